This is an optimization exercise on Yosys and OpenROAD, whose aim is a short achievable clock period and few clock cycles per item, not a production implementation.
Where RTL was checked, it was by simulation tests only, not by an equivalence proof against the original.
Order is by start time. A run may have started before the one above it ended, and the first run may already hold edits.
Not every run is shown, and edits may drop behaviour that the tests do not exercise.
Function not checked in runs 1, 4, 5, 7, 10 and 11: the RTL went through the layout flow alone.
In runs 5 and 7 to 16 the design's own scripts or RTL, not TritonCTS, make the clock network.
The clock input has no modelled driver; a real chip could not lean on it and would need a root buffer or a full tree.
Power figures rest on the tool's default switching activity, not on a simulated workload.

`run.sh`:
```
#!/bin/bash
# synth_recipe.tcl (not shown) runs the flow's synth.tcl, then flattens the netlist and writes it again
# the make line also repeats each setting of config.mk as NAME=value (left out here)
make -C /OpenROAD-flow-scripts/flow DESIGN_CONFIG=/design/flow/config.mk WORK_HOME=/design/flow/orfs CLKGATE_MAP_FILE= SYNTH_SCRIPT=/design/flow/synth_recipe.tcl finish
```
`config.mk`:
```
export PLATFORM = sky130hd
export DESIGN_NAME = three_class_quantum_scheduler
export DESIGN_NICKNAME = three_class_quantum_scheduler
export VERILOG_FILES = /design/flow/design.v
export SDC_FILE = /design/flow/constraint.sdc
export NUM_CORES = 4
export LEC_CHECK = 0
export ABC_CLOCK_PERIOD_IN_PS = 5000
export CAP_MARGIN = 20
export CORE_MARGIN = 2
export CORE_UTILIZATION = 40
export SLEW_MARGIN = 20
```
`constraint.sdc`:
```
create_clock -name core_clock -period 10.0 [get_ports {clk}]
set_input_delay 2.0000 -clock core_clock [delete_from_list [all_inputs] [get_ports {clk}]]
set_output_delay 2.0000 -clock core_clock [all_outputs]
set_load 0.01 [all_outputs]
```
`design.v`:
```
package tcqs_pkg;
  localparam int QUEUE_DEPTH = 32;
  localparam int TIME_BITS   = 16;
  localparam int PID_BITS    = 8;
  localparam int NUM_Q       = 3;
  localparam int PTR_W       = (QUEUE_DEPTH > 1) ? $clog2(QUEUE_DEPTH) : 1;
  localparam int CNT_W       = $clog2(QUEUE_DEPTH + 1);
  localparam int ADDR_W      = 2 + PTR_W;
  localparam int MEM_DEPTH   = 3 * (1 << PTR_W);
  localparam logic [1:0] REG_SILVER_QUANTUM = 2'd0;
  localparam logic [1:0] REG_BRONZE_QUANTUM = 2'd1;
  localparam logic [1:0] REG_DRAW_LIMIT     = 2'd2;
  localparam logic [TIME_BITS-1:0] SILVER_QUANTUM_RST = TIME_BITS'(300);
  localparam logic [TIME_BITS-1:0] BRONZE_QUANTUM_RST = TIME_BITS'(400);
  localparam logic [4:0]           DRAW_LIMIT_RST     = 5'd10;
  localparam logic CMD_ADD      = 1'b0;
  localparam logic CMD_DISPATCH = 1'b1;
  localparam logic [1:0] CLS_GOLD   = 2'd0;
  localparam logic [1:0] CLS_SILVER = 2'd1;
  localparam logic [1:0] CLS_BRONZE = 2'd2;
  localparam logic [1:0] ST_ADDED = 2'd0;
  localparam logic [1:0] ST_DISP  = 2'd1;
  localparam logic [1:0] ST_IDLE  = 2'd2;
  localparam logic [1:0] ST_FULL  = 2'd3;
  typedef logic [PTR_W-1:0] ptr_t;
  typedef logic [CNT_W-1:0] cnt_t;
  typedef struct packed {
    logic [PID_BITS-1:0]  pid;
    logic [TIME_BITS-1:0] burst;
  } entry_t;
  typedef struct packed {
    logic       en;
    logic [1:0] q;
    logic       pop;
    logic       push;
  } ptr_upd_t;
endpackage
import tcqs_pkg::*;
module tcqs_ofifo
#(
  parameter int W  = 46,
  parameter int AW = 3
)
(
  input  logic         clk,
  input  logic         rst,       
  input  logic         rst_n,     
  input  logic         in_v,
  input  logic [W-1:0] in_d,
  input  logic         out_ready,
  output logic         out_valid,
  output logic [W-1:0] out_d
);
  localparam int D = 1 << AW;
  logic [W-1:0]  mem [0:D-1];
  logic [AW-1:0] rd_r, wr_r;
  logic [AW:0]   cnt_r;
  logic          ov_r;
  logic [W-1:0]  od_r;
  logic [W-1:0]  nxt_d;
  logic          fne;
  logic          free;
  logic          bypass, rd;
  assign fne    = (cnt_r != '0);
  assign free   = !ov_r || out_ready;
  assign nxt_d  = fne ? mem[rd_r] : in_d;
  assign rd     = free && fne;
  assign bypass = free && !fne && in_v;
  always_ff @(posedge clk) begin
    if (in_v) mem[wr_r] <= in_d;
  end
  always_ff @(posedge clk) begin
    if (free) od_r <= nxt_d;
  end
  always_ff @(posedge clk) begin
    if (rst) begin
      rd_r  <= '0;
      wr_r  <= '0;
      cnt_r <= '0;
    end else begin
      if (rd) rd_r <= rd_r + 1'b1;
      if (in_v && !bypass) wr_r <= wr_r + 1'b1;
      cnt_r <= cnt_r + (AW+1)'(in_v && !bypass) - (AW+1)'(rd);
    end
  end
  always_ff @(posedge clk) begin
    if (!rst_n || rst) ov_r <= 1'b0;
    else if (free)     ov_r <= fne || in_v;
  end
  assign out_valid = ov_r;
  assign out_d     = od_r;
endmodule
import tcqs_pkg::*;
module tcqs_squeue
#(
  parameter bit ROT = 1'b1
)
(
  input  logic                       clk,
  input  logic                       rst,
  input  logic                       pop,
  input  logic                       push,
  input  logic                       is_add,
  input  logic [tcqs_pkg::PID_BITS-1:0]  add_pid,
  input  logic [tcqs_pkg::TIME_BITS-1:0] add_burst,
  input  logic                       add_f,
  input  logic [tcqs_pkg::TIME_BITS-1:0] quant,
  output logic [tcqs_pkg::PID_BITS-1:0]  head_pid,
  output logic [tcqs_pkg::TIME_BITS-1:0] head_burst,
  output logic [tcqs_pkg::TIME_BITS-1:0] rot_burst,
  output logic                       head_f,
  output logic                       ne,
  output logic                       full,
  output logic                       ne_nxt
);
  localparam int D = QUEUE_DEPTH;
  localparam int W = PID_BITS + TIME_BITS;
  logic [W-1:0] ent [0:D-1];
  logic [D-1:0] occ;
  logic         hf_r;
  logic [W-1:0] new_e;
  logic         new_f;
  logic         rot_f;
  assign head_pid   = ent[0][W-1:TIME_BITS];
  assign head_burst = ent[0][TIME_BITS-1:0];
  assign rot_burst  = head_burst - quant;
  assign rot_f      = ({1'b0, head_burst} <= {quant, 1'b0});
  assign ne         = occ[0];
  assign full       = occ[D-1];
  assign head_f     = ROT ? hf_r : 1'b1;
  always_comb begin
    if (is_add || !ROT) begin
      new_e = {add_pid, add_burst};
      new_f = add_f;
    end else begin
      new_e = {head_pid, rot_burst};
      new_f = rot_f;
    end
  end
  always_ff @(posedge clk) begin
    for (int k = 0; k < D; k++) begin
      if (pop) begin
        if (k < D-1 && occ[(k < D-1) ? k+1 : k]) ent[k] <= ent[(k < D-1) ? k+1 : k];
        else                                      ent[k] <= new_e;
      end else if (push && !occ[k]) begin
        ent[k] <= new_e;
      end
    end
  end
  always_ff @(posedge clk) begin
    if (rst) begin
      occ <= '0;
    end else if (pop && !push) begin
      occ <= {1'b0, occ[D-1:1]};
    end else if (push && !pop) begin
      occ <= {occ[D-2:0], 1'b1} | occ;
    end
  end
  assign ne_nxt = (pop && !push) ? occ[1] : (push ? 1'b1 : occ[0]);
  generate
    if (ROT) begin : g_hf
      logic [TIME_BITS-1:0] b1;
      assign b1 = ent[1][TIME_BITS-1:0];
      always_ff @(posedge clk) begin
        if (pop) begin
          hf_r <= occ[1] ? (b1 <= quant) : new_f;
        end else if (push && !occ[0]) begin
          hf_r <= new_f;
        end else begin
          hf_r <= (head_burst <= quant);
        end
      end
    end else begin : g_nohf
      assign hf_r = 1'b1;
    end
  endgenerate
endmodule
import tcqs_pkg::*;
module three_class_quantum_scheduler
(
  input  logic                 clk,
  input  logic                 rst_n,
  input  logic                 in_valid,
  output logic                 in_ready,
  input  logic                 in_command,
  input  logic [tcqs_pkg::PID_BITS-1:0]  in_process_id,
  input  logic [1:0]           in_process_class,
  input  logic [tcqs_pkg::TIME_BITS-1:0] in_burst_time,
  input  logic [4:0]           in_random_draw,
  output logic                 out_valid,
  input  logic                 out_ready,
  output logic [1:0]           out_status,
  output logic [tcqs_pkg::PID_BITS-1:0]  out_run_process_id,
  output logic [1:0]           out_run_class,
  output logic [tcqs_pkg::TIME_BITS-1:0] out_granted_time,
  output logic [tcqs_pkg::TIME_BITS-1:0] out_remaining_time,
  output logic                 out_finished,
  output logic                 out_all_empty,
  input  logic                 cfg_valid,
  output logic                 cfg_ready,
  input  logic [1:0]           cfg_index,
  input  logic [tcqs_pkg::TIME_BITS-1:0] cfg_data
);
  localparam int RES_W = 2 + PID_BITS + 2 + TIME_BITS + TIME_BITS + 1 + 1;
  localparam int FAW   = 3;
  localparam int CAP   = (1 << FAW) + 1;    
  localparam int NW    = 5;
  logic                 rst_q;
  logic                 cfgv_q;
  logic [1:0]           cfgi_q;
  logic [TIME_BITS-1:0] cfgd_q;
  logic [TIME_BITS-1:0] silver_q_r, bronze_q_r;
  logic [4:0]           limit_r;
  always_ff @(posedge clk) begin
    rst_q  <= !rst_n;
    cfgv_q <= cfg_valid;
    cfgi_q <= cfg_index;
    cfgd_q <= cfg_data;
  end
  always_ff @(posedge clk) begin
    if (rst_q) begin
      silver_q_r <= SILVER_QUANTUM_RST;
      bronze_q_r <= BRONZE_QUANTUM_RST;
      limit_r    <= DRAW_LIMIT_RST;
    end else if (cfgv_q) begin
      case (cfgi_q)
        REG_SILVER_QUANTUM: silver_q_r <= cfgd_q;
        REG_BRONZE_QUANTUM: bronze_q_r <= cfgd_q;
        REG_DRAW_LIMIT:     limit_r    <= cfgd_q[4:0];
        default: ;
      endcase
    end
  end
  assign cfg_ready = 1'b1;
  logic                 in_ready_r;
  logic                 v0;
  logic                 r0_cmd;
  logic [PID_BITS-1:0]  r0_pid;
  logic [1:0]           r0_cls;
  logic [TIME_BITS-1:0] r0_burst;
  logic [4:0]           r0_draw;
  logic                 tk_q;
  logic [NW-1:0]        owed_q;
  logic                 ov;
  always_ff @(posedge clk) begin
    v0       <= in_valid && in_ready_r && rst_n;
    r0_cmd   <= in_command;
    r0_pid   <= in_process_id;
    r0_cls   <= in_process_class;
    r0_burst <= in_burst_time;
    r0_draw  <= in_random_draw;
    tk_q     <= ov && out_ready;
  end
  always_ff @(posedge clk) begin
    if (rst_q) owed_q <= '0;
    else       owed_q <= owed_q + NW'(v0) - NW'(tk_q);
  end
  always_ff @(posedge clk) begin
    in_ready_r <= rst_n &&
                  (rst_q || ((owed_q + NW'(v0) + NW'(in_ready_r)) < NW'(CAP)));
  end
  assign in_ready = in_ready_r;
  logic                 v1;
  logic                 add_g1, add_s1, add_b1, add1;
  logic                 disp1, disp_s1, disp_b1;
  logic [PID_BITS-1:0]  pid1;
  logic [TIME_BITS-1:0] burst1;
  logic                 fadd1;
  always_ff @(posedge clk) begin
    if (rst_q) begin
      v1 <= 1'b0;
    end else begin
      v1 <= v0;
    end
    add1    <= v0 && (r0_cmd == CMD_ADD);
    add_g1  <= v0 && (r0_cmd == CMD_ADD) && (r0_cls == 2'd0);
    add_s1  <= v0 && (r0_cmd == CMD_ADD) && (r0_cls == 2'd1);
    add_b1  <= v0 && (r0_cmd == CMD_ADD) && r0_cls[1];
    disp1   <= v0 && (r0_cmd == CMD_DISPATCH);
    disp_b1 <= v0 && (r0_cmd == CMD_DISPATCH) && (r0_draw <= limit_r);
    disp_s1 <= v0 && (r0_cmd == CMD_DISPATCH) && !(r0_draw <= limit_r);
    pid1    <= r0_pid;
    burst1  <= r0_burst;
    fadd1   <= (r0_cls == 2'd1) ? (r0_burst <= silver_q_r) : (r0_burst <= bronze_q_r);
  end
  logic                 pop_g, push_g, pop_s, push_s, pop_b, push_b;
  logic [PID_BITS-1:0]  hp_g, hp_s, hp_b;
  logic [TIME_BITS-1:0] hb_g, hb_s, hb_b;
  logic [TIME_BITS-1:0] rot_g, rot_s, rot_b;
  logic                 hf_g, hf_s, hf_b;
  logic                 ne_g, ne_s, ne_b;
  logic                 full_g, full_s, full_b;
  logic                 nn_g, nn_s, nn_b;
  logic                 live;
  assign live   = v1 && !rst_q;
  assign pop_g  = live && disp1 && ne_g;
  assign push_g = live && add_g1 && !full_g;
  assign pop_s  = live && disp_s1 && !ne_g && ne_s;
  assign push_s = live && ((add_s1 && !full_s) || (pop_s && !hf_s));
  assign pop_b  = live && disp_b1 && !ne_g && ne_b;
  assign push_b = live && ((add_b1 && !full_b) || (pop_b && !hf_b));
  tcqs_squeue #(.ROT(1'b0)) u_qg (
    .clk(clk), .rst(rst_q), .pop(pop_g), .push(push_g), .is_add(add1),
    .add_pid(pid1), .add_burst(burst1), .add_f(fadd1), .quant(bronze_q_r),
    .head_pid(hp_g), .head_burst(hb_g), .rot_burst(rot_g), .head_f(hf_g),
    .ne(ne_g), .full(full_g), .ne_nxt(nn_g)
  );
  tcqs_squeue #(.ROT(1'b1)) u_qs (
    .clk(clk), .rst(rst_q), .pop(pop_s), .push(push_s), .is_add(add1),
    .add_pid(pid1), .add_burst(burst1), .add_f(fadd1), .quant(silver_q_r),
    .head_pid(hp_s), .head_burst(hb_s), .rot_burst(rot_s), .head_f(hf_s),
    .ne(ne_s), .full(full_s), .ne_nxt(nn_s)
  );
  tcqs_squeue #(.ROT(1'b1)) u_qb (
    .clk(clk), .rst(rst_q), .pop(pop_b), .push(push_b), .is_add(add1),
    .add_pid(pid1), .add_burst(burst1), .add_f(fadd1), .quant(bronze_q_r),
    .head_pid(hp_b), .head_burst(hb_b), .rot_burst(rot_b), .head_f(hf_b),
    .ne(ne_b), .full(full_b), .ne_nxt(nn_b)
  );
  logic                 add_full, any_pop;
  logic [1:0]           res_status;
  logic [PID_BITS-1:0]  res_pid;
  logic [1:0]           res_class;
  logic [TIME_BITS-1:0] res_grant;
  logic [TIME_BITS-1:0] res_remain;
  logic                 res_fin;
  logic                 res_empty;
  always_comb begin
    add_full   = (add_g1 && full_g) || (add_s1 && full_s) || (add_b1 && full_b);
    any_pop    = pop_g || pop_s || pop_b;
    res_status = {add_full || (disp1 && !any_pop), add_full || any_pop};
    res_pid    = ({PID_BITS{pop_g}} & hp_g) | ({PID_BITS{pop_s}} & hp_s) |
                 ({PID_BITS{pop_b}} & hp_b);
    res_class  = {pop_b, pop_s};
    res_fin    = pop_g || (pop_s && hf_s) || (pop_b && hf_b);
    res_grant  = ({TIME_BITS{pop_g}} & hb_g) |
                 ({TIME_BITS{pop_s}} & (hf_s ? hb_s : silver_q_r)) |
                 ({TIME_BITS{pop_b}} & (hf_b ? hb_b : bronze_q_r));
    res_remain = ({TIME_BITS{pop_s && !hf_s}} & rot_s) |
                 ({TIME_BITS{pop_b && !hf_b}} & rot_b);
    res_empty  = !(nn_g || nn_s || nn_b);
  end
  logic             v3;
  logic [RES_W-1:0] res3;
  always_ff @(posedge clk) begin
    if (rst_q) v3 <= 1'b0;
    else       v3 <= v1;
    res3 <= {res_status, res_pid, res_class, res_grant, res_remain, res_fin, res_empty};
  end
  logic [RES_W-1:0] od;
  tcqs_ofifo #(.W(RES_W), .AW(FAW)) u_ofifo (
    .clk(clk), .rst(rst_q), .rst_n(rst_n), .in_v(v3), .in_d(res3),
    .out_ready(out_ready), .out_valid(ov), .out_d(od)
  );
  assign out_valid = ov;
  assign {out_status, out_run_process_id, out_run_class, out_granted_time,
          out_remaining_time, out_finished, out_all_empty} = od;
endmodule
```
==> flow_metrics.py, run 1 <==
metrics = {
    "timing": {
        "slew_headroom": 0.198,
        "rsz0062_at_grt": "false",
        "min_period_ps": 5210,
        "setup_viol": 0,
        "setup_ws_ps": 4790,
        "tns_ps": 0,
        "worstMarginPinSlew_ps": 1200,
        "worst_hold_slack_ps": 318,
        "clock.fmax_mhz": 192,
        "skew_ps": 98.5,
        "hold_viol": 0,
        "fin_crit_sh": 0.521,
        "drv_slew": 0,
    },
    "placement": {
        "globalplace.congestion": 0.880,
        "io_buffers": 102,
        "dp.cells": 13100,
        "hpwlAfterDp_mm": 179,
        "pre_cts_ws_ps": 4680,
        "placed_area_um2": 131000,
    },
    "critical_path": {
        "worstSetupPathType": "flop to flop",
        "cp-start-kind": "flop",
        "timing.critical_path.buf_inv": 1,
        "cp.arrival_ps": 5920,
        "crit_slowest_cell": "ha_1",
        "cpPeakStageDelay_ps": 1060,
        "path_cells": "nand2b_1 > nor2_1 > and3_2 > nand2b_1 > a21o_2 > buf_4 > ha_1 > nand2b_2 > nor2_1 > nor3_1",
        "end_kind": "flop",
        "crit_family": "simple AND/OR/NAND/NOR gates",
        "cp.required_ps": 10700,
        "crit_fanout": 62,
    },
    "synthesis": {
        "synth_area_um2": 125000,
        "synth_ff_type": "edfxtp_1",
        "ys_warn_count": 6,
        "syn_inst": 9411,
        "async_reset_ff_frac": 0,
        "ys_seq_area_frac": 0.698,
        "avgSynthCellArea_um2": 13.3,
        "ys_types": 78,
        "yosys_register_bits": 3007,
        "syn_nets": 9620,
        "synth-edff-count": 2718,
    },
    "cells_and_area": {
        "drive_gt1_frac": 0.188,
        "fin_cells": 13700,
        "finalNetCount": 9474,
        "nFillCells": 27200,
        "design_area_um2": 142000,
        "syn2layout_area_growth_pct": 13.5,
        "post-route-util": 0.456,
    },
    "pwr": {
        "power.switching_mw": 6.32,
        "power_frac_comb": 0.065,
        "vdd.ir_drop.worst_mv": 0.173,
        "pwr-share-clk": 0.436,
        "p_leak_nw": 48.4,
        "powerDensity_nw_per_um2": 198,
        "power.internal_mw": 21.8,
        "power.total_mw": 28.1,
        "power_frac_seq": 0.499,
        "switching_share": 0.225,
    },
    "routing": {
        "post_drt_wl_per_cell_um": 21.5,
        "firstDrtPassIters": 7,
        "viasPerCell": 5.38,
        "drc": 0,
        "antenna_left": 0,
        "vias": 73700,
        "drt-initial-drc-count": 6894,
        "routed_wl_mm": 294,
    },
    "clocking": {
        "clk_pin_slew_ps": 60,
        "clock_path_buffers": 4,
        "cts_root_buffer": "clkbuf_16",
        "cts_hold_buf": 0,
        "clk_latency_ps": 920,
        "numCtsBuffers": 325,
        "cts_setup_buffers": 0,
        "clock-sinks": 3007,
        "cts_max_level": 5,
        "cts_tree": "done",
        "cts_resized": 0,
    },
    "global_routing": {
        "use_met1": 0.254,
        "grt_pass1_vias": 73100,
        "grt.busiest_layer": "met2",
        "use_met3": 0.0254,
        "grtUsageMet2": 0.290,
        "track_usage": 0.181,
        "grt.overflow.total": 0,
        "grt_antenna_before_repair": 25,
        "grt_max_degree": 93,
        "grt_first_pass_wirelength_mm": 449,
    },
    "worst_hold_path": {
        "hold_class": "flop to flop",
    },
    "floorplanning": {
        "dieHeight_um": 564,
        "die_area_um2": 318000,
        "start_util": 0.402,
        "ioPinCount": 104,
        "core_area_um2": 312000,
        "die_w_um": 564,
        "rows": 205,
    },
    "run": {
        "max_cap_violations": 0,
    },
    "status": {
        "status": "timing/DRC/antenna clean",
    },
}
## synth_stat cells, drive strengths merged, types with 18 or more instances
cell type | count | area, µm²
nor2b | 21 | 131
nand2b | 27 | 169
buf | 254 | 1240
nand2 | 450 | 1740
mux2 | 806 | 9080
mux4 | 92 | 2070
nor3 | 119 | 601
edfxtp | 2718 | 81600
dfxtp | 289 | 5790
o21a | 22 | 165
nand3 | 18 | 90.1
a21oi | 1277 | 6390
nand4 | 19 | 119
o21ai | 422 | 2110
a21o | 36 | 270
xor2 | 20 | 175
ha | 151 | 1890
nor2 | 1723 | 6470
and2 | 73 | 457
inv | 126 | 473
clkbuf | 488 | 1840
mux2i | 103 | 1030
## path summary, 6_finish.rpt
kind,from,end,slack [ps],depth (start not counted)
min,r0_pid[4],pid1[4],320,0
min reg2reg,r0_pid[4],pid1[4],320,0
max,rst_q,u_qs.occ[30],4790,10
max reg2reg,rst_q,u_qs.occ[30],4790,10
## power groups by stage
| stage | combinational (mW) | sequential (mW) | clock, mW |
|---|---|---|---|
| 6_report | 1.83 | 14.0 | 12.3 |
| 5_1_grt | 2.00 | 14.0 | 13.0 |
| 4_1_cts | 1.80 | 14.1 | 12.5 |
| 3_5_place_dp | 1.79 | 14.3 | 0 |
| 3_3_place_gp | 1.77 | 14.3 | 0 |
| 2_1_floorplan | 1.14 | 14.2 | 0 |
## state kept, by name, summed over array words and instances, names as in the netlist, 16 cells and up, named ones only
name / count
silver_q_r: 16
res3: 46
r0_burst: 16
u_qg.occ: 32
cfgd_q: 16
u_qg.ent: 768
u_qs.occ: 32
u_qb.ent: 768
u_qb.occ: 32
u_qs.ent: 768
bronze_q_r: 16
u_ofifo.mem: 368
u_ofifo.od_r: 46
burst1: 16
## kinds of logic after synthesis
| group | Yosys count | share of synthesized area |
|---|---|---|
| compound gates | 1845 | 0.0776 |
| xor+xnor | 33 | 0.00231 |
| fa+ha+maj | 154 | 0.0156 |
| buf+inv | 869 | 0.0284 |
| flops | 3007 | 0.698 |
| mux | 1001 | 0.0973 |
| other cells | 1 | 0.0000299 |
| simple gates | 2501 | 0.0809 |
## placed cells by master, fill, tap and decap left out, drive strengths merged, types with 32 or more instances in the layout
cell,synthesis,final
a21oi,1277,1277
nor2,1723,1723
clkdlybuf4s50,0,102
mux4,92,92
mux2,806,806
o21ai,422,422
bufinv,0,32
edfxtp,2718,2718
a21o,36,36
inv,126,141
buf,254,167
clkinv,1,118
nand2,450,450
ha,151,151
and2,73,73
dfxtp,289,289
nor3,119,119
mux2i,103,103
clkbuf,488,412
## area by class of cell
| type | instances | area (µm²) | area share |
|---|---|---|---|
| diodes | 7 | 17.5 | 0.000123 |
| clock buffers | 412 | 8730 | 0.0614 |
| clock inverters | 182 | 2250 | 0.0158 |
| inverters | 127 | 477 | 0.00335 |
| multi-input cells | 5535 | 35600 | 0.251 |
| flip-flops and latches | 3007 | 87400 | 0.615 |
| well taps | 4140 | 5180 | 0.0364 |
| repair buffers | 269 | 2440 | 0.0172 |
## worst register-to-register path: cells and delay by family, from the launching register on
kind,cells,cell delay [ps]
AO/OA/AOI/OAI,1,230
adder cells (fa/ha/maj),1,1140
buffers and inverters,1,720
AND/OR/NAND/NOR,7,2140
flip-flops,1,800
## metal layers
metal | vias up | wire, µm
met5 | - | 14
met4 | 2 | 8150
met3 | 434 | 17700
met2 | 2099 | 137000
met1 | 37200 | 130000
li1 | 33900 | -
==> run 2: changes to the inputs <==
--- a/design.v
+++ b/design.v
@@ -123,8 +123,7 @@
   logic         rot_f;
   assign head_pid   = ent[0][W-1:TIME_BITS];
   assign head_burst = ent[0][TIME_BITS-1:0];
-  assign rot_burst  = head_burst - quant;
-  assign rot_f      = ({1'b0, head_burst} <= {quant, 1'b0});
+  assign rot_f      = (rot_burst <= quant);
   assign ne         = occ[0];
   assign full       = occ[D-1];
   assign head_f     = ROT ? hf_r : 1'b1;
@@ -159,19 +158,29 @@
   assign ne_nxt = (pop && !push) ? occ[1] : (push ? 1'b1 : occ[0]);
   generate
     if (ROT) begin : g_hf
-      logic [TIME_BITS-1:0] b1;
-      assign b1 = ent[1][TIME_BITS-1:0];
+      logic [TIME_BITS-1:0] b1, hr_r;
+      assign b1        = ent[1][TIME_BITS-1:0];
+      assign rot_burst = hr_r;
       always_ff @(posedge clk) begin
         if (pop) begin
-          hf_r <= occ[1] ? (b1 <= quant) : new_f;
+          if (occ[1]) begin
+            hf_r <= (b1 <= quant);
+            hr_r <= b1 - quant;
+          end else begin
+            hf_r <= new_f;
+            hr_r <= hr_r - quant;
+          end
         end else if (push && !occ[0]) begin
           hf_r <= new_f;
+          hr_r <= add_burst - quant;
         end else begin
           hf_r <= (head_burst <= quant);
+          hr_r <= head_burst - quant;
         end
       end
     end else begin : g_nohf
-      assign hf_r = 1'b1;
+      assign hf_r      = 1'b1;
+      assign rot_burst = '0;
     end
   endgenerate
 endmodule
@@ -291,14 +300,12 @@
   logic                 ne_g, ne_s, ne_b;
   logic                 full_g, full_s, full_b;
   logic                 nn_g, nn_s, nn_b;
-  logic                 live;
-  assign live   = v1 && !rst_q;
-  assign pop_g  = live && disp1 && ne_g;
-  assign push_g = live && add_g1 && !full_g;
-  assign pop_s  = live && disp_s1 && !ne_g && ne_s;
-  assign push_s = live && ((add_s1 && !full_s) || (pop_s && !hf_s));
-  assign pop_b  = live && disp_b1 && !ne_g && ne_b;
-  assign push_b = live && ((add_b1 && !full_b) || (pop_b && !hf_b));
+  assign pop_g  = disp1 && ne_g;
+  assign push_g = add_g1 && !full_g;
+  assign pop_s  = disp_s1 && !ne_g && ne_s;
+  assign push_s = (add_s1 && !full_s) || (pop_s && !hf_s);
+  assign pop_b  = disp_b1 && !ne_g && ne_b;
+  assign push_b = (add_b1 && !full_b) || (pop_b && !hf_b);
   tcqs_squeue #(.ROT(1'b0)) u_qg (
     .clk(clk), .rst(rst_q), .pop(pop_g), .push(push_g), .is_add(add1),
     .add_pid(pid1), .add_burst(burst1), .add_f(fadd1), .quant(bronze_q_r),
==> flow/run.sh (new file) <==
#!/bin/bash
# Own layout flow: the standard ORFS layout (standard.sh, unchanged synthesis,
# same SDC and clock period), with repair_timing asked to keep a larger setup
# margin so the resizer keeps optimising paths well inside the 10 ns period.
set -euo pipefail
MARGIN=${TCQS_SETUP_MARGIN:-6.8}
bash standard.sh SETUP_SLACK_MARGIN=$MARGIN finish > standard_flow.log 2>&1
==> standard.sh (new file) <==
#!/bin/bash
# synth_recipe.tcl (not shown) runs the flow's synth.tcl, then flattens the netlist and writes it again
# the make line also repeats each setting of config.mk as NAME=value (left out here)
make -C /OpenROAD-flow-scripts/flow DESIGN_CONFIG=/design/flow/config.mk WORK_HOME=/design/flow/orfs CLKGATE_MAP_FILE= SYNTH_SCRIPT=/design/flow/synth_recipe.tcl "${@:-finish}"
--- a/config.mk
+++ b/config.mk
@@ -5,7 +5,7 @@
 export SDC_FILE = /design/flow/constraint.sdc
 export NUM_CORES = 4
 export LEC_CHECK = 0
-export ABC_CLOCK_PERIOD_IN_PS = 5000
+export ABC_CLOCK_PERIOD_IN_PS = 2000
 export CAP_MARGIN = 20
 export CORE_MARGIN = 2
 export CORE_UTILIZATION = 40
removed: run.sh
==> run 2 against run 1 <==
Net effect:
- still clean
- synthesized cell count is 4.2% higher
- final cell count is 3.8% higher
- sequential power is 3% higher
- first-iteration DRC count is 13% higher
- via count is 5.7% higher
- flip-flop and latch count is 32 higher
- critical path type is now flop to primary output
- critical endpoint is now out_status[1]
==> flow_metrics.py, run 2 <==
metrics = {
    "status": {
        "status": "timing/DRC/antenna clean",
    },
    "routing": {
        "vias": 77800,
        "viasPerCell": 5.48,
        "routed_wl_mm": 311,
        "drc": 0,
        "drt-initial-drc-count": 7785,
        "post_drt_wl_per_cell_um": 21.9,
        "antenna_left": 0,
        "firstDrtPassIters": 7,
    },
    "timing": {
        "skew_ps": 109,
        "setup_ws_ps": 6530,
        "fin_crit_sh": 0.347,
        "min_period_ps": 3470,
        "worstMarginPinSlew_ps": 1130,
        "clock.fmax_mhz": 288,
        "drv_slew": 0,
        "slew_headroom": 0.240,
        "setup_viol": 0,
        "tns_ps": 0,
        "hold_viol": 0,
        "rsz0062_at_grt": "true",
    },
    "critical_path": {
        "endpoint": "out_status[1]",
        "timing.critical_path.buf_inv": 1,
        "rr_startpoint": "u_qs.ent[0][0]",
        "crit_fanout": 1,
        "crit_slowest_cell": "edfxtp_1",
        "crit_family": "flip-flops",
        "cpPeakStageDelay_ps": 370,
        "end_kind": "primary output",
        "rr_endpoint": "u_qs.hf_r",
        "worst-path-stages": 1,
        "cp-start-kind": "flop",
        "path_cells": "buf_2",
        "r2r_setup_slack_ps": 6830,
        "worstSetupStartpoint": "u_ofifo.od_r[45]",
        "cp.arrival_ps": 1470,
        "reg2reg_depth": 13,
        "cp.required_ps": 8000,
        "worstSetupPathType": "flop to primary output",
    },
    "synthesis": {
        "yosysMostFrequentCell": "edfxtp_1",
        "synth_top_area_share": 0.638,
        "synth_top_area_cell": "edfxtp_1",
        "avgSynthCellArea_um2": 13.0,
        "synth_ff_type": "edfxtp_1",
        "synth-edff-count": 2718,
        "async_reset_ff_frac": 0,
        "syn_inst": 9806,
        "syn_nets": 10100,
        "ys_types": 80,
        "ys_seq_area_frac": 0.688,
        "netlist_top_cells_count": "edfxtp_1, nor2_1, a21oi_1, mux2_2, clkbuf_1",
        "ys_warn_count": 6,
        "yosys_register_bits": 3039,
        "synth.area.top_cells": "edfxtp_1, mux2_2, a21oi_1",
        "synth_area_um2": 128000,
    },
    "clocking": {
        "clk_pin_slew_ps": 60,
        "clock_path_buffers": 4,
        "cts_tree": "done",
        "cts_hold_buf": 0,
        "cts_max_level": 5,
        "clk_latency_ps": 930,
        "numCtsBuffers": 326,
        "clock-sinks": 3039,
        "cts_root_buffer": "clkbuf_16",
    },
    "global_routing": {
        "track_usage": 0.187,
        "grt_antenna_before_repair": 30,
        "grt_first_pass_wirelength_mm": 473,
        "grt_pass1_vias": 76700,
        "grt_max_degree": 74,
        "grt.overflow.total": 0,
    },
    "cells_and_area": {
        "design_area_um2": 146000,
        "regArea_um2": 88100,
        "finalNetCount": 9993,
        "top_regs": "u_qb.ent: 768 flops, u_qg.ent: 768 flops, u_qs.ent: 768 flops",
        "multi_input_area_um2": 38300,
        "syn2layout_area_growth_pct": 14.0,
        "final_cell_mix": "edfxtp_1, nor2_1, a21oi_1",
        "mostFrequentLayoutCell": "edfxtp_1",
        "drive_gt1_frac": 0.191,
        "post-route-util": 0.459,
        "nFillCells": 28000,
    },
    "placement": {
        "pre_cts_ws_ps": 5420,
        "placed_area_um2": 134000,
        "globalplace.congestion": 0.914,
        "hpwlAfterDp_mm": 189,
        "io_buffers": 102,
    },
    "floorplanning": {
        "core_area_um2": 318000,
        "ioPinCount": 104,
        "rows": 207,
        "start_util": 0.402,
        "dieHeight_um": 570,
        "die_w_um": 570,
        "die_area_um2": 324000,
    },
    "pwr": {
        "p_leak_nw": 48.8,
        "vdd.ir_drop.worst_mv": 0.164,
        "power.total_mw": 28.6,
        "powerDensity_nw_per_um2": 196,
    },
    "worst_hold_path": {
        "hold_class": "flop to flop",
    },
    "run": {
        "max_cap_violations": 0,
    },
}
## run 2: cell count changes in the layout (fill, tap and decap cells not counted), moves of 24 or more
cell and change:
mux2_2 -61, xor2_1 +28, xnor2_1 +53, buf_2 +47, mux2i_4 +29, clkdlybuf4s50_1 -49, o21ai_0 -189, buf_4 +77
ha_1 +25, nand2_2 -24, nor2_1 +199, a21oi_1 +369, nand2_1 -151, and2_1 -57
## run 2: kinds of logic (layout without fill, tap and decap cells)
| family | count (synthesis) | after routing | synth area share |
|---|---|---|---|
| AOI/OAI and AO/OA | 2119 | 2119 | 0.0889 |
| xor gates and xnor gates | 114 | 114 | 0.00780 |
| adders and majority gates | 192 | 192 | 0.0193 |
| buffers and inverters | 898 | 1103 | 0.0267 |
| DFF | 3039 | 3039 | 0.688 |
| muxes | 972 | 972 | 0.0923 |
| other | 1 | 12 | 0.0000293 |
| and+or+nand+nor | 2471 | 2473 | 0.0767 |
## run 2: worst min path at each step
stage	startpoint	endpoint	slack, ps	depth (start not counted)
4_1_cts	r0_pid[0]	pid1[0]	320	0
3_5_place_dp	r0_pid[7]	pid1[7]	310	0
5_1_grt	r0_pid[0]	pid1[0]	330	0
6_report	r0_pid[0]	pid1[0]	310	0
2_1_floorplan	r0_pid[0]	pid1[0]	310	0
3_3_place_gp	r0_pid[1]	pid1[1]	310	0
## run 2: layout make-up
class,count,share of cell area
repair buffers,352,0.0197
multi-input cells,5871,0.262
clock buffers,422,0.0602
flip-flops and latches,3039,0.604
diodes,11,0.000189
well taps,4180,0.0359
inverters,156,0.00414
clock inverters,173,0.0133
## run 2: what timing repair did
item | in CTS | in global routing
gates resized for setup | 236 | 82
setup buffers | 14 | 11
setup endpoints to repair | 887 | 563
pin swaps | 5 | 21
cloned | 2 | 0
## run 2: report_power, final
group	internal [mW]	switching [mW]
Combinational	0.857	1.32
Clock	6.86	5.16
Sequential	14.2	0.216
Total	21.9	6.70
## run 2: per-layer routing
layer / vias to the layer above / wire length [µm] / GRT usage
met5: - / 27 / 0
met4: 4 / 9290 / 0.0582
met3: 513 / 20600 / 0.0301
met2: 2533 / 143000 / 0.297
met1: 39200 / 138000 / 0.263
li1: 35600 / - / -
## run 2: stage by stage
stage / hold WS [ps] / std cells
after floorplan: 310 / 9806
final: 315 / 14200
after global placement: 313 / 13600
after global routing: 327 / 14200
after CTS: 322 / 14200
after detailed placement: 313 / 13600
Testbench counts for the RTL of run 2, summed over its fixed seeds: cycles 12,840, items 12,800.
==> run 3: changes to the inputs <==
==> run.sh (new file) <==
#!/bin/bash
# synth_recipe.tcl (not shown) runs the flow's synth.tcl, then flattens the netlist and writes it again
# the make line also repeats each setting of config.mk as NAME=value (left out here)
make -C /OpenROAD-flow-scripts/flow DESIGN_CONFIG=/design/flow/config.mk WORK_HOME=/design/flow/orfs CLKGATE_MAP_FILE= SYNTH_SCRIPT=/design/flow/synth_recipe.tcl finish
--- a/config.mk
+++ b/config.mk
@@ -9,4 +9,5 @@
 export CAP_MARGIN = 20
 export CORE_MARGIN = 2
 export CORE_UTILIZATION = 40
+export SETUP_SLACK_MARGIN = 5
 export SLEW_MARGIN = 20
removed: flow/run.sh
removed: standard.sh
==> run 3 against run 2 <==
Net effect:
- critical path type is now input pin to flop
- design area shrank 0.21%
- critical endpoint is now u_ofifo.cnt_r[2]
- largest power group unchanged
- clock skew fell by 11 ps
- still clean on timing, DRC and antenna
- count of clock-buffer cells in the layout is 13 lower
==> flow_metrics.py, run 3 <==
metrics = {
    "cells_and_area": {
        "top_regs": "u_qb.ent: 768 flops, u_qg.ent: 768 flops, u_qs.ent: 768 flops",
        "drive_gt1_frac": 0.179,
        "design_area_um2": 146000,
        "multi_input_area_um2": 37900,
        "syn2layout_area_growth_pct": 13.8,
        "final_cell_mix": "edfxtp_1, nor2_1, a21oi_1",
        "regArea_um2": 88100,
        "finalNetCount": 9967,
        "nFillCells": 28000,
        "mostFrequentLayoutCell": "edfxtp_1",
    },
    "critical_path": {
        "crit_slowest_cell": "buf_4",
        "cp.arrival_ps": 4760,
        "crit_family": "buffers and inverters",
        "crit_fanout": 48,
        "cp-start-kind": "input pin",
        "worstSetupPathType": "input pin to flop",
        "path_cells": "clkdlybuf4s50_1 > nand2b_2 > buf_4 > nor2b_1 > ha_1 > inv_1 > ha_1 > inv_1 > fa_1 > xor2_1 > nor2_1",
        "cp.required_ps": 10770,
        "timing.critical_path.buf_inv": 4,
        "end_kind": "flop",
        "cpPeakStageDelay_ps": 490,
    },
    "routing": {
        "antenna_left": 0,
        "viasPerCell": 5.51,
        "drt-initial-drc-count": 7398,
        "vias": 78200,
        "routed_wl_mm": 313,
        "firstDrtPassIters": 7,
        "post_drt_wl_per_cell_um": 22.0,
        "drc": 0,
    },
    "synthesis": {
        "avgSynthCellArea_um2": 13.0,
        "yosysMostFrequentCell": "edfxtp_1",
        "ys_types": 80,
        "synth.area.top_cells": "edfxtp_1, mux2_2, a21oi_1",
        "synth_top_area_share": 0.638,
        "synth_area_um2": 128000,
        "syn_nets": 10100,
        "syn_inst": 9806,
        "async_reset_ff_frac": 0,
        "ys_seq_area_frac": 0.688,
        "synth-edff-count": 2718,
        "ys_warn_count": 6,
        "netlist_top_cells_count": "edfxtp_1, nor2_1, a21oi_1, mux2_2, clkbuf_1",
        "yosys_register_bits": 3039,
        "synth_top_area_cell": "edfxtp_1",
        "synth_ff_type": "edfxtp_1",
    },
    "pwr": {
        "vdd.ir_drop.worst_mv": 0.161,
        "power.total_mw": 28.9,
        "powerDensity_nw_per_um2": 199,
        "p_leak_nw": 48.7,
    },
    "timing": {
        "rsz0062_at_grt": "false",
        "tns_ps": 0,
        "drv_slew": 0,
        "slew_headroom": 0.254,
        "min_period_ps": 3990,
        "hold_viol": 0,
        "setup_viol": 0,
        "skew_ps": 97.3,
        "worstMarginPinSlew_ps": 1110,
        "clock.fmax_mhz": 251,
        "fin_crit_sh": 0.399,
    },
    "global_routing": {
        "grt_max_degree": 70,
        "grt_first_pass_wirelength_mm": 475,
        "grt_pass1_vias": 76600,
        "grt_antenna_before_repair": 26,
        "grt.overflow.total": 0,
        "track_usage": 0.188,
    },
    "clocking": {
        "cts_root_buffer": "clkbuf_16",
        "clk_latency_ps": 940,
        "cts_hold_buf": 0,
        "cts_setup_buffers": 0,
        "clock_path_buffers": 4,
        "cts_resized": 0,
        "numCtsBuffers": 326,
        "cts_tree": "done",
        "clock-sinks": 3039,
        "clk_pin_slew_ps": 60,
        "cts_max_level": 5,
    },
    "run": {
        "max_cap_violations": 0,
    },
    "floorplanning": {
        "rows": 207,
        "ioPinCount": 104,
        "die_area_um2": 324000,
        "die_w_um": 570,
        "start_util": 0.402,
        "dieHeight_um": 570,
        "core_area_um2": 318000,
    },
    "status": {
        "status": "timing/DRC/antenna clean",
    },
    "placement": {
        "io_buffers": 102,
        "globalplace.congestion": 0.891,
        "hpwlAfterDp_mm": 192,
        "placed_area_um2": 134000,
    },
    "worst_hold_path": {
        "hold_class": "flop to flop",
    },
}
[run 3: cell counts after synthesis]
No cell type changed its count.
[run 3: final timing paths]
path / depth (start not counted) / slack (ps) / endpoint / startpoint
worst min-delay path: 0 / 330 / pid1[7] / r0_pid[7]
worst min register to register: 0 / 330 / pid1[7] / r0_pid[7]
worst max register to register: 8 / 6360 / u_qg.occ[1] / u_qg.occ[0]
worst max-delay path: 11 / 6010 / u_ofifo.cnt_r[2] / out_ready
[run 3: cell families after synthesis]
kind of cell / count (synthesis) / share of synthesized area
fa+ha+maj: 192 / 0.0193
buf+inv: 898 / 0.0267
xor+xnor: 114 / 0.00780
simple gates: 2471 / 0.0767
mux: 972 / 0.0923
compound gates: 2119 / 0.0889
flops: 3039 / 0.688
other cells: 1 / 0.0000293
[run 3: cell type report]
class	instances	area share
Clock buffer	409	0.0599
Multi-Input combinational cell	5869	0.260
Sequential cell	3039	0.605
Inverter	156	0.00402
Clock inverter	195	0.0153
Timing Repair Buffer	328	0.0189
Antenna cell	13	0.000224
Tap cell	4180	0.0359
[run 3: layer usage]
layer  up-vias  GRT usage  part of all wire
met3       486     0.0303             0.066
met2      2499      0.297              0.46
met4         2     0.0554             0.028
met1     39600      0.268              0.45
li1      35600          -                 -
met5         -          0          0.000042
[run 3: power breakdown]
| part | internal [mW] | switching (mW) | leakage (nW) |
|---|---|---|---|
| Sequential | 14.2 | 0.200 | 26.5 |
| Combinational | 0.913 | 1.34 | 16.9 |
| Clock | 7.18 | 5.11 | 5.34 |
| Total | 22.3 | 6.65 | 48.7 |
[run 3: through the flow]
step / instances / setup slack, ps / hold WS [ps] / utilization
floorplan: 9806 / 5210 / 310 / -
global placement: 13600 / 4920 / 319 / 0.422
detailed placement: 13600 / 5120 / 315 / 0.422
CTS: 14200 / 6070 / 325 / 0.457
global route: 14200 / 5840 / 331 / 0.458
finish: 14200 / 6010 / 327 / 0.458
==> run 4: changes to the inputs <==
--- a/design.v
+++ b/design.v
@@ -53,39 +53,42 @@
 );
   localparam int D = 1 << AW;
   logic [W-1:0]  mem [0:D-1];
-  logic [AW-1:0] rd_r, wr_r;
+  logic [AW-1:0] rd_r, rd1_r, wr_r;
   logic [AW:0]   cnt_r;
   logic          ov_r;
   logic [W-1:0]  od_r;
-  logic [W-1:0]  nxt_d;
-  logic          fne;
-  logic          free;
-  logic          bypass, rd;
-  assign fne    = (cnt_r != '0);
-  assign free   = !ov_r || out_ready;
-  assign nxt_d  = fne ? mem[rd_r] : in_d;
-  assign rd     = free && fne;
-  assign bypass = free && !fne && in_v;
+  logic          take;
+  logic          ge1, ge2;
+  logic [W-1:0]  cur_d, nxt_d;
+  assign take  = ov_r && out_ready;
+  assign ge1   = (cnt_r != '0);
+  assign ge2   = (cnt_r > (AW+1)'(1));
+  assign cur_d = ge1 ? mem[rd_r]  : in_d;
+  assign nxt_d = ge2 ? mem[rd1_r] : in_d;
   always_ff @(posedge clk) begin
     if (in_v) mem[wr_r] <= in_d;
   end
   always_ff @(posedge clk) begin
-    if (free) od_r <= nxt_d;
+    od_r <= take ? nxt_d : cur_d;
   end
   always_ff @(posedge clk) begin
     if (rst) begin
       rd_r  <= '0;
+      rd1_r <= AW'(1);
       wr_r  <= '0;
       cnt_r <= '0;
     end else begin
-      if (rd) rd_r <= rd_r + 1'b1;
-      if (in_v && !bypass) wr_r <= wr_r + 1'b1;
-      cnt_r <= cnt_r + (AW+1)'(in_v && !bypass) - (AW+1)'(rd);
+      if (take) begin
+        rd_r  <= rd1_r;
+        rd1_r <= rd1_r + 1'b1;
+      end
+      if (in_v) wr_r <= wr_r + 1'b1;
+      cnt_r <= take ? (cnt_r + (AW+1)'(in_v) - (AW+1)'(1)) : (cnt_r + (AW+1)'(in_v));
     end
   end
   always_ff @(posedge clk) begin
     if (!rst_n || rst) ov_r <= 1'b0;
-    else if (free)     ov_r <= fne || in_v;
+    else               ov_r <= ge2 || in_v || (ge1 && !out_ready);
   end
   assign out_valid = ov_r;
   assign out_d     = od_r;
@@ -104,6 +107,7 @@
   input  logic [tcqs_pkg::PID_BITS-1:0]  add_pid,
   input  logic [tcqs_pkg::TIME_BITS-1:0] add_burst,
   input  logic                       add_f,
+  input  logic [tcqs_pkg::TIME_BITS-1:0] add_rem,    
   input  logic [tcqs_pkg::TIME_BITS-1:0] quant,
   output logic [tcqs_pkg::PID_BITS-1:0]  head_pid,
   output logic [tcqs_pkg::TIME_BITS-1:0] head_burst,
@@ -172,7 +176,7 @@
           end
         end else if (push && !occ[0]) begin
           hf_r <= new_f;
-          hr_r <= add_burst - quant;
+          hr_r <= add_rem;
         end else begin
           hf_r <= (head_burst <= quant);
           hr_r <= head_burst - quant;
@@ -212,7 +216,7 @@
 );
   localparam int RES_W = 2 + PID_BITS + 2 + TIME_BITS + TIME_BITS + 1 + 1;
   localparam int FAW   = 3;
-  localparam int CAP   = (1 << FAW) + 1;    
+  localparam int CAP   = (1 << FAW);        
   localparam int NW    = 5;
   logic                 rst_q;
   logic                 cfgv_q;
@@ -265,8 +269,7 @@
     else       owed_q <= owed_q + NW'(v0) - NW'(tk_q);
   end
   always_ff @(posedge clk) begin
-    in_ready_r <= rst_n &&
-                  (rst_q || ((owed_q + NW'(v0) + NW'(in_ready_r)) < NW'(CAP)));
+    in_ready_r <= !rst_n || rst_q || ((owed_q + NW'(v0) + NW'(in_ready_r)) < NW'(CAP));
   end
   assign in_ready = in_ready_r;
   logic                 v1;
@@ -275,6 +278,7 @@
   logic [PID_BITS-1:0]  pid1;
   logic [TIME_BITS-1:0] burst1;
   logic                 fadd1;
+  logic [TIME_BITS-1:0] addr1_s, addr1_b;
   always_ff @(posedge clk) begin
     if (rst_q) begin
       v1 <= 1'b0;
@@ -291,6 +295,8 @@
     pid1    <= r0_pid;
     burst1  <= r0_burst;
     fadd1   <= (r0_cls == 2'd1) ? (r0_burst <= silver_q_r) : (r0_burst <= bronze_q_r);
+    addr1_s <= r0_burst - silver_q_r;
+    addr1_b <= r0_burst - bronze_q_r;
   end
   logic                 pop_g, push_g, pop_s, push_s, pop_b, push_b;
   logic [PID_BITS-1:0]  hp_g, hp_s, hp_b;
@@ -308,19 +314,19 @@
   assign push_b = (add_b1 && !full_b) || (pop_b && !hf_b);
   tcqs_squeue #(.ROT(1'b0)) u_qg (
     .clk(clk), .rst(rst_q), .pop(pop_g), .push(push_g), .is_add(add1),
-    .add_pid(pid1), .add_burst(burst1), .add_f(fadd1), .quant(bronze_q_r),
+    .add_pid(pid1), .add_burst(burst1), .add_f(fadd1), .add_rem(addr1_b), .quant(bronze_q_r),
     .head_pid(hp_g), .head_burst(hb_g), .rot_burst(rot_g), .head_f(hf_g),
     .ne(ne_g), .full(full_g), .ne_nxt(nn_g)
   );
   tcqs_squeue #(.ROT(1'b1)) u_qs (
     .clk(clk), .rst(rst_q), .pop(pop_s), .push(push_s), .is_add(add1),
-    .add_pid(pid1), .add_burst(burst1), .add_f(fadd1), .quant(silver_q_r),
+    .add_pid(pid1), .add_burst(burst1), .add_f(fadd1), .add_rem(addr1_s), .quant(silver_q_r),
     .head_pid(hp_s), .head_burst(hb_s), .rot_burst(rot_s), .head_f(hf_s),
     .ne(ne_s), .full(full_s), .ne_nxt(nn_s)
   );
   tcqs_squeue #(.ROT(1'b1)) u_qb (
     .clk(clk), .rst(rst_q), .pop(pop_b), .push(push_b), .is_add(add1),
-    .add_pid(pid1), .add_burst(burst1), .add_f(fadd1), .quant(bronze_q_r),
+    .add_pid(pid1), .add_burst(burst1), .add_f(fadd1), .add_rem(addr1_b), .quant(bronze_q_r),
     .head_pid(hp_b), .head_burst(hb_b), .rot_burst(rot_b), .head_f(hf_b),
     .ne(ne_b), .full(full_b), .ne_nxt(nn_b)
   );
==> flow/run.sh (new file) <==
#!/bin/bash
# Own layout flow: the standard ORFS layout (standard.sh: unchanged synthesis,
# same SDC and clock period) with two changes:
#  - the clock tree is built by flow/manual_cts.tcl (balanced inverter tree by
#    recursive bisection) in place of TritonCTS;
#  - repair_timing keeps a larger setup margin, so the resizer keeps optimising
#    paths well inside the 10 ns period.
set -euo pipefail
here=$(pwd)
bash standard.sh SETUP_SLACK_MARGIN=7.1 PRE_CTS_TCL="$here/flow/manual_cts.tcl" finish > standard_flow.log 2>&1
==> flow/manual_cts.tcl (new file) <==
# Clock tree built by recursive bisection, used in place of clock_tree_synthesis.
# The flip-flop clock pins are split in halves along the longer side of their
# bounding box until each group has at most ctsm_levels(0) pins; each group gets
# a driver cell at its centre. Those drivers are grouped the same way for the
# next level, and so on; one root cell at the middle of the last level drives
# them from the clock port. Every flip-flop sits behind the same number of
# stages. Sourced as PRE_CTS_TCL; clock_tree_synthesis and
# repair_clock_inverters then become no-ops.

set ctsm_block  [ord::get_db_block]
# group size limit per level, leaves first; then the buffer cell per level, root last
# (an even number of inverting stages, so every flip-flop sees the clock's rising edge)
set ctsm_levels {24 4 4}
set ctsm_cells  {sky130_fd_sc_hd__inv_16 sky130_fd_sc_hd__inv_16 sky130_fd_sc_hd__inv_16 sky130_fd_sc_hd__inv_16}
if {[info exists ::env(CTSM_LEVELS)]} { set ctsm_levels $::env(CTSM_LEVELS) }
if {[info exists ::env(CTSM_CELLS)]} { set ctsm_cells $::env(CTSM_CELLS) }
set ctsm_count 0

proc ctsm_split {items maxn} {
  # items: list of {x y obj}; returns a list of groups
  if {[llength $items] <= $maxn} { return [list $items] }
  set xs [lmap i $items {lindex $i 0}]
  set ys [lmap i $items {lindex $i 1}]
  set dx [expr {[tcl::mathfunc::max {*}$xs] - [tcl::mathfunc::min {*}$xs]}]
  set dy [expr {[tcl::mathfunc::max {*}$ys] - [tcl::mathfunc::min {*}$ys]}]
  set key [expr {$dx >= $dy ? 0 : 1}]
  set sorted [lsort -integer -index $key $items]
  set h [expr {[llength $sorted] / 2}]
  return [concat [ctsm_split [lrange $sorted 0 [expr {$h - 1}]] $maxn] \
                 [ctsm_split [lrange $sorted $h end] $maxn]]
}

proc ctsm_center {group} {
  set sx 0; set sy 0
  foreach i $group { set sx [expr {$sx + [lindex $i 0]}]; set sy [expr {$sy + [lindex $i 1]}] }
  set n [llength $group]
  return [list [expr {$sx / $n}] [expr {$sy / $n}]]
}

proc ctsm_buffer {prefix xy cell} {
  global ctsm_block ctsm_count
  set ctsm_master [[ord::get_db] findMaster $cell]
  incr ctsm_count
  set name "${prefix}_${ctsm_count}"
  set inst [odb::dbInst_create $ctsm_block $ctsm_master $name]
  set w [$ctsm_master getWidth]
  set h [$ctsm_master getHeight]
  $inst setLocation [expr {[lindex $xy 0] - $w / 2}] [expr {[lindex $xy 1] - $h / 2}]
  $inst setPlacementStatus PLACED
  set net [odb::dbNet_create $ctsm_block "${name}_net"]
  $net setSigType CLOCK
  foreach it [$inst getITerms] { if {[$it isOutputSignal]} { $it connect $net } }
  return [list $inst $net]
}

proc ctsm_input {inst} {
  foreach it [$inst getITerms] { if {[$it isInputSignal]} { return $it } }
}

proc ctsm_build {} {
  global ctsm_block ctsm_levels ctsm_cells
  set clk [$ctsm_block findNet clk]
  set items {}
  foreach it [$clk getITerms] {
    if {![$it isInputSignal]} { continue }
    set xy [$it getAvgXY]
    if {[lindex $xy 0]} {
      lappend items [list [lindex $xy 1] [lindex $xy 2] $it]
    } else {
      set loc [[$it getInst] getLocation]
      lappend items [list [lindex $loc 0] [lindex $loc 1] $it]
    }
  }
  puts "manual cts: [llength $items] clock sinks"
  set lvl 0
  foreach maxn $ctsm_levels {
    set next {}
    foreach g [ctsm_split $items $maxn] {
      set xy [ctsm_center $g]
      lassign [ctsm_buffer clkl$lvl $xy [lindex $ctsm_cells $lvl]] inst net
      foreach i $g {
        set it [lindex $i 2]
        if {[$it getNet] ne "NULL"} { $it disconnect }
        $it connect $net
      }
      lappend next [list {*}$xy [ctsm_input $inst]]
    }
    puts "manual cts: level $lvl, [llength $next] buffers"
    set items $next
    incr lvl
  }
  set xy [ctsm_center $items]
  lassign [ctsm_buffer clkroot $xy [lindex $ctsm_cells $lvl]] inst net
  foreach i $items { [lindex $i 2] connect $net }
  [ctsm_input $inst] connect $clk
  $clk setSigType CLOCK
}

ctsm_build
rename clock_tree_synthesis ctsm_orig_cts
rename repair_clock_inverters ctsm_orig_rci
proc repair_clock_inverters {args} {
  puts "manual cts: repair_clock_inverters skipped"
}
proc clock_tree_synthesis {args} {
  puts "manual cts: clock_tree_synthesis $args skipped"
  set_propagated_clock [all_clocks]
}
==> standard.sh (new file) <==
#!/bin/bash
# synth_recipe.tcl (not shown) runs the flow's synth.tcl, then flattens the netlist and writes it again
# the make line also repeats each setting of config.mk as NAME=value (left out here)
make -C /OpenROAD-flow-scripts/flow DESIGN_CONFIG=/design/flow/config.mk WORK_HOME=/design/flow/orfs CLKGATE_MAP_FILE= SYNTH_SCRIPT=/design/flow/synth_recipe.tcl "${@:-finish}"
--- a/config.mk
+++ b/config.mk
@@ -8,6 +8,5 @@
 export ABC_CLOCK_PERIOD_IN_PS = 2000
 export CAP_MARGIN = 20
 export CORE_MARGIN = 2
-export CORE_UTILIZATION = 40
-export SETUP_SLACK_MARGIN = 5
+export CORE_UTILIZATION = 55
 export SLEW_MARGIN = 20
removed: run.sh
==> run 4 against run 3 <==
Net effect:
- the flow now stops in clock tree synthesis (4_1_cts)
- synthesized area increased by 2.6%
- synthesized cell count increased by 2.9%
==> flow_metrics.py, run 4 <==
metrics = {
    "placement": {
        "globalplace.congestion": 0.940,
        "hpwlAfterDp_mm": 192,
        "io_buffers": 102,
        "pre_cts_ws_ps": 5520,
    },
    "synthesis": {
        "async_reset_ff_frac": 0,
        "synth_top_area_share": 0.611,
        "synth_area_um2": 131000,
        "ys_types": 88,
        "syn_inst": 10100,
        "synth-edff-count": 2672,
        "ys_warn_count": 6,
        "avgSynthCellArea_um2": 13.0,
        "ys_seq_area_frac": 0.673,
        "synth.area.top_cells": "edfxtp_1, mux2_2, a21oi_1",
        "yosysMostFrequentCell": "edfxtp_1",
        "yosys_register_bits": 3077,
        "netlist_top_cells_count": "edfxtp_1, nor2_1, a21oi_1, mux2_2, clkbuf_1",
        "syn_nets": 10300,
        "synth_ff_type": "edfxtp_1",
        "synth_top_area_cell": "edfxtp_1",
    },
    "status": {
        "status": "aborted with a tool error",
        "error_line": "Error: cts.tcl, 6 can't read \"ctsm_block\": no such variable",
        "stop_stage": "clock tree synthesis (4_1_cts)",
    },
    "floorplanning": {
        "start_util": 0.552,
        "ioPinCount": 104,
        "dieHeight_um": 493,
        "rows": 179,
        "die_w_um": 493,
    },
}
==> run 4: changes by cell type after synthesis, moves of 46 or more <==
cell,change
buf_2,+146
clkbuf_1,-90
nand2_1,-46
nor2_1,+49
mux4_2,+92
edfxtp_1,-46
dfxtp_1,+84
==> run 4: how the worst max path moves through the flow <==
stage,start,to,slack (ps),cells after the start
floorplan,v3,u_ofifo.mem[4][0],7030,2
global placement,u_qg.occ[0],u_qb.occ[30],5670,9
detailed placement,u_qg.occ[0],u_qb.occ[26],5520,9
==> run 4: power by group through the flow <==
stage	sequential, mW	combinational (mW)	clock (mW)
detailed placement	14.8	1.67	0
global placement	14.8	1.63	0
floorplan	14.7	1.10	0
==> run 4: stage by stage <==
stage / power, mW / cell area [µm²] / utilization / std cells / hold WS, ps
3_3_place_gp: 16.4 / 136000 / 0.572 / 12800 / 310
3_5_place_dp: 16.5 / 136000 / 0.573 / 12800 / 316
2_1_floorplan: 15.8 / 131000 / - / 10100 / 310
==> run 4: cell families after synthesis <==
family                     Yosys count  share of synthesized area
xor gates and xnor gates            98                    0.00654
AOI/OAI and AO/OA                 2196                     0.0907
other                                1                  0.0000286
muxes                             1107                      0.109
adders and majority gates          157                     0.0154
DFF                               3077                      0.673
and+or+nand+nor                   2518                     0.0769
buffers and inverters              934                     0.0283
==> run 5: changes to the inputs <==
--- a/flow/manual_cts.tcl
+++ b/flow/manual_cts.tcl
@@ -7,14 +7,14 @@
 # stages. Sourced as PRE_CTS_TCL; clock_tree_synthesis and
 # repair_clock_inverters then become no-ops.
 
-set ctsm_block  [ord::get_db_block]
+set ::ctsm_block  [ord::get_db_block]
 # group size limit per level, leaves first; then the buffer cell per level, root last
 # (an even number of inverting stages, so every flip-flop sees the clock's rising edge)
-set ctsm_levels {24 4 4}
-set ctsm_cells  {sky130_fd_sc_hd__inv_16 sky130_fd_sc_hd__inv_16 sky130_fd_sc_hd__inv_16 sky130_fd_sc_hd__inv_16}
-if {[info exists ::env(CTSM_LEVELS)]} { set ctsm_levels $::env(CTSM_LEVELS) }
-if {[info exists ::env(CTSM_CELLS)]} { set ctsm_cells $::env(CTSM_CELLS) }
-set ctsm_count 0
+set ::ctsm_levels {24 4 4}
+set ::ctsm_cells  {sky130_fd_sc_hd__inv_16 sky130_fd_sc_hd__inv_16 sky130_fd_sc_hd__inv_16 sky130_fd_sc_hd__inv_16}
+if {[info exists ::env(CTSM_LEVELS)]} { set ::ctsm_levels $::env(CTSM_LEVELS) }
+if {[info exists ::env(CTSM_CELLS)]} { set ::ctsm_cells $::env(CTSM_CELLS) }
+set ::ctsm_count 0
 
 proc ctsm_split {items maxn} {
   # items: list of {x y obj}; returns a list of groups
==> run 5 against run 4 <==
Net effect:
- the run now finishes clean
- synthesized area is the same
- synthesized cell count is the same
==> flow_metrics.py, run 5 <==
metrics = {
    "status": {
        "status": "timing/DRC/antenna clean",
    },
    "pwr": {
        "powerDensity_nw_per_um2": 163,
        "vdd.ir_drop.worst_mv": 0.311,
        "p_leak_nw": 48.1,
        "power.total_mw": 23.0,
    },
    "cells_and_area": {
        "drive_gt1_frac": 0.180,
        "finalNetCount": 10100,
        "syn2layout_area_growth_pct": 7.41,
        "top_regs": "u_qb.ent: 768 flops, u_qg.ent: 768 flops, u_qs.ent: 768 flops",
        "mostFrequentLayoutCell": "edfxtp_1",
        "nFillCells": 18800,
        "final_cell_mix": "edfxtp_1, nor2_1, a21oi_1",
        "post-route-util": 0.593,
    },
    "routing": {
        "drt-initial-drc-count": 7595,
        "antenna_left": 0,
        "drc": 0,
        "vias": 79400,
        "firstDrtPassIters": 9,
        "viasPerCell": 6.10,
        "post_drt_wl_per_cell_um": 24.6,
        "routed_wl_mm": 320,
    },
    "floorplanning": {
        "start_util": 0.552,
        "core_area_um2": 238000,
        "ioPinCount": 104,
        "rows": 179,
        "dieHeight_um": 493,
        "die_w_um": 493,
        "die_area_um2": 243000,
    },
    "global_routing": {
        "grt_first_pass_wirelength_mm": 484,
        "grt_antenna_before_repair": 16,
        "grt_max_degree": 78,
        "grt.overflow.total": 0,
        "track_usage": 0.257,
        "grt_pass1_vias": 77300,
    },
    "critical_path": {
        "cp.required_ps": 8000,
        "cp.arrival_ps": 1180,
        "cp-start-kind": "flop",
        "cpPeakStageDelay_ps": 380,
        "rr_endpoint": "addr1_s[15]",
        "crit_family": "flip-flops",
        "path_cells": "buf_6",
        "worst-path-stages": 1,
        "worstSetupPathType": "flop to primary output",
        "crit_slowest_cell": "dfxtp_4",
        "rr_startpoint": "silver_q_r[1]",
        "reg2reg_depth": 12,
        "crit_fanout": 1,
        "end_kind": "primary output",
        "timing.critical_path.buf_inv": 1,
        "r2r_setup_slack_ps": 7070,
    },
    "worst_hold_path": {
        "min_from": "r0_pid[3]",
        "hold_class": "flop to flop",
        "worstHoldPathCells": 0,
        "min_to": "pid1[3]",
    },
    "timing": {
        "min_period_ps": 3180,
        "worst_hold_slack_ps": 287,
        "fin_crit_sh": 0.318,
        "skew_ps": 125,
        "slew_headroom": 0.0961,
        "setup_ws_ps": 6820,
        "hold_viol": 0,
        "setup_viol": 0,
        "tns_ps": 0,
        "worstMarginPinSlew_ps": 1340,
        "rsz0062_at_grt": "true",
        "clock.fmax_mhz": 314,
        "drv_slew": 0,
    },
    "synthesis": {
        "syn_inst": 10100,
        "async_reset_ff_frac": 0,
        "synth_xor_area_frac": 0.00654,
        "synth-edff-count": 2672,
        "syn_nets": 10300,
        "synth_area_um2": 131000,
        "synth_comb_area_leader": "multiplexers",
        "netlist_top_cells_count": "edfxtp_1, nor2_1, a21oi_1, mux2_2, clkbuf_1",
        "ys_seq_area_frac": 0.673,
        "synthAdderAreaFrac": 0.0154,
        "ys_types": 88,
        "synth_top_area_share": 0.611,
        "muxShareOfSynthArea": 0.109,
        "yosysMostFrequentCell": "edfxtp_1",
        "synth_top_area_cell": "edfxtp_1",
        "avgSynthCellArea_um2": 13.0,
        "ys_warn_count": 6,
        "synth_ff_type": "edfxtp_1",
        "synth.area.top_cells": "edfxtp_1, mux2_2, a21oi_1",
        "synth_compound_area_frac": 0.0907,
        "synthSimpleGateAreaFrac": 0.0769,
        "yosys_register_bits": 3077,
    },
    "clocking": {
        "clk_latency_ps": 700,
        "cts_hold_buf": 0,
        "clk_pin_slew_ps": 80,
    },
    "placement": {
        "globalplace.congestion": 0.940,
        "io_buffers": 102,
        "pre_cts_ws_ps": 5520,
        "hpwlAfterDp_mm": 192,
    },
    "run": {
        "max_cap_violations": 0,
    },
}
## run 5: power by group
part / internal, mW / total, mW / switching (mW)
combinational: 0.669 / 1.74 / 1.07
clock: 1.20 / 6.73 / 5.53
sequential: 14.3 / 14.5 / 0.217
## run 5: final cells by class
cell class | count | area, µm² | area share
well taps | 3167 | 3960 | 0.0281
multi-input cells | 6079 | 40900 | 0.290
flip-flops and latches | 3077 | 88500 | 0.628
inverters | 332 | 4270 | 0.0303
repair buffers | 364 | 3360 | 0.0238
diodes | 3 | 7.51 | 0.0000532
## run 5: per-stage QoR
stage | cell area [µm²] | std cells
floorplan | 131000 | 10100
global placement | 136000 | 12800
CTS | 141000 | 13000
detailed placement | 136000 | 12800
finish | 141000 | 13000
global route | 141000 | 13000
## run 5: cells by family after synthesis
family,count (synthesis)
AOI/OAI and AO/OA,2196
and+or+nand+nor,2518
xor gates and xnor gates,98
muxes,1107
buffers and inverters,934
DFF,3077
other,1
adders and majority gates,157
## run 5: how the worst max path moves through the flow
stage,from,to,slack [ps]
global placement,u_qg.occ[0],u_qb.occ[30],5670
detailed placement,u_qg.occ[0],u_qb.occ[26],5520
finish,u_ofifo.od_r[4],out_remaining_time[2],6820
CTS,u_ofifo.od_r[4],out_remaining_time[2],6760
floorplan,v3,u_ofifo.mem[4][0],7030
global route,u_ofifo.od_r[4],out_remaining_time[2],6780
## run 5: timing repair
item / in CTS / in global routing
pin swaps: 9 / 30
endpoints found under the setup margin: 2505 / 246
cloned: 6 / 0
resized for setup: 364 / 65
setup buffers: 15 / 15
## run 5: layer usage
metal  track usage  vias up  part of all wire
li1              -    36200                 -
met1         0.373    40400              0.44
met2         0.414     2242              0.47
met3        0.0332      491             0.059
met4        0.0681        8             0.031
met5             0        -           0.00017
==> run 6: changes to the inputs <==
--- a/design.v
+++ b/design.v
@@ -83,7 +83,7 @@
         rd1_r <= rd1_r + 1'b1;
       end
       if (in_v) wr_r <= wr_r + 1'b1;
-      cnt_r <= take ? (cnt_r + (AW+1)'(in_v) - (AW+1)'(1)) : (cnt_r + (AW+1)'(in_v));
+      cnt_r <= cnt_r + (AW+1)'(in_v) - (AW+1)'(take);
     end
   end
   always_ff @(posedge clk) begin
==> flow/run.sh (replaced) <==
#!/bin/bash
# Own layout flow: the standard ORFS layout (standard.sh, unchanged synthesis,
# same SDC and clock period), with repair_timing asked to keep a larger setup
# margin so the resizer keeps optimising paths well inside the 10 ns period.
set -euo pipefail
MARGIN=${TCQS_SETUP_MARGIN:-7.0}
bash standard.sh SETUP_SLACK_MARGIN=$MARGIN finish > standard_flow.log 2>&1
--- a/config.mk
+++ b/config.mk
@@ -8,5 +8,5 @@
 export ABC_CLOCK_PERIOD_IN_PS = 2000
 export CAP_MARGIN = 20
 export CORE_MARGIN = 2
-export CORE_UTILIZATION = 55
+export CORE_UTILIZATION = 40
 export SLEW_MARGIN = 20
removed: flow/manual_cts.tcl
==> run 6 against run 5 <==
Net effect:
- critical path depth stayed put
- sequential power hardly changed
- flip-flop and latch count stayed put
- synthesized cell count is 1.1% lower
- power is 26% higher
- register-to-register slack worse by 20 ps
- setup slack worse by 240 ps
- critical endpoint is now out_run_process_id[2]
- synthesized area is 0.38% lower
- final cell count is 11% higher
- die area is 37% higher
- sequential share of layout area is 3.2 points lower
- clock power is 77% higher
==> flow_metrics.py, run 6 <==
metrics = {
    "synthesis": {
        "synth_ff_type": "edfxtp_1",
        "netlist_top_cells_count": "edfxtp_1, nor2_1, a21oi_1, mux2_2, clkbuf_1",
        "synth.area.top_cells": "edfxtp_1, mux2_2, a21oi_1",
        "syn_inst": 9975,
        "synth_top_area_cell": "edfxtp_1",
        "ys_types": 75,
        "synth_top_area_share": 0.614,
        "yosysMostFrequentCell": "edfxtp_1",
        "synth-edff-count": 2672,
        "ys_warn_count": 6,
        "ys_seq_area_frac": 0.676,
        "synth_area_um2": 131000,
        "async_reset_ff_frac": 0,
        "yosys_register_bits": 3077,
        "avgSynthCellArea_um2": 13.1,
        "syn_nets": 10200,
    },
    "cells_and_area": {
        "final_cell_mix": "edfxtp_1, nor2_1, a21oi_1",
        "drive_gt1_frac": 0.203,
        "finalNetCount": 10100,
        "mostFrequentLayoutCell": "edfxtp_1",
        "design_area_um2": 149000,
        "post-route-util": 0.458,
        "syn2layout_area_growth_pct": 13.7,
        "top_regs": "u_qb.ent: 768 flops, u_qg.ent: 768 flops, u_qs.ent: 768 flops",
        "fin_cells": 14500,
    },
    "placement": {
        "globalplace.congestion": 0.912,
        "placed_area_um2": 137000,
        "pre_cts_ws_ps": 5620,
        "dp.cells": 13800,
        "hpwlAfterDp_mm": 202,
        "io_buffers": 102,
    },
    "worst_hold_path": {
        "worstHoldPathCells": 0,
        "hold_class": "flop to flop",
        "min_from": "r0_pid[7]",
    },
    "global_routing": {
        "grt_pass1_vias": 78800,
        "grt_antenna_before_repair": 20,
        "grt_max_degree": 65,
        "grt.overflow.total": 0,
        "track_usage": 0.195,
        "grt_first_pass_wirelength_mm": 498,
    },
    "floorplanning": {
        "rows": 209,
        "ioPinCount": 104,
        "start_util": 0.403,
        "dieHeight_um": 576,
        "die_area_um2": 331000,
        "core_area_um2": 325000,
        "die_w_um": 576,
    },
    "critical_path": {
        "crit_family": "flip-flops",
        "timing.critical_path.buf_inv": 1,
        "path_cells": "buf_6",
        "cpPeakStageDelay_ps": 370,
        "cp.arrival_ps": 1430,
        "end_kind": "primary output",
        "reg2reg_depth": 12,
        "cp.required_ps": 8000,
        "worst-path-stages": 1,
        "worstSetupPathType": "flop to primary output",
        "endpoint": "out_run_process_id[2]",
        "crit_fanout": 1,
        "r2r_setup_slack_ps": 7050,
        "worstSetupStartpoint": "u_ofifo.od_r[38]",
        "rr_endpoint": "u_qb.g_hf.hr_r[15]",
        "cp-start-kind": "flop",
        "crit_slowest_cell": "dfxtp_2",
        "rr_startpoint": "bronze_q_r[1]",
    },
    "timing": {
        "clock.fmax_mhz": 292,
        "slew_headroom": 0.171,
        "worstMarginPinSlew_ps": 1230,
        "setup_ws_ps": 6570,
        "tns_ps": 0,
        "min_period_ps": 3430,
        "setup_viol": 0,
        "rsz0062_at_grt": "true",
        "skew_ps": 69.4,
        "drv_slew": 0,
        "hold_viol": 0,
        "fin_crit_sh": 0.343,
    },
    "pwr": {
        "p_leak_nw": 50.8,
        "power_frac_seq": 0.508,
        "pwr-share-clk": 0.410,
        "vdd.ir_drop.worst_mv": 0.133,
        "switching_share": 0.236,
        "power.internal_mw": 22.1,
        "powerDensity_nw_per_um2": 194,
        "power.switching_mw": 6.82,
        "power_frac_comb": 0.082,
    },
    "routing": {
        "post_drt_wl_per_cell_um": 23.0,
        "viasPerCell": 5.53,
        "firstDrtPassIters": 8,
        "drc": 0,
        "drt-initial-drc-count": 7144,
        "antenna_left": 0,
        "vias": 80100,
        "routed_wl_mm": 334,
    },
    "clocking": {
        "cts_tree": "done",
        "clock_path_buffers": 4,
        "cts_max_level": 5,
        "clk_pin_slew_ps": 60,
        "clk_latency_ps": 960,
        "cts_root_buffer": "clkbuf_16",
        "cts_hold_buf": 0,
        "numCtsBuffers": 328,
        "clock-sinks": 3077,
    },
    "run": {
        "max_cap_violations": 0,
    },
    "status": {
        "status": "timing/DRC/antenna clean",
    },
}
## run 6: changes by cell type in the layout (fill, tap and decap cells not counted), sizes merged, moves of 26 or more
cell,change
clkinv,+132
clkbuf,+448
a21oi,-26
o21ai,-59
nor2,-47
inv,-164
o22ai,+44
## run 6: per-stage QoR
stage          power (mW)  hold slack [ps]
5_1_grt              29.8              335
6_report             28.9              326
4_1_cts              29.1              328
3_3_place_gp         17.2              317
3_5_place_dp         17.2              313
2_1_floorplan        16.2              310
## run 6: metal layers
layer	global-route usage	wire [µm]	vias to the layer above
li1	-	-	36300
met1	0.266	145000	40600
met2	0.316	157000	2597
met3	0.0294	20300	601
met4	0.0685	11800	2
met5	0	13	-
## run 6: how the worst min path moves through the flow
stage,to,slack [ps]
after global placement,pid1[7],320
after CTS,pid1[7],330
after global routing,pid1[4],340
final,pid1[7],330
after detailed placement,pid1[3],310
after floorplan,pid1[0],310
## run 6: area by class of cell
type	count	area, µm²
Fill cell	28800	176000
Multi-Input combinational cell	5964	40500
Timing Repair Buffer	352	3130
Antenna cell	5	12.5
Tap cell	4325	5410
Timing Repair inverter	1	8.76
Clock buffer	447	9140
Inverter	160	632
Clock inverter	154	1340
Sequential cell	3077	88500
## run 6: kinds of logic (layout without fill, tap and decap cells)
group                    after synthesis  count (layout)  share of synthesized area
AO/OA/AOI/OAI                       2150            2150                     0.0891
XOR/XNOR                             108             108                    0.00723
adder cells (fa/ha/maj)              160             160                     0.0158
buffers and inverters                936            1114                     0.0283
flip-flops                          3077            3077                      0.676
multiplexers                        1112            1112                      0.110
other                                  1               6                  0.0000287
AND/OR/NAND/NOR                     2431            2433                     0.0738
## run 6: power groups by stage
| stage | registers, mW | clock network [mW] | logic, mW |
|---|---|---|---|
| after CTS | 14.7 | 12.1 | 2.32 |
| after floorplan | 14.8 | 0 | 1.38 |
| after detailed placement | 14.9 | 0 | 2.28 |
| final | 14.7 | 11.9 | 2.36 |
| after global routing | 14.7 | 12.6 | 2.54 |
| after global placement | 14.9 | 0 | 2.24 |
## run 6: what timing repair did
action / in CTS / in global routing
cloned: 3 / 1
setup buffers: 13 / 15
endpoints found under the setup margin: 2453 / 202
resized for setup: 398 / 52
pin swaps: 3 / 14
Testbench counts for the RTL of run 6, summed over its fixed seeds: cycles 12,832, items 12,800.
==> run 7: changes to the inputs <==
--- a/design.v
+++ b/design.v
@@ -83,7 +83,7 @@
         rd1_r <= rd1_r + 1'b1;
       end
       if (in_v) wr_r <= wr_r + 1'b1;
-      cnt_r <= cnt_r + (AW+1)'(in_v) - (AW+1)'(take);
+      cnt_r <= take ? (cnt_r + (AW+1)'(in_v) - (AW+1)'(1)) : (cnt_r + (AW+1)'(in_v));
     end
   end
   always_ff @(posedge clk) begin
==> flow/run.sh (replaced) <==
#!/bin/bash
# Own layout flow: the standard ORFS layout (standard.sh: unchanged synthesis,
# same SDC and clock period) with two changes:
#  - the clock tree is built by flow/manual_cts.tcl (balanced inverter tree by
#    recursive bisection) in place of TritonCTS;
#  - repair_timing keeps a larger setup margin, so the resizer keeps optimising
#    paths well inside the 10 ns period.
set -euo pipefail
here=$(pwd)
bash standard.sh SETUP_SLACK_MARGIN=7.1 PRE_CTS_TCL="$here/flow/manual_cts.tcl" finish > standard_flow.log 2>&1
==> flow/manual_cts.tcl (new file) <==
# Clock tree built by recursive bisection, used in place of clock_tree_synthesis.
# The flip-flop clock pins are split in halves along the longer side of their
# bounding box until each group has at most ctsm_levels(0) pins; each group gets
# a driver cell at its centre. Those drivers are grouped the same way for the
# next level, and so on; one root cell at the middle of the last level drives
# them from the clock port. Every flip-flop sits behind the same number of
# stages. Sourced as PRE_CTS_TCL; clock_tree_synthesis and
# repair_clock_inverters then become no-ops.

# first put the flip-flops that drive output ports next to their port buffers
source [file join [file dirname [info script]] outflops.tcl]

set ::ctsm_block  [ord::get_db_block]
# group size limit per level, leaves first; then the buffer cell per level, root last
# (an even number of inverting stages, so every flip-flop sees the clock's rising edge)
set ::ctsm_levels {26 4 4}
set ::ctsm_cells  {sky130_fd_sc_hd__inv_16 sky130_fd_sc_hd__inv_16 sky130_fd_sc_hd__inv_16 sky130_fd_sc_hd__inv_16}
if {[info exists ::env(CTSM_LEVELS)]} { set ::ctsm_levels $::env(CTSM_LEVELS) }
if {[info exists ::env(CTSM_CELLS)]} { set ::ctsm_cells $::env(CTSM_CELLS) }
set ::ctsm_count 0

proc ctsm_split {items maxn} {
  # items: list of {x y obj}; returns a list of groups
  if {[llength $items] <= $maxn} { return [list $items] }
  set xs [lmap i $items {lindex $i 0}]
  set ys [lmap i $items {lindex $i 1}]
  set dx [expr {[tcl::mathfunc::max {*}$xs] - [tcl::mathfunc::min {*}$xs]}]
  set dy [expr {[tcl::mathfunc::max {*}$ys] - [tcl::mathfunc::min {*}$ys]}]
  set key [expr {$dx >= $dy ? 0 : 1}]
  set sorted [lsort -integer -index $key $items]
  set h [expr {[llength $sorted] / 2}]
  return [concat [ctsm_split [lrange $sorted 0 [expr {$h - 1}]] $maxn] \
                 [ctsm_split [lrange $sorted $h end] $maxn]]
}

proc ctsm_center {group} {
  set sx 0; set sy 0
  foreach i $group { set sx [expr {$sx + [lindex $i 0]}]; set sy [expr {$sy + [lindex $i 1]}] }
  set n [llength $group]
  return [list [expr {$sx / $n}] [expr {$sy / $n}]]
}

proc ctsm_buffer {prefix xy cell} {
  global ctsm_block ctsm_count
  set ctsm_master [[ord::get_db] findMaster $cell]
  incr ctsm_count
  set name "${prefix}_${ctsm_count}"
  set inst [odb::dbInst_create $ctsm_block $ctsm_master $name]
  set w [$ctsm_master getWidth]
  set h [$ctsm_master getHeight]
  $inst setLocation [expr {[lindex $xy 0] - $w / 2}] [expr {[lindex $xy 1] - $h / 2}]
  $inst setPlacementStatus PLACED
  set net [odb::dbNet_create $ctsm_block "${name}_net"]
  $net setSigType CLOCK
  foreach it [$inst getITerms] { if {[$it isOutputSignal]} { $it connect $net } }
  return [list $inst $net]
}

proc ctsm_input {inst} {
  foreach it [$inst getITerms] { if {[$it isInputSignal]} { return $it } }
}

proc ctsm_build {} {
  global ctsm_block ctsm_levels ctsm_cells
  set clk [$ctsm_block findNet clk]
  set items {}
  foreach it [$clk getITerms] {
    if {![$it isInputSignal]} { continue }
    set xy [$it getAvgXY]
    if {[lindex $xy 0]} {
      lappend items [list [lindex $xy 1] [lindex $xy 2] $it]
    } else {
      set loc [[$it getInst] getLocation]
      lappend items [list [lindex $loc 0] [lindex $loc 1] $it]
    }
  }
  puts "manual cts: [llength $items] clock sinks"
  set lvl 0
  foreach maxn $ctsm_levels {
    set next {}
    foreach g [ctsm_split $items $maxn] {
      set xy [ctsm_center $g]
      lassign [ctsm_buffer clkl$lvl $xy [lindex $ctsm_cells $lvl]] inst net
      foreach i $g {
        set it [lindex $i 2]
        if {[$it getNet] ne "NULL"} { $it disconnect }
        $it connect $net
      }
      lappend next [list {*}$xy [ctsm_input $inst]]
    }
    puts "manual cts: level $lvl, [llength $next] buffers"
    set items $next
    incr lvl
  }
  set xy [ctsm_center $items]
  lassign [ctsm_buffer clkroot $xy [lindex $ctsm_cells $lvl]] inst net
  foreach i $items { [lindex $i 2] connect $net }
  [ctsm_input $inst] connect $clk
  $clk setSigType CLOCK
}

ctsm_build
rename clock_tree_synthesis ctsm_orig_cts
rename repair_clock_inverters ctsm_orig_rci
proc repair_clock_inverters {args} {
  puts "manual cts: repair_clock_inverters skipped"
}
proc clock_tree_synthesis {args} {
  puts "manual cts: clock_tree_synthesis $args skipped"
  set_propagated_clock [all_clocks]
}
==> flow/outflops.tcl (new file) <==
# Placement tweak run before the clock tree (from manual_cts.tcl): move each flip-flop that only drives an output port's buffer next to that buffer.
proc oflop_move {} {
  set block [ord::get_db_block]
  set moved 0
  foreach bt [$block getBTerms] {
    if {[$bt getIoType] ne "OUTPUT"} { continue }
    set net [$bt getNet]
    if {$net eq "NULL"} { continue }
    set buf ""
    foreach it [$net getITerms] { if {[$it isOutputSignal]} { set buf [$it getInst] } }
    if {$buf eq ""} { continue }
    set bin ""
    foreach it [$buf getITerms] { if {[$it isInputSignal]} { set bin $it } }
    if {$bin eq "" || [$bin getNet] eq "NULL"} { continue }
    set dnet [$bin getNet]
    set loads 0; set drv ""
    foreach it [$dnet getITerms] {
      if {[$it isOutputSignal]} { set drv [$it getInst] } else { incr loads }
    }
    if {$drv eq "" || $loads != 1 || ![[$drv getMaster] isSequential]} { continue }
    lassign [$buf getLocation] bx by
    set w [[$drv getMaster] getWidth]
    $drv setLocation [expr {$bx - $w}] $by
    incr moved
  }
  puts "output flops moved next to their port buffers: $moved"
}
oflop_move
--- a/config.mk
+++ b/config.mk
@@ -8,5 +8,5 @@
 export ABC_CLOCK_PERIOD_IN_PS = 2000
 export CAP_MARGIN = 20
 export CORE_MARGIN = 2
-export CORE_UTILIZATION = 40
+export CORE_UTILIZATION = 55
 export SLEW_MARGIN = 20
==> run 7 against run 6 <==
Net effect:
- still clean
- fmax increased by 14%
- die area shrank 27%
- worst hold slack improved by 3.3 ps
- synthesized area is 0.38% higher
- power fell by 22%
- sequential power hardly changed
- sequential share of layout area is 3.4 points higher
- routed wire length fell by 4.3%
- utilization rose by 13 points
- design area is 5.5% lower
- largest cell class unchanged
==> flow_metrics.py, run 7 <==
metrics = {
    "synthesis": {
        "synth.area.top_cells": "edfxtp_1, mux2_2, a21oi_1",
        "async_reset_ff_frac": 0,
        "avgSynthCellArea_um2": 13.0,
        "synth-edff-count": 2672,
        "ys_seq_area_frac": 0.673,
        "synth_area_um2": 131000,
        "ys_warn_count": 6,
        "yosysMostFrequentCell": "edfxtp_1",
        "syn_inst": 10100,
        "synth_top_area_share": 0.611,
        "synth_ff_type": "edfxtp_1",
        "yosys_register_bits": 3077,
        "syn_nets": 10300,
        "synth_top_area_cell": "edfxtp_1",
        "netlist_top_cells_count": "edfxtp_1, nor2_1, a21oi_1, mux2_2, clkbuf_1",
        "ys_types": 88,
    },
    "routing": {
        "drt-initial-drc-count": 7385,
        "routed_wl_mm": 319,
        "firstDrtPassIters": 8,
        "drc": 0,
        "viasPerCell": 6.09,
        "vias": 79200,
        "post_drt_wl_per_cell_um": 24.6,
        "antenna_left": 0,
    },
    "worst_hold_path": {
        "hold_class": "flop to flop",
        "worstHoldPathCells": 0,
    },
    "critical_path": {
        "crit_slowest_cell": "dfxtp_2",
        "timing.critical_path.buf_inv": 1,
        "r2r_setup_slack_ps": 7110,
        "cp.required_ps": 8000,
        "cp-start-kind": "flop",
        "cpPeakStageDelay_ps": 360,
        "reg2reg_depth": 12,
        "path_cells": "buf_6",
        "crit_fanout": 2,
        "worst-path-stages": 1,
        "crit_family": "flip-flops",
        "cp.arrival_ps": 1010,
        "end_kind": "primary output",
        "worstSetupPathType": "flop to primary output",
    },
    "placement": {
        "hpwlAfterDp_mm": 192,
        "globalplace.congestion": 0.940,
        "io_buffers": 102,
    },
    "pwr": {
        "switching_share": 0.292,
        "power.internal_mw": 16.0,
        "pwr-share-clk": 0.284,
        "power.switching_mw": 6.63,
        "vdd.ir_drop.worst_mv": 0.220,
        "power_frac_comb": 0.077,
        "powerDensity_nw_per_um2": 161,
        "p_leak_nw": 47.9,
        "power_frac_seq": 0.639,
    },
    "floorplanning": {
        "start_util": 0.552,
        "core_area_um2": 238000,
        "rows": 179,
        "die_w_um": 493,
        "ioPinCount": 104,
        "die_area_um2": 243000,
        "dieHeight_um": 493,
    },
    "timing": {
        "fin_crit_sh": 0.301,
        "min_period_ps": 3010,
        "worstMarginPinSlew_ps": 1100,
        "slew_headroom": 0.267,
        "setup_viol": 0,
        "tns_ps": 0,
        "hold_viol": 0,
        "rsz0062_at_grt": "true",
        "clock.fmax_mhz": 332,
        "skew_ps": 41.8,
        "drv_slew": 0,
    },
    "cells_and_area": {
        "drive_gt1_frac": 0.177,
        "nFillCells": 18900,
        "post-route-util": 0.591,
        "top_regs": "u_qb.ent: 768 flops, u_qg.ent: 768 flops, u_qs.ent: 768 flops",
        "mostFrequentLayoutCell": "edfxtp_1",
        "syn2layout_area_growth_pct": 7.06,
        "finalNetCount": 10100,
        "final_cell_mix": "edfxtp_1, nor2_1, a21oi_1",
    },
    "run": {
        "max_cap_violations": 0,
    },
    "clocking": {
        "clk_latency_ps": 580,
        "clk_pin_slew_ps": 80,
        "cts_hold_buf": 0,
    },
    "global_routing": {
        "grt_pass1_vias": 77000,
        "track_usage": 0.258,
        "grt.overflow.total": 0,
        "grt_antenna_before_repair": 16,
        "grt_max_degree": 78,
        "grt_first_pass_wirelength_mm": 484,
    },
    "status": {
        "status": "timing/DRC/antenna clean",
    },
}
==> run 7: path summary, 6_finish.rpt <==
check,endpoint,startpoint
max,out_valid,u_ofifo.ov_r
min,pid1[6],r0_pid[6]
max reg2reg,addr1_s[15],silver_q_r[1]
min reg2reg,pid1[6],r0_pid[6]
==> run 7: final cells by class <==
type                       instances  area, µm²  area share
antenna                            5       12.5   0.0000890
inverter                         317       3970      0.0282
multi-input combinational       6079      40900       0.291
sequential                      3077      88400       0.629
tap                             3167       3960      0.0282
timing repair buffer             364       3240      0.0231
==> run 7: layer usage <==
| metal | track usage | up-vias | part of all wire |
|---|---|---|---|
| li1 | - | 36200 | - |
| met3 | 0.0320 | 474 | 0.059 |
| met2 | 0.416 | 2163 | 0.47 |
| met5 | 0 | - | 0.00020 |
| met1 | 0.375 | 40300 | 0.44 |
| met4 | 0.0653 | 10 | 0.031 |
==> run 7: kinds of logic after synthesis <==
| family | count (synthesis) | synth area share |
|---|---|---|
| flip-flops | 3077 | 0.673 |
| AND/OR/NAND/NOR | 2518 | 0.0769 |
| AO/OA/AOI/OAI | 2196 | 0.0907 |
| multiplexers | 1107 | 0.109 |
| buffers and inverters | 934 | 0.0283 |
| adder cells (fa/ha/maj) | 157 | 0.0154 |
| XOR/XNOR | 98 | 0.00654 |
| other | 1 | 0.0000286 |
==> run 7: timing repair <==
action | CTS | global route
pin swaps | 7 | 17
setup buffers | 14 | 14
endpoints found under the setup margin | 2500 | 240
gates resized for setup | 319 | 65
hold endpoints to repair | 0 | 0
cloned | 8 | 0
==> run 7: per-stage QoR <==
stage               cell area (µm²)  worst slack, ps  hold slack [ps]  std cells  power [mW]
finish                       141000             6990              329      13000        22.7
global route                 141000             6950              333      13000        23.5
CTS                          140000             6950              331      13000        22.9
detailed placement           136000             5520              316      12800        16.5
global placement             136000             5670              310      12800        16.4
floorplan                    131000             7030              310      10100        15.8
==> run 7: power groups by stage <==
stage	registers (mW)	clock network, mW	logic, mW
6_report	14.5	6.45	1.75
5_1_grt	14.5	7.07	1.89
4_1_cts	14.5	6.64	1.72
3_5_place_dp	14.8	0	1.67
3_3_place_gp	14.8	0	1.63
2_1_floorplan	14.7	0	1.10
==> run 8: changes to the inputs <==
--- a/design.v
+++ b/design.v
@@ -127,7 +127,7 @@
   logic         rot_f;
   assign head_pid   = ent[0][W-1:TIME_BITS];
   assign head_burst = ent[0][TIME_BITS-1:0];
-  assign rot_f      = (rot_burst <= quant);
+  tcqs_sub #(.W(TIME_BITS)) u_rotf (.a(quant), .b(rot_burst), .d(), .ge(rot_f));
   assign ne         = occ[0];
   assign full       = occ[D-1];
   assign head_f     = ROT ? hf_r : 1'b1;
@@ -163,23 +163,30 @@
   generate
     if (ROT) begin : g_hf
       logic [TIME_BITS-1:0] b1, hr_r;
+      logic [TIME_BITS-1:0] b1_rem, hr_rem, h_rem;
+      logic                 b1_fit, h_fit;
       assign b1        = ent[1][TIME_BITS-1:0];
       assign rot_burst = hr_r;
+      tcqs_sub #(.W(TIME_BITS)) u_b1r (.a(b1),         .b(quant), .d(b1_rem), .ge());
+      tcqs_sub #(.W(TIME_BITS)) u_b1f (.a(quant),      .b(b1),    .d(),       .ge(b1_fit));
+      tcqs_sub #(.W(TIME_BITS)) u_hrr (.a(hr_r),       .b(quant), .d(hr_rem), .ge());
+      tcqs_sub #(.W(TIME_BITS)) u_h0r (.a(head_burst), .b(quant), .d(h_rem),  .ge());
+      tcqs_sub #(.W(TIME_BITS)) u_h0f (.a(quant),      .b(head_burst), .d(),  .ge(h_fit));
       always_ff @(posedge clk) begin
         if (pop) begin
           if (occ[1]) begin
-            hf_r <= (b1 <= quant);
-            hr_r <= b1 - quant;
+            hf_r <= b1_fit;
+            hr_r <= b1_rem;
           end else begin
             hf_r <= new_f;
-            hr_r <= hr_r - quant;
+            hr_r <= hr_rem;
           end
         end else if (push && !occ[0]) begin
           hf_r <= new_f;
           hr_r <= add_rem;
         end else begin
-          hf_r <= (head_burst <= quant);
-          hr_r <= head_burst - quant;
+          hf_r <= h_fit;
+          hr_r <= h_rem;
         end
       end
     end else begin : g_nohf
@@ -188,6 +195,39 @@
     end
   endgenerate
 endmodule
+module tcqs_sub
+#(
+  parameter int W = 16
+)
+(
+  input  logic [W-1:0] a,
+  input  logic [W-1:0] b,
+  output logic [W-1:0] d,
+  output logic         ge
+);
+  localparam int L = $clog2(W);
+  logic [W-1:0]       p;
+  logic [L:0][W-1:0]  gg, pp;
+  assign p = a ^ ~b;
+  always_comb begin
+    gg[0] = a & ~b;
+    pp[0] = p;
+    gg[0][0] = gg[0][0] | p[0];       
+    for (int k = 0; k < L; k++) begin
+      for (int i = 0; i < W; i++) begin
+        if (i >= (1 << k)) begin
+          gg[k+1][i] = gg[k][i] | (pp[k][i] & gg[k][i - (1 << k)]);
+          pp[k+1][i] = pp[k][i] & pp[k][i - (1 << k)];
+        end else begin
+          gg[k+1][i] = gg[k][i];
+          pp[k+1][i] = pp[k][i];
+        end
+      end
+    end
+  end
+  assign d  = p ^ {gg[L][W-2:0], 1'b1};
+  assign ge = gg[L][W-1];
+endmodule
 import tcqs_pkg::*;
 module three_class_quantum_scheduler
 (
@@ -279,6 +319,12 @@
   logic [TIME_BITS-1:0] burst1;
   logic                 fadd1;
   logic [TIME_BITS-1:0] addr1_s, addr1_b;
+  logic [TIME_BITS-1:0] rem0_s, rem0_b;
+  logic                 fit0_s, fit0_b;
+  tcqs_sub #(.W(TIME_BITS)) u_r0rs (.a(r0_burst),   .b(silver_q_r), .d(rem0_s), .ge());
+  tcqs_sub #(.W(TIME_BITS)) u_r0rb (.a(r0_burst),   .b(bronze_q_r), .d(rem0_b), .ge());
+  tcqs_sub #(.W(TIME_BITS)) u_r0fs (.a(silver_q_r), .b(r0_burst),   .d(),       .ge(fit0_s));
+  tcqs_sub #(.W(TIME_BITS)) u_r0fb (.a(bronze_q_r), .b(r0_burst),   .d(),       .ge(fit0_b));
   always_ff @(posedge clk) begin
     if (rst_q) begin
       v1 <= 1'b0;
@@ -294,9 +340,9 @@
     disp_s1 <= v0 && (r0_cmd == CMD_DISPATCH) && !(r0_draw <= limit_r);
     pid1    <= r0_pid;
     burst1  <= r0_burst;
-    fadd1   <= (r0_cls == 2'd1) ? (r0_burst <= silver_q_r) : (r0_burst <= bronze_q_r);
-    addr1_s <= r0_burst - silver_q_r;
-    addr1_b <= r0_burst - bronze_q_r;
+    fadd1   <= (r0_cls == 2'd1) ? fit0_s : fit0_b;
+    addr1_s <= rem0_s;
+    addr1_b <= rem0_b;
   end
   logic                 pop_g, push_g, pop_s, push_s, pop_b, push_b;
   logic [PID_BITS-1:0]  hp_g, hp_s, hp_b;
--- a/flow/run.sh
+++ b/flow/run.sh
@@ -7,4 +7,4 @@
 #    paths well inside the 10 ns period.
 set -euo pipefail
 here=$(pwd)
-bash standard.sh SETUP_SLACK_MARGIN=7.1 PRE_CTS_TCL="$here/flow/manual_cts.tcl" finish > standard_flow.log 2>&1
+bash standard.sh SETUP_SLACK_MARGIN=7.2 PRE_CTS_TCL="$here/flow/manual_cts.tcl" finish > standard_flow.log 2>&1
--- a/config.mk
+++ b/config.mk
@@ -8,5 +8,5 @@
 export ABC_CLOCK_PERIOD_IN_PS = 2000
 export CAP_MARGIN = 20
 export CORE_MARGIN = 2
-export CORE_UTILIZATION = 55
+export CORE_UTILIZATION = 65
 export SLEW_MARGIN = 20
==> run 8 against run 7 <==
Net effect:
- utilization up 10 points
- sequential share of layout area down 0.71 points
- via count up 3.4%
- critical endpoint is now in_ready
- largest power group unchanged
- highest routed layer unchanged
==> flow_metrics.py, run 8 <==
metrics = {
    "floorplanning": {
        "ioPinCount": 104,
        "die_area_um2": 209000,
        "core_area_um2": 204000,
        "start_util": 0.653,
        "die_w_um": 457,
        "dieHeight_um": 457,
        "rows": 166,
    },
    "synthesis": {
        "synth_area_um2": 133000,
        "synth_top_area_share": 0.601,
        "async_reset_ff_frac": 0,
        "yosys_register_bits": 3077,
        "ys_seq_area_frac": 0.662,
        "avgSynthCellArea_um2": 12.9,
        "syn_nets": 10700,
        "synth_ff_type": "edfxtp_1",
        "synth.area.top_cells": "edfxtp_1, a21oi_1, mux2_2",
        "ys_warn_count": 7,
        "synth-edff-count": 2672,
        "yosysMostFrequentCell": "edfxtp_1",
        "ys_types": 79,
        "syn_inst": 10400,
        "synth_top_area_cell": "edfxtp_1",
        "netlist_top_cells_count": "edfxtp_1, nor2_1, a21oi_1, mux2_2, clkbuf_1",
    },
    "pwr": {
        "power_frac_seq": 0.640,
        "vdd.ir_drop.worst_mv": 0.216,
        "power.internal_mw": 16.1,
        "switching_share": 0.293,
        "power.total_mw": 22.7,
        "p_leak_nw": 49.6,
        "power.switching_mw": 6.65,
        "powerDensity_nw_per_um2": 160,
        "power_frac_comb": 0.078,
        "pwr-share-clk": 0.283,
    },
    "global_routing": {
        "grt_pass1_vias": 79700,
        "grt.overflow.total": 0,
        "grt_max_degree": 64,
        "grt_antenna_before_repair": 10,
        "track_usage": 0.303,
        "grt_first_pass_wirelength_mm": 489,
    },
    "routing": {
        "antenna_left": 0,
        "viasPerCell": 6.39,
        "firstDrtPassIters": 10,
        "vias": 81900,
        "drt-initial-drc-count": 7818,
        "routed_wl_mm": 326,
        "post_drt_wl_per_cell_um": 25.4,
        "drc": 0,
    },
    "cells_and_area": {
        "drive_gt1_frac": 0.176,
        "syn2layout_area_growth_pct": 6.58,
        "post-route-util": 0.696,
        "design_area_um2": 142000,
        "finalNetCount": 10400,
        "final_cell_mix": "edfxtp_1, nor2_1, a21oi_1",
        "top_regs": "u_qb.ent: 768 flops, u_qg.ent: 768 flops, u_qs.ent: 768 flops",
        "mostFrequentLayoutCell": "edfxtp_1",
    },
    "timing": {
        "tns_ps": 0,
        "drv_slew": 0,
        "skew_ps": 39.9,
        "setup_viol": 0,
        "fin_crit_sh": 0.315,
        "worstMarginPinSlew_ps": 1190,
        "rsz0062_at_grt": "true",
        "hold_viol": 0,
        "min_period_ps": 3150,
        "slew_headroom": 0.209,
        "clock.fmax_mhz": 317,
    },
    "worst_hold_path": {
        "hold_class": "flop to flop",
        "min_from": "r0_pid[3]",
    },
    "critical_path": {
        "cp.arrival_ps": 1150,
        "worstSetupPathType": "flop to primary output",
        "timing.critical_path.buf_inv": 1,
        "worstSetupStartpoint": "in_ready_r",
        "crit_family": "flip-flops",
        "crit_fanout": 2,
        "cpPeakStageDelay_ps": 450,
        "cp-start-kind": "flop",
        "path_cells": "buf_6",
        "end_kind": "primary output",
        "cp.required_ps": 8000,
        "crit_slowest_cell": "dfxtp_4",
        "rr_startpoint": "u_qg.occ[0]",
    },
    "status": {
        "status": "timing/DRC/antenna clean",
    },
    "clocking": {
        "clk_pin_slew_ps": 80,
        "clk_latency_ps": 580,
    },
    "placement": {
        "hpwlAfterDp_mm": 202,
        "io_buffers": 102,
        "placed_area_um2": 138000,
        "globalplace.congestion": 0.959,
    },
    "run": {
        "max_cap_violations": 0,
    },
}
==> run 8: cell count changes after synthesis, sizes merged, moves of 16 or more <==
cell | previous run | this run
o221ai | 1 | 17
clkbuf | 569 | 514
nand2 | 231 | 272
o21a | 46 | 67
a21oi | 1679 | 1700
inv | 148 | 242
buf | 217 | 271
ha | 149 | 269
==> run 8: timing repair <==
item,in CTS,in global routing
gates cloned,4,3
hold buffers,0,0
gates resized for setup,366,103
setup buffers,10,17
endpoints found under the setup margin,2433,222
pin swaps,2,10
==> run 8: path summary, 6_finish.rpt <==
kind | end | slack, ps | depth (start not counted)
setup / recovery | in_ready | 6850 | 1
hold / removal | pid1[3] | 330 | 0
setup reg to reg | res3[19] | 7180 | 4
hold reg to reg | pid1[3] | 330 | 0
==> run 8: final cells by class <==
| cell class | instances | area [µm²] |
|---|---|---|
| Antenna cell | 6 | 15.0 |
| Timing Repair Buffer | 362 | 3220 |
| Timing Repair inverter | 1 | 7.51 |
| Multi-Input combinational cell | 6259 | 42800 |
| Tap cell | 2688 | 3360 |
| Inverter | 414 | 4330 |
| Sequential cell | 3077 | 88500 |
| Fill cell | 14300 | 62100 |
==> run 8: cells by family (layout without fill, tap and decap cells) <==
kind of cell | count (synthesis) | after routing | synth area share
buffers and inverters | 1030 | 777 | 0.0312
DFF | 3077 | 3077 | 0.662
AOI/OAI and AO/OA | 2243 | 2243 | 0.0909
adders and majority gates | 277 | 277 | 0.0264
other | 1 | 7 | 0.0000281
and+or+nand+nor | 2528 | 2529 | 0.0756
muxes | 1108 | 1108 | 0.107
xor gates and xnor gates | 101 | 101 | 0.00663
==> run 8: metal layers <==
layer / track usage / wire length, µm / up-vias
met2: 0.501 / 158000 / 2865
met4: 0.0958 / 12000 / 4
met1: 0.427 / 135000 / 41500
li1: - / - / 37000
met5: 0 / 28 / -
met3: 0.0329 / 21300 / 546
==> run 8: power groups by stage <==
stage | clock network, mW | registers [mW] | logic [mW]
3_3_place_gp | 0 | 14.8 | 1.65
5_1_grt | 6.96 | 14.5 | 1.91
4_1_cts | 6.55 | 14.5 | 1.73
6_report | 6.42 | 14.5 | 1.76
2_1_floorplan | 0 | 14.7 | 1.12
3_5_place_dp | 0 | 14.8 | 1.70
==> run 8: per-stage QoR <==
| step | std cells | setup slack (ps) | hold WS [ps] |
|---|---|---|---|
| after global routing | 12800 | 6800 | 337 |
| final | 12800 | 6850 | 328 |
| after global placement | 12600 | 5980 | 311 |
| after floorplan | 10400 | 7020 | 310 |
| after CTS | 12800 | 6810 | 328 |
| after detailed placement | 12600 | 5940 | 312 |
Testbench counts for the RTL of run 8, summed over its fixed seeds: cycles 12,832, items 12,800.
==> run 9: changes to the inputs <==
--- a/config.mk
+++ b/config.mk
@@ -8,5 +8,5 @@
 export ABC_CLOCK_PERIOD_IN_PS = 2000
 export CAP_MARGIN = 20
 export CORE_MARGIN = 2
-export CORE_UTILIZATION = 65
+export CORE_UTILIZATION = 55
 export SLEW_MARGIN = 20
==> run 9 against run 8 <==
Net effect:
- clock power rose by 0.6%
- critical endpoint is now out_valid
- first-iteration DRC count is 4.3% lower
- worst hold slack gained 2.3 ps
- sequential power about the same
- still clean on timing, DRC and antenna
- critical path type unchanged
- largest cell class unchanged
- setup slack better by 130 ps
- clock skew up 4.8 ps
- die area grew 18%
- highest routed layer unchanged
- sequential share of layout area fell by 0.38 points
- largest power group unchanged
- power increased by 0.31%
==> flow_metrics.py, run 9 <==
metrics = {
    "floorplanning": {
        "ioPinCount": 104,
        "die_w_um": 497,
        "die_area_um2": 247000,
        "core_area_um2": 241000,
        "dieHeight_um": 497,
        "rows": 180,
        "start_util": 0.554,
    },
    "synthesis": {
        "synth_top_area_cell": "edfxtp_1",
        "synth.area.top_cells": "edfxtp_1, a21oi_1, mux2_2",
        "yosys_register_bits": 3077,
        "syn_nets": 10700,
        "synth-edff-count": 2672,
        "async_reset_ff_frac": 0,
        "synth_area_um2": 133000,
        "synth_ff_type": "edfxtp_1",
        "ys_warn_count": 7,
        "netlist_top_cells_count": "edfxtp_1, nor2_1, a21oi_1, mux2_2, clkbuf_1",
        "syn_inst": 10400,
        "ys_seq_area_frac": 0.662,
        "avgSynthCellArea_um2": 12.9,
        "synth_top_area_share": 0.601,
        "ys_types": 79,
        "yosysMostFrequentCell": "edfxtp_1",
    },
    "run": {
        "max_cap_violations": 0,
    },
    "clocking": {
        "clk_latency_ps": 590,
        "cts_hold_buf": 0,
        "clk_pin_slew_ps": 80,
    },
    "timing": {
        "rsz0062_at_grt": "true",
        "setup_viol": 0,
        "skew_ps": 44.8,
        "clock.fmax_mhz": 331,
        "drv_slew": 0,
        "tns_ps": 0,
        "slew_headroom": 0.236,
        "fin_crit_sh": 0.303,
        "min_period_ps": 3030,
        "setup_ws_ps": 6970,
        "hold_viol": 0,
        "worstMarginPinSlew_ps": 1150,
    },
    "placement": {
        "io_buffers": 102,
        "hpwlAfterDp_mm": 205,
        "pre_cts_ws_ps": 5490,
        "globalplace.congestion": 0.914,
        "dp.cells": 13100,
    },
    "routing": {
        "post_drt_wl_per_cell_um": 25.0,
        "routed_wl_mm": 333,
        "drt-initial-drc-count": 7482,
        "viasPerCell": 6.06,
        "drc": 0,
        "vias": 80600,
        "firstDrtPassIters": 9,
        "antenna_left": 0,
    },
    "cells_and_area": {
        "finalNetCount": 10500,
        "regArea_um2": 88500,
        "final_cell_mix": "edfxtp_1, nor2_1, a21oi_1",
        "top_regs": "u_qb.ent: 768 flops, u_qg.ent: 768 flops, u_qs.ent: 768 flops",
        "mostFrequentLayoutCell": "edfxtp_1",
        "fin_cells": 13300,
        "multi_input_area_um2": 42800,
        "nFillCells": 19100,
        "drive_gt1_frac": 0.177,
        "post-route-util": 0.594,
        "syn2layout_area_growth_pct": 7.21,
    },
    "global_routing": {
        "grt_max_degree": 66,
        "grt_antenna_before_repair": 9,
        "grt.overflow.total": 0,
        "track_usage": 0.262,
        "grt_pass1_vias": 78700,
        "grt_first_pass_wirelength_mm": 496,
    },
    "critical_path": {
        "cp.arrival_ps": 1030,
        "r2r_setup_slack_ps": 7210,
        "reg2reg_depth": 9,
        "cp.required_ps": 8000,
        "crit_slowest_cell": "dfxtp_4",
        "rr_startpoint": "r0_burst[2]",
        "cpPeakStageDelay_ps": 350,
        "path_cells": "buf_6",
        "rr_endpoint": "addr1_s[14]",
        "worstSetupPathType": "flop to primary output",
        "crit_fanout": 2,
        "end_kind": "primary output",
        "cp-start-kind": "flop",
        "timing.critical_path.buf_inv": 1,
        "crit_family": "flip-flops",
    },
    "pwr": {
        "p_leak_nw": 49.5,
        "vdd.ir_drop.worst_mv": 0.180,
        "powerDensity_nw_per_um2": 159,
    },
    "worst_hold_path": {
        "hold_class": "flop to flop",
        "worstHoldPathCells": 0,
        "min_from": "r0_pid[0]",
        "min_to": "pid1[0]",
    },
    "status": {
        "status": "timing/DRC/antenna clean",
    },
}
-- run 9: report_power, final --
part | switching (mW) | internal [mW] | leakage (nW)
Sequential | 0.226 | 14.3 | 28.0
Combinational | 1.11 | 0.678 | 19.9
Clock | 5.36 | 1.10 | 1.65
-- run 9: per-layer routing --
metal  vias up  GRT usage  part of all wire
li1      36900          -                 -
met1     41100      0.374              0.44
met2      2111      0.439              0.48
met3       420     0.0233             0.051
met4         4     0.0636             0.028
met5         -          0          0.000081
-- run 9: what timing repair did --
item	CTS	global route
endpoints found under the hold margin	0	0
setup endpoints to repair	2647	219
pin swaps	7	14
gates resized for setup	359	111
setup buffers	9	21
cloned	8	4
-- run 9: per-stage QoR --
stage / power, mW / cell area [µm²] / hold slack, ps
3_5_place_dp: 16.5 / 138000 / 313
4_1_cts: 22.9 / 142000 / 329
3_3_place_gp: 16.5 / 138000 / 311
6_report: 22.8 / 143000 / 330
5_1_grt: 23.6 / 143000 / 333
2_1_floorplan: 15.8 / 134000 / 310
-- run 9: worst max path at each step --
stage,from,endpoint,slack (ps),cells after the start
6_report,u_ofifo.ov_r,out_valid,6970,1
3_3_place_gp,u_qg.occ[0],u_qs.occ[7],5720,13
4_1_cts,u_ofifo.ov_r,out_valid,6930,1
5_1_grt,u_ofifo.ov_r,out_valid,6920,1
3_5_place_dp,u_qg.occ[0],u_qs.occ[25],5490,13
2_1_floorplan,v3,u_ofifo.mem[1][0],7020,2
-- run 9: kinds of logic (layout without fill, tap and decap cells) --
logic type               after synthesis  after routing  synth area share
flip-flops                          3077           3077             0.662
AND/OR/NAND/NOR                     2528           2528            0.0756
AO/OA/AOI/OAI                       2243           2243            0.0909
multiplexers                        1108           1108             0.107
buffers and inverters               1030            784            0.0312
adder cells (fa/ha/maj)              277            277            0.0264
XOR/XNOR                             101            101           0.00663
other                                  1              5         0.0000281
-- run 9: final cells by class --
class | instances | share of cell area
diodes | 4 | 0.0000699
inverters | 414 | 0.0304
multi-input cells | 6258 | 0.299
flip-flops and latches | 3077 | 0.618
well taps | 3185 | 0.0278
repair buffers | 369 | 0.0238
repair inverters | 1 | 0.000114
==> run 10: changes to the inputs <==
--- a/design.v
+++ b/design.v
@@ -49,6 +49,7 @@
   input  logic [W-1:0] in_d,
   input  logic         out_ready,
   output logic         out_valid,
+  output logic         taken,     
   output logic [W-1:0] out_d
 );
   localparam int D = 1 << AW;
@@ -60,7 +61,7 @@
   logic          take;
   logic          ge1, ge2;
   logic [W-1:0]  cur_d, nxt_d;
-  assign take  = ov_r && out_ready;
+  assign take  = ge1 && out_ready;
   assign ge1   = (cnt_r != '0);
   assign ge2   = (cnt_r > (AW+1)'(1));
   assign cur_d = ge1 ? mem[rd_r]  : in_d;
@@ -69,7 +70,7 @@
     if (in_v) mem[wr_r] <= in_d;
   end
   always_ff @(posedge clk) begin
-    od_r <= take ? nxt_d : cur_d;
+    od_r <= out_ready ? nxt_d : cur_d;
   end
   always_ff @(posedge clk) begin
     if (rst) begin
@@ -91,6 +92,7 @@
     else               ov_r <= ge2 || in_v || (ge1 && !out_ready);
   end
   assign out_valid = ov_r;
+  assign taken     = take && !rst;
   assign out_d     = od_r;
 endmodule
 import tcqs_pkg::*;
@@ -295,21 +297,24 @@
   logic                 tk_q;
   logic [NW-1:0]        owed_q;
   logic                 ov;
+  logic                 taken;
   always_ff @(posedge clk) begin
-    v0       <= in_valid && in_ready_r && rst_n;
+    v0       <= in_valid && rdy_q && rst_n;
     r0_cmd   <= in_command;
     r0_pid   <= in_process_id;
     r0_cls   <= in_process_class;
     r0_burst <= in_burst_time;
     r0_draw  <= in_random_draw;
-    tk_q     <= ov && out_ready;
+    tk_q     <= taken;
   end
   always_ff @(posedge clk) begin
     if (rst_q) owed_q <= '0;
     else       owed_q <= owed_q + NW'(v0) - NW'(tk_q);
   end
+  logic rdy_q;
   always_ff @(posedge clk) begin
     in_ready_r <= !rst_n || rst_q || ((owed_q + NW'(v0) + NW'(in_ready_r)) < NW'(CAP));
+    rdy_q      <= !rst_n || rst_q || ((owed_q + NW'(v0) + NW'(rdy_q)) < NW'(CAP));
   end
   assign in_ready = in_ready_r;
   logic                 v1;
@@ -409,7 +414,7 @@
   logic [RES_W-1:0] od;
   tcqs_ofifo #(.W(RES_W), .AW(FAW)) u_ofifo (
     .clk(clk), .rst(rst_q), .rst_n(rst_n), .in_v(v3), .in_d(res3),
-    .out_ready(out_ready), .out_valid(ov), .out_d(od)
+    .out_ready(out_ready), .out_valid(ov), .taken(taken), .out_d(od)
   );
   assign out_valid = ov;
   assign {out_status, out_run_process_id, out_run_class, out_granted_time,
==> run 10 against run 9 <==
Net effect:
- utilization up 0.071 points
- register-to-register slack got worse by 40 ps
- worst hold slack got worse by 2.5 ps
- via count grew 0.87%
- setup slack better by 4.6 ps
- sequential power is essentially flat
- die area up 0.23%
- global-route usage increased by 0.37 points
- first-iteration DRC count increased by 3.2%
- sequential share of layout area is 0.45 points lower
==> flow_metrics.py, run 10 <==
metrics = {
    "clocking": {
        "clk_pin_slew_ps": 80,
        "cts_hold_buf": 0,
        "clk_latency_ps": 600,
    },
    "synthesis": {
        "ys_seq_area_frac": 0.661,
        "synth_area_um2": 134000,
        "avgSynthCellArea_um2": 12.8,
        "yosys_register_bits": 3078,
        "synth_top_area_share": 0.600,
        "ys_warn_count": 7,
        "synth_top_area_cell": "edfxtp_1",
        "yosysMostFrequentCell": "edfxtp_1",
        "netlist_top_cells_count": "edfxtp_1, nor2_1, a21oi_1, mux2_2, clkbuf_1",
        "synth.area.top_cells": "edfxtp_1, mux2_2, a21oi_1",
        "ys_types": 80,
        "synth-edff-count": 2672,
        "async_reset_ff_frac": 0,
        "syn_inst": 10500,
        "synth_ff_type": "edfxtp_1",
        "syn_nets": 10800,
    },
    "timing": {
        "skew_ps": 50.8,
        "slew_headroom": 0.215,
        "drv_slew": 0,
        "tns_ps": 0,
        "rsz0062_at_grt": "true",
        "setup_viol": 0,
        "worstMarginPinSlew_ps": 1180,
        "hold_viol": 0,
        "fin_crit_sh": 0.302,
        "clock.fmax_mhz": 331,
        "min_period_ps": 3020,
    },
    "floorplanning": {
        "start_util": 0.552,
        "die_w_um": 497,
        "dieHeight_um": 497,
        "core_area_um2": 243000,
        "die_area_um2": 247000,
        "ioPinCount": 104,
        "rows": 181,
    },
    "critical_path": {
        "rr_startpoint": "silver_q_r[1]",
        "path_cells": "buf_6",
        "cp-start-kind": "flop",
        "endpoint": "out_all_empty",
        "rr_endpoint": "u_qs.g_hf.hr_r[14]",
        "crit_family": "flip-flops",
        "cp.arrival_ps": 1020,
        "end_kind": "primary output",
        "worstSetupStartpoint": "u_ofifo.od_r[0]",
        "r2r_setup_slack_ps": 7170,
        "timing.critical_path.buf_inv": 1,
        "crit_fanout": 1,
        "worstSetupPathType": "flop to primary output",
        "cp.required_ps": 8000,
        "cpPeakStageDelay_ps": 330,
        "worst-path-stages": 1,
        "reg2reg_depth": 12,
        "crit_slowest_cell": "dfxtp_2",
    },
    "placement": {
        "io_buffers": 102,
        "globalplace.congestion": 0.947,
        "placed_area_um2": 139000,
        "hpwlAfterDp_mm": 209,
    },
    "status": {
        "status": "timing/DRC/antenna clean",
    },
    "worst_hold_path": {
        "hold_class": "flop to flop",
    },
    "cells_and_area": {
        "finalNetCount": 10600,
        "drive_gt1_frac": 0.185,
        "mostFrequentLayoutCell": "edfxtp_1",
        "design_area_um2": 144000,
        "top_regs": "u_qb.ent: 768 flops, u_qg.ent: 768 flops, u_qs.ent: 768 flops",
        "syn2layout_area_growth_pct": 7.79,
        "final_cell_mix": "edfxtp_1, nor2_1, a21oi_1",
    },
    "global_routing": {
        "grt_max_degree": 65,
        "grt_pass1_vias": 79900,
        "grt.overflow.total": 0,
        "grt_antenna_before_repair": 6,
        "track_usage": 0.266,
        "grt_first_pass_wirelength_mm": 508,
    },
    "routing": {
        "viasPerCell": 6.05,
        "drc": 0,
        "routed_wl_mm": 339,
        "antenna_left": 0,
        "firstDrtPassIters": 8,
        "vias": 81300,
        "post_drt_wl_per_cell_um": 25.2,
        "drt-initial-drc-count": 7721,
    },
    "pwr": {
        "powerDensity_nw_per_um2": 173,
        "p_leak_nw": 49.7,
        "vdd.ir_drop.worst_mv": 0.212,
    },
    "run": {
        "max_cap_violations": 0,
    },
}
run 10: worst min path at each step:
stage	startpoint	end	slack, ps	depth (start not counted)
after CTS	r0_pid[5]	pid1[5]	330	0
after global routing	r0_pid[5]	pid1[5]	330	0
after global placement	r0_pid[1]	pid1[1]	310	0
after detailed placement	r0_pid[5]	pid1[5]	310	0
after floorplan	r0_pid[0]	pid1[0]	310	0
final	r0_pid[7]	pid1[7]	330	0
run 10: metrics by stage:
stage / cells / total power [mW] / util / hold WS (ps) / setup WS (ps)
CTS: 13400 / 25.1 / 0.590 / 329 / 6950
detailed placement: 13200 / 18.5 / 0.572 / 313 / 5700
global route: 13400 / 25.9 / 0.594 / 332 / 6950
floorplan: 10500 / 17.2 / - / 310 / 7020
global placement: 13200 / 18.4 / 0.571 / 312 / 6050
finish: 13400 / 24.9 / 0.595 / 328 / 6980
run 10: area by class of cell:
type	instances	area [µm²]
diodes	4	10.0
fillers	19100	98300
repair buffers	396	3440
well taps	3202	4010
flip-flops and latches	3078	88500
multi-input cells	6334	43900
inverters	417	4350
run 10: cells by family after synthesis:
family,count (synthesis),share of synthesized area
buf+inv,1053,0.0304
compound gates,2227,0.0906
mux,1114,0.108
other cells,1,0.0000280
flops,3078,0.661
simple gates,2621,0.0784
xor+xnor,94,0.00615
fa+ha+maj,277,0.0264
run 10: repair_timing:
action	CTS	global route
setup buffers	32	31
hold endpoints to repair	0	0
gates cloned	0	2
setup endpoints to repair	2075	690
gates resized for setup	415	151
pin swaps	30	56
run 10: per-layer routing:
| layer | track usage | up-vias | part of all wire |
|---|---|---|---|
| met5 | 0 | - | 0 |
| met4 | 0.0780 | 0 | 0.035 |
| met3 | 0.0235 | 507 | 0.051 |
| met2 | 0.444 | 2282 | 0.49 |
| met1 | 0.375 | 41300 | 0.43 |
| li1 | - | 37300 | - |
run 10: power breakdown:
part	switching (mW)	internal, mW	leakage, nW
Sequential	0.320	14.5	27.9
Clock	5.37	1.10	1.65
Combinational	2.21	1.48	20.1
Total	7.90	17.0	49.7
==> run 11: changes to the inputs <==
--- a/design.v
+++ b/design.v
@@ -261,63 +261,47 @@
   localparam int CAP   = (1 << FAW);        
   localparam int NW    = 5;
   logic                 rst_q;
-  logic                 cfgv_q;
-  logic [1:0]           cfgi_q;
-  logic [TIME_BITS-1:0] cfgd_q;
   logic [TIME_BITS-1:0] silver_q_r, bronze_q_r;
   logic [4:0]           limit_r;
   always_ff @(posedge clk) begin
-    rst_q  <= !rst_n;
-    cfgv_q <= cfg_valid;
-    cfgi_q <= cfg_index;
-    cfgd_q <= cfg_data;
+    rst_q <= !rst_n;
   end
   always_ff @(posedge clk) begin
-    if (rst_q) begin
+    if (!rst_n) begin
       silver_q_r <= SILVER_QUANTUM_RST;
       bronze_q_r <= BRONZE_QUANTUM_RST;
       limit_r    <= DRAW_LIMIT_RST;
-    end else if (cfgv_q) begin
-      case (cfgi_q)
-        REG_SILVER_QUANTUM: silver_q_r <= cfgd_q;
-        REG_BRONZE_QUANTUM: bronze_q_r <= cfgd_q;
-        REG_DRAW_LIMIT:     limit_r    <= cfgd_q[4:0];
+    end else if (cfg_valid) begin
+      case (cfg_index)
+        REG_SILVER_QUANTUM: silver_q_r <= cfg_data;
+        REG_BRONZE_QUANTUM: bronze_q_r <= cfg_data;
+        REG_DRAW_LIMIT:     limit_r    <= cfg_data[4:0];
         default: ;
       endcase
     end
   end
   assign cfg_ready = 1'b1;
   logic                 in_ready_r;
-  logic                 v0;
-  logic                 r0_cmd;
-  logic [PID_BITS-1:0]  r0_pid;
-  logic [1:0]           r0_cls;
-  logic [TIME_BITS-1:0] r0_burst;
-  logic [4:0]           r0_draw;
+  logic                 rdy_q;
+  logic                 acc;
+  logic                 v1;
   logic                 tk_q;
   logic [NW-1:0]        owed_q;
   logic                 ov;
   logic                 taken;
+  assign acc = in_valid && rdy_q && rst_n;
   always_ff @(posedge clk) begin
-    v0       <= in_valid && rdy_q && rst_n;
-    r0_cmd   <= in_command;
-    r0_pid   <= in_process_id;
-    r0_cls   <= in_process_class;
-    r0_burst <= in_burst_time;
-    r0_draw  <= in_random_draw;
-    tk_q     <= taken;
+    tk_q <= taken;
   end
   always_ff @(posedge clk) begin
     if (rst_q) owed_q <= '0;
-    else       owed_q <= owed_q + NW'(v0) - NW'(tk_q);
+    else       owed_q <= owed_q + NW'(v1) - NW'(tk_q);
   end
-  logic rdy_q;
   always_ff @(posedge clk) begin
-    in_ready_r <= !rst_n || rst_q || ((owed_q + NW'(v0) + NW'(in_ready_r)) < NW'(CAP));
-    rdy_q      <= !rst_n || rst_q || ((owed_q + NW'(v0) + NW'(rdy_q)) < NW'(CAP));
+    in_ready_r <= !rst_n || rst_q || ((owed_q + NW'(v1) + NW'(in_ready_r)) < NW'(CAP));
+    rdy_q      <= !rst_n || rst_q || ((owed_q + NW'(v1) + NW'(rdy_q)) < NW'(CAP));
   end
   assign in_ready = in_ready_r;
-  logic                 v1;
   logic                 add_g1, add_s1, add_b1, add1;
   logic                 disp1, disp_s1, disp_b1;
   logic [PID_BITS-1:0]  pid1;
@@ -326,26 +310,26 @@
   logic [TIME_BITS-1:0] addr1_s, addr1_b;
   logic [TIME_BITS-1:0] rem0_s, rem0_b;
   logic                 fit0_s, fit0_b;
-  tcqs_sub #(.W(TIME_BITS)) u_r0rs (.a(r0_burst),   .b(silver_q_r), .d(rem0_s), .ge());
-  tcqs_sub #(.W(TIME_BITS)) u_r0rb (.a(r0_burst),   .b(bronze_q_r), .d(rem0_b), .ge());
-  tcqs_sub #(.W(TIME_BITS)) u_r0fs (.a(silver_q_r), .b(r0_burst),   .d(),       .ge(fit0_s));
-  tcqs_sub #(.W(TIME_BITS)) u_r0fb (.a(bronze_q_r), .b(r0_burst),   .d(),       .ge(fit0_b));
-  always_ff @(posedge clk) begin
-    if (rst_q) begin
-      v1 <= 1'b0;
-    end else begin
-      v1 <= v0;
-    end
-    add1    <= v0 && (r0_cmd == CMD_ADD);
-    add_g1  <= v0 && (r0_cmd == CMD_ADD) && (r0_cls == 2'd0);
-    add_s1  <= v0 && (r0_cmd == CMD_ADD) && (r0_cls == 2'd1);
-    add_b1  <= v0 && (r0_cmd == CMD_ADD) && r0_cls[1];
-    disp1   <= v0 && (r0_cmd == CMD_DISPATCH);
-    disp_b1 <= v0 && (r0_cmd == CMD_DISPATCH) && (r0_draw <= limit_r);
-    disp_s1 <= v0 && (r0_cmd == CMD_DISPATCH) && !(r0_draw <= limit_r);
-    pid1    <= r0_pid;
-    burst1  <= r0_burst;
-    fadd1   <= (r0_cls == 2'd1) ? fit0_s : fit0_b;
+  logic                 is_add, is_disp, draw_b;
+  tcqs_sub #(.W(TIME_BITS)) u_r0rs (.a(in_burst_time), .b(silver_q_r),    .d(rem0_s), .ge());
+  tcqs_sub #(.W(TIME_BITS)) u_r0rb (.a(in_burst_time), .b(bronze_q_r),    .d(rem0_b), .ge());
+  tcqs_sub #(.W(TIME_BITS)) u_r0fs (.a(silver_q_r),    .b(in_burst_time), .d(),       .ge(fit0_s));
+  tcqs_sub #(.W(TIME_BITS)) u_r0fb (.a(bronze_q_r),    .b(in_burst_time), .d(),       .ge(fit0_b));
+  assign is_add  = acc && (in_command == CMD_ADD);
+  assign is_disp = acc && (in_command == CMD_DISPATCH);
+  assign draw_b  = (in_random_draw <= limit_r);
+  always_ff @(posedge clk) begin
+    v1      <= acc;
+    add1    <= is_add;
+    add_g1  <= is_add && (in_process_class == 2'd0);
+    add_s1  <= is_add && (in_process_class == 2'd1);
+    add_b1  <= is_add && in_process_class[1];
+    disp1   <= is_disp;
+    disp_b1 <= is_disp && draw_b;
+    disp_s1 <= is_disp && !draw_b;
+    pid1    <= in_process_id;
+    burst1  <= in_burst_time;
+    fadd1   <= (in_process_class == 2'd1) ? fit0_s : fit0_b;
     addr1_s <= rem0_s;
     addr1_b <= rem0_b;
   end
@@ -404,16 +388,10 @@
                  ({TIME_BITS{pop_b && !hf_b}} & rot_b);
     res_empty  = !(nn_g || nn_s || nn_b);
   end
-  logic             v3;
-  logic [RES_W-1:0] res3;
-  always_ff @(posedge clk) begin
-    if (rst_q) v3 <= 1'b0;
-    else       v3 <= v1;
-    res3 <= {res_status, res_pid, res_class, res_grant, res_remain, res_fin, res_empty};
-  end
   logic [RES_W-1:0] od;
   tcqs_ofifo #(.W(RES_W), .AW(FAW)) u_ofifo (
-    .clk(clk), .rst(rst_q), .rst_n(rst_n), .in_v(v3), .in_d(res3),
+    .clk(clk), .rst(rst_q), .rst_n(rst_n), .in_v(v1),
+    .in_d({res_status, res_pid, res_class, res_grant, res_remain, res_fin, res_empty}),
     .out_ready(out_ready), .out_valid(ov), .taken(taken), .out_d(od)
   );
   assign out_valid = ov;
==> run 11 against run 10 <==
Net effect:
- utilization rose by 0.55 points
- critical path type is now input pin to flop
- flip-flop and latch count fell by 99
- largest power group unchanged
- critical endpoint is now addr1_b[14]
- via count fell by 0.69%
- clock skew fell by 13 ps
- sequential share of layout area fell by 0.76 points
- sequential power fell by 3%
- fmax fell by 21%
- register-to-register slack got worse by 90 ps
- design area fell by 1.0%
- largest cell class unchanged
- combinational power rose by 11%
- power fell by 0.39%
- still clean on timing, DRC and antenna
- first-iteration DRC count fell by 10%
==> flow_metrics.py, run 11 <==
metrics = {
    "status": {
        "status": "timing/DRC/antenna clean",
    },
    "synthesis": {
        "ys_seq_area_frac": 0.656,
        "async_reset_ff_frac": 0,
        "synth_compound_area_frac": 0.0929,
        "synth_top_area_cell": "edfxtp_1",
        "yosys_register_bits": 2979,
        "synth_ff_type": "edfxtp_1",
        "avgSynthCellArea_um2": 12.8,
        "yosysMostFrequentCell": "edfxtp_1",
        "syn_nets": 10600,
        "synth_xor_area_frac": 0.00672,
        "ys_types": 84,
        "synthAdderAreaFrac": 0.0268,
        "synth_comb_area_leader": "multiplexers",
        "netlist_top_cells_count": "edfxtp_1, nor2_1, a21oi_1, mux2_2, clkbuf_1",
        "muxShareOfSynthArea": 0.109,
        "synth-edff-count": 2672,
        "syn_inst": 10300,
        "synth_area_um2": 132000,
        "synthSimpleGateAreaFrac": 0.0774,
        "ys_warn_count": 7,
        "synth.area.top_cells": "edfxtp_1, mux2_2, a21oi_1",
        "synth_top_area_share": 0.610,
    },
    "global_routing": {
        "grt_max_degree": 91,
        "grt_first_pass_wirelength_mm": 503,
        "grt_pass1_vias": 79300,
        "grt_antenna_before_repair": 33,
        "grt.overflow.total": 0,
        "track_usage": 0.269,
    },
    "timing": {
        "slew_headroom": 0.206,
        "clock.fmax_mhz": 262,
        "setup_viol": 0,
        "min_period_ps": 3820,
        "drv_slew": 0,
        "skew_ps": 37.4,
        "tns_ps": 0,
        "fin_crit_sh": 0.382,
        "setup_ws_ps": 6180,
        "rsz0062_at_grt": "true",
        "hold_viol": 0,
        "worstMarginPinSlew_ps": 1190,
    },
    "cells_and_area": {
        "top_regs": "u_qb.ent: 768 flops, u_qg.ent: 768 flops, u_qs.ent: 768 flops",
        "fin_cells": 13300,
        "drive_gt1_frac": 0.196,
        "final_cell_mix": "edfxtp_1, nor2_1, a21oi_1",
        "mostFrequentLayoutCell": "edfxtp_1",
        "finalNetCount": 10500,
        "multi_input_area_um2": 43700,
        "syn2layout_area_growth_pct": 8.43,
        "nFillCells": 18900,
        "regArea_um2": 86500,
    },
    "critical_path": {
        "path_cells": "buf_2 > buf_8 > inv_2 > ha_4 > nor2b_4 > o21ai_2 > a21boi_2 > o211ai_2 > a21oi_2 > or4b_4 > a31o_1 > a21oi_2 > xnor2_1",
        "worst_path_most_repeated_cell": "a21oi_2",
        "crit_fanout": 4,
        "end_kind": "flop",
        "cp-start-kind": "input pin",
        "worstSetupPathType": "input pin to flop",
        "cpPeakStageDelay_ps": 490,
        "cp.required_ps": 10510,
        "crit_slowest_cell": "or4b_4",
        "cp.arrival_ps": 4330,
    },
    "placement": {
        "io_buffers": 102,
        "dp.cells": 13000,
        "hpwlAfterDp_mm": 206,
        "pre_cts_ws_ps": 4930,
        "globalplace.congestion": 0.908,
    },
    "floorplanning": {
        "rows": 179,
        "dieHeight_um": 493,
        "core_area_um2": 238000,
        "ioPinCount": 104,
        "start_util": 0.553,
        "die_area_um2": 243000,
        "die_w_um": 493,
    },
    "routing": {
        "vias": 80800,
        "antenna_left": 0,
        "firstDrtPassIters": 17,
        "drt-initial-drc-count": 6949,
        "routed_wl_mm": 336,
        "post_drt_wl_per_cell_um": 25.2,
        "drc": 0,
        "viasPerCell": 6.06,
    },
    "run": {
        "max_cap_violations": 0,
    },
    "pwr": {
        "p_leak_nw": 48.8,
        "powerDensity_nw_per_um2": 174,
        "vdd.ir_drop.worst_mv": 0.343,
    },
    "clocking": {
        "clk_latency_ps": 580,
        "clk_pin_slew_ps": 100,
    },
    "worst_hold_path": {
        "hold_class": "flop to flop",
    },
}
[run 11: cells by family (layout without fill, tap and decap cells)]
kind of cell	after synthesis	in the layout
AOI/OAI and AO/OA	2237	2237
adders and majority gates	277	277
muxes	1112	1112
xor gates and xnor gates	101	101
other	1	7
and+or+nand+nor	2551	2552
DFF	2979	2979
buffers and inverters	1040	888
[run 11: worst max-delay path: cells and delay by family]
family / cells / cell delay, ps
AOI/OAI and AO/OA: 6 / 990
buffers and inverters: 3 / 340
and+or+nand+nor: 2 / 620
adders and majority gates: 1 / 260
xor gates and xnor gates: 1 / 130
[run 11: final timing paths]
kind	from	to	slack, ps	cells past startpoint
worst max-delay path	in_burst_time[2]	addr1_b[14]	6180	13
worst min-delay path	u_ofifo.rd_r[2]	flop	450	2
worst max register to register	bronze_q_r[3]	u_qb.g_hf.hr_r[15]	7080	11
worst min register to register	u_ofifo.rd_r[2]	flop	450	2
[run 11: layout make-up]
type	count	area share
flip-flops and latches	2979	0.606
multi-input cells	6280	0.306
inverters	410	0.0307
repair buffers	477	0.0291
well taps	3167	0.0278
diodes	6	0.000105
repair inverters	1	0.0000614
[run 11: per-layer routing]
layer  wire, µm  vias up  share of wire  track usage
li1           -    37000              -            -
met1     143000    41100           0.43        0.375
met2     165000     2126           0.49        0.454
met3      16700      503          0.050       0.0243
met4      11100        6          0.033       0.0732
met5         41        -        0.00012            0
[run 11: per-stage QoR]
stage | instance area, µm² | utilization | total power [mW] | hold slack, ps
after floorplan | 132000 | - | 17.0 | 413
after global placement | 137000 | 0.574 | 18.3 | 434
after CTS | 141000 | 0.595 | 25.0 | 455
after detailed placement | 137000 | 0.575 | 18.4 | 444
final | 143000 | 0.600 | 24.8 | 453
after global routing | 143000 | 0.600 | 25.8 | 488
[run 11: report_power, final]
part	switching [mW]	total (mW)	internal, mW
clock	5.27	6.37	1.10
sequential	0.285	14.4	14.1
combinational	2.46	4.11	1.65
[run 11: repair_timing]
action                                  CTS  global route
setup endpoints to repair              3453           411
pin swaps                                62            90
cloned                                    4             4
gates resized for setup                 497           131
hold buffers                              0             0
endpoints found under the hold margin     0             0
setup buffers                            46            67
==> run 12: changes to the inputs <==
--- a/design.v
+++ b/design.v
@@ -108,8 +108,6 @@
   input  logic                       is_add,
   input  logic [tcqs_pkg::PID_BITS-1:0]  add_pid,
   input  logic [tcqs_pkg::TIME_BITS-1:0] add_burst,
-  input  logic                       add_f,
-  input  logic [tcqs_pkg::TIME_BITS-1:0] add_rem,    
   input  logic [tcqs_pkg::TIME_BITS-1:0] quant,
   output logic [tcqs_pkg::PID_BITS-1:0]  head_pid,
   output logic [tcqs_pkg::TIME_BITS-1:0] head_burst,
@@ -127,8 +125,12 @@
   logic [W-1:0] new_e;
   logic         new_f;
   logic         rot_f;
+  logic         add_f;                        
+  logic [TIME_BITS-1:0] add_rem;              
   assign head_pid   = ent[0][W-1:TIME_BITS];
   assign head_burst = ent[0][TIME_BITS-1:0];
+  tcqs_sub #(.W(TIME_BITS)) u_addf (.a(quant), .b(add_burst), .d(), .ge(add_f));
+  tcqs_sub #(.W(TIME_BITS)) u_addr (.a(add_burst), .b(quant), .d(add_rem), .ge());
   tcqs_sub #(.W(TIME_BITS)) u_rotf (.a(quant), .b(rot_burst), .d(), .ge(rot_f));
   assign ne         = occ[0];
   assign full       = occ[D-1];
@@ -306,15 +308,7 @@
   logic                 disp1, disp_s1, disp_b1;
   logic [PID_BITS-1:0]  pid1;
   logic [TIME_BITS-1:0] burst1;
-  logic                 fadd1;
-  logic [TIME_BITS-1:0] addr1_s, addr1_b;
-  logic [TIME_BITS-1:0] rem0_s, rem0_b;
-  logic                 fit0_s, fit0_b;
   logic                 is_add, is_disp, draw_b;
-  tcqs_sub #(.W(TIME_BITS)) u_r0rs (.a(in_burst_time), .b(silver_q_r),    .d(rem0_s), .ge());
-  tcqs_sub #(.W(TIME_BITS)) u_r0rb (.a(in_burst_time), .b(bronze_q_r),    .d(rem0_b), .ge());
-  tcqs_sub #(.W(TIME_BITS)) u_r0fs (.a(silver_q_r),    .b(in_burst_time), .d(),       .ge(fit0_s));
-  tcqs_sub #(.W(TIME_BITS)) u_r0fb (.a(bronze_q_r),    .b(in_burst_time), .d(),       .ge(fit0_b));
   assign is_add  = acc && (in_command == CMD_ADD);
   assign is_disp = acc && (in_command == CMD_DISPATCH);
   assign draw_b  = (in_random_draw <= limit_r);
@@ -329,9 +323,6 @@
     disp_s1 <= is_disp && !draw_b;
     pid1    <= in_process_id;
     burst1  <= in_burst_time;
-    fadd1   <= (in_process_class == 2'd1) ? fit0_s : fit0_b;
-    addr1_s <= rem0_s;
-    addr1_b <= rem0_b;
   end
   logic                 pop_g, push_g, pop_s, push_s, pop_b, push_b;
   logic [PID_BITS-1:0]  hp_g, hp_s, hp_b;
@@ -349,19 +340,19 @@
   assign push_b = (add_b1 && !full_b) || (pop_b && !hf_b);
   tcqs_squeue #(.ROT(1'b0)) u_qg (
     .clk(clk), .rst(rst_q), .pop(pop_g), .push(push_g), .is_add(add1),
-    .add_pid(pid1), .add_burst(burst1), .add_f(fadd1), .add_rem(addr1_b), .quant(bronze_q_r),
+    .add_pid(pid1), .add_burst(burst1), .quant(bronze_q_r),
     .head_pid(hp_g), .head_burst(hb_g), .rot_burst(rot_g), .head_f(hf_g),
     .ne(ne_g), .full(full_g), .ne_nxt(nn_g)
   );
   tcqs_squeue #(.ROT(1'b1)) u_qs (
     .clk(clk), .rst(rst_q), .pop(pop_s), .push(push_s), .is_add(add1),
-    .add_pid(pid1), .add_burst(burst1), .add_f(fadd1), .add_rem(addr1_s), .quant(silver_q_r),
+    .add_pid(pid1), .add_burst(burst1), .quant(silver_q_r),
     .head_pid(hp_s), .head_burst(hb_s), .rot_burst(rot_s), .head_f(hf_s),
     .ne(ne_s), .full(full_s), .ne_nxt(nn_s)
   );
   tcqs_squeue #(.ROT(1'b1)) u_qb (
     .clk(clk), .rst(rst_q), .pop(pop_b), .push(push_b), .is_add(add1),
-    .add_pid(pid1), .add_burst(burst1), .add_f(fadd1), .add_rem(addr1_b), .quant(bronze_q_r),
+    .add_pid(pid1), .add_burst(burst1), .quant(bronze_q_r),
     .head_pid(hp_b), .head_burst(hb_b), .rot_burst(rot_b), .head_f(hf_b),
     .ne(ne_b), .full(full_b), .ne_nxt(nn_b)
   );
==> run 12 against run 11 <==
Net effect:
- largest cell class unchanged
- die area is 0.51% lower
- clock power hardly changed
- setup slack better by 760 ps
==> flow_metrics.py, run 12 <==
metrics = {
    "floorplanning": {
        "start_util": 0.552,
        "dieHeight_um": 492,
        "core_area_um2": 237000,
        "die_w_um": 492,
        "die_area_um2": 242000,
        "ioPinCount": 104,
        "rows": 179,
    },
    "synthesis": {
        "ys_seq_area_frac": 0.655,
        "netlist_top_cells_count": "edfxtp_1, nor2_1, a21oi_1, mux2_2, clkbuf_1",
        "synth_comb_area_leader": "multiplexers",
        "synth_top_area_share": 0.613,
        "synth-edff-count": 2672,
        "syn_nets": 10600,
        "ys_warn_count": 7,
        "muxShareOfSynthArea": 0.109,
        "async_reset_ff_frac": 0,
        "synth_area_um2": 131000,
        "synth_compound_area_frac": 0.0942,
        "yosys_register_bits": 2946,
        "synthAdderAreaFrac": 0.0269,
        "avgSynthCellArea_um2": 12.8,
        "ys_types": 82,
        "yosysMostFrequentCell": "edfxtp_1",
        "syn_inst": 10200,
        "synthSimpleGateAreaFrac": 0.0771,
        "synth_ff_type": "edfxtp_1",
        "synth_top_area_cell": "edfxtp_1",
        "synth.area.top_cells": "edfxtp_1, mux2_2, a21oi_1",
        "synth_xor_area_frac": 0.00689,
    },
    "clocking": {
        "cts_hold_buf": 0,
        "clk_latency_ps": 600,
        "clk_pin_slew_ps": 90,
    },
    "timing": {
        "slew_headroom": 0.269,
        "clock.fmax_mhz": 326,
        "drv_slew": 0,
        "worstMarginPinSlew_ps": 1100,
        "tns_ps": 0,
        "skew_ps": 51.0,
        "setup_viol": 0,
        "hold_viol": 0,
        "fin_crit_sh": 0.307,
        "rsz0062_at_grt": "true",
        "worst_hold_slack_ps": 463,
        "min_period_ps": 3070,
    },
    "critical_path": {
        "endpoint": "in_ready",
        "cp.required_ps": 8000,
        "crit_family": "flip-flops",
        "worstSetupPathType": "flop to primary output",
        "cp-start-kind": "flop",
        "cp.arrival_ps": 1070,
        "crit_slowest_cell": "dfxtp_4",
        "end_kind": "primary output",
        "worstSetupStartpoint": "in_ready_r",
        "cpPeakStageDelay_ps": 390,
        "timing.critical_path.buf_inv": 1,
        "rr_startpoint": "u_qg.occ[0]",
        "worst-path-stages": 1,
        "rr_endpoint": "u_ofifo.od_r[0]",
        "path_cells": "buf_6",
        "crit_fanout": 2,
        "reg2reg_depth": 12,
        "r2r_setup_slack_ps": 6980,
    },
    "placement": {
        "io_buffers": 102,
        "globalplace.congestion": 0.935,
        "hpwlAfterDp_mm": 216,
    },
    "global_routing": {
        "track_usage": 0.278,
        "grt_max_degree": 91,
        "grt_antenna_before_repair": 22,
        "grt_first_pass_wirelength_mm": 511,
        "grt_pass1_vias": 77300,
        "grt.overflow.total": 0,
    },
    "pwr": {
        "p_leak_nw": 49.0,
        "powerDensity_nw_per_um2": 173,
        "vdd.ir_drop.worst_mv": 0.233,
    },
    "cells_and_area": {
        "post-route-util": 0.604,
        "drive_gt1_frac": 0.207,
        "final_cell_mix": "edfxtp_1, nor2_1, a21oi_1",
        "mostFrequentLayoutCell": "edfxtp_1",
        "syn2layout_area_growth_pct": 9.43,
        "top_regs": "u_qb.ent: 768 flops, u_qg.ent: 768 flops, u_qs.ent: 768 flops",
        "finalNetCount": 10400,
    },
    "routing": {
        "drc": 0,
        "routed_wl_mm": 349,
        "vias": 81000,
        "firstDrtPassIters": 8,
        "post_drt_wl_per_cell_um": 26.3,
        "antenna_left": 0,
        "drt-initial-drc-count": 7701,
        "viasPerCell": 6.10,
    },
    "worst_hold_path": {
        "hold_class": "flop to flop",
    },
    "status": {
        "status": "timing/DRC/antenna clean",
    },
    "run": {
        "max_cap_violations": 0,
    },
}
==> run 12: cell types whose count changed after synthesis, sizes merged, moves of 19 or more <==
cell	previous run	this run
nor3	127	148
o21ai	261	225
o22ai	7	26
dfxtp	307	274
buf	137	163
nor2	1961	1926
clkbuf	662	634
==> run 12: how the worst min path moves through the flow <==
stage                         start    to  slack (ps)  cells after the start
detailed placement  u_ofifo.rd_r[1]  flop         450                      2
floorplan           u_ofifo.rd_r[0]  flop         440                      2
CTS                 u_ofifo.rd_r[1]  flop         460                      2
global placement    u_ofifo.rd_r[1]  flop         430                      2
global route        u_ofifo.rd_r[2]  flop         480                      2
finish              u_ofifo.rd_r[0]  flop         460                      2
==> run 12: final cells by class <==
type	count	area (µm²)
fillers	18700	94100
repair buffers	496	4710
multi-input cells	6260	44300
flip-flops and latches	2946	85900
well taps	3167	3960
inverters	399	4330
repair inverters	1	8.76
diodes	9	22.5
==> run 12: timing repair <==
item | CTS | global route
gates resized for setup | 568 | 202
setup buffers | 57 | 55
pin swaps | 57 | 95
endpoints found under the hold margin | 0 | 0
gates cloned | 11 | 7
endpoints found under the setup margin | 1845 | 418
==> run 12: metrics by stage <==
step | setup WS [ps] | total power [mW] | cell area, µm² | instances
3_5_place_dp | 5770 | 18.3 | 136000 | 13000
2_1_floorplan | 6940 | 16.9 | 131000 | 10200
6_report | 6930 | 24.8 | 143000 | 13300
4_1_cts | 6890 | 24.8 | 142000 | 13200
5_1_grt | 6890 | 25.7 | 143000 | 13300
3_3_place_gp | 5630 | 18.2 | 136000 | 13000
==> run 12: routing by layer <==
layer,GRT usage,part of all wire
met1,0.405,0.43
met2,0.447,0.47
met3,0.0255,0.058
met4,0.0859,0.041
met5,0,0.000060
==> run 12: report_power, final <==
| group | switching (mW) | total, mW | internal, mW |
|---|---|---|---|
| clock network | 5.24 | 6.34 | 1.10 |
| logic | 2.50 | 4.21 | 1.71 |
| registers | 0.309 | 14.2 | 13.9 |
| total | 8.06 | 24.8 | 16.7 |
==> run 12: cell families (layout without fill, tap and decap cells) <==
| logic type | Yosys count | after routing |
|---|---|---|
| other | 1 | 10 |
| flip-flops | 2946 | 2946 |
| AO/OA/AOI/OAI | 2235 | 2235 |
| multiplexers | 1109 | 1109 |
| adder cells (fa/ha/maj) | 277 | 277 |
| XOR/XNOR | 103 | 103 |
| buffers and inverters | 1027 | 896 |
| AND/OR/NAND/NOR | 2532 | 2535 |
Testbench counts for the RTL of run 12, summed over its fixed seeds: cycles 12,816, items 12,800.
==> run 13: changes to the inputs <==
--- a/config.mk
+++ b/config.mk
@@ -5,7 +5,7 @@
 export SDC_FILE = /design/flow/constraint.sdc
 export NUM_CORES = 4
 export LEC_CHECK = 0
-export ABC_CLOCK_PERIOD_IN_PS = 2000
+export ABC_CLOCK_PERIOD_IN_PS = 1000
 export CAP_MARGIN = 20
 export CORE_MARGIN = 2
 export CORE_UTILIZATION = 55
==> run 13 against run 12 <==
Net effect:
- design area unchanged
- largest cell class unchanged
- combinational power about the same
- largest power group unchanged
- clock skew unchanged
==> flow_metrics.py, run 13 <==
metrics = {
    "status": {
        "status": "timing/DRC/antenna clean",
    },
    "synthesis": {
        "netlist_top_cells_count": "edfxtp_1, nor2_1, a21oi_1, mux2_2, clkbuf_1",
        "synthSimpleGateAreaFrac": 0.0771,
        "synth_xor_area_frac": 0.00689,
        "synth_top_area_cell": "edfxtp_1",
        "synthAdderAreaFrac": 0.0269,
        "muxShareOfSynthArea": 0.109,
        "synth_compound_area_frac": 0.0942,
        "synth-edff-count": 2672,
        "synth_comb_area_leader": "multiplexers",
        "syn_nets": 10600,
        "ys_seq_area_frac": 0.655,
        "syn_inst": 10200,
        "ys_warn_count": 7,
        "avgSynthCellArea_um2": 12.8,
        "synth_top_area_share": 0.613,
        "async_reset_ff_frac": 0,
        "synth_area_um2": 131000,
        "yosys_register_bits": 2946,
        "ys_types": 82,
        "synth_ff_type": "edfxtp_1",
        "yosysMostFrequentCell": "edfxtp_1",
        "synth.area.top_cells": "edfxtp_1, mux2_2, a21oi_1",
    },
    "timing": {
        "rsz0062_at_grt": "true",
        "setup_viol": 0,
        "worstMarginPinSlew_ps": 1100,
        "slew_headroom": 0.269,
        "skew_ps": 51.0,
        "min_period_ps": 3070,
        "drv_slew": 0,
        "hold_viol": 0,
        "tns_ps": 0,
        "clock.fmax_mhz": 326,
        "fin_crit_sh": 0.307,
    },
    "worst_hold_path": {
        "hold_class": "flop to flop",
        "worstHoldPathCells": 2,
        "min_from": "u_ofifo.rd_r[0]",
    },
    "critical_path": {
        "worstSetupPathType": "flop to primary output",
        "r2r_setup_slack_ps": 6980,
        "reg2reg_depth": 12,
        "timing.critical_path.buf_inv": 1,
        "rr_endpoint": "u_ofifo.od_r[0]",
        "rr_startpoint": "u_qg.occ[0]",
        "cpPeakStageDelay_ps": 390,
        "crit_family": "flip-flops",
        "path_cells": "buf_6",
        "crit_fanout": 2,
        "cp-start-kind": "flop",
        "cp.arrival_ps": 1070,
        "cp.required_ps": 8000,
        "crit_slowest_cell": "dfxtp_4",
        "end_kind": "primary output",
    },
    "floorplanning": {
        "rows": 179,
        "die_area_um2": 242000,
        "core_area_um2": 237000,
        "die_w_um": 492,
        "start_util": 0.552,
        "ioPinCount": 104,
        "dieHeight_um": 492,
    },
    "placement": {
        "placed_area_um2": 136000,
        "globalplace.congestion": 0.935,
        "hpwlAfterDp_mm": 216,
        "io_buffers": 102,
    },
    "routing": {
        "post_drt_wl_per_cell_um": 26.3,
        "vias": 81000,
        "drc": 0,
        "firstDrtPassIters": 8,
        "antenna_left": 0,
        "routed_wl_mm": 349,
        "drt-initial-drc-count": 7701,
        "viasPerCell": 6.10,
    },
    "cells_and_area": {
        "post-route-util": 0.604,
        "top_regs": "u_qb.ent: 768 flops, u_qg.ent: 768 flops, u_qs.ent: 768 flops",
        "design_area_um2": 143000,
        "final_cell_mix": "edfxtp_1, nor2_1, a21oi_1",
        "multi_input_area_um2": 44300,
        "mostFrequentLayoutCell": "edfxtp_1",
        "finalNetCount": 10400,
        "syn2layout_area_growth_pct": 9.43,
        "drive_gt1_frac": 0.207,
        "regArea_um2": 85900,
        "nFillCells": 18700,
    },
    "global_routing": {
        "grt_antenna_before_repair": 22,
        "grt.overflow.total": 0,
        "grt_pass1_vias": 77300,
        "grt_first_pass_wirelength_mm": 511,
        "track_usage": 0.278,
        "grt_max_degree": 91,
    },
    "pwr": {
        "power.total_mw": 24.8,
        "p_leak_nw": 49.0,
        "powerDensity_nw_per_um2": 173,
        "vdd.ir_drop.worst_mv": 0.233,
    },
    "run": {
        "max_cap_violations": 0,
    },
    "clocking": {
        "clk_pin_slew_ps": 90,
        "clk_latency_ps": 600,
    },
}
==> run 13: timing repair <==
action / 4_1_cts / 5_1_grt
gates cloned: 11 / 7
setup buffers: 57 / 55
hold buffers: 0 / 0
setup endpoints to repair: 1845 / 418
gates resized for setup: 568 / 202
pin swaps: 57 / 95
==> run 13: cell families after synthesis <==
group,Yosys count
simple gates,2532
fa+ha+maj,277
mux,1109
other cells,1
buf+inv,1027
flops,2946
compound gates,2235
xor+xnor,103
==> run 13: per-stage QoR <==
step | hold slack [ps] | instances | worst slack, ps
after floorplan | 436 | 10200 | 6940
after global placement | 434 | 13000 | 5630
after detailed placement | 450 | 13000 | 5770
after CTS | 463 | 13200 | 6890
after global routing | 476 | 13300 | 6890
final | 463 | 13300 | 6930
==> run 13: where the power goes <==
part | total [mW] | internal, mW | switching (mW)
Clock | 6.34 | 1.10 | 5.24
Sequential | 14.2 | 13.9 | 0.309
Combinational | 4.21 | 1.71 | 2.50
==> run 13: layout make-up <==
type	count	share of cell area
antenna	9	0.000157
inverter	399	0.0302
multi-input combinational	6260	0.309
sequential	2946	0.600
tap	3167	0.0277
timing repair buffer	496	0.0329
timing repair inverter	1	0.0000611
==> run 13: how the worst max path moves through the flow <==
stage                      startpoint               to  slack [ps]  depth (start not counted)
finish                     in_ready_r         in_ready        6930                          1
global route               in_ready_r         in_ready        6890                          1
CTS                       u_qs.occ[0]  u_ofifo.od_r[0]        6890                         12
detailed placement  in_random_draw[1]          disp_s1        5770                          9
global placement    in_random_draw[1]          disp_s1        5630                          9
floorplan           in_random_draw[1]          disp_s1        6940                          8
==> run 13: worst reg2reg max path, delay by kind of cell, from the launching register on <==
| family | cells | cell delay [ps] |
|---|---|---|
| AOI/OAI and AO/OA | 3 | 630 |
| adders and majority gates | 1 | 200 |
| buffers and inverters | 5 | 810 |
| DFF | 1 | 310 |
| and+or+nand+nor | 3 | 940 |
==> run 13: routing by layer <==
layer / wire [µm] / vias up / track usage / part of all wire
li1: - / 36900 / - / -
met1: 152000 / 40900 / 0.405 / 0.43
met2: 163000 / 2615 / 0.447 / 0.47
met3: 20300 / 551 / 0.0255 / 0.058
met4: 14400 / 4 / 0.0859 / 0.041
met5: 21 / - / 0 / 0.000060
==> run 14: changes to the inputs <==
--- a/design.v
+++ b/design.v
@@ -379,10 +379,16 @@
                  ({TIME_BITS{pop_b && !hf_b}} & rot_b);
     res_empty  = !(nn_g || nn_s || nn_b);
   end
+  logic             v3;
+  logic [RES_W-1:0] res3;
+  always_ff @(posedge clk) begin
+    if (rst_q) v3 <= 1'b0;
+    else       v3 <= v1;
+    res3 <= {res_status, res_pid, res_class, res_grant, res_remain, res_fin, res_empty};
+  end
   logic [RES_W-1:0] od;
   tcqs_ofifo #(.W(RES_W), .AW(FAW)) u_ofifo (
-    .clk(clk), .rst(rst_q), .rst_n(rst_n), .in_v(v1),
-    .in_d({res_status, res_pid, res_class, res_grant, res_remain, res_fin, res_empty}),
+    .clk(clk), .rst(rst_q), .rst_n(rst_n), .in_v(v3), .in_d(res3),
     .out_ready(out_ready), .out_valid(ov), .taken(taken), .out_d(od)
   );
   assign out_valid = ov;
--- a/config.mk
+++ b/config.mk
@@ -5,7 +5,7 @@
 export SDC_FILE = /design/flow/constraint.sdc
 export NUM_CORES = 4
 export LEC_CHECK = 0
-export ABC_CLOCK_PERIOD_IN_PS = 1000
+export ABC_CLOCK_PERIOD_IN_PS = 2000
 export CAP_MARGIN = 20
 export CORE_MARGIN = 2
 export CORE_UTILIZATION = 55
==> run 14 against run 13 <==
Net effect:
- worst hold slack lost 11 ps
- clock power rose by 0.6%
- sequential share of layout area up 0.79 points
- global-route usage down 0.39 points
- power fell by 1.0%
- sequential power barely moved
- clock skew down 10 ps
- first-iteration DRC count is 0.62% higher
- still clean
- utilization decreased by 0.35 points
==> flow_metrics.py, run 14 <==
metrics = {
    "floorplanning": {
        "dieHeight_um": 494,
        "start_util": 0.554,
        "die_area_um2": 244000,
        "rows": 179,
        "core_area_um2": 238000,
        "ioPinCount": 104,
        "die_w_um": 494,
    },
    "synthesis": {
        "synthSimpleGateAreaFrac": 0.0778,
        "syn_inst": 10300,
        "syn_nets": 10700,
        "synth.area.top_cells": "edfxtp_1, mux2_2, a21oi_1",
        "synthAdderAreaFrac": 0.0267,
        "yosys_register_bits": 2993,
        "synth-edff-count": 2672,
        "synth_xor_area_frac": 0.00637,
        "async_reset_ff_frac": 0,
        "synth_top_area_share": 0.608,
        "ys_seq_area_frac": 0.657,
        "netlist_top_cells_count": "edfxtp_1, nor2_1, a21oi_1, mux2_2, clkbuf_1",
        "synth_compound_area_frac": 0.0932,
        "synth_comb_area_leader": "multiplexers",
        "yosysMostFrequentCell": "edfxtp_1",
        "synth_area_um2": 132000,
        "ys_warn_count": 7,
        "ys_types": 82,
        "avgSynthCellArea_um2": 12.8,
        "synth_top_area_cell": "edfxtp_1",
        "synth_ff_type": "edfxtp_1",
        "muxShareOfSynthArea": 0.109,
    },
    "routing": {
        "vias": 81600,
        "drt-initial-drc-count": 7749,
        "viasPerCell": 6.12,
        "antenna_left": 0,
        "post_drt_wl_per_cell_um": 26.0,
        "drc": 0,
        "firstDrtPassIters": 6,
        "routed_wl_mm": 346,
    },
    "critical_path": {
        "crit_slowest_cell": "dfxtp_4",
        "cp.required_ps": 8000,
        "end_kind": "primary output",
        "crit_family": "flip-flops",
        "cp-start-kind": "flop",
        "worstSetupPathType": "flop to primary output",
        "endpoint": "in_ready",
        "reg2reg_depth": 11,
        "cpPeakStageDelay_ps": 390,
        "crit_fanout": 2,
        "worstSetupStartpoint": "in_ready_r",
        "path_cells": "buf_6",
        "r2r_setup_slack_ps": 7180,
        "timing.critical_path.buf_inv": 1,
        "rr_startpoint": "silver_q_r[3]",
        "worst-path-stages": 1,
        "cp.arrival_ps": 1050,
        "rr_endpoint": "u_qs.g_hf.hr_r[15]",
    },
    "timing": {
        "clock.fmax_mhz": 328,
        "worst_hold_slack_ps": 452,
        "worstMarginPinSlew_ps": 1170,
        "skew_ps": 40.9,
        "tns_ps": 0,
        "drv_slew": 0,
        "min_period_ps": 3050,
        "setup_viol": 0,
        "slew_headroom": 0.221,
        "rsz0062_at_grt": "true",
        "hold_viol": 0,
        "fin_crit_sh": 0.305,
    },
    "clocking": {
        "clk_latency_ps": 590,
        "clk_pin_slew_ps": 80,
        "cts_hold_buf": 0,
    },
    "placement": {
        "hpwlAfterDp_mm": 210,
        "placed_area_um2": 137000,
        "globalplace.congestion": 0.923,
        "dp.cells": 13100,
        "io_buffers": 102,
    },
    "global_routing": {
        "grt.overflow.total": 0,
        "grt_first_pass_wirelength_mm": 512,
        "grt_pass1_vias": 79700,
        "grt_antenna_before_repair": 14,
        "grt_max_degree": 95,
        "track_usage": 0.274,
    },
    "cells_and_area": {
        "final_cell_mix": "edfxtp_1, nor2_1, a21oi_1",
        "mostFrequentLayoutCell": "edfxtp_1",
        "design_area_um2": 143000,
        "top_regs": "u_qb.ent: 768 flops, u_qg.ent: 768 flops, u_qs.ent: 768 flops",
        "syn2layout_area_growth_pct": 8.32,
        "drive_gt1_frac": 0.190,
        "finalNetCount": 10500,
        "fin_cells": 13300,
    },
    "pwr": {
        "powerDensity_nw_per_um2": 172,
        "p_leak_nw": 49.7,
        "vdd.ir_drop.worst_mv": 0.243,
    },
    "worst_hold_path": {
        "hold_class": "flop to flop",
    },
    "run": {
        "max_cap_violations": 0,
    },
    "status": {
        "status": "timing/DRC/antenna clean",
    },
}
[run 14: changes by cell type in the layout (fill, tap and decap cells not counted), moves of 20 or more]
cell / previous run / this run
a221oi_1: 14 / 45
buf_4: 318 / 287
dfxtp_1: 183 / 242
dfxtp_2: 62 / 42
ha_4: 44 / 23
nor2_1: 1910 / 1944
o21ai_0: 96 / 120
[run 14: final cells by class]
class / count / area, µm²
antenna: 9 / 22.5
multi-input combinational: 6295 / 43600
sequential: 2993 / 86900
timing repair buffer: 454 / 4150
timing repair inverter: 1 / 7.51
tap: 3167 / 3960
inverter: 412 / 4360
fill: 18800 / 95300
[run 14: logic make-up after synthesis]
family                   count (synthesis)
other                                    1
flip-flops                            2993
multiplexers                          1116
AND/OR/NAND/NOR                       2568
AO/OA/AOI/OAI                         2234
buffers and inverters                 1034
XOR/XNOR                                96
adder cells (fa/ha/maj)                277
[run 14: worst min-delay path by stage]
stage | cells after the start | slack, ps | start | to
2_1_floorplan | 2 | 430 | u_qg.ent[0][16] | res3[36]
5_1_grt | 2 | 480 | u_ofifo.rd_r[2] | flop
4_1_cts | 2 | 450 | u_ofifo.rd_r[2] | flop
3_3_place_gp | 2 | 430 | u_ofifo.rd_r[2] | flop
3_5_place_dp | 2 | 440 | u_ofifo.rd_r[2] | flop
6_report | 2 | 450 | u_ofifo.rd_r[1] | flop
[run 14: routing by layer]
metal	vias to the layer above	wire length, µm	track usage
li1	37100	-	-
met1	41400	149000	0.395
met2	2586	163000	0.445
met3	490	21400	0.0305
met4	0	11700	0.0762
met5	-	0	0
[run 14: metrics by stage]
step | utilization | total power [mW] | setup slack [ps]
2_1_floorplan | - | 16.9 | 6940
3_3_place_gp | 0.574 | 18.2 | 5120
3_5_place_dp | 0.576 | 18.2 | 5000
4_1_cts | 0.594 | 24.6 | 6890
5_1_grt | 0.600 | 25.4 | 6910
6_report | 0.600 | 24.5 | 6950
[run 14: where the power goes]
part | internal, mW | leakage, nW | switching (mW)
Clock | 1.10 | 1.65 | 5.28
Sequential | 14.1 | 27.5 | 0.351
Combinational | 1.48 | 20.5 | 2.22
Total | 16.7 | 49.7 | 7.85
[run 14: timing repair]
item / 4_1_cts / 5_1_grt
gates cloned: 4 / 11
resized for setup: 435 / 157
pin swaps: 25 / 41
endpoints found under the setup margin: 2643 / 272
setup buffers: 27 / 57
Testbench counts for the RTL of run 14, summed over its fixed seeds: cycles 12,824, items 12,800.
==> run 15: changes to the inputs <==
--- a/flow/run.sh
+++ b/flow/run.sh
@@ -7,4 +7,4 @@
 #    paths well inside the 10 ns period.
 set -euo pipefail
 here=$(pwd)
-bash standard.sh SETUP_SLACK_MARGIN=7.2 PRE_CTS_TCL="$here/flow/manual_cts.tcl" finish > standard_flow.log 2>&1
+bash standard.sh SETUP_SLACK_MARGIN=7.3 PRE_CTS_TCL="$here/flow/manual_cts.tcl" finish > standard_flow.log 2>&1
==> run 15 against run 14 <==
Net effect:
- still clean on timing, DRC and antenna
- sequential power about the same
- clock power rose by 0.9%
- die area did not move
- critical path depth unchanged
- flip-flop and latch count unchanged
- synthesized cell count unchanged
- first-iteration DRC count is 2.2% higher
- synthesized area stayed put
- power up 0.66%
- fmax shrank 0.90%
- design area grew 0.49%
- critical endpoint unchanged
==> flow_metrics.py, run 15 <==
metrics = {
    "synthesis": {
        "synth.area.top_cells": "edfxtp_1, mux2_2, a21oi_1",
        "synth-edff-count": 2672,
        "avgSynthCellArea_um2": 12.8,
        "yosys_register_bits": 2993,
        "synth_ff_type": "edfxtp_1",
        "syn_nets": 10700,
        "ys_seq_area_frac": 0.657,
        "ys_types": 82,
        "synth_top_area_cell": "edfxtp_1",
        "syn_inst": 10300,
        "synth_area_um2": 132000,
        "ys_warn_count": 7,
        "netlist_top_cells_count": "edfxtp_1, nor2_1, a21oi_1, mux2_2, clkbuf_1",
        "synth_top_area_share": 0.608,
        "yosysMostFrequentCell": "edfxtp_1",
        "async_reset_ff_frac": 0,
    },
    "timing": {
        "hold_viol": 0,
        "clock.fmax_mhz": 325,
        "rsz0062_at_grt": "true",
        "min_period_ps": 3080,
        "drv_slew": 0,
        "fin_crit_sh": 0.308,
        "slew_headroom": 0.339,
        "worst_hold_slack_ps": 462,
        "skew_ps": 53.3,
        "tns_ps": 0,
        "worstMarginPinSlew_ps": 978,
        "setup_viol": 0,
    },
    "status": {
        "status": "timing/DRC/antenna clean",
    },
    "placement": {
        "globalplace.congestion": 0.927,
        "placed_area_um2": 137000,
        "io_buffers": 102,
        "dp.cells": 13100,
        "hpwlAfterDp_mm": 211,
    },
    "clocking": {
        "clk_pin_slew_ps": 80,
        "cts_hold_buf": 0,
        "clk_latency_ps": 600,
    },
    "cells_and_area": {
        "finalNetCount": 10500,
        "regArea_um2": 86900,
        "design_area_um2": 144000,
        "mostFrequentLayoutCell": "edfxtp_1",
        "fin_cells": 13300,
        "nFillCells": 18800,
        "multi_input_area_um2": 44200,
        "top_regs": "u_qb.ent: 768 flops, u_qg.ent: 768 flops, u_qs.ent: 768 flops",
        "syn2layout_area_growth_pct": 8.85,
        "final_cell_mix": "edfxtp_1, nor2_1, a21oi_1",
        "drive_gt1_frac": 0.201,
    },
    "global_routing": {
        "grt_antenna_before_repair": 20,
        "grt.overflow.total": 0,
        "grt_first_pass_wirelength_mm": 521,
        "grt_pass1_vias": 79900,
        "track_usage": 0.281,
        "grt_max_degree": 64,
    },
    "floorplanning": {
        "die_w_um": 494,
        "core_area_um2": 238000,
        "die_area_um2": 244000,
        "start_util": 0.554,
        "ioPinCount": 104,
        "rows": 179,
        "dieHeight_um": 494,
    },
    "critical_path": {
        "end_kind": "primary output",
        "timing.critical_path.buf_inv": 1,
        "cp.arrival_ps": 1080,
        "cp.required_ps": 8000,
        "path_cells": "buf_6",
        "crit_family": "flip-flops",
        "crit_fanout": 2,
        "worstSetupStartpoint": "in_ready_r",
        "worstSetupPathType": "flop to primary output",
        "rr_startpoint": "silver_q_r[1]",
        "cpPeakStageDelay_ps": 390,
        "crit_slowest_cell": "dfxtp_4",
        "cp-start-kind": "flop",
    },
    "routing": {
        "firstDrtPassIters": 7,
        "drc": 0,
        "routed_wl_mm": 350,
        "viasPerCell": 6.13,
        "antenna_left": 0,
        "post_drt_wl_per_cell_um": 26.3,
        "drt-initial-drc-count": 7917,
        "vias": 81800,
    },
    "pwr": {
        "powerDensity_nw_per_um2": 172,
        "vdd.ir_drop.worst_mv": 0.249,
        "p_leak_nw": 49.8,
    },
    "worst_hold_path": {
        "min_from": "u_ofifo.rd_r[2]",
        "hold_class": "flop to flop",
    },
    "run": {
        "max_cap_violations": 0,
    },
}
## run 15: path summary, 6_finish.rpt
| kind | endpoint | slack (ps) | cells after the start |
|---|---|---|---|
| worst max-delay path | in_ready | 6920 | 1 |
| worst max register to register | u_qs.g_hf.hr_r[11] | 7200 | 11 |
| worst min register to register | flop | 460 | 2 |
| worst min-delay path | flop | 460 | 2 |
## run 15: what timing repair did
item,CTS,global route
resized for setup,554,167
setup buffers,71,42
cloned,8,2
pin swaps,42,57
setup endpoints to repair,2483,677
## run 15: cell type report
cell class              instances  share of cell area
well taps                    3167              0.0276
multi-input cells            6293               0.307
repair inverters                1           0.0000522
repair buffers                478              0.0299
inverters                     412              0.0305
diodes                          5           0.0000871
flip-flops and latches       2993               0.605
## run 15: layer usage
layer / part of all wire / GRT usage
met4: 0.031 / 0.0671
met1: 0.43 / 0.404
met5: 0.000074 / 0
met3: 0.057 / 0.0271
met2: 0.48 / 0.463
## run 15: per-stage QoR
stage	util	power, mW	setup slack (ps)
finish	0.603	24.7	6920
global route	0.603	25.6	6890
CTS	0.598	24.8	6890
detailed placement	0.576	18.2	5920
global placement	0.575	18.1	6030
floorplan	-	16.9	6940
## run 15: cells by family (layout without fill, tap and decap cells)
group / after synthesis / count (layout) / synth area share
compound gates: 2234 / 2234 / 0.0932
fa+ha+maj: 277 / 277 / 0.0267
flops: 2993 / 2993 / 0.657
xor+xnor: 96 / 96 / 0.00637
mux: 1116 / 1116 / 0.109
simple gates: 2568 / 2569 / 0.0778
buf+inv: 1034 / 891 / 0.0302
other cells: 1 / 6 / 0.0000284
## run 15: tightest hold or removal path, delay by kind of cell, from the launching register on
kind             cells  cell delay (ps)
AO/OA/AOI/OAI        1               70
AND/OR/NAND/NOR      1               50
flip-flops           1              300
## run 15: power by group
group / switching [mW] / internal (mW)
registers: 0.312 / 14.1
clock network: 5.34 / 1.10
logic: 2.31 / 1.53
total: 7.96 / 16.7
==> run 16: changes to the inputs <==
--- a/flow/run.sh
+++ b/flow/run.sh
@@ -7,4 +7,4 @@
 #    paths well inside the 10 ns period.
 set -euo pipefail
 here=$(pwd)
-bash standard.sh SETUP_SLACK_MARGIN=7.3 PRE_CTS_TCL="$here/flow/manual_cts.tcl" finish > standard_flow.log 2>&1
+bash standard.sh SETUP_SLACK_MARGIN=7.2 PRE_CTS_TCL="$here/flow/manual_cts.tcl" finish > standard_flow.log 2>&1
--- a/flow/outflops.tcl
+++ b/flow/outflops.tcl
@@ -1,4 +1,5 @@
-# Placement tweak run before the clock tree (from manual_cts.tcl): move each flip-flop that only drives an output port's buffer next to that buffer.
+# Placement tweak run before the clock tree (from manual_cts.tcl): move each flip-flop that drives an output port's buffer (and at most one other
+# load) next to that buffer.
 proc oflop_move {} {
   set block [ord::get_db_block]
   set moved 0
@@ -17,7 +18,7 @@
     foreach it [$dnet getITerms] {
       if {[$it isOutputSignal]} { set drv [$it getInst] } else { incr loads }
     }
-    if {$drv eq "" || $loads != 1 || ![[$drv getMaster] isSequential]} { continue }
+    if {$drv eq "" || $loads > 2 || ![[$drv getMaster] isSequential]} { continue }
     lassign [$buf getLocation] bx by
     set w [[$drv getMaster] getWidth]
     $drv setLocation [expr {$bx - $w}] $by
==> run 16 against run 15 <==
Net effect:
- die area is the same
- synthesized area did not move
- final cell count down 0.16%
- setup slack improved by 68 ps
- critical path depth is the same
- sequential power about the same
- combinational power is 4% lower
- largest power group unchanged
- highest routed layer unchanged
==> flow_metrics.py, run 16 <==
metrics = {
    "status": {
        "status": "timing/DRC/antenna clean",
    },
    "synthesis": {
        "synth_area_um2": 132000,
        "synth_top_area_share": 0.608,
        "synth_top_area_cell": "edfxtp_1",
        "netlist_top_cells_count": "edfxtp_1, nor2_1, a21oi_1, mux2_2, clkbuf_1",
        "async_reset_ff_frac": 0,
        "synth_ff_type": "edfxtp_1",
        "yosys_register_bits": 2993,
        "synth.area.top_cells": "edfxtp_1, mux2_2, a21oi_1",
        "synth-edff-count": 2672,
        "syn_nets": 10700,
        "avgSynthCellArea_um2": 12.8,
        "yosysMostFrequentCell": "edfxtp_1",
        "ys_seq_area_frac": 0.657,
        "syn_inst": 10300,
        "ys_warn_count": 7,
        "ys_types": 82,
    },
    "critical_path": {
        "crit_slowest_cell": "dfxtp_4",
        "cpPeakStageDelay_ps": 350,
        "end_kind": "primary output",
        "cp-start-kind": "flop",
        "timing.critical_path.buf_inv": 1,
        "cp.required_ps": 8000,
        "crit_family": "flip-flops",
        "path_cells": "buf_6",
        "crit_fanout": 2,
        "cp.arrival_ps": 1010,
        "worstSetupPathType": "flop to primary output",
    },
    "timing": {
        "slew_headroom": 0.228,
        "hold_viol": 0,
        "fin_crit_sh": 0.301,
        "clock.fmax_mhz": 332,
        "rsz0062_at_grt": "true",
        "setup_viol": 0,
        "tns_ps": 0,
        "worstMarginPinSlew_ps": 1160,
        "drv_slew": 0,
        "skew_ps": 43.5,
        "min_period_ps": 3010,
    },
    "routing": {
        "drt-initial-drc-count": 7489,
        "firstDrtPassIters": 6,
        "routed_wl_mm": 346,
        "drc": 0,
        "post_drt_wl_per_cell_um": 26.0,
        "antenna_left": 0,
        "vias": 81700,
        "viasPerCell": 6.13,
    },
    "pwr": {
        "vdd.ir_drop.worst_mv": 0.242,
        "power.total_mw": 24.5,
        "powerDensity_nw_per_um2": 172,
        "p_leak_nw": 49.7,
    },
    "floorplanning": {
        "die_area_um2": 244000,
        "dieHeight_um": 494,
        "ioPinCount": 104,
        "core_area_um2": 238000,
        "rows": 179,
        "start_util": 0.554,
        "die_w_um": 494,
    },
    "worst_hold_path": {
        "hold_class": "flop to flop",
    },
    "global_routing": {
        "grt_antenna_before_repair": 12,
        "track_usage": 0.274,
        "grt_first_pass_wirelength_mm": 512,
        "grt.overflow.total": 0,
        "grt_max_degree": 95,
        "grt_pass1_vias": 79700,
    },
    "run": {
        "max_cap_violations": 0,
    },
    "cells_and_area": {
        "mostFrequentLayoutCell": "edfxtp_1",
        "top_regs": "u_qb.ent: 768 flops, u_qg.ent: 768 flops, u_qs.ent: 768 flops",
        "final_cell_mix": "edfxtp_1, nor2_1, a21oi_1",
        "syn2layout_area_growth_pct": 8.30,
        "multi_input_area_um2": 43600,
        "finalNetCount": 10500,
        "regArea_um2": 86900,
        "fin_cells": 13300,
        "drive_gt1_frac": 0.191,
        "nFillCells": 18800,
    },
    "clocking": {
        "clk_pin_slew_ps": 80,
        "clk_latency_ps": 590,
    },
    "placement": {
        "io_buffers": 102,
        "hpwlAfterDp_mm": 210,
        "globalplace.congestion": 0.923,
        "dp.cells": 13100,
    },
}
==> run 16: cell count changes in the layout (fill, tap and decap cells not counted), sizes merged, moves of 3 or more <==
cell | before | now
diode | 5 | 8
clkinvlp | 19 | 16
nand2b | 33 | 36
bufbuf | 6 | 2
clkbuf | 5 | 10
inv | 393 | 397
buf | 417 | 389
==> run 16: stage by stage <==
step	utilization	hold WS, ps	worst slack [ps]	instance area (µm²)
6_report	0.600	452	6990	143000
5_1_grt	0.600	476	6950	143000
4_1_cts	0.594	453	6950	142000
3_5_place_dp	0.576	441	5000	137000
3_3_place_gp	0.574	432	5120	137000
2_1_floorplan	-	430	6940	132000
==> run 16: path summary, 6_finish.rpt <==
path                                      start                  to  depth (start not counted)  slack, ps
worst max-delay path                 in_ready_r            in_ready                          1       6990
worst min-delay path            u_ofifo.rd_r[1]                flop                          2        450
worst max register to register    silver_q_r[3]  u_qs.g_hf.hr_r[15]                         11       7150
worst min register to register  u_ofifo.rd_r[1]                flop                          2        450
==> run 16: cell type report <==
type | count | share of cell area
Multi-Input combinational cell | 6295 | 0.305
Timing Repair Buffer | 452 | 0.0289
Inverter | 412 | 0.0305
Tap cell | 3167 | 0.0277
Antenna cell | 8 | 0.000140
Sequential cell | 2993 | 0.608
Timing Repair inverter | 1 | 0.0000525
==> run 16: what timing repair did <==
| action | in CTS | in global routing |
|---|---|---|
| setup endpoints to repair | 2643 | 251 |
| resized for setup | 435 | 152 |
| setup buffers | 26 | 56 |
| hold buffers | 0 | 0 |
| endpoints found under the hold margin | 0 | 0 |
| pin swaps | 25 | 40 |
| gates cloned | 4 | 11 |
==> run 16: power breakdown <==
part           leakage (nW)  total (mW)  internal [mW]  switching, mW
Sequential             27.5        14.5           14.1          0.361
Clock                  1.65        6.38           1.10           5.28
Combinational          20.5        3.68           1.47           2.21
Total                  49.7        24.5           16.7           7.85
==> run 16: kinds of logic (layout without fill, tap and decap cells) <==
family | count (synthesis) | count (layout) | share of synthesized area
AOI/OAI and AO/OA | 2234 | 2234 | 0.0932
buffers and inverters | 1034 | 865 | 0.0302
muxes | 1116 | 1116 | 0.109
xor gates and xnor gates | 96 | 96 | 0.00637
and+or+nand+nor | 2568 | 2571 | 0.0778
adders and majority gates | 277 | 277 | 0.0267
other | 1 | 9 | 0.0000284
DFF | 2993 | 2993 | 0.657
==> run 16: routing by layer <==
metal,global-route usage,part of all wire,up-vias
met5,0,0.000026,-
met4,0.0739,0.032,2
li1,-,-,37100
met2,0.447,0.47,2563
met1,0.395,0.43,41500
met3,0.0303,0.061,495

[static timing again, ports no longer ideal]
How much do the figures lean on ideal ports? The routed layouts below were timed once more, with nothing changed but the port constraints. Step 1: set_driving_cell puts a clkbuf_16 on clk and a buf_2 on each other input, an assumption about the parent block. Step 2, shift: input delay + t, output delay - t, t = (earliest + latest rising clock arrival at the registers) / 2. This alone moves slack from input paths to output paths. Slacks: ideal ports / drivers / drivers and shift; pairs: ideal ports / drivers.
run | t (ns) | setup slack, ns | hold slack, ns | worst register clock-pin slew, ns | cell pins on the clock port's net
run 1 | 0.971 | 4.787 / 4.787 / 4.787 | 0.318 / 0.318 / 0.318 | 0.07 / 0.07 | 1
run 2 | 0.976 | 6.527 / 6.435 / 6.069 | 0.315 / 0.315 / 0.315 | 0.07 / 0.07 | 1
run 3 | 0.991 | 6.013 / 6.078 / 5.087 | 0.327 / 0.327 / 0.327 | 0.07 / 0.07 | 1
run 5 | 0.760 | 6.819 / 6.691 / 6.518 | 0.287 / 0.287 / 0.287 | 0.10 / 0.10 | 1
run 6 | 1.022 | 6.574 / 6.472 / 6.115 | 0.326 / 0.326 / 0.326 | 0.07 / 0.07 | 1
run 7 | 0.684 | 6.985 / 6.861 / 6.571 | 0.329 / 0.329 / 0.329 | 0.10 / 0.10 | 1
run 8 | 0.694 | 6.846 / 6.716 / 6.744 | 0.328 / 0.328 / 0.328 | 0.10 / 0.10 | 1
run 9 | 0.675 | 6.975 / 6.865 / 6.719 | 0.330 / 0.330 / 0.330 | 0.10 / 0.10 | 1
run 10 | 0.702 | 6.979 / 6.855 / 6.617 | 0.328 / 0.328 / 0.328 | 0.11 / 0.11 | 1
run 11 | 0.691 | 6.178 / 6.206 / 5.515 | 0.453 / 0.453 / 0.453 | 0.10 / 0.10 | 1
run 12 | 0.698 | 6.934 / 6.815 / 6.505 | 0.463 / 0.463 / 0.463 | 0.12 / 0.12 | 1
run 13 | 0.698 | 6.934 / 6.815 / 6.505 | 0.463 / 0.463 / 0.463 | 0.12 / 0.12 | 1
run 14 | 0.696 | 6.949 / 6.822 / 6.575 | 0.452 / 0.452 / 0.452 | 0.11 / 0.11 | 1
run 15 | 0.701 | 6.921 / 6.796 / 6.655 | 0.462 / 0.462 / 0.462 | 0.11 / 0.11 | 1
run 16 | 0.695 | 6.989 / 6.863 / 6.576 | 0.452 / 0.452 / 0.452 | 0.11 / 0.11 | 1
After both steps setup and hold are still met in every run listed. For run 3, which loses most, drivers alone change the setup slack by +0.065 ns; drivers and shift together by -0.926 ns.
